Background: an optimization exercise with open tools, aiming at small area, a short achievable clock period and few clock cycles per item. Do not read the settings as production practice. Where RTL was checked, it was by simulation tests only, not by an equivalence proof against the original. The runs stand in the order in which they began. Some may have run side by side, so a run need not build on the results above it, and the first need not be the original design. Not every run is shown, and edits may drop behaviour that the tests do not exercise. Function not checked in runs 1 to 5: the RTL went through the layout flow alone. No activity file was given, so power comes from the tool's default toggle rates.

--- design.v ---
`default_nettype none
package exu_alu_pkg;
  typedef logic [32-1:0]        xlen_t;
  typedef logic [32-1:0]     pc_t;
  typedef logic [5-1:0] rfidx_t;
  typedef logic [2-1:0]   grp_t;
  typedef logic [4-1:0]    op_t;
  typedef logic [3:0]                  dpath_fn_t;
  typedef struct packed {
    xlen_t  rs1;
    xlen_t  rs2;
    xlen_t  imm;
    pc_t    pc;
    rfidx_t rdidx;
    logic   rdwen;
    logic   ilegl;    
    grp_t   grp;
    op_t    op;
  } exu_issue_t;
  typedef struct packed {
    xlen_t     op1;
    xlen_t     op2;
    dpath_fn_t fn;
  } dpath_req_t;
  typedef struct packed {
    xlen_t wdat;
    logic  err;
    logic  bjp;
    logic  prdt;     
    logic  rslv;     
  } unit_rsp_t;
  typedef struct packed {
    pc_t  pc;
    logic pc_vld;
    logic bjp;
    logic prdt;
    logic rslv;
    logic ilegl;
  } exu_cmt_t;
  typedef struct packed {
    xlen_t  wdat;
    rfidx_t rdidx;
  } exu_wbck_t;
  typedef enum logic [1:0] {
    MDV_IDLE,
    MDV_BUSY,
    MDV_DONE
  } mdv_state_e;
endpackage
`default_nettype wire
`timescale 1ns/100ps
`default_nettype none
module exu_alu_rglr (
  input  wire exu_alu_pkg::op_t        i_op,
  input  wire exu_alu_pkg::xlen_t      i_rs1,
  input  wire exu_alu_pkg::xlen_t      i_rs2,
  input  wire exu_alu_pkg::xlen_t      i_imm,
  output exu_alu_pkg::xlen_t           o_res,
  output logic                         o_taken     
);
  exu_alu_pkg::xlen_t op1, op2;
  logic               do_sub, lt, ltu, eq;
  logic [32:0] sum;                          
  logic [4:0]         shamt;
  assign op1 = i_rs1;
  assign op2 = i_op[3] ? i_imm : i_rs2;
  assign do_sub = ~((i_op == 4'h0) | (i_op == 4'h8));
  assign sum    = {1'b0, op1} + {1'b0, op2 ^ {32{do_sub}}} + {{32{1'b0}}, do_sub};
  assign ltu = ~sum[32];                     
  assign lt  = (op1[32-1] != op2[32-1]) ? op1[32-1] : sum[32-1];
  assign eq  = (op1 == op2);
  assign shamt = op2[4:0];
  always_comb begin
    case (i_op)
      4'h2,  4'hA: o_res = op1 ^ op2;
      4'h3,   4'hB: o_res = op1 | op2;
      4'h4,  4'hC: o_res = op1 & op2;
      4'h5,  4'hD: o_res = op1 << shamt;
      4'h6:        o_res = op1 >> shamt;
      4'h7:        o_res = exu_alu_pkg::xlen_t'($signed(op1) >>> shamt);
      4'h9:        o_res = op2;
      4'hE:        o_res = {{(32-1){1'b0}}, lt};
      4'hF:       o_res = {{(32-1){1'b0}}, ltu};
      default:            o_res = sum[32-1:0];    
    endcase
  end
  always_comb begin
    case (i_op)
      4'h0:  o_taken =  eq;
      4'h1:  o_taken = ~eq;
      4'h2:  o_taken =  lt;
      4'h3:  o_taken = ~lt;
      4'h4: o_taken =  ltu;
      4'h5: o_taken = ~ltu;
      default:      o_taken = 1'b1;                  
    endcase
  end
endmodule
`default_nettype wire
`timescale 1ns/100ps
`default_nettype none
module exu_alu_bjp (
  input  wire exu_alu_pkg::pc_t        i_pc,
  output exu_alu_pkg::xlen_t           o_link
);
  assign o_link = exu_alu_pkg::xlen_t'(i_pc + 4);
endmodule
`default_nettype wire
`timescale 1ns/100ps
`default_nettype none
module exu_alu_muldiv (
  input  wire logic                    i_clk,
  input  wire logic                    i_reset,
  input  wire logic                    i_start,    
  input  wire logic                    i_accept,   
  input  wire exu_alu_pkg::xlen_t      i_rs1,      
  input  wire exu_alu_pkg::xlen_t      i_rs2,
  output logic                         o_done,
  output exu_alu_pkg::xlen_t           o_res
);
  localparam int K = 8;
  localparam int N = 32 / K;
  localparam int W = $clog2(N + 1);
  logic [W-1:0]       cnt;
  exu_alu_pkg::xlen_t acc, acc_in, nxt;
  logic [K-1:0]       digit;
  assign o_done = (cnt == W'(N));
  assign o_res  = acc;
  assign digit  = i_rs2[(N-1-cnt)*K +: K];
  assign acc_in = (cnt == '0) ? '0 : (acc << K);
  assign nxt    = acc_in + i_rs1 * digit;
  always_ff @(posedge i_clk) begin
    if (i_reset | i_accept) cnt <= '0;
    else if (i_start & ~o_done) cnt <= cnt + 1'b1;
  end
  always_ff @(posedge i_clk) begin
    if (~o_done) acc <= nxt;
  end
endmodule
`default_nettype wire
`timescale 1ns/100ps
`default_nettype none
module exu_alu (
  input  wire logic                    i_clk,
  input  wire logic                    i_reset,
  input  wire logic                    i_valid,
  output logic                         o_ready,
  input  wire exu_alu_pkg::exu_issue_t i_issue,
  output logic                         o_cmt_valid,
  input  wire logic                    i_cmt_ready,
  output exu_alu_pkg::exu_cmt_t        o_cmt,
  output logic                         o_wbck_valid,
  input  wire logic                    i_wbck_ready,
  output exu_alu_pkg::exu_wbck_t       o_wbck
);
  logic               is_alu, is_bjp, is_mul;
  logic               done, need_wbck, accept;
  logic               mul_done, taken;
  exu_alu_pkg::xlen_t alu_res, link, mul_res;
  assign is_alu = ~i_issue.ilegl & ~i_issue.grp[1] & ~i_issue.grp[0];
  assign is_bjp = ~i_issue.ilegl & ~i_issue.grp[1] &  i_issue.grp[0];
  assign is_mul = ~i_issue.ilegl &  i_issue.grp[1];
  exu_alu_rglr u_rglr (
    .i_op(i_issue.op), .i_rs1(i_issue.rs1), .i_rs2(i_issue.rs2), .i_imm(i_issue.imm),
    .o_res(alu_res), .o_taken(taken)
  );
  exu_alu_bjp u_bjp (
    .i_pc(i_issue.pc), .o_link(link)
  );
  exu_alu_muldiv u_muldiv (
    .i_clk, .i_reset,
    .i_start(i_valid & is_mul), .i_accept(accept),
    .i_rs1(i_issue.rs1), .i_rs2(i_issue.rs2),
    .o_done(mul_done), .o_res(mul_res)
  );
  assign done      = ~is_mul | mul_done;
  assign need_wbck = i_issue.rdwen & ~i_issue.ilegl;
  assign o_ready   = done & i_cmt_ready & (~need_wbck | i_wbck_ready);
  assign accept    = i_valid & o_ready;
  assign o_cmt_valid  = i_valid & done & (~need_wbck | i_wbck_ready);
  assign o_wbck_valid = i_valid & done & need_wbck & i_cmt_ready;
  assign o_cmt.pc     = i_issue.pc;
  assign o_cmt.pc_vld = 1'b1;
  assign o_cmt.bjp    = is_bjp;
  assign o_cmt.prdt   = is_bjp & i_issue.imm[32-1];
  assign o_cmt.rslv   = is_bjp & taken;
  assign o_cmt.ilegl  = i_issue.ilegl;
  assign o_wbck.wdat  = ({32{is_alu}} & alu_res)
                      | ({32{is_bjp}} & link)
                      | ({32{is_mul}} & mul_res);
  assign o_wbck.rdidx = i_issue.rdidx;
endmodule
`default_nettype wire
--- run.sh ---
#!/bin/bash
# synth_recipe.tcl (not shown) runs the flow's synth.tcl, then flattens the netlist and writes it again
# the make line also repeats each setting of config.mk as NAME=value (left out here)
make -C /OpenROAD-flow-scripts/flow DESIGN_CONFIG=/design/flow/config.mk WORK_HOME=/design/flow/orfs CLKGATE_MAP_FILE= SYNTH_SCRIPT=/design/flow/synth_recipe.tcl finish
--- config.mk ---
export PLATFORM = sky130hd
export DESIGN_NAME = exu_alu
export DESIGN_NICKNAME = exu_alu
export VERILOG_FILES = /design/flow/design.v
export SDC_FILE = /design/flow/constraint.sdc
export NUM_CORES = 4
export LEC_CHECK = 0
export CAP_MARGIN = 20
export CORE_MARGIN = 2
export CORE_UTILIZATION = 40
export SLEW_MARGIN = 20
--- constraint.sdc ---
create_clock -name core_clock -period 10.0 [get_ports {i_clk}]
set_input_delay 2.0000 -clock core_clock [delete_from_list [all_inputs] [get_ports {i_clk}]]
set_output_delay 2.0000 -clock core_clock [all_outputs]
set_load 0.01 [all_outputs]
==> impl_metrics.json, run 1 <==
{
  "rows": 79,
  "finalCritPeriodShare": 0.921,
  "overflow": 0,
  "postCtsSetupBuffers": 0,
  "cts_tree": "built",
  "p_per_area_nw_per_um2": 182,
  "hold_path_class": "flip-flop to flip-flop",
  "hold_viol": 0,
  "yosysUniqueCellTypes": 76,
  "cts_hold_buffers": 0,
  "cp-start-kind": "input pin",
  "syn_inst": 2367,
  "gp_congestion": 1.06,
  "endpoint_kind": "output port",
  "final_core_util": 0.461,
  "avgViaCountPerCell": 6.26,
  "critPathArrivalTime_ns": 7.21,
  "async_flop_share": 0,
  "drc": 0,
  "pwr-share-clk": 0.048,
  "synth_common_cells": "inv_1, nand2_1, fa_1",
  "peakVddDrop_mv": 0.284,
  "max_freq_mhz": 109,
  "clk-insertion-delay-late_ns": 0.29,
  "synth_area_leaders": "fa_1, ha_1, mux4_2",
  "grt_pass1_wl_um": 124000,
  "yosysMostFrequentCell": "inv_1",
  "grt_pass1_vias": 19200,
  "synth_edf_count": 32,
  "skew_ns": 0.00633,
  "synth-xor-area-share": 0.0570,
  "clkTransAtPathRegs_ns": 0.06,
  "cts_resized": 0,
  "avgSynthCellArea_um2": 7.93,
  "syn-num-nets": 2836,
  "yosysWarnings": 2,
  "hpwl_um": 66700,
  "fillers": 4613,
  "slew_violations": 0,
  "synth_flop_cell": "edfxtp_1",
  "track_usage": 0.346,
  "syn-cell-area_um2": 18800,
  "wire_per_inst_um": 27.4,
  "finalSetupViolations": 0,
  "multi_input_area_um2": 15800,
  "worstMarginPinSlew_ns": 1.14,
  "cts.path.max_buffers": 2,
  "status": "finished clean",
  "vias": 19200,
  "die_h_um": 221,
  "fp.dieW_um": 221,
  "drt_pass1_iterations": 6,
  "start_util": 0.404,
  "synth_comb_area_leader": "adder cells",
  "worstSetupPathType": "input pin to output port",
  "synth_largest_area_cell": "fa_1",
  "register_area_um2": 1020,
  "synth_mux_area_frac": 0.128,
  "leakage_nw": 9.40,
  "combPwrFrac": 0.840,
  "layout-drive-gt1-share": 0.0695,
  "timing.setup.tns_ns": 0,
  "slew_headroom": 0.232,
  "postRouteAntennaNets": 0,
  "ios": 223,
  "required_ns": 8.00,
  "power.share.switching": 0.526,
  "power_frac_seq": 0.112,
  "worstPathMaxFanout": 30,
  "synth_compound_area_frac": 0.175,
  "grt_max_degree": 73,
  "core_area_um2": 46500,
  "synth-adder-area-share": 0.287,
  "cts.sinks": 35,
  "drt_wl_total_um": 84200,
  "clockRootBuffer": "clkbuf_16",
  "port_buffers": 211,
  "fp.dieArea_um2": 48600,
  "synth_top_area_frac": 0.192,
  "p_int_mw": 1.85,
  "ff2ff_setup_slack_ns": 3.15,
  "layout_min_cycle_time_ns": 9.21,
  "rsz0062_at_grt": "no",
  "drtIter0Drc": 2451,
  "numCtsBuffers": 5,
  "antenna_found_initial": 3,
  "p_sw_mw": 2.05,
  "ys_seq_area_frac": 0.0544,
  "whs_ns": 0.752,
  "syn2layout_area_growth_pct": 14.3,
  "nNetsFinal": 2927,
  "maxCapViolations": 0,
  "ys_ff_latch": 35,
  "htree_num_levels": 2,
  "synth-simple-area-share": 0.192
}
==> routing by layer <==
metal / track usage / wire length (um) / share of wire / vias up
met3: 0.0866 / 9900 / 0.12 / 249
li1: - / - / - / 8289
met4: 0.160 / 4660 / 0.055 / 4
met5: 0 / 32 / 0.00038 / -
met2: 0.520 / 36100 / 0.43 / 1237
met1: 0.466 / 33500 / 0.40 / 9440
==> power by group through the flow <==
stage / Clock [mW] / Combinational, mW / Sequential (mW)
2_1_floorplan: 0 / 2.29 / 0.377
3_3_place_gp: 0 / 3.18 / 0.439
3_5_place_dp: 0 / 3.21 / 0.440
4_1_cts: 0.191 / 3.25 / 0.436
5_1_grt: 0.197 / 3.63 / 0.438
6_report: 0.189 / 3.28 / 0.436
==> kinds of logic (layout without fill, tap and decap cells) <==
kind of cell / count (synthesis) / after routing
AOI/OAI and AO/OA: 511 / 511
buffers and inverters: 468 / 560
DFF: 35 / 35
other: 1 / 3
and+or+nand+nor: 746 / 746
adders and majority gates: 323 / 323
xor gates and xnor gates: 122 / 122
muxes: 161 / 161
==> registers in the layout (all words and copies together) (netlist names) <==
name          flops
u_muldiv.cnt      3
u_muldiv.acc     32
==> stage by stage <==
step / power, mW / worst slack (ns) / std cells / area [um^2]
2_1_floorplan: 2.67 / 2.18 / 2367 / 18800
3_3_place_gp: 3.61 / 0.969 / 3058 / 21300
3_5_place_dp: 3.65 / 0.840 / 3058 / 21300
4_1_cts: 3.88 / 0.819 / 3066 / 21400
5_1_grt: 4.26 / 0.521 / 3066 / 21400
6_report: 3.90 / 0.787 / 3068 / 21400
==> layout by cell type (no fill, tap or decap), types with 32 or more instances in the layout <==
cell type and instances:
nand3_1 34, a21oi_1 142, and2_1 169, nor2_1 163, o21ai_0 86, clkdlybuf4s50_1 209, nand2_1 231, mux2i_1 92
nor3_1 38, xnor2_1 64, edfxtp_1 32, buf_4 73, xor2_1 58, inv_1 261, fa_1 180, ha_1 143
mux4_2 59
==> area by class of cell <==
| class | count | area share |
|---|---|---|
| inverter | 268 | 0.0470 |
| clock buffer | 5 | 0.00584 |
| timing repair buffer | 284 | 0.124 |
| sequential | 35 | 0.0476 |
| tap | 607 | 0.0354 |
| antenna | 2 | 0.000233 |
| multi-input combinational | 1864 | 0.738 |
| clock inverter | 3 | 0.00204 |
==> worst max-delay path, stage by stage <==
cell and delay (ns):
buf_2 0.74, buf_4 0.36, mux2i_1 0.40, xor2_1 0.20
ha_1 0.36, a211oi_1 0.25, o211ai_1 0.12, a221oi_1 0.34
o22ai_1 0.27, o311ai_1 0.52, nand2b_1 0.12, xnor2_1 0.14
a221oi_1 0.59, a221o_1 0.20, clkdlybuf4s50_1 0.55
==> worst paths after layout <==
path                           startpoint                            to  cells after the start
max                            i_issue[3]                    o_wbck[33]                     15
min          u_muldiv.cnt[1]$_SDFFE_PP0P_  u_muldiv.cnt[1]$_SDFFE_PP0P_                      2
max reg2reg  u_muldiv.cnt[0]$_SDFFE_PP0P_    u_muldiv.acc[29]$_DFFE_PP_                     21
min reg2reg  u_muldiv.cnt[1]$_SDFFE_PP0P_  u_muldiv.cnt[1]$_SDFFE_PP0P_                      2
==> run 2: changes to the inputs <==
==> flow/run.sh (new file) <==
#!/bin/bash
# Standard ORFS layout; the only change is the cell that buffers the ports.
set -euo pipefail
export BUFFER_PORTS_ARGS="-buffer_cell sky130_fd_sc_hd__buf_2"
bash standard.sh > orfs_make.log 2>&1
==> standard.sh (new file) <==
#!/bin/bash
# synth_recipe.tcl (not shown) runs the flow's synth.tcl, then flattens the netlist and writes it again
# the make line also repeats each setting of config.mk as NAME=value (left out here)
make -C /OpenROAD-flow-scripts/flow DESIGN_CONFIG=/design/flow/config.mk WORK_HOME=/design/flow/orfs CLKGATE_MAP_FILE= SYNTH_SCRIPT=/design/flow/synth_recipe.tcl "${@:-finish}"
removed: run.sh
==> impl_metrics.json, run 2 <==
{
  "status": "finished clean",
  "synth_largest_area_cell": "fa_1",
  "p_per_area_nw_per_um2": 191,
  "finalSetupViolations": 0,
  "postPlaceCellArea_um2": 20000,
  "worstMarginPinSlew_ns": 1.21,
  "antenna_found_initial": 3,
  "cts_tree": "built",
  "ys_seq_area_frac": 0.0544,
  "avgViaCountPerCell": 6.29,
  "wire_per_inst_um": 27.6,
  "fp.dieArea_um2": 48600,
  "gp_congestion": 1.01,
  "core_area_um2": 46500,
  "total_power_mw": 3.85,
  "mostFrequentLayoutCell": "inv_1",
  "cts_hold_buffers": 0,
  "syn_inst": 2367,
  "nNetsFinal": 2896,
  "yosysWarnings": 2,
  "avgSynthCellArea_um2": 7.93,
  "maxCapViolations": 0,
  "drt_pass1_iterations": 8,
  "max_freq_mhz": 111,
  "placed_cells": 3027,
  "fillers": 4718,
  "drt_wl_total_um": 83800,
  "postRouteAntennaNets": 0,
  "synth_area_leaders": "fa_1, ha_1, mux4_2",
  "grt_pass1_wl_um": 123000,
  "worstSetupPathType": "input pin to output port",
  "cts_resized": 0,
  "port_buffers": 211,
  "largest_register": "u_muldiv.acc",
  "cts.path.max_buffers": 2,
  "rsz0062_at_grt": "no",
  "start_util": 0.404,
  "hold_path_class": "flip-flop to flip-flop",
  "fin_cells": 3036,
  "synth_common_cells": "inv_1, nand2_1, fa_1",
  "finalCritPeriodShare": 0.900,
  "register_area_um2": 1020,
  "ios": 223,
  "fp.dieW_um": 221,
  "endpoint_kind": "output port",
  "track_usage": 0.345,
  "hpwl_um": 64600,
  "yosysUniqueCellTypes": 76,
  "synth_edf_count": 32,
  "setup_slack_ns": 1.00,
  "layout-drive-gt1-share": 0.143,
  "synth_flop_cell": "edfxtp_1",
  "rows": 79,
  "numCtsBuffers": 5,
  "top_regs": "u_muldiv.acc: 32 flops, u_muldiv.cnt: 3 flops",
  "largest_register_ffs": 32,
  "peakVddDrop_mv": 0.271,
  "leakage_nw": 9.30,
  "drc": 0,
  "overflow": 0,
  "skew_ns": 0.00735,
  "syn-num-nets": 2836,
  "worstPathMaxFanout": 29,
  "multi_input_area_um2": 15800,
  "yosysMostFrequentCell": "inv_1",
  "synth_top_area_frac": 0.192,
  "design_area_um2": 20200,
  "cts.sinks": 35,
  "slew_violations": 0,
  "syn2layout_area_growth_pct": 7.42,
  "die_h_um": 221,
  "pre_cts_ws_ns": 1.19,
  "grt_max_degree": 73,
  "ys_ff_latch": 35,
  "vias": 19100,
  "htree_num_levels": 2,
  "clkTransAtPathRegs_ns": 0.06,
  "critPathArrivalTime_ns": 7.00,
  "cp-start-kind": "input pin",
  "layout_common_cells": "inv_1, nand2_1, buf_2",
  "drtIter0Drc": 2488,
  "slew_headroom": 0.175,
  "grt_pass1_vias": 18900,
  "clk-insertion-delay-late_ns": 0.31,
  "layout_min_cycle_time_ns": 9.00,
  "final_core_util": 0.434,
  "hold_viol": 0,
  "postCtsSetupBuffers": 0,
  "async_flop_share": 0,
  "clockRootBuffer": "clkbuf_16",
  "required_ns": 8.00,
  "syn-cell-area_um2": 18800,
  "whs_ns": 0.750,
  "timing.setup.tns_ns": 0
}
[run 2: cell counts after synthesis]
Identical to the previous run, type by type.
[run 2: worst max-delay path, stage by stage]
cell      delay (ns)
buf_2           0.72
mux2i_1         0.80
xor2_1          0.16
ha_1            0.39
and3_1          0.19
a221o_1         0.38
o22ai_1         0.34
o22ai_1         0.28
o311ai_1        0.42
nand2b_1        0.12
xnor2_1         0.14
a221oi_1        0.66
a221o_1         0.20
buf_2           0.13
[run 2: per-layer routing]
layer | track usage | vias to the layer above | part of all wire
li1 | - | 8212 | -
met2 | 0.527 | 1205 | 0.43
met1 | 0.477 | 9444 | 0.41
met5 | 0 | - | 0.00018
met4 | 0.137 | 2 | 0.046
met3 | 0.0708 | 224 | 0.11
[run 2: report_power, final]
| part | switching, mW | internal [mW] |
|---|---|---|
| Combinational | 1.94 | 1.29 |
| Clock | 0.0736 | 0.118 |
| Sequential | 0.0688 | 0.358 |
| Total | 2.08 | 1.76 |
[run 2: worst paths after layout]
check,endpoint,from,cells after the start,slack [ns]
setup / recovery,o_wbck[33],i_issue[3],14,1.00
hold / removal,u_muldiv.cnt[1]$_SDFFE_PP0P_,u_muldiv.cnt[1]$_SDFFE_PP0P_,2,0.75
setup reg to reg,u_muldiv.acc[29]$_DFFE_PP_,u_muldiv.cnt[0]$_SDFFE_PP0P_,21,2.50
hold reg to reg,u_muldiv.cnt[1]$_SDFFE_PP0P_,u_muldiv.cnt[1]$_SDFFE_PP0P_,2,0.75
[run 2: kinds of logic after synthesis]
kind of cell               Yosys count  share of synthesized area
muxes                              161                      0.128
DFF                                 35                     0.0544
and+or+nand+nor                    746                      0.192
adders and majority gates          323                      0.287
other                                1                   0.000200
buffers and inverters              468                      0.105
AOI/OAI and AO/OA                  511                      0.175
xor gates and xnor gates           122                     0.0570
[run 2: area by class of cell]
class | count | share of cell area
Tap cell | 607 | 0.0377
Inverter | 268 | 0.0500
Multi-Input combinational cell | 1864 | 0.785
Clock inverter | 3 | 0.00211
Clock buffer | 5 | 0.00621
Sequential cell | 35 | 0.0507
Timing Repair Buffer | 253 | 0.0681
Antenna cell | 1 | 0.000124
==> run 3: changes to the inputs <==
--- a/design.v
+++ b/design.v
@@ -50,40 +50,157 @@
 `default_nettype wire
 `timescale 1ns/100ps
 `default_nettype none
+module exu_alu_pfx #(
+  parameter int N     = 32,
+  parameter int STYLE = 0
+) (
+  input  wire logic [N-1:0] i_g,
+  input  wire logic [N-1:0] i_p,
+  output logic      [N-1:0] o_g
+);
+  localparam int L = $clog2(N);
+  if (STYLE == 1) begin : g_skl
+    logic [N-1:0] gg [0:L];
+    logic [N-1:0] pp [0:L];
+    assign gg[0] = i_g;
+    assign pp[0] = i_p;
+    for (genvar l = 0; l < L; l++) begin : g_lvl
+      for (genvar i = 0; i < N; i++) begin : g_bit
+        if ((i >> l) & 1) begin : g_op
+          localparam int J = ((i >> l) << l) - 1;
+          assign gg[l+1][i] = gg[l][i] | (pp[l][i] & gg[l][J]);
+          assign pp[l+1][i] = pp[l][i] & pp[l][J];
+        end else begin : g_pass
+          assign gg[l+1][i] = gg[l][i];
+          assign pp[l+1][i] = pp[l][i];
+        end
+      end
+    end
+    assign o_g = gg[L];
+  end else if (STYLE == 2) begin : g_ks
+    logic [N-1:0] gg [0:L];
+    logic [N-1:0] pp [0:L];
+    assign gg[0] = i_g;
+    assign pp[0] = i_p;
+    for (genvar l = 0; l < L; l++) begin : g_lvl
+      for (genvar i = 0; i < N; i++) begin : g_bit
+        if (i >= (1 << l)) begin : g_op
+          assign gg[l+1][i] = gg[l][i] | (pp[l][i] & gg[l][i-(1<<l)]);
+          assign pp[l+1][i] = pp[l][i] & pp[l][i-(1<<l)];
+        end else begin : g_pass
+          assign gg[l+1][i] = gg[l][i];
+          assign pp[l+1][i] = pp[l][i];
+        end
+      end
+    end
+    assign o_g = gg[L];
+  end else begin : g_bk
+    logic [N-1:0] gg [0:2*L-1];
+    logic [N-1:0] pp [0:2*L-1];
+    assign gg[0] = i_g;
+    assign pp[0] = i_p;
+    for (genvar l = 0; l < L; l++) begin : g_up
+      for (genvar i = 0; i < N; i++) begin : g_bit
+        if (((i + 1) % (2 << l)) == 0) begin : g_op
+          assign gg[l+1][i] = gg[l][i] | (pp[l][i] & gg[l][i-(1<<l)]);
+          assign pp[l+1][i] = pp[l][i] & pp[l][i-(1<<l)];
+        end else begin : g_pass
+          assign gg[l+1][i] = gg[l][i];
+          assign pp[l+1][i] = pp[l][i];
+        end
+      end
+    end
+    for (genvar d = 0; d < L-1; d++) begin : g_dn
+      localparam int S = 1 << (L - 2 - d);    
+      for (genvar i = 0; i < N; i++) begin : g_bit
+        if ((i >= 2*S) && (((i + 1) % (2*S)) == S)) begin : g_op
+          assign gg[L+d+1][i] = gg[L+d][i] | (pp[L+d][i] & gg[L+d][i-S]);
+          assign pp[L+d+1][i] = pp[L+d][i] & pp[L+d][i-S];
+        end else begin : g_pass
+          assign gg[L+d+1][i] = gg[L+d][i];
+          assign pp[L+d+1][i] = pp[L+d][i];
+        end
+      end
+    end
+    assign o_g = gg[2*L-1];
+  end
+endmodule
+`default_nettype wire
+`timescale 1ns/100ps
+`default_nettype none
 module exu_alu_rglr (
   input  wire exu_alu_pkg::op_t        i_op,
+  input  wire logic                    i_alu,      
+  input  wire logic                    i_bjp,      
   input  wire exu_alu_pkg::xlen_t      i_rs1,
   input  wire exu_alu_pkg::xlen_t      i_rs2,
   input  wire exu_alu_pkg::xlen_t      i_imm,
-  output exu_alu_pkg::xlen_t           o_res,
+  input  wire exu_alu_pkg::xlen_t      i_link,
+  output exu_alu_pkg::xlen_t           o_res,      
   output logic                         o_taken     
 );
-  exu_alu_pkg::xlen_t op1, op2;
-  logic               do_sub, lt, ltu, eq;
-  logic [32:0] sum;                          
+  localparam int XL = 32;
+  exu_alu_pkg::xlen_t op1, op2, b, p, g, c, sum, sr, sfill;
+  logic               do_sub, lt, ltu, eq, cout, fill;
   logic [4:0]         shamt;
+  exu_alu_pkg::xlen_t gc;
   assign op1 = i_rs1;
   assign op2 = i_op[3] ? i_imm : i_rs2;
-  assign do_sub = ~((i_op == 4'h0) | (i_op == 4'h8));
-  assign sum    = {1'b0, op1} + {1'b0, op2 ^ {32{do_sub}}} + {{32{1'b0}}, do_sub};
-  assign ltu = ~sum[32];                     
-  assign lt  = (op1[32-1] != op2[32-1]) ? op1[32-1] : sum[32-1];
-  assign eq  = (op1 == op2);
+  assign do_sub = i_bjp | (i_op[2:0] == 3'd1) | (i_op[3:1] == 3'b111);
+  assign b      = op2 ^ {XL{do_sub}};
+  assign p      = op1 ^ b;
+  assign g      = op1 & b;
+  exu_alu_pfx #(.N(XL), .STYLE(1)) u_pfx (
+    .i_g({g[XL-1:1], g[0] | (p[0] & do_sub)}), .i_p(p), .o_g(gc)
+  );
+  assign c    = {gc[XL-2:0], do_sub};
+  assign sum  = p ^ c;
+  assign cout = gc[XL-1];
+  assign ltu = ~cout;                                   
+  assign lt  = (op1[XL-1] ^ op2[XL-1]) ? op1[XL-1] : sum[XL-1];
+  assign eq  = &p;                                      
+  logic               sll;
+  exu_alu_pkg::xlen_t sx, op1_rev, sr_rev;
+  assign sll   = (i_op[2:0] == 3'd5);
   assign shamt = op2[4:0];
+  assign fill  = (i_op == 4'h7) & op1[XL-1];
+  for (genvar i = 0; i < XL; i++) begin : g_rev
+    assign op1_rev[i] = op1[XL-1-i];
+    assign sr_rev[i]  = sr[XL-1-i];
+  end
+  assign sx    = sll ? op1_rev : op1;
+  exu_alu_pkg::xlen_t st [0:5];
+  assign st[0] = sx;
+  for (genvar k = 0; k < 5; k++) begin : g_sh
+    assign st[k+1] = shamt[k] ? {{(1<<k){fill}}, st[k][XL-1:(1<<k)]} : st[k];
+  end
+  assign sr = st[5];
+  logic s_sum, s_p, s_g, s_sr, s_sl, s_op2, s_lt, s_ltu;
   always_comb begin
-    case (i_op)
-      4'h2,  4'hA: o_res = op1 ^ op2;
-      4'h3,   4'hB: o_res = op1 | op2;
-      4'h4,  4'hC: o_res = op1 & op2;
-      4'h5,  4'hD: o_res = op1 << shamt;
-      4'h6:        o_res = op1 >> shamt;
-      4'h7:        o_res = exu_alu_pkg::xlen_t'($signed(op1) >>> shamt);
-      4'h9:        o_res = op2;
-      4'hE:        o_res = {{(32-1){1'b0}}, lt};
-      4'hF:       o_res = {{(32-1){1'b0}}, ltu};
-      default:            o_res = sum[32-1:0];    
-    endcase
+    {s_sum, s_p, s_g, s_sr, s_sl, s_op2, s_lt, s_ltu} = '0;
+    if (i_alu) begin
+      case (i_op)
+        4'h2,  4'hA: s_p   = 1'b1;
+        4'h3,   4'hB: begin s_p = 1'b1; s_g = 1'b1; end
+        4'h4,  4'hC: s_g   = 1'b1;
+        4'h5,  4'hD: s_sl  = 1'b1;
+        4'h6,
+        4'h7:        s_sr  = 1'b1;
+        4'h9:        s_op2 = 1'b1;
+        4'hE:        s_lt  = 1'b1;
+        4'hF:       s_ltu = 1'b1;
+        default:            s_sum = 1'b1;
+      endcase
+    end
   end
+  assign o_res = ({XL{s_sum}} & sum)
+               | ({XL{s_p}}   & p)
+               | ({XL{s_g}}   & g)
+               | ({XL{s_sr}}  & sr)
+               | ({XL{s_sl}}  & sr_rev)
+               | ({XL{s_op2}} & op2)
+               | ({XL{i_bjp}} & i_link)
+               | {{(XL-1){1'b0}}, (s_lt & lt) | (s_ltu & ltu)};
   always_comb begin
     case (i_op)
       4'h0:  o_taken =  eq;
@@ -92,7 +209,7 @@
       4'h3:  o_taken = ~lt;
       4'h4: o_taken =  ltu;
       4'h5: o_taken = ~ltu;
-      default:      o_taken = 1'b1;                  
+      default:      o_taken = 1'b1;                    
     endcase
   end
 endmodule
@@ -103,7 +220,13 @@
   input  wire exu_alu_pkg::pc_t        i_pc,
   output exu_alu_pkg::xlen_t           o_link
 );
-  assign o_link = exu_alu_pkg::xlen_t'(i_pc + 4);
+  localparam int W = 32 - 2;
+  logic [W-1:0] hi, all1;
+  assign hi = i_pc[32-1:2];
+  exu_alu_pfx #(.N(W), .STYLE(1)) u_pfx (
+    .i_g({W{1'b0}} | {{(W-1){1'b0}}, hi[0]}), .i_p(hi), .o_g(all1)
+  );
+  assign o_link = {hi ^ {all1[W-2:0], 1'b1}, i_pc[1:0]};
 endmodule
 `default_nettype wire
 `timescale 1ns/100ps
@@ -118,17 +241,24 @@
   output logic                         o_done,
   output exu_alu_pkg::xlen_t           o_res
 );
-  localparam int K = 8;
-  localparam int N = 32 / K;
-  localparam int W = $clog2(N + 1);
+  localparam int XL = 32;
+  localparam int K  = 8;
+  localparam int N  = XL / K;
+  localparam int W  = $clog2(N + 1);
   logic [W-1:0]       cnt;
-  exu_alu_pkg::xlen_t acc, acc_in, nxt;
-  logic [K-1:0]       digit;
+  exu_alu_pkg::xlen_t acc, acc_in, s, c, p, g, gc, nxt;
+  logic [XL:0]        rs2x;
+  logic [K:0]         dig;
   assign o_done = (cnt == W'(N));
   assign o_res  = acc;
-  assign digit  = i_rs2[(N-1-cnt)*K +: K];
-  assign acc_in = (cnt == '0) ? '0 : (acc << K);
-  assign nxt    = acc_in + i_rs1 * digit;
+  assign rs2x   = {i_rs2, 1'b0};
+  assign dig    = rs2x[(N-1-cnt)*K +: K+1];
+  assign acc_in = (cnt == '0) ? '0 : acc;
+  exu_alu_mulstep u_step (.i_rs1, .i_acc(acc_in), .i_dig(dig), .o_s(s), .o_c(c));
+  assign p = s ^ c;
+  assign g = s & c;
+  exu_alu_pfx #(.N(XL), .STYLE(1)) u_pfx (.i_g(g), .i_p(p), .o_g(gc));
+  assign nxt = p ^ {gc[XL-2:0], 1'b0};
   always_ff @(posedge i_clk) begin
     if (i_reset | i_accept) cnt <= '0;
     else if (i_start & ~o_done) cnt <= cnt + 1'b1;
@@ -137,6 +267,670 @@
     if (~o_done) acc <= nxt;
   end
 endmodule
+module exu_alu_mulstep (
+  input  wire logic [31:0] i_rs1,
+  input  wire logic [31:0] i_acc,
+  input  wire logic [8:0] i_dig,
+  output logic      [31:0] o_s,
+  output logic      [31:0] o_c
+);
+  logic b_one1;
+  logic b_two2;
+  logic b_neg3;
+  logic pp4;
+  logic pp5;
+  logic pp6;
+  logic pp7;
+  logic pp8;
+  logic pp9;
+  logic pp10;
+  logic pp11;
+  logic pp12;
+  logic pp13;
+  logic pp14;
+  logic pp15;
+  logic pp16;
+  logic pp17;
+  logic pp18;
+  logic pp19;
+  logic pp20;
+  logic pp21;
+  logic pp22;
+  logic pp23;
+  logic pp24;
+  logic pp25;
+  logic pp26;
+  logic pp27;
+  logic pp28;
+  logic pp29;
+  logic pp30;
+  logic pp31;
+  logic pp32;
+  logic pp33;
+  logic pp34;
+  logic pp35;
+  logic b_one36;
+  logic b_two37;
+  logic b_neg38;
+  logic pp39;
+  logic pp40;
+  logic pp41;
+  logic pp42;
+  logic pp43;
+  logic pp44;
+  logic pp45;
+  logic pp46;
+  logic pp47;
+  logic pp48;
+  logic pp49;
+  logic pp50;
+  logic pp51;
+  logic pp52;
+  logic pp53;
+  logic pp54;
+  logic pp55;
+  logic pp56;
+  logic pp57;
+  logic pp58;
+  logic pp59;
+  logic pp60;
+  logic pp61;
+  logic pp62;
+  logic pp63;
+  logic pp64;
+  logic pp65;
+  logic pp66;
+  logic pp67;
+  logic pp68;
+  logic b_one69;
+  logic b_two70;
+  logic b_neg71;
+  logic pp72;
+  logic pp73;
+  logic pp74;
+  logic pp75;
+  logic pp76;
+  logic pp77;
+  logic pp78;
+  logic pp79;
+  logic pp80;
+  logic pp81;
+  logic pp82;
+  logic pp83;
+  logic pp84;
+  logic pp85;
+  logic pp86;
+  logic pp87;
+  logic pp88;
+  logic pp89;
+  logic pp90;
+  logic pp91;
+  logic pp92;
+  logic pp93;
+  logic pp94;
+  logic pp95;
+  logic pp96;
+  logic pp97;
+  logic pp98;
+  logic pp99;
+  logic b_one100;
+  logic b_two101;
+  logic b_neg102;
+  logic pp103;
+  logic pp104;
+  logic pp105;
+  logic pp106;
+  logic pp107;
+  logic pp108;
+  logic pp109;
+  logic pp110;
+  logic pp111;
+  logic pp112;
+  logic pp113;
+  logic pp114;
+  logic pp115;
+  logic pp116;
+  logic pp117;
+  logic pp118;
+  logic pp119;
+  logic pp120;
+  logic pp121;
+  logic pp122;
+  logic pp123;
+  logic pp124;
+  logic pp125;
+  logic pp126;
+  logic pp127;
+  logic pp128;
+  logic hs129;
+  logic hc130;
+  logic hs131;
+  logic hc132;
+  logic fs133;
+  logic fc134;
+  logic fs135;
+  logic fc136;
+  logic fs137;
+  logic fc138;
+  logic fs139;
+  logic fc140;
+  logic fs141;
+  logic fc142;
+  logic fs143;
+  logic fc144;
+  logic fs145;
+  logic fc146;
+  logic fs147;
+  logic fc148;
+  logic fs149;
+  logic fc150;
+  logic fs151;
+  logic fc152;
+  logic fs153;
+  logic fc154;
+  logic fs155;
+  logic fc156;
+  logic fs157;
+  logic fc158;
+  logic fs159;
+  logic fc160;
+  logic fs161;
+  logic fc162;
+  logic fs163;
+  logic fc164;
+  logic fs165;
+  logic fc166;
+  logic fs167;
+  logic fc168;
+  logic fs169;
+  logic fc170;
+  logic fs171;
+  logic fc172;
+  logic fs173;
+  logic fc174;
+  logic fs175;
+  logic fc176;
+  logic fs177;
+  logic fc178;
+  logic fs179;
+  logic fc180;
+  logic hs181;
+  logic hc182;
+  logic hs183;
+  logic hc184;
+  logic fs185;
+  logic fc186;
+  logic fs187;
+  logic fc188;
+  logic fs189;
+  logic fc190;
+  logic fs191;
+  logic fc192;
+  logic fs193;
+  logic fc194;
+  logic fs195;
+  logic fc196;
+  logic fs197;
+  logic fc198;
+  logic fs199;
+  logic fc200;
+  logic fs201;
+  logic fc202;
+  logic fs203;
+  logic fc204;
+  logic fs205;
+  logic fc206;
+  logic fs207;
+  logic fc208;
+  logic fs209;
+  logic fc210;
+  logic fs211;
+  logic fc212;
+  logic fs213;
+  logic fc214;
+  logic fs215;
+  logic fc216;
+  logic fs217;
+  logic fc218;
+  logic fs219;
+  logic fc220;
+  logic fs221;
+  logic fc222;
+  logic fs223;
+  logic fc224;
+  logic fs225;
+  logic fc226;
+  logic fs227;
+  logic fc228;
+  logic fs229;
+  logic fc230;
+  logic fs231;
+  logic fc232;
+  logic fs233;
+  logic fc234;
+  logic fs235;
+  logic fc236;
+  logic hs237;
+  logic hc238;
+  logic hs239;
+  logic hc240;
+  logic fs241;
+  logic fc242;
+  logic fs243;
+  logic fc244;
+  logic fs245;
+  logic fc246;
+  logic fs247;
+  logic fc248;
+  logic fs249;
+  logic fc250;
+  logic fs251;
+  logic fc252;
+  logic fs253;
+  logic fc254;
+  logic fs255;
+  logic fc256;
+  logic fs257;
+  logic fc258;
+  logic fs259;
+  logic fc260;
+  logic fs261;
+  logic fc262;
+  logic fs263;
+  logic fc264;
+  logic fs265;
+  logic fc266;
+  logic fs267;
+  logic fc268;
+  logic fs269;
+  logic fc270;
+  logic fs271;
+  logic fc272;
+  logic fs273;
+  logic fc274;
+  logic fs275;
+  logic fc276;
+  logic fs277;
+  logic fc278;
+  logic fs279;
+  logic fc280;
+  logic fs281;
+  logic fc282;
+  logic fs283;
+  logic fc284;
+  logic fs285;
+  logic fc286;
+  logic fs287;
+  logic fc288;
+  logic fs289;
+  logic fc290;
+  logic fs291;
+  logic fc292;
+  logic fs293;
+  logic fc294;
+  logic fs295;
+  logic fc296;
+  assign b_one1 = i_dig[1] ^ i_dig[0];
+  assign b_two2 = (i_dig[2] & ~i_dig[1] & ~i_dig[0]) | (~i_dig[2] & i_dig[1] & i_dig[0]);
+  assign b_neg3 = i_dig[2];
+  assign pp4 = (b_one1 & i_rs1[0]) ^ b_neg3;
+  assign pp5 = ((b_one1 & i_rs1[1]) | (b_two2 & i_rs1[0])) ^ b_neg3;
+  assign pp6 = ((b_one1 & i_rs1[2]) | (b_two2 & i_rs1[1])) ^ b_neg3;
+  assign pp7 = ((b_one1 & i_rs1[3]) | (b_two2 & i_rs1[2])) ^ b_neg3;
+  assign pp8 = ((b_one1 & i_rs1[4]) | (b_two2 & i_rs1[3])) ^ b_neg3;
+  assign pp9 = ((b_one1 & i_rs1[5]) | (b_two2 & i_rs1[4])) ^ b_neg3;
+  assign pp10 = ((b_one1 & i_rs1[6]) | (b_two2 & i_rs1[5])) ^ b_neg3;
+  assign pp11 = ((b_one1 & i_rs1[7]) | (b_two2 & i_rs1[6])) ^ b_neg3;
+  assign pp12 = ((b_one1 & i_rs1[8]) | (b_two2 & i_rs1[7])) ^ b_neg3;
+  assign pp13 = ((b_one1 & i_rs1[9]) | (b_two2 & i_rs1[8])) ^ b_neg3;
+  assign pp14 = ((b_one1 & i_rs1[10]) | (b_two2 & i_rs1[9])) ^ b_neg3;
+  assign pp15 = ((b_one1 & i_rs1[11]) | (b_two2 & i_rs1[10])) ^ b_neg3;
+  assign pp16 = ((b_one1 & i_rs1[12]) | (b_two2 & i_rs1[11])) ^ b_neg3;
+  assign pp17 = ((b_one1 & i_rs1[13]) | (b_two2 & i_rs1[12])) ^ b_neg3;
+  assign pp18 = ((b_one1 & i_rs1[14]) | (b_two2 & i_rs1[13])) ^ b_neg3;
+  assign pp19 = ((b_one1 & i_rs1[15]) | (b_two2 & i_rs1[14])) ^ b_neg3;
+  assign pp20 = ((b_one1 & i_rs1[16]) | (b_two2 & i_rs1[15])) ^ b_neg3;
+  assign pp21 = ((b_one1 & i_rs1[17]) | (b_two2 & i_rs1[16])) ^ b_neg3;
+  assign pp22 = ((b_one1 & i_rs1[18]) | (b_two2 & i_rs1[17])) ^ b_neg3;
+  assign pp23 = ((b_one1 & i_rs1[19]) | (b_two2 & i_rs1[18])) ^ b_neg3;
+  assign pp24 = ((b_one1 & i_rs1[20]) | (b_two2 & i_rs1[19])) ^ b_neg3;
+  assign pp25 = ((b_one1 & i_rs1[21]) | (b_two2 & i_rs1[20])) ^ b_neg3;
+  assign pp26 = ((b_one1 & i_rs1[22]) | (b_two2 & i_rs1[21])) ^ b_neg3;
+  assign pp27 = ((b_one1 & i_rs1[23]) | (b_two2 & i_rs1[22])) ^ b_neg3;
+  assign pp28 = ((b_one1 & i_rs1[24]) | (b_two2 & i_rs1[23])) ^ b_neg3;
+  assign pp29 = ((b_one1 & i_rs1[25]) | (b_two2 & i_rs1[24])) ^ b_neg3;
+  assign pp30 = ((b_one1 & i_rs1[26]) | (b_two2 & i_rs1[25])) ^ b_neg3;
+  assign pp31 = ((b_one1 & i_rs1[27]) | (b_two2 & i_rs1[26])) ^ b_neg3;
+  assign pp32 = ((b_one1 & i_rs1[28]) | (b_two2 & i_rs1[27])) ^ b_neg3;
+  assign pp33 = ((b_one1 & i_rs1[29]) | (b_two2 & i_rs1[28])) ^ b_neg3;
+  assign pp34 = ((b_one1 & i_rs1[30]) | (b_two2 & i_rs1[29])) ^ b_neg3;
+  assign pp35 = ((b_one1 & i_rs1[31]) | (b_two2 & i_rs1[30])) ^ b_neg3;
+  assign b_one36 = i_dig[3] ^ i_dig[2];
+  assign b_two37 = (i_dig[4] & ~i_dig[3] & ~i_dig[2]) | (~i_dig[4] & i_dig[3] & i_dig[2]);
+  assign b_neg38 = i_dig[4];
+  assign pp39 = (b_one36 & i_rs1[0]) ^ b_neg38;
+  assign pp40 = ((b_one36 & i_rs1[1]) | (b_two37 & i_rs1[0])) ^ b_neg38;
+  assign pp41 = ((b_one36 & i_rs1[2]) | (b_two37 & i_rs1[1])) ^ b_neg38;
+  assign pp42 = ((b_one36 & i_rs1[3]) | (b_two37 & i_rs1[2])) ^ b_neg38;
+  assign pp43 = ((b_one36 & i_rs1[4]) | (b_two37 & i_rs1[3])) ^ b_neg38;
+  assign pp44 = ((b_one36 & i_rs1[5]) | (b_two37 & i_rs1[4])) ^ b_neg38;
+  assign pp45 = ((b_one36 & i_rs1[6]) | (b_two37 & i_rs1[5])) ^ b_neg38;
+  assign pp46 = ((b_one36 & i_rs1[7]) | (b_two37 & i_rs1[6])) ^ b_neg38;
+  assign pp47 = ((b_one36 & i_rs1[8]) | (b_two37 & i_rs1[7])) ^ b_neg38;
+  assign pp48 = ((b_one36 & i_rs1[9]) | (b_two37 & i_rs1[8])) ^ b_neg38;
+  assign pp49 = ((b_one36 & i_rs1[10]) | (b_two37 & i_rs1[9])) ^ b_neg38;
+  assign pp50 = ((b_one36 & i_rs1[11]) | (b_two37 & i_rs1[10])) ^ b_neg38;
+  assign pp51 = ((b_one36 & i_rs1[12]) | (b_two37 & i_rs1[11])) ^ b_neg38;
+  assign pp52 = ((b_one36 & i_rs1[13]) | (b_two37 & i_rs1[12])) ^ b_neg38;
+  assign pp53 = ((b_one36 & i_rs1[14]) | (b_two37 & i_rs1[13])) ^ b_neg38;
+  assign pp54 = ((b_one36 & i_rs1[15]) | (b_two37 & i_rs1[14])) ^ b_neg38;
+  assign pp55 = ((b_one36 & i_rs1[16]) | (b_two37 & i_rs1[15])) ^ b_neg38;
+  assign pp56 = ((b_one36 & i_rs1[17]) | (b_two37 & i_rs1[16])) ^ b_neg38;
+  assign pp57 = ((b_one36 & i_rs1[18]) | (b_two37 & i_rs1[17])) ^ b_neg38;
+  assign pp58 = ((b_one36 & i_rs1[19]) | (b_two37 & i_rs1[18])) ^ b_neg38;
+  assign pp59 = ((b_one36 & i_rs1[20]) | (b_two37 & i_rs1[19])) ^ b_neg38;
+  assign pp60 = ((b_one36 & i_rs1[21]) | (b_two37 & i_rs1[20])) ^ b_neg38;
+  assign pp61 = ((b_one36 & i_rs1[22]) | (b_two37 & i_rs1[21])) ^ b_neg38;
+  assign pp62 = ((b_one36 & i_rs1[23]) | (b_two37 & i_rs1[22])) ^ b_neg38;
+  assign pp63 = ((b_one36 & i_rs1[24]) | (b_two37 & i_rs1[23])) ^ b_neg38;
+  assign pp64 = ((b_one36 & i_rs1[25]) | (b_two37 & i_rs1[24])) ^ b_neg38;
+  assign pp65 = ((b_one36 & i_rs1[26]) | (b_two37 & i_rs1[25])) ^ b_neg38;
+  assign pp66 = ((b_one36 & i_rs1[27]) | (b_two37 & i_rs1[26])) ^ b_neg38;
+  assign pp67 = ((b_one36 & i_rs1[28]) | (b_two37 & i_rs1[27])) ^ b_neg38;
+  assign pp68 = ((b_one36 & i_rs1[29]) | (b_two37 & i_rs1[28])) ^ b_neg38;
+  assign b_one69 = i_dig[5] ^ i_dig[4];
+  assign b_two70 = (i_dig[6] & ~i_dig[5] & ~i_dig[4]) | (~i_dig[6] & i_dig[5] & i_dig[4]);
+  assign b_neg71 = i_dig[6];
+  assign pp72 = (b_one69 & i_rs1[0]) ^ b_neg71;
+  assign pp73 = ((b_one69 & i_rs1[1]) | (b_two70 & i_rs1[0])) ^ b_neg71;
+  assign pp74 = ((b_one69 & i_rs1[2]) | (b_two70 & i_rs1[1])) ^ b_neg71;
+  assign pp75 = ((b_one69 & i_rs1[3]) | (b_two70 & i_rs1[2])) ^ b_neg71;
+  assign pp76 = ((b_one69 & i_rs1[4]) | (b_two70 & i_rs1[3])) ^ b_neg71;
+  assign pp77 = ((b_one69 & i_rs1[5]) | (b_two70 & i_rs1[4])) ^ b_neg71;
+  assign pp78 = ((b_one69 & i_rs1[6]) | (b_two70 & i_rs1[5])) ^ b_neg71;
+  assign pp79 = ((b_one69 & i_rs1[7]) | (b_two70 & i_rs1[6])) ^ b_neg71;
+  assign pp80 = ((b_one69 & i_rs1[8]) | (b_two70 & i_rs1[7])) ^ b_neg71;
+  assign pp81 = ((b_one69 & i_rs1[9]) | (b_two70 & i_rs1[8])) ^ b_neg71;
+  assign pp82 = ((b_one69 & i_rs1[10]) | (b_two70 & i_rs1[9])) ^ b_neg71;
+  assign pp83 = ((b_one69 & i_rs1[11]) | (b_two70 & i_rs1[10])) ^ b_neg71;
+  assign pp84 = ((b_one69 & i_rs1[12]) | (b_two70 & i_rs1[11])) ^ b_neg71;
+  assign pp85 = ((b_one69 & i_rs1[13]) | (b_two70 & i_rs1[12])) ^ b_neg71;
+  assign pp86 = ((b_one69 & i_rs1[14]) | (b_two70 & i_rs1[13])) ^ b_neg71;
+  assign pp87 = ((b_one69 & i_rs1[15]) | (b_two70 & i_rs1[14])) ^ b_neg71;
+  assign pp88 = ((b_one69 & i_rs1[16]) | (b_two70 & i_rs1[15])) ^ b_neg71;
+  assign pp89 = ((b_one69 & i_rs1[17]) | (b_two70 & i_rs1[16])) ^ b_neg71;
+  assign pp90 = ((b_one69 & i_rs1[18]) | (b_two70 & i_rs1[17])) ^ b_neg71;
+  assign pp91 = ((b_one69 & i_rs1[19]) | (b_two70 & i_rs1[18])) ^ b_neg71;
+  assign pp92 = ((b_one69 & i_rs1[20]) | (b_two70 & i_rs1[19])) ^ b_neg71;
+  assign pp93 = ((b_one69 & i_rs1[21]) | (b_two70 & i_rs1[20])) ^ b_neg71;
+  assign pp94 = ((b_one69 & i_rs1[22]) | (b_two70 & i_rs1[21])) ^ b_neg71;
+  assign pp95 = ((b_one69 & i_rs1[23]) | (b_two70 & i_rs1[22])) ^ b_neg71;
+  assign pp96 = ((b_one69 & i_rs1[24]) | (b_two70 & i_rs1[23])) ^ b_neg71;
+  assign pp97 = ((b_one69 & i_rs1[25]) | (b_two70 & i_rs1[24])) ^ b_neg71;
+  assign pp98 = ((b_one69 & i_rs1[26]) | (b_two70 & i_rs1[25])) ^ b_neg71;
+  assign pp99 = ((b_one69 & i_rs1[27]) | (b_two70 & i_rs1[26])) ^ b_neg71;
+  assign b_one100 = i_dig[7] ^ i_dig[6];
+  assign b_two101 = (i_dig[8] & ~i_dig[7] & ~i_dig[6]) | (~i_dig[8] & i_dig[7] & i_dig[6]);
+  assign b_neg102 = i_dig[8];
+  assign pp103 = (b_one100 & i_rs1[0]) ^ b_neg102;
+  assign pp104 = ((b_one100 & i_rs1[1]) | (b_two101 & i_rs1[0])) ^ b_neg102;
+  assign pp105 = ((b_one100 & i_rs1[2]) | (b_two101 & i_rs1[1])) ^ b_neg102;
+  assign pp106 = ((b_one100 & i_rs1[3]) | (b_two101 & i_rs1[2])) ^ b_neg102;
+  assign pp107 = ((b_one100 & i_rs1[4]) | (b_two101 & i_rs1[3])) ^ b_neg102;
+  assign pp108 = ((b_one100 & i_rs1[5]) | (b_two101 & i_rs1[4])) ^ b_neg102;
+  assign pp109 = ((b_one100 & i_rs1[6]) | (b_two101 & i_rs1[5])) ^ b_neg102;
+  assign pp110 = ((b_one100 & i_rs1[7]) | (b_two101 & i_rs1[6])) ^ b_neg102;
+  assign pp111 = ((b_one100 & i_rs1[8]) | (b_two101 & i_rs1[7])) ^ b_neg102;
+  assign pp112 = ((b_one100 & i_rs1[9]) | (b_two101 & i_rs1[8])) ^ b_neg102;
+  assign pp113 = ((b_one100 & i_rs1[10]) | (b_two101 & i_rs1[9])) ^ b_neg102;
+  assign pp114 = ((b_one100 & i_rs1[11]) | (b_two101 & i_rs1[10])) ^ b_neg102;
+  assign pp115 = ((b_one100 & i_rs1[12]) | (b_two101 & i_rs1[11])) ^ b_neg102;
+  assign pp116 = ((b_one100 & i_rs1[13]) | (b_two101 & i_rs1[12])) ^ b_neg102;
+  assign pp117 = ((b_one100 & i_rs1[14]) | (b_two101 & i_rs1[13])) ^ b_neg102;
+  assign pp118 = ((b_one100 & i_rs1[15]) | (b_two101 & i_rs1[14])) ^ b_neg102;
+  assign pp119 = ((b_one100 & i_rs1[16]) | (b_two101 & i_rs1[15])) ^ b_neg102;
+  assign pp120 = ((b_one100 & i_rs1[17]) | (b_two101 & i_rs1[16])) ^ b_neg102;
+  assign pp121 = ((b_one100 & i_rs1[18]) | (b_two101 & i_rs1[17])) ^ b_neg102;
+  assign pp122 = ((b_one100 & i_rs1[19]) | (b_two101 & i_rs1[18])) ^ b_neg102;
+  assign pp123 = ((b_one100 & i_rs1[20]) | (b_two101 & i_rs1[19])) ^ b_neg102;
+  assign pp124 = ((b_one100 & i_rs1[21]) | (b_two101 & i_rs1[20])) ^ b_neg102;
+  assign pp125 = ((b_one100 & i_rs1[22]) | (b_two101 & i_rs1[21])) ^ b_neg102;
+  assign pp126 = ((b_one100 & i_rs1[23]) | (b_two101 & i_rs1[22])) ^ b_neg102;
+  assign pp127 = ((b_one100 & i_rs1[24]) | (b_two101 & i_rs1[23])) ^ b_neg102;
+  assign pp128 = ((b_one100 & i_rs1[25]) | (b_two101 & i_rs1[24])) ^ b_neg102;
+  assign hs129 = pp10 ^ pp43;
+  assign hc130 = pp10 & pp43;
+  assign hs131 = pp11 ^ pp44;
+  assign hc132 = pp11 & pp44;
+  assign fs133 = pp12 ^ pp45 ^ pp76;
+  assign fc134 = (pp12 & pp45) | (pp12 & pp76) | (pp45 & pp76);
+  assign fs135 = pp13 ^ pp46 ^ pp77;
+  assign fc136 = (pp13 & pp46) | (pp13 & pp77) | (pp46 & pp77);
+  assign fs137 = pp14 ^ pp47 ^ pp78;
+  assign fc138 = (pp14 & pp47) | (pp14 & pp78) | (pp47 & pp78);
+  assign fs139 = pp15 ^ pp48 ^ pp79;
+  assign fc140 = (pp15 & pp48) | (pp15 & pp79) | (pp48 & pp79);
+  assign fs141 = pp16 ^ pp49 ^ pp80;
+  assign fc142 = (pp16 & pp49) | (pp16 & pp80) | (pp49 & pp80);
+  assign fs143 = pp17 ^ pp50 ^ pp81;
+  assign fc144 = (pp17 & pp50) | (pp17 & pp81) | (pp50 & pp81);
+  assign fs145 = pp18 ^ pp51 ^ pp82;
+  assign fc146 = (pp18 & pp51) | (pp18 & pp82) | (pp51 & pp82);
+  assign fs147 = pp19 ^ pp52 ^ pp83;
+  assign fc148 = (pp19 & pp52) | (pp19 & pp83) | (pp52 & pp83);
+  assign fs149 = pp20 ^ pp53 ^ pp84;
+  assign fc150 = (pp20 & pp53) | (pp20 & pp84) | (pp53 & pp84);
+  assign fs151 = pp21 ^ pp54 ^ pp85;
+  assign fc152 = (pp21 & pp54) | (pp21 & pp85) | (pp54 & pp85);
+  assign fs153 = pp22 ^ pp55 ^ pp86;
+  assign fc154 = (pp22 & pp55) | (pp22 & pp86) | (pp55 & pp86);
+  assign fs155 = pp23 ^ pp56 ^ pp87;
+  assign fc156 = (pp23 & pp56) | (pp23 & pp87) | (pp56 & pp87);
+  assign fs157 = pp24 ^ pp57 ^ pp88;
+  assign fc158 = (pp24 & pp57) | (pp24 & pp88) | (pp57 & pp88);
+  assign fs159 = pp25 ^ pp58 ^ pp89;
+  assign fc160 = (pp25 & pp58) | (pp25 & pp89) | (pp58 & pp89);
+  assign fs161 = pp26 ^ pp59 ^ pp90;
+  assign fc162 = (pp26 & pp59) | (pp26 & pp90) | (pp59 & pp90);
+  assign fs163 = pp27 ^ pp60 ^ pp91;
+  assign fc164 = (pp27 & pp60) | (pp27 & pp91) | (pp60 & pp91);
+  assign fs165 = pp28 ^ pp61 ^ pp92;
+  assign fc166 = (pp28 & pp61) | (pp28 & pp92) | (pp61 & pp92);
+  assign fs167 = pp29 ^ pp62 ^ pp93;
+  assign fc168 = (pp29 & pp62) | (pp29 & pp93) | (pp62 & pp93);
+  assign fs169 = pp30 ^ pp63 ^ pp94;
+  assign fc170 = (pp30 & pp63) | (pp30 & pp94) | (pp63 & pp94);
+  assign fs171 = pp31 ^ pp64 ^ pp95;
+  assign fc172 = (pp31 & pp64) | (pp31 & pp95) | (pp64 & pp95);
+  assign fs173 = pp32 ^ pp65 ^ pp96;
+  assign fc174 = (pp32 & pp65) | (pp32 & pp96) | (pp65 & pp96);
+  assign fs175 = pp33 ^ pp66 ^ pp97;
+  assign fc176 = (pp33 & pp66) | (pp33 & pp97) | (pp66 & pp97);
+  assign fs177 = pp34 ^ pp67 ^ pp98;
+  assign fc178 = (pp34 & pp67) | (pp34 & pp98) | (pp67 & pp98);
+  assign fs179 = pp35 ^ pp68 ^ pp99;
+  assign fc180 = (pp35 & pp68) | (pp35 & pp99) | (pp68 & pp99);
+  assign hs181 = pp8 ^ pp41;
+  assign hc182 = pp8 & pp41;
+  assign hs183 = pp9 ^ pp42;
+  assign hc184 = pp9 & pp42;
+  assign fs185 = pp74 ^ pp103 ^ b_neg102;
+  assign fc186 = (pp74 & pp103) | (pp74 & b_neg102) | (pp103 & b_neg102);
+  assign fs187 = pp75 ^ pp104 ^ hs131;
+  assign fc188 = (pp75 & pp104) | (pp75 & hs131) | (pp104 & hs131);
+  assign fs189 = pp105 ^ i_acc[0] ^ fs133;
+  assign fc190 = (pp105 & i_acc[0]) | (pp105 & fs133) | (i_acc[0] & fs133);
+  assign fs191 = pp106 ^ i_acc[1] ^ fs135;
+  assign fc192 = (pp106 & i_acc[1]) | (pp106 & fs135) | (i_acc[1] & fs135);
+  assign fs193 = pp107 ^ i_acc[2] ^ fs137;
+  assign fc194 = (pp107 & i_acc[2]) | (pp107 & fs137) | (i_acc[2] & fs137);
+  assign fs195 = pp108 ^ i_acc[3] ^ fs139;
+  assign fc196 = (pp108 & i_acc[3]) | (pp108 & fs139) | (i_acc[3] & fs139);
+  assign fs197 = pp109 ^ i_acc[4] ^ fs141;
+  assign fc198 = (pp109 & i_acc[4]) | (pp109 & fs141) | (i_acc[4] & fs141);
+  assign fs199 = pp110 ^ i_acc[5] ^ fs143;
+  assign fc200 = (pp110 & i_acc[5]) | (pp110 & fs143) | (i_acc[5] & fs143);
+  assign fs201 = pp111 ^ i_acc[6] ^ fs145;
+  assign fc202 = (pp111 & i_acc[6]) | (pp111 & fs145) | (i_acc[6] & fs145);
+  assign fs203 = pp112 ^ i_acc[7] ^ fs147;
+  assign fc204 = (pp112 & i_acc[7]) | (pp112 & fs147) | (i_acc[7] & fs147);
+  assign fs205 = pp113 ^ i_acc[8] ^ fs149;
+  assign fc206 = (pp113 & i_acc[8]) | (pp113 & fs149) | (i_acc[8] & fs149);
+  assign fs207 = pp114 ^ i_acc[9] ^ fs151;
+  assign fc208 = (pp114 & i_acc[9]) | (pp114 & fs151) | (i_acc[9] & fs151);
+  assign fs209 = pp115 ^ i_acc[10] ^ fs153;
+  assign fc210 = (pp115 & i_acc[10]) | (pp115 & fs153) | (i_acc[10] & fs153);
+  assign fs211 = pp116 ^ i_acc[11] ^ fs155;
+  assign fc212 = (pp116 & i_acc[11]) | (pp116 & fs155) | (i_acc[11] & fs155);
+  assign fs213 = pp117 ^ i_acc[12] ^ fs157;
+  assign fc214 = (pp117 & i_acc[12]) | (pp117 & fs157) | (i_acc[12] & fs157);
+  assign fs215 = pp118 ^ i_acc[13] ^ fs159;
+  assign fc216 = (pp118 & i_acc[13]) | (pp118 & fs159) | (i_acc[13] & fs159);
+  assign fs217 = pp119 ^ i_acc[14] ^ fs161;
+  assign fc218 = (pp119 & i_acc[14]) | (pp119 & fs161) | (i_acc[14] & fs161);
+  assign fs219 = pp120 ^ i_acc[15] ^ fs163;
+  assign fc220 = (pp120 & i_acc[15]) | (pp120 & fs163) | (i_acc[15] & fs163);
+  assign fs221 = pp121 ^ i_acc[16] ^ fs165;
+  assign fc222 = (pp121 & i_acc[16]) | (pp121 & fs165) | (i_acc[16] & fs165);
+  assign fs223 = pp122 ^ i_acc[17] ^ fs167;
+  assign fc224 = (pp122 & i_acc[17]) | (pp122 & fs167) | (i_acc[17] & fs167);
+  assign fs225 = pp123 ^ i_acc[18] ^ fs169;
+  assign fc226 = (pp123 & i_acc[18]) | (pp123 & fs169) | (i_acc[18] & fs169);
+  assign fs227 = pp124 ^ i_acc[19] ^ fs171;
+  assign fc228 = (pp124 & i_acc[19]) | (pp124 & fs171) | (i_acc[19] & fs171);
+  assign fs229 = pp125 ^ i_acc[20] ^ fs173;
+  assign fc230 = (pp125 & i_acc[20]) | (pp125 & fs173) | (i_acc[20] & fs173);
+  assign fs231 = pp126 ^ i_acc[21] ^ fs175;
+  assign fc232 = (pp126 & i_acc[21]) | (pp126 & fs175) | (i_acc[21] & fs175);
+  assign fs233 = pp127 ^ i_acc[22] ^ fs177;
+  assign fc234 = (pp127 & i_acc[22]) | (pp127 & fs177) | (i_acc[22] & fs177);
+  assign fs235 = pp128 ^ i_acc[23] ^ fs179;
+  assign fc236 = (pp128 & i_acc[23]) | (pp128 & fs179) | (i_acc[23] & fs179);
+  assign hs237 = pp6 ^ pp39;
+  assign hc238 = pp6 & pp39;
+  assign hs239 = pp7 ^ pp40;
+  assign hc240 = pp7 & pp40;
+  assign fs241 = pp72 ^ b_neg71 ^ hs181;
+  assign fc242 = (pp72 & b_neg71) | (pp72 & hs181) | (b_neg71 & hs181);
+  assign fs243 = pp73 ^ hs183 ^ hc182;
+  assign fc244 = (pp73 & hs183) | (pp73 & hc182) | (hs183 & hc182);
+  assign fs245 = hs129 ^ fs185 ^ hc184;
+  assign fc246 = (hs129 & fs185) | (hs129 & hc184) | (fs185 & hc184);
+  assign fs247 = hc130 ^ fs187 ^ fc186;
+  assign fc248 = (hc130 & fs187) | (hc130 & fc186) | (fs187 & fc186);
+  assign fs249 = hc132 ^ fs189 ^ fc188;
+  assign fc250 = (hc132 & fs189) | (hc132 & fc188) | (fs189 & fc188);
+  assign fs251 = fc134 ^ fs191 ^ fc190;
+  assign fc252 = (fc134 & fs191) | (fc134 & fc190) | (fs191 & fc190);
+  assign fs253 = fc136 ^ fs193 ^ fc192;
+  assign fc254 = (fc136 & fs193) | (fc136 & fc192) | (fs193 & fc192);
+  assign fs255 = fc138 ^ fs195 ^ fc194;
+  assign fc256 = (fc138 & fs195) | (fc138 & fc194) | (fs195 & fc194);
+  assign fs257 = fc140 ^ fs197 ^ fc196;
+  assign fc258 = (fc140 & fs197) | (fc140 & fc196) | (fs197 & fc196);
+  assign fs259 = fc142 ^ fs199 ^ fc198;
+  assign fc260 = (fc142 & fs199) | (fc142 & fc198) | (fs199 & fc198);
+  assign fs261 = fc144 ^ fs201 ^ fc200;
+  assign fc262 = (fc144 & fs201) | (fc144 & fc200) | (fs201 & fc200);
+  assign fs263 = fc146 ^ fs203 ^ fc202;
+  assign fc264 = (fc146 & fs203) | (fc146 & fc202) | (fs203 & fc202);
+  assign fs265 = fc148 ^ fs205 ^ fc204;
+  assign fc266 = (fc148 & fs205) | (fc148 & fc204) | (fs205 & fc204);
+  assign fs267 = fc150 ^ fs207 ^ fc206;
+  assign fc268 = (fc150 & fs207) | (fc150 & fc206) | (fs207 & fc206);
+  assign fs269 = fc152 ^ fs209 ^ fc208;
+  assign fc270 = (fc152 & fs209) | (fc152 & fc208) | (fs209 & fc208);
+  assign fs271 = fc154 ^ fs211 ^ fc210;
+  assign fc272 = (fc154 & fs211) | (fc154 & fc210) | (fs211 & fc210);
+  assign fs273 = fc156 ^ fs213 ^ fc212;
+  assign fc274 = (fc156 & fs213) | (fc156 & fc212) | (fs213 & fc212);
+  assign fs275 = fc158 ^ fs215 ^ fc214;
+  assign fc276 = (fc158 & fs215) | (fc158 & fc214) | (fs215 & fc214);
+  assign fs277 = fc160 ^ fs217 ^ fc216;
+  assign fc278 = (fc160 & fs217) | (fc160 & fc216) | (fs217 & fc216);
+  assign fs279 = fc162 ^ fs219 ^ fc218;
+  assign fc280 = (fc162 & fs219) | (fc162 & fc218) | (fs219 & fc218);
+  assign fs281 = fc164 ^ fs221 ^ fc220;
+  assign fc282 = (fc164 & fs221) | (fc164 & fc220) | (fs221 & fc220);
+  assign fs283 = fc166 ^ fs223 ^ fc222;
+  assign fc284 = (fc166 & fs223) | (fc166 & fc222) | (fs223 & fc222);
+  assign fs285 = fc168 ^ fs225 ^ fc224;
+  assign fc286 = (fc168 & fs225) | (fc168 & fc224) | (fs225 & fc224);
+  assign fs287 = fc170 ^ fs227 ^ fc226;
+  assign fc288 = (fc170 & fs227) | (fc170 & fc226) | (fs227 & fc226);
+  assign fs289 = fc172 ^ fs229 ^ fc228;
+  assign fc290 = (fc172 & fs229) | (fc172 & fc228) | (fs229 & fc228);
+  assign fs291 = fc174 ^ fs231 ^ fc230;
+  assign fc292 = (fc174 & fs231) | (fc174 & fc230) | (fs231 & fc230);
+  assign fs293 = fc176 ^ fs233 ^ fc232;
+  assign fc294 = (fc176 & fs233) | (fc176 & fc232) | (fs233 & fc232);
+  assign fs295 = fc178 ^ fs235 ^ fc234;
+  assign fc296 = (fc178 & fs235) | (fc178 & fc234) | (fs235 & fc234);
+  assign o_s[0] = pp4;
+  assign o_c[0] = b_neg3;
+  assign o_s[1] = pp5;
+  assign o_c[1] = 1'b0;
+  assign o_s[2] = b_neg38;
+  assign o_c[2] = hs237;
+  assign o_s[3] = hs239;
+  assign o_c[3] = hc238;
+  assign o_s[4] = fs241;
+  assign o_c[4] = hc240;
+  assign o_s[5] = fs243;
+  assign o_c[5] = fc242;
+  assign o_s[6] = fs245;
+  assign o_c[6] = fc244;
+  assign o_s[7] = fs247;
+  assign o_c[7] = fc246;
+  assign o_s[8] = fs249;
+  assign o_c[8] = fc248;
+  assign o_s[9] = fs251;
+  assign o_c[9] = fc250;
+  assign o_s[10] = fs253;
+  assign o_c[10] = fc252;
+  assign o_s[11] = fs255;
+  assign o_c[11] = fc254;
+  assign o_s[12] = fs257;
+  assign o_c[12] = fc256;
+  assign o_s[13] = fs259;
+  assign o_c[13] = fc258;
+  assign o_s[14] = fs261;
+  assign o_c[14] = fc260;
+  assign o_s[15] = fs263;
+  assign o_c[15] = fc262;
+  assign o_s[16] = fs265;
+  assign o_c[16] = fc264;
+  assign o_s[17] = fs267;
+  assign o_c[17] = fc266;
+  assign o_s[18] = fs269;
+  assign o_c[18] = fc268;
+  assign o_s[19] = fs271;
+  assign o_c[19] = fc270;
+  assign o_s[20] = fs273;
+  assign o_c[20] = fc272;
+  assign o_s[21] = fs275;
+  assign o_c[21] = fc274;
+  assign o_s[22] = fs277;
+  assign o_c[22] = fc276;
+  assign o_s[23] = fs279;
+  assign o_c[23] = fc278;
+  assign o_s[24] = fs281;
+  assign o_c[24] = fc280;
+  assign o_s[25] = fs283;
+  assign o_c[25] = fc282;
+  assign o_s[26] = fs285;
+  assign o_c[26] = fc284;
+  assign o_s[27] = fs287;
+  assign o_c[27] = fc286;
+  assign o_s[28] = fs289;
+  assign o_c[28] = fc288;
+  assign o_s[29] = fs291;
+  assign o_c[29] = fc290;
+  assign o_s[30] = fs293;
+  assign o_c[30] = fc292;
+  assign o_s[31] = fs295;
+  assign o_c[31] = fc294;
+endmodule
 `default_nettype wire
 `timescale 1ns/100ps
 `default_nettype none
@@ -161,7 +955,7 @@
   assign is_bjp = ~i_issue.ilegl & ~i_issue.grp[1] &  i_issue.grp[0];
   assign is_mul = ~i_issue.ilegl &  i_issue.grp[1];
   exu_alu_rglr u_rglr (
-    .i_op(i_issue.op), .i_rs1(i_issue.rs1), .i_rs2(i_issue.rs2), .i_imm(i_issue.imm),
+    .i_op(i_issue.op), .i_alu(is_alu), .i_bjp(is_bjp), .i_link(link), .i_rs1(i_issue.rs1), .i_rs2(i_issue.rs2), .i_imm(i_issue.imm),
     .o_res(alu_res), .o_taken(taken)
   );
   exu_alu_bjp u_bjp (
@@ -185,9 +979,7 @@
   assign o_cmt.prdt   = is_bjp & i_issue.imm[32-1];
   assign o_cmt.rslv   = is_bjp & taken;
   assign o_cmt.ilegl  = i_issue.ilegl;
-  assign o_wbck.wdat  = ({32{is_alu}} & alu_res)
-                      | ({32{is_bjp}} & link)
-                      | ({32{is_mul}} & mul_res);
+  assign o_wbck.wdat  = alu_res | ({32{is_mul}} & mul_res);
   assign o_wbck.rdidx = i_issue.rdidx;
 endmodule
 `default_nettype wire
--- a/config.mk
+++ b/config.mk
@@ -8,4 +8,5 @@
 export CAP_MARGIN = 20
 export CORE_MARGIN = 2
 export CORE_UTILIZATION = 40
+export SETUP_SLACK_MARGIN = 3
 export SLEW_MARGIN = 20
==> impl_metrics.json, run 3 <==
{
  "status": "finished clean",
  "endpoint_kind": "output port",
  "cts_hold_buffers": 0,
  "syn-cell-area_um2": 14000,
  "worstPathMaxFanout": 6,
  "max_freq_mhz": 132,
  "skew_ns": 0.00958,
  "setup.worst_path.end": "o_wbck[13]",
  "fp.dieW_um": 191,
  "numCtsBuffers": 5,
  "gp_congestion": 1.02,
  "avgSynthCellArea_um2": 8.26,
  "cpMostUsedCell": "fa_2",
  "worstSetupPathType": "input pin to output port",
  "ff2ff_setup_slack_ns": 3.29,
  "layout_min_cycle_time_ns": 7.57,
  "drc": 0,
  "slew_violations": 0,
  "mostFrequentLayoutCell": "buf_2",
  "rows": 68,
  "clk-insertion-delay-late_ns": 0.29,
  "peakVddDrop_mv": 0.552,
  "synth_common_cells": "mux2i_1, xnor2_1, a22oi_1",
  "cp-start-kind": "input pin",
  "synth_edf_count": 32,
  "wire_per_inst_um": 28.1,
  "synth_flop_cell": "edfxtp_1",
  "synth_largest_area_cell": "mux2i_1",
  "antenna_found_initial": 0,
  "slowest_delay_ns": 0.50,
  "total_power_mw": 5.51,
  "largest_register_ffs": 32,
  "port_buffers": 211,
  "rsz0062_at_grt": "yes",
  "layout-drive-gt1-share": 0.372,
  "syn_inst": 1692,
  "ys_seq_area_frac": 0.0731,
  "synth_top_area_frac": 0.136,
  "p_int_mw": 2.85,
  "cts.path.max_buffers": 2,
  "drt_wl_total_um": 67500,
  "reg2reg_depth": 23,
  "maxCapViolations": 0,
  "grt_max_degree": 48,
  "avgViaCountPerCell": 6.54,
  "ys_ff_latch": 35,
  "largest_register": "u_muldiv.acc",
  "pwr-share-clk": 0.034,
  "grt_pass1_wl_um": 94500,
  "async_flop_share": 0,
  "die_h_um": 191,
  "yosysUniqueCellTypes": 74,
  "htree_num_levels": 2,
  "p_per_area_nw_per_um2": 289,
  "crit_path_top_delay_cell": "a221o_4",
  "clockRootBuffer": "clkbuf_16",
  "yosysMostFrequentCell": "mux2i_1",
  "hold_path_class": "flip-flop to flip-flop",
  "drt_pass1_iterations": 8,
  "fillers": 3070,
  "leakage_nw": 8.11,
  "syn2layout_area_growth_pct": 36.3,
  "timing.setup.tns_ns": 0,
  "clkTransAtPathRegs_ns": 0.06,
  "worstMarginPinSlew_ns": 0.979,
  "whs_ns": 0.747,
  "combPwrFrac": 0.870,
  "layout_common_cells": "buf_2, buf_4, mux2i_1",
  "critPathArrivalTime_ns": 5.57,
  "grt_pass1_vias": 14800,
  "required_ns": 8.00,
  "power.share.switching": 0.482,
  "finalSetupViolations": 0,
  "crit_start": "i_issue[2]",
  "p_sw_mw": 2.66,
  "ios": 223,
  "cts.sinks": 35,
  "multi_input_area_um2": 13500,
  "slew_headroom": 0.342,
  "reg2reg_to": "u_muldiv.acc[31]$_DFFE_PP_",
  "vias": 15700,
  "finalCritPeriodShare": 0.757,
  "power_frac_seq": 0.096,
  "hold_viol": 0,
  "core_area_um2": 34500,
  "overflow": 0,
  "start_util": 0.405,
  "drtIter0Drc": 1952,
  "nNetsFinal": 2250,
  "fp.dieArea_um2": 36400,
  "crit_chain": "buf_12, and2_4, a221o_4, buf_6, nand2_4, o21ai_4, fa_2, nand3_4, a21oi_4, nor3_4, inv_1, fa_2, a222oi_1, o211ai_1, a21oi_2, o221ai_2, buf_2",
  "timing.rr.start": "u_muldiv.cnt[0]$_SDFFE_PP0P_",
  "hpwl_um": 45500,
  "cts_tree": "built",
  "postRouteAntennaNets": 0,
  "track_usage": 0.348,
  "syn-num-nets": 1996,
  "n_antenna_cell": 0,
  "final_core_util": 0.553,
  "synth_area_leaders": "mux2i_1, fa_1, xnor2_1",
  "yosysWarnings": 9,
  "top_regs": "u_muldiv.acc: 32 flops, u_muldiv.cnt: 3 flops",
  "register_area_um2": 1020
}
run 3: metal layers:
layer  track usage  routed length [um]
met4         0.225                5280
met3        0.0744                8200
met1         0.449               24800
met5             0                   0
met2         0.527               29300
run 3: timing repair:
action,in CTS,in global routing
resized for setup,241,172
cloned,14,4
pin swaps,88,79
setup endpoints to repair,54,53
setup buffers,93,72
run 3: cell type report:
type | instances | share of cell area
inverter | 111 | 0.0221
clock buffer | 6 | 0.00729
multi-input combinational | 1373 | 0.708
tap | 455 | 0.0299
clock inverter | 2 | 0.00184
sequential | 35 | 0.0537
timing repair buffer | 420 | 0.177
run 3: worst min-delay path by stage:
| stage | from | end | slack [ns] | depth (start not counted) |
|---|---|---|---|---|
| after detailed placement | u_muldiv.cnt[1]$_SDFFE_PP0P_ | u_muldiv.cnt[1]$_SDFFE_PP0P_ | 0.72 | 2 |
| after global placement | u_muldiv.cnt[1]$_SDFFE_PP0P_ | u_muldiv.cnt[1]$_SDFFE_PP0P_ | 0.73 | 2 |
| after global routing | u_muldiv.cnt[1]$_SDFFE_PP0P_ | u_muldiv.cnt[1]$_SDFFE_PP0P_ | 0.83 | 2 |
| final | u_muldiv.cnt[1]$_SDFFE_PP0P_ | u_muldiv.cnt[1]$_SDFFE_PP0P_ | 0.75 | 2 |
| after floorplan | u_muldiv.cnt[1]$_SDFFE_PP0P_ | u_muldiv.cnt[1]$_SDFFE_PP0P_ | 0.68 | 3 |
| after CTS | u_muldiv.cnt[1]$_SDFFE_PP0P_ | u_muldiv.cnt[1]$_SDFFE_PP0P_ | 0.73 | 2 |
run 3: stage by stage:
step	instance area (um^2)	instances	setup slack, ns
2_1_floorplan	14200	1692	2.60
3_3_place_gp	15100	2210	1.63
3_5_place_dp	15100	2210	1.52
4_1_cts	17500	2325	2.48
6_report	19000	2402	2.43
5_1_grt	19000	2402	2.24
run 3: kinds of logic after synthesis:
logic type | share of synthesized area
AO/OA/AOI/OAI | 0.218
flip-flops | 0.0731
other | 0.000268
adder cells (fa/ha/maj) | 0.186
buffers and inverters | 0.0950
multiplexers | 0.169
AND/OR/NAND/NOR | 0.117
XOR/XNOR | 0.143
run 3: worst max-delay path, delay by kind of cell:
kind | cells | cell delay [ns]
compound gates | 7 | 1.59
fa+ha+maj | 2 | 0.82
simple gates | 4 | 0.61
buf+inv | 4 | 0.56
run 3: power groups by stage:
stage / Clock (mW) / Sequential, mW / Combinational [mW]
2_1_floorplan: 0 / 0.436 / 2.65
3_3_place_gp: 0 / 0.516 / 3.43
3_5_place_dp: 0 / 0.519 / 3.49
4_1_cts: 0.190 / 0.516 / 4.18
5_1_grt: 0.197 / 0.525 / 5.18
6_report: 0.188 / 0.530 / 4.79
==> run 4: changes to the inputs <==
--- a/config.mk
+++ b/config.mk
@@ -8,5 +8,5 @@
 export CAP_MARGIN = 20
 export CORE_MARGIN = 2
 export CORE_UTILIZATION = 40
-export SETUP_SLACK_MARGIN = 3
+export SETUP_SLACK_MARGIN = 4
 export SLEW_MARGIN = 20
==> impl_metrics.json, run 4 <==
{
  "status": "finished clean",
  "rows": 68,
  "die_h_um": 191,
  "ff2ff_setup_slack_ns": 3.36,
  "mostFrequentLayoutCell": "buf_2",
  "crit_path_top_delay_cell": "a221o_4",
  "slew_headroom": 0.334,
  "endpoint_kind": "output port",
  "syn-cell-area_um2": 14000,
  "worstSetupPathType": "input pin to output port",
  "layout_min_cycle_time_ns": 7.70,
  "crit_chain": "buf_8, nor2_4, nand2_2, buf_6, clkinv_8, a221o_4, buf_4, xnor2_1, ha_1, a21oi_1, o21ai_0, a22oi_2, nand2_2, o31ai_4, mux2i_1, nor4_2, mux2_4, o221ai_2, buf_2",
  "async_flop_share": 0,
  "htree_num_levels": 2,
  "required_ns": 8.00,
  "layout-drive-gt1-share": 0.342,
  "yosysWarnings": 9,
  "layout_common_cells": "buf_2, mux2i_1, xnor2_1",
  "ios": 223,
  "port_buffers": 211,
  "design_area_um2": 18200,
  "avgSynthCellArea_um2": 8.26,
  "synth_flop_cell": "edfxtp_1",
  "synth_largest_area_cell": "mux2i_1",
  "cts.sinks": 35,
  "avgViaCountPerCell": 6.42,
  "yosysUniqueCellTypes": 74,
  "antenna_found_initial": 3,
  "synth_area_leaders": "mux2i_1, fa_1, xnor2_1",
  "ys_seq_area_frac": 0.0731,
  "clk-insertion-delay-late_ns": 0.29,
  "finalSetupViolations": 0,
  "slew_violations": 0,
  "clkTransAtPathRegs_ns": 0.06,
  "syn_inst": 1692,
  "worstPathMaxFanout": 6,
  "grt_pass1_wl_um": 92200,
  "hold_path_class": "flip-flop to flip-flop",
  "cpMostUsedCell": "nand2_2",
  "drtIter0Drc": 1662,
  "hold_end": "u_muldiv.cnt[1]$_SDFFE_PP0P_",
  "skew_ns": 0.00895,
  "hpwl_um": 45700,
  "p_per_area_nw_per_um2": 302,
  "wire_per_inst_um": 27.0,
  "postRouteAntennaNets": 0,
  "ys_ff_latch": 35,
  "synth_top_area_frac": 0.136,
  "grt_max_degree": 49,
  "worstMarginPinSlew_ns": 0.996,
  "rsz0062_at_grt": "yes",
  "largest_register_ffs": 32,
  "drc": 0,
  "grt_pass1_vias": 14400,
  "slowest_delay_ns": 0.41,
  "top_regs": "u_muldiv.acc: 32 flops, u_muldiv.cnt: 3 flops",
  "fp.dieW_um": 191,
  "syn2layout_area_growth_pct": 30.4,
  "hold_path_depth": 2,
  "start_util": 0.405,
  "largest_register": "u_muldiv.acc",
  "gp_congestion": 0.963,
  "overflow": 0,
  "timing.rr.start": "u_muldiv.cnt[0]$_SDFFE_PP0P_",
  "clockRootBuffer": "clkbuf_16",
  "track_usage": 0.339,
  "syn-num-nets": 1996,
  "synth_edf_count": 32,
  "postPlaceCellArea_um2": 15300,
  "leakage_nw": 7.89,
  "n_antenna_cell": 0,
  "reg2reg_to": "u_muldiv.acc[31]$_DFFE_PP_",
  "drt_wl_total_um": 63600,
  "maxCapViolations": 0,
  "max_freq_mhz": 130,
  "finalCritPeriodShare": 0.770,
  "drt_pass1_iterations": 7,
  "yosysMostFrequentCell": "mux2i_1",
  "hold_viol": 0,
  "timing.setup.tns_ns": 0,
  "reg2reg_depth": 23,
  "hold_start": "u_muldiv.cnt[1]$_SDFFE_PP0P_",
  "cp-start-kind": "input pin",
  "core_area_um2": 34500,
  "cts_tree": "built",
  "vias": 15100,
  "numCtsBuffers": 5,
  "synth_common_cells": "mux2i_1, xnor2_1, a22oi_1",
  "nNetsFinal": 2202,
  "peakVddDrop_mv": 0.460,
  "fp.dieArea_um2": 36400,
  "critPathArrivalTime_ns": 5.70,
  "cts.path.max_buffers": 2
}
-- run 4: worst max-delay path by stage --
stage	from	endpoint	slack, ns	cells past startpoint
detailed placement	i_issue[6]	o_wbck[21]	1.48	18
CTS	i_issue[6]	o_wbck[5]	2.44	19
finish	i_issue[6]	o_wbck[5]	2.30	19
floorplan	i_issue[3]	o_cmt[1]	2.60	17
global placement	i_issue[6]	o_wbck[13]	1.61	18
global route	i_issue[6]	o_wbck[5]	2.26	19
-- run 4: worst max-delay path: cells and delay by family --
family / cells / cell delay, ns
AND/OR/NAND/NOR: 4 / 0.29
AO/OA/AOI/OAI: 6 / 1.71
buffers and inverters: 5 / 0.61
adder cells (fa/ha/maj): 1 / 0.37
XOR/XNOR: 1 / 0.12
multiplexers: 2 / 0.59
-- run 4: timing repair --
item,4_1_cts,5_1_grt
hold buffers,0,0
gates resized for setup,214,73
endpoints found under the setup margin,58,57
setup buffers,79,35
cloned,16,1
pin swaps,102,58
-- run 4: routing by layer --
| layer | track usage | vias to the layer above | routed length [um] |
|---|---|---|---|
| met5 | 0 | - | 26 |
| met4 | 0.213 | 4 | 4870 |
| met3 | 0.0674 | 246 | 6300 |
| met2 | 0.519 | 938 | 27900 |
| met1 | 0.436 | 7374 | 24500 |
| li1 | - | 6543 | - |
-- run 4: layout make-up --
type / instances / area, um^2
flip-flops and latches: 35 / 1020
well taps: 455 / 569
fillers: 3166 / 16200
multi-input cells: 1372 / 13100
clock inverters: 2 / 35.0
inverters: 111 / 433
clock buffers: 6 / 139
repair buffers: 373 / 2900
-- run 4: per-stage QoR --
step	total power [mW]	setup WS [ns]	hold slack (ns)	util	cells
floorplan	3.25	2.60	0.678	-	1692
global placement	4.12	1.61	0.727	0.444	2215
detailed placement	4.18	1.48	0.761	0.444	2215
CTS	5.03	2.44	0.770	0.508	2318
global route	5.96	2.26	0.810	0.529	2354
finish	5.50	2.30	0.760	0.529	2354
-- run 4: cell families after synthesis --
| group | share of synthesized area |
|---|---|
| compound gates | 0.218 |
| xor+xnor | 0.143 |
| fa+ha+maj | 0.186 |
| buf+inv | 0.0950 |
| flops | 0.0731 |
| mux | 0.169 |
| other cells | 0.000268 |
| simple gates | 0.117 |
-- run 4: where the power goes --
group	switching, mW	total, mW	internal (mW)	leakage [nW]
registers	0.117	0.535	0.418	0.363
logic	2.43	4.77	2.34	7.44
clock network	0.0666	0.191	0.124	0.0868
==> run 5: changes to the inputs <==
--- a/design.v
+++ b/design.v
@@ -246,30 +246,35 @@
   localparam int N  = XL / K;
   localparam int W  = $clog2(N + 1);
   logic [W-1:0]       cnt;
-  exu_alu_pkg::xlen_t acc, acc_in, s, c, p, g, gc, nxt;
+  exu_alu_pkg::xlen_t acc_s, acc_c;             
+  exu_alu_pkg::xlen_t in_s, in_c, s, c, p, g, gc;
   logic [XL:0]        rs2x;
   logic [K:0]         dig;
   assign o_done = (cnt == W'(N));
-  assign o_res  = acc;
-  assign rs2x   = {i_rs2, 1'b0};
-  assign dig    = rs2x[(N-1-cnt)*K +: K+1];
-  assign acc_in = (cnt == '0) ? '0 : acc;
-  exu_alu_mulstep u_step (.i_rs1, .i_acc(acc_in), .i_dig(dig), .o_s(s), .o_c(c));
-  assign p = s ^ c;
-  assign g = s & c;
-  exu_alu_pfx #(.N(XL), .STYLE(1)) u_pfx (.i_g(g), .i_p(p), .o_g(gc));
-  assign nxt = p ^ {gc[XL-2:0], 1'b0};
+  assign rs2x = {i_rs2, 1'b0};
+  assign dig  = rs2x[(N-1-cnt)*K +: K+1];
+  assign in_s = (cnt == '0) ? '0 : acc_s;
+  assign in_c = (cnt == '0) ? '0 : acc_c;
+  exu_alu_mulstep u_step (.i_rs1, .i_acc_s(in_s), .i_acc_c(in_c), .i_dig(dig), .o_s(s), .o_c(c));
   always_ff @(posedge i_clk) begin
     if (i_reset | i_accept) cnt <= '0;
     else if (i_start & ~o_done) cnt <= cnt + 1'b1;
   end
   always_ff @(posedge i_clk) begin
-    if (~o_done) acc <= nxt;
+    if (~o_done) begin
+      acc_s <= s;
+      acc_c <= c;
+    end
   end
+  assign p = acc_s ^ acc_c;
+  assign g = acc_s & acc_c;
+  exu_alu_pfx #(.N(XL), .STYLE(0)) u_pfx (.i_g(g), .i_p(p), .o_g(gc));
+  assign o_res = p ^ {gc[XL-2:0], 1'b0};
 endmodule
 module exu_alu_mulstep (
   input  wire logic [31:0] i_rs1,
-  input  wire logic [31:0] i_acc,
+  input  wire logic [31:0] i_acc_s,
+  input  wire logic [31:0] i_acc_c,
   input  wire logic [8:0] i_dig,
   output logic      [31:0] o_s,
   output logic      [31:0] o_c
@@ -408,8 +413,8 @@
   logic hc132;
   logic fs133;
   logic fc134;
-  logic fs135;
-  logic fc136;
+  logic hs135;
+  logic hc136;
   logic fs137;
   logic fc138;
   logic fs139;
@@ -454,10 +459,10 @@
   logic fc178;
   logic fs179;
   logic fc180;
-  logic hs181;
-  logic hc182;
-  logic hs183;
-  logic hc184;
+  logic fs181;
+  logic fc182;
+  logic fs183;
+  logic fc184;
   logic fs185;
   logic fc186;
   logic fs187;
@@ -502,18 +507,18 @@
   logic fc226;
   logic fs227;
   logic fc228;
-  logic fs229;
-  logic fc230;
-  logic fs231;
-  logic fc232;
+  logic hs229;
+  logic hc230;
+  logic hs231;
+  logic hc232;
   logic fs233;
   logic fc234;
   logic fs235;
   logic fc236;
-  logic hs237;
-  logic hc238;
-  logic hs239;
-  logic hc240;
+  logic fs237;
+  logic fc238;
+  logic fs239;
+  logic fc240;
   logic fs241;
   logic fc242;
   logic fs243;
@@ -558,10 +563,10 @@
   logic fc282;
   logic fs283;
   logic fc284;
-  logic fs285;
-  logic fc286;
-  logic fs287;
-  logic fc288;
+  logic hs285;
+  logic hc286;
+  logic hs287;
+  logic hc288;
   logic fs289;
   logic fc290;
   logic fs291;
@@ -570,6 +575,54 @@
   logic fc294;
   logic fs295;
   logic fc296;
+  logic fs297;
+  logic fc298;
+  logic fs299;
+  logic fc300;
+  logic fs301;
+  logic fc302;
+  logic fs303;
+  logic fc304;
+  logic fs305;
+  logic fc306;
+  logic fs307;
+  logic fc308;
+  logic fs309;
+  logic fc310;
+  logic fs311;
+  logic fc312;
+  logic fs313;
+  logic fc314;
+  logic fs315;
+  logic fc316;
+  logic fs317;
+  logic fc318;
+  logic fs319;
+  logic fc320;
+  logic fs321;
+  logic fc322;
+  logic fs323;
+  logic fc324;
+  logic fs325;
+  logic fc326;
+  logic fs327;
+  logic fc328;
+  logic fs329;
+  logic fc330;
+  logic fs331;
+  logic fc332;
+  logic fs333;
+  logic fc334;
+  logic fs335;
+  logic fc336;
+  logic fs337;
+  logic fc338;
+  logic fs339;
+  logic fc340;
+  logic fs341;
+  logic fc342;
+  logic fs343;
+  logic fc344;
   assign b_one1 = i_dig[1] ^ i_dig[0];
   assign b_two2 = (i_dig[2] & ~i_dig[1] & ~i_dig[0]) | (~i_dig[2] & i_dig[1] & i_dig[0]);
   assign b_neg3 = i_dig[2];
@@ -704,232 +757,280 @@
   assign hc132 = pp11 & pp44;
   assign fs133 = pp12 ^ pp45 ^ pp76;
   assign fc134 = (pp12 & pp45) | (pp12 & pp76) | (pp45 & pp76);
-  assign fs135 = pp13 ^ pp46 ^ pp77;
-  assign fc136 = (pp13 & pp46) | (pp13 & pp77) | (pp46 & pp77);
-  assign fs137 = pp14 ^ pp47 ^ pp78;
-  assign fc138 = (pp14 & pp47) | (pp14 & pp78) | (pp47 & pp78);
-  assign fs139 = pp15 ^ pp48 ^ pp79;
-  assign fc140 = (pp15 & pp48) | (pp15 & pp79) | (pp48 & pp79);
-  assign fs141 = pp16 ^ pp49 ^ pp80;
-  assign fc142 = (pp16 & pp49) | (pp16 & pp80) | (pp49 & pp80);
-  assign fs143 = pp17 ^ pp50 ^ pp81;
-  assign fc144 = (pp17 & pp50) | (pp17 & pp81) | (pp50 & pp81);
-  assign fs145 = pp18 ^ pp51 ^ pp82;
-  assign fc146 = (pp18 & pp51) | (pp18 & pp82) | (pp51 & pp82);
-  assign fs147 = pp19 ^ pp52 ^ pp83;
-  assign fc148 = (pp19 & pp52) | (pp19 & pp83) | (pp52 & pp83);
-  assign fs149 = pp20 ^ pp53 ^ pp84;
-  assign fc150 = (pp20 & pp53) | (pp20 & pp84) | (pp53 & pp84);
-  assign fs151 = pp21 ^ pp54 ^ pp85;
-  assign fc152 = (pp21 & pp54) | (pp21 & pp85) | (pp54 & pp85);
-  assign fs153 = pp22 ^ pp55 ^ pp86;
-  assign fc154 = (pp22 & pp55) | (pp22 & pp86) | (pp55 & pp86);
-  assign fs155 = pp23 ^ pp56 ^ pp87;
-  assign fc156 = (pp23 & pp56) | (pp23 & pp87) | (pp56 & pp87);
-  assign fs157 = pp24 ^ pp57 ^ pp88;
-  assign fc158 = (pp24 & pp57) | (pp24 & pp88) | (pp57 & pp88);
-  assign fs159 = pp25 ^ pp58 ^ pp89;
-  assign fc160 = (pp25 & pp58) | (pp25 & pp89) | (pp58 & pp89);
-  assign fs161 = pp26 ^ pp59 ^ pp90;
-  assign fc162 = (pp26 & pp59) | (pp26 & pp90) | (pp59 & pp90);
-  assign fs163 = pp27 ^ pp60 ^ pp91;
-  assign fc164 = (pp27 & pp60) | (pp27 & pp91) | (pp60 & pp91);
-  assign fs165 = pp28 ^ pp61 ^ pp92;
-  assign fc166 = (pp28 & pp61) | (pp28 & pp92) | (pp61 & pp92);
-  assign fs167 = pp29 ^ pp62 ^ pp93;
-  assign fc168 = (pp29 & pp62) | (pp29 & pp93) | (pp62 & pp93);
-  assign fs169 = pp30 ^ pp63 ^ pp94;
-  assign fc170 = (pp30 & pp63) | (pp30 & pp94) | (pp63 & pp94);
-  assign fs171 = pp31 ^ pp64 ^ pp95;
-  assign fc172 = (pp31 & pp64) | (pp31 & pp95) | (pp64 & pp95);
-  assign fs173 = pp32 ^ pp65 ^ pp96;
-  assign fc174 = (pp32 & pp65) | (pp32 & pp96) | (pp65 & pp96);
-  assign fs175 = pp33 ^ pp66 ^ pp97;
-  assign fc176 = (pp33 & pp66) | (pp33 & pp97) | (pp66 & pp97);
-  assign fs177 = pp34 ^ pp67 ^ pp98;
-  assign fc178 = (pp34 & pp67) | (pp34 & pp98) | (pp67 & pp98);
-  assign fs179 = pp35 ^ pp68 ^ pp99;
-  assign fc180 = (pp35 & pp68) | (pp35 & pp99) | (pp68 & pp99);
-  assign hs181 = pp8 ^ pp41;
-  assign hc182 = pp8 & pp41;
-  assign hs183 = pp9 ^ pp42;
-  assign hc184 = pp9 & pp42;
-  assign fs185 = pp74 ^ pp103 ^ b_neg102;
-  assign fc186 = (pp74 & pp103) | (pp74 & b_neg102) | (pp103 & b_neg102);
-  assign fs187 = pp75 ^ pp104 ^ hs131;
-  assign fc188 = (pp75 & pp104) | (pp75 & hs131) | (pp104 & hs131);
-  assign fs189 = pp105 ^ i_acc[0] ^ fs133;
-  assign fc190 = (pp105 & i_acc[0]) | (pp105 & fs133) | (i_acc[0] & fs133);
-  assign fs191 = pp106 ^ i_acc[1] ^ fs135;
-  assign fc192 = (pp106 & i_acc[1]) | (pp106 & fs135) | (i_acc[1] & fs135);
-  assign fs193 = pp107 ^ i_acc[2] ^ fs137;
-  assign fc194 = (pp107 & i_acc[2]) | (pp107 & fs137) | (i_acc[2] & fs137);
-  assign fs195 = pp108 ^ i_acc[3] ^ fs139;
-  assign fc196 = (pp108 & i_acc[3]) | (pp108 & fs139) | (i_acc[3] & fs139);
-  assign fs197 = pp109 ^ i_acc[4] ^ fs141;
-  assign fc198 = (pp109 & i_acc[4]) | (pp109 & fs141) | (i_acc[4] & fs141);
-  assign fs199 = pp110 ^ i_acc[5] ^ fs143;
-  assign fc200 = (pp110 & i_acc[5]) | (pp110 & fs143) | (i_acc[5] & fs143);
-  assign fs201 = pp111 ^ i_acc[6] ^ fs145;
-  assign fc202 = (pp111 & i_acc[6]) | (pp111 & fs145) | (i_acc[6] & fs145);
-  assign fs203 = pp112 ^ i_acc[7] ^ fs147;
-  assign fc204 = (pp112 & i_acc[7]) | (pp112 & fs147) | (i_acc[7] & fs147);
-  assign fs205 = pp113 ^ i_acc[8] ^ fs149;
-  assign fc206 = (pp113 & i_acc[8]) | (pp113 & fs149) | (i_acc[8] & fs149);
-  assign fs207 = pp114 ^ i_acc[9] ^ fs151;
-  assign fc208 = (pp114 & i_acc[9]) | (pp114 & fs151) | (i_acc[9] & fs151);
-  assign fs209 = pp115 ^ i_acc[10] ^ fs153;
-  assign fc210 = (pp115 & i_acc[10]) | (pp115 & fs153) | (i_acc[10] & fs153);
-  assign fs211 = pp116 ^ i_acc[11] ^ fs155;
-  assign fc212 = (pp116 & i_acc[11]) | (pp116 & fs155) | (i_acc[11] & fs155);
-  assign fs213 = pp117 ^ i_acc[12] ^ fs157;
-  assign fc214 = (pp117 & i_acc[12]) | (pp117 & fs157) | (i_acc[12] & fs157);
-  assign fs215 = pp118 ^ i_acc[13] ^ fs159;
-  assign fc216 = (pp118 & i_acc[13]) | (pp118 & fs159) | (i_acc[13] & fs159);
-  assign fs217 = pp119 ^ i_acc[14] ^ fs161;
-  assign fc218 = (pp119 & i_acc[14]) | (pp119 & fs161) | (i_acc[14] & fs161);
-  assign fs219 = pp120 ^ i_acc[15] ^ fs163;
-  assign fc220 = (pp120 & i_acc[15]) | (pp120 & fs163) | (i_acc[15] & fs163);
-  assign fs221 = pp121 ^ i_acc[16] ^ fs165;
-  assign fc222 = (pp121 & i_acc[16]) | (pp121 & fs165) | (i_acc[16] & fs165);
-  assign fs223 = pp122 ^ i_acc[17] ^ fs167;
-  assign fc224 = (pp122 & i_acc[17]) | (pp122 & fs167) | (i_acc[17] & fs167);
-  assign fs225 = pp123 ^ i_acc[18] ^ fs169;
-  assign fc226 = (pp123 & i_acc[18]) | (pp123 & fs169) | (i_acc[18] & fs169);
-  assign fs227 = pp124 ^ i_acc[19] ^ fs171;
-  assign fc228 = (pp124 & i_acc[19]) | (pp124 & fs171) | (i_acc[19] & fs171);
-  assign fs229 = pp125 ^ i_acc[20] ^ fs173;
-  assign fc230 = (pp125 & i_acc[20]) | (pp125 & fs173) | (i_acc[20] & fs173);
-  assign fs231 = pp126 ^ i_acc[21] ^ fs175;
-  assign fc232 = (pp126 & i_acc[21]) | (pp126 & fs175) | (i_acc[21] & fs175);
-  assign fs233 = pp127 ^ i_acc[22] ^ fs177;
-  assign fc234 = (pp127 & i_acc[22]) | (pp127 & fs177) | (i_acc[22] & fs177);
-  assign fs235 = pp128 ^ i_acc[23] ^ fs179;
-  assign fc236 = (pp128 & i_acc[23]) | (pp128 & fs179) | (i_acc[23] & fs179);
-  assign hs237 = pp6 ^ pp39;
-  assign hc238 = pp6 & pp39;
-  assign hs239 = pp7 ^ pp40;
-  assign hc240 = pp7 & pp40;
-  assign fs241 = pp72 ^ b_neg71 ^ hs181;
-  assign fc242 = (pp72 & b_neg71) | (pp72 & hs181) | (b_neg71 & hs181);
-  assign fs243 = pp73 ^ hs183 ^ hc182;
-  assign fc244 = (pp73 & hs183) | (pp73 & hc182) | (hs183 & hc182);
-  assign fs245 = hs129 ^ fs185 ^ hc184;
-  assign fc246 = (hs129 & fs185) | (hs129 & hc184) | (fs185 & hc184);
-  assign fs247 = hc130 ^ fs187 ^ fc186;
-  assign fc248 = (hc130 & fs187) | (hc130 & fc186) | (fs187 & fc186);
-  assign fs249 = hc132 ^ fs189 ^ fc188;
-  assign fc250 = (hc132 & fs189) | (hc132 & fc188) | (fs189 & fc188);
-  assign fs251 = fc134 ^ fs191 ^ fc190;
-  assign fc252 = (fc134 & fs191) | (fc134 & fc190) | (fs191 & fc190);
-  assign fs253 = fc136 ^ fs193 ^ fc192;
-  assign fc254 = (fc136 & fs193) | (fc136 & fc192) | (fs193 & fc192);
-  assign fs255 = fc138 ^ fs195 ^ fc194;
-  assign fc256 = (fc138 & fs195) | (fc138 & fc194) | (fs195 & fc194);
-  assign fs257 = fc140 ^ fs197 ^ fc196;
-  assign fc258 = (fc140 & fs197) | (fc140 & fc196) | (fs197 & fc196);
-  assign fs259 = fc142 ^ fs199 ^ fc198;
-  assign fc260 = (fc142 & fs199) | (fc142 & fc198) | (fs199 & fc198);
-  assign fs261 = fc144 ^ fs201 ^ fc200;
-  assign fc262 = (fc144 & fs201) | (fc144 & fc200) | (fs201 & fc200);
-  assign fs263 = fc146 ^ fs203 ^ fc202;
-  assign fc264 = (fc146 & fs203) | (fc146 & fc202) | (fs203 & fc202);
-  assign fs265 = fc148 ^ fs205 ^ fc204;
-  assign fc266 = (fc148 & fs205) | (fc148 & fc204) | (fs205 & fc204);
-  assign fs267 = fc150 ^ fs207 ^ fc206;
-  assign fc268 = (fc150 & fs207) | (fc150 & fc206) | (fs207 & fc206);
-  assign fs269 = fc152 ^ fs209 ^ fc208;
-  assign fc270 = (fc152 & fs209) | (fc152 & fc208) | (fs209 & fc208);
-  assign fs271 = fc154 ^ fs211 ^ fc210;
-  assign fc272 = (fc154 & fs211) | (fc154 & fc210) | (fs211 & fc210);
-  assign fs273 = fc156 ^ fs213 ^ fc212;
-  assign fc274 = (fc156 & fs213) | (fc156 & fc212) | (fs213 & fc212);
-  assign fs275 = fc158 ^ fs215 ^ fc214;
-  assign fc276 = (fc158 & fs215) | (fc158 & fc214) | (fs215 & fc214);
-  assign fs277 = fc160 ^ fs217 ^ fc216;
-  assign fc278 = (fc160 & fs217) | (fc160 & fc216) | (fs217 & fc216);
-  assign fs279 = fc162 ^ fs219 ^ fc218;
-  assign fc280 = (fc162 & fs219) | (fc162 & fc218) | (fs219 & fc218);
-  assign fs281 = fc164 ^ fs221 ^ fc220;
-  assign fc282 = (fc164 & fs221) | (fc164 & fc220) | (fs221 & fc220);
-  assign fs283 = fc166 ^ fs223 ^ fc222;
-  assign fc284 = (fc166 & fs223) | (fc166 & fc222) | (fs223 & fc222);
-  assign fs285 = fc168 ^ fs225 ^ fc224;
-  assign fc286 = (fc168 & fs225) | (fc168 & fc224) | (fs225 & fc224);
-  assign fs287 = fc170 ^ fs227 ^ fc226;
-  assign fc288 = (fc170 & fs227) | (fc170 & fc226) | (fs227 & fc226);
-  assign fs289 = fc172 ^ fs229 ^ fc228;
-  assign fc290 = (fc172 & fs229) | (fc172 & fc228) | (fs229 & fc228);
-  assign fs291 = fc174 ^ fs231 ^ fc230;
-  assign fc292 = (fc174 & fs231) | (fc174 & fc230) | (fs231 & fc230);
-  assign fs293 = fc176 ^ fs233 ^ fc232;
-  assign fc294 = (fc176 & fs233) | (fc176 & fc232) | (fs233 & fc232);
-  assign fs295 = fc178 ^ fs235 ^ fc234;
-  assign fc296 = (fc178 & fs235) | (fc178 & fc234) | (fs235 & fc234);
+  assign hs135 = pp105 ^ i_acc_s[0];
+  assign hc136 = pp105 & i_acc_s[0];
+  assign fs137 = pp13 ^ pp46 ^ pp77;
+  assign fc138 = (pp13 & pp46) | (pp13 & pp77) | (pp46 & pp77);
+  assign fs139 = pp106 ^ i_acc_s[1] ^ i_acc_c[1];
+  assign fc140 = (pp106 & i_acc_s[1]) | (pp106 & i_acc_c[1]) | (i_acc_s[1] & i_acc_c[1]);
+  assign fs141 = pp14 ^ pp47 ^ pp78;
+  assign fc142 = (pp14 & pp47) | (pp14 & pp78) | (pp47 & pp78);
+  assign fs143 = pp107 ^ i_acc_s[2] ^ i_acc_c[2];
+  assign fc144 = (pp107 & i_acc_s[2]) | (pp107 & i_acc_c[2]) | (i_acc_s[2] & i_acc_c[2]);
+  assign fs145 = pp15 ^ pp48 ^ pp79;
+  assign fc146 = (pp15 & pp48) | (pp15 & pp79) | (pp48 & pp79);
+  assign fs147 = pp108 ^ i_acc_s[3] ^ i_acc_c[3];
+  assign fc148 = (pp108 & i_acc_s[3]) | (pp108 & i_acc_c[3]) | (i_acc_s[3] & i_acc_c[3]);
+  assign fs149 = pp16 ^ pp49 ^ pp80;
+  assign fc150 = (pp16 & pp49) | (pp16 & pp80) | (pp49 & pp80);
+  assign fs151 = pp109 ^ i_acc_s[4] ^ i_acc_c[4];
+  assign fc152 = (pp109 & i_acc_s[4]) | (pp109 & i_acc_c[4]) | (i_acc_s[4] & i_acc_c[4]);
+  assign fs153 = pp17 ^ pp50 ^ pp81;
+  assign fc154 = (pp17 & pp50) | (pp17 & pp81) | (pp50 & pp81);
+  assign fs155 = pp110 ^ i_acc_s[5] ^ i_acc_c[5];
+  assign fc156 = (pp110 & i_acc_s[5]) | (pp110 & i_acc_c[5]) | (i_acc_s[5] & i_acc_c[5]);
+  assign fs157 = pp18 ^ pp51 ^ pp82;
+  assign fc158 = (pp18 & pp51) | (pp18 & pp82) | (pp51 & pp82);
+  assign fs159 = pp111 ^ i_acc_s[6] ^ i_acc_c[6];
+  assign fc160 = (pp111 & i_acc_s[6]) | (pp111 & i_acc_c[6]) | (i_acc_s[6] & i_acc_c[6]);
+  assign fs161 = pp19 ^ pp52 ^ pp83;
+  assign fc162 = (pp19 & pp52) | (pp19 & pp83) | (pp52 & pp83);
+  assign fs163 = pp112 ^ i_acc_s[7] ^ i_acc_c[7];
+  assign fc164 = (pp112 & i_acc_s[7]) | (pp112 & i_acc_c[7]) | (i_acc_s[7] & i_acc_c[7]);
+  assign fs165 = pp20 ^ pp53 ^ pp84;
+  assign fc166 = (pp20 & pp53) | (pp20 & pp84) | (pp53 & pp84);
+  assign fs167 = pp113 ^ i_acc_s[8] ^ i_acc_c[8];
+  assign fc168 = (pp113 & i_acc_s[8]) | (pp113 & i_acc_c[8]) | (i_acc_s[8] & i_acc_c[8]);
+  assign fs169 = pp21 ^ pp54 ^ pp85;
+  assign fc170 = (pp21 & pp54) | (pp21 & pp85) | (pp54 & pp85);
+  assign fs171 = pp114 ^ i_acc_s[9] ^ i_acc_c[9];
+  assign fc172 = (pp114 & i_acc_s[9]) | (pp114 & i_acc_c[9]) | (i_acc_s[9] & i_acc_c[9]);
+  assign fs173 = pp22 ^ pp55 ^ pp86;
+  assign fc174 = (pp22 & pp55) | (pp22 & pp86) | (pp55 & pp86);
+  assign fs175 = pp115 ^ i_acc_s[10] ^ i_acc_c[10];
+  assign fc176 = (pp115 & i_acc_s[10]) | (pp115 & i_acc_c[10]) | (i_acc_s[10] & i_acc_c[10]);
+  assign fs177 = pp23 ^ pp56 ^ pp87;
+  assign fc178 = (pp23 & pp56) | (pp23 & pp87) | (pp56 & pp87);
+  assign fs179 = pp116 ^ i_acc_s[11] ^ i_acc_c[11];
+  assign fc180 = (pp116 & i_acc_s[11]) | (pp116 & i_acc_c[11]) | (i_acc_s[11] & i_acc_c[11]);
+  assign fs181 = pp24 ^ pp57 ^ pp88;
+  assign fc182 = (pp24 & pp57) | (pp24 & pp88) | (pp57 & pp88);
+  assign fs183 = pp117 ^ i_acc_s[12] ^ i_acc_c[12];
+  assign fc184 = (pp117 & i_acc_s[12]) | (pp117 & i_acc_c[12]) | (i_acc_s[12] & i_acc_c[12]);
+  assign fs185 = pp25 ^ pp58 ^ pp89;
+  assign fc186 = (pp25 & pp58) | (pp25 & pp89) | (pp58 & pp89);
+  assign fs187 = pp118 ^ i_acc_s[13] ^ i_acc_c[13];
+  assign fc188 = (pp118 & i_acc_s[13]) | (pp118 & i_acc_c[13]) | (i_acc_s[13] & i_acc_c[13]);
+  assign fs189 = pp26 ^ pp59 ^ pp90;
+  assign fc190 = (pp26 & pp59) | (pp26 & pp90) | (pp59 & pp90);
+  assign fs191 = pp119 ^ i_acc_s[14] ^ i_acc_c[14];
+  assign fc192 = (pp119 & i_acc_s[14]) | (pp119 & i_acc_c[14]) | (i_acc_s[14] & i_acc_c[14]);
+  assign fs193 = pp27 ^ pp60 ^ pp91;
+  assign fc194 = (pp27 & pp60) | (pp27 & pp91) | (pp60 & pp91);
+  assign fs195 = pp120 ^ i_acc_s[15] ^ i_acc_c[15];
+  assign fc196 = (pp120 & i_acc_s[15]) | (pp120 & i_acc_c[15]) | (i_acc_s[15] & i_acc_c[15]);
+  assign fs197 = pp28 ^ pp61 ^ pp92;
+  assign fc198 = (pp28 & pp61) | (pp28 & pp92) | (pp61 & pp92);
+  assign fs199 = pp121 ^ i_acc_s[16] ^ i_acc_c[16];
+  assign fc200 = (pp121 & i_acc_s[16]) | (pp121 & i_acc_c[16]) | (i_acc_s[16] & i_acc_c[16]);
+  assign fs201 = pp29 ^ pp62 ^ pp93;
+  assign fc202 = (pp29 & pp62) | (pp29 & pp93) | (pp62 & pp93);
+  assign fs203 = pp122 ^ i_acc_s[17] ^ i_acc_c[17];
+  assign fc204 = (pp122 & i_acc_s[17]) | (pp122 & i_acc_c[17]) | (i_acc_s[17] & i_acc_c[17]);
+  assign fs205 = pp30 ^ pp63 ^ pp94;
+  assign fc206 = (pp30 & pp63) | (pp30 & pp94) | (pp63 & pp94);
+  assign fs207 = pp123 ^ i_acc_s[18] ^ i_acc_c[18];
+  assign fc208 = (pp123 & i_acc_s[18]) | (pp123 & i_acc_c[18]) | (i_acc_s[18] & i_acc_c[18]);
+  assign fs209 = pp31 ^ pp64 ^ pp95;
+  assign fc210 = (pp31 & pp64) | (pp31 & pp95) | (pp64 & pp95);
+  assign fs211 = pp124 ^ i_acc_s[19] ^ i_acc_c[19];
+  assign fc212 = (pp124 & i_acc_s[19]) | (pp124 & i_acc_c[19]) | (i_acc_s[19] & i_acc_c[19]);
+  assign fs213 = pp32 ^ pp65 ^ pp96;
+  assign fc214 = (pp32 & pp65) | (pp32 & pp96) | (pp65 & pp96);
+  assign fs215 = pp125 ^ i_acc_s[20] ^ i_acc_c[20];
+  assign fc216 = (pp125 & i_acc_s[20]) | (pp125 & i_acc_c[20]) | (i_acc_s[20] & i_acc_c[20]);
+  assign fs217 = pp33 ^ pp66 ^ pp97;
+  assign fc218 = (pp33 & pp66) | (pp33 & pp97) | (pp66 & pp97);
+  assign fs219 = pp126 ^ i_acc_s[21] ^ i_acc_c[21];
+  assign fc220 = (pp126 & i_acc_s[21]) | (pp126 & i_acc_c[21]) | (i_acc_s[21] & i_acc_c[21]);
+  assign fs221 = pp34 ^ pp67 ^ pp98;
+  assign fc222 = (pp34 & pp67) | (pp34 & pp98) | (pp67 & pp98);
+  assign fs223 = pp127 ^ i_acc_s[22] ^ i_acc_c[22];
+  assign fc224 = (pp127 & i_acc_s[22]) | (pp127 & i_acc_c[22]) | (i_acc_s[22] & i_acc_c[22]);
+  assign fs225 = pp35 ^ pp68 ^ pp99;
+  assign fc226 = (pp35 & pp68) | (pp35 & pp99) | (pp68 & pp99);
+  assign fs227 = pp128 ^ i_acc_s[23] ^ i_acc_c[23];
+  assign fc228 = (pp128 & i_acc_s[23]) | (pp128 & i_acc_c[23]) | (i_acc_s[23] & i_acc_c[23]);
+  assign hs229 = pp8 ^ pp41;
+  assign hc230 = pp8 & pp41;
+  assign hs231 = pp9 ^ pp42;
+  assign hc232 = pp9 & pp42;
+  assign fs233 = pp74 ^ pp103 ^ b_neg102;
+  assign fc234 = (pp74 & pp103) | (pp74 & b_neg102) | (pp103 & b_neg102);
+  assign fs235 = pp75 ^ pp104 ^ hs131;
+  assign fc236 = (pp75 & pp104) | (pp75 & hs131) | (pp104 & hs131);
+  assign fs237 = i_acc_c[0] ^ fs133 ^ hs135;
+  assign fc238 = (i_acc_c[0] & fs133) | (i_acc_c[0] & hs135) | (fs133 & hs135);
+  assign fs239 = fs137 ^ fs139 ^ fc134;
+  assign fc240 = (fs137 & fs139) | (fs137 & fc134) | (fs139 & fc134);
+  assign fs241 = fs141 ^ fs143 ^ fc138;
+  assign fc242 = (fs141 & fs143) | (fs141 & fc138) | (fs143 & fc138);
+  assign fs243 = fs145 ^ fs147 ^ fc142;
+  assign fc244 = (fs145 & fs147) | (fs145 & fc142) | (fs147 & fc142);
+  assign fs245 = fs149 ^ fs151 ^ fc146;
+  assign fc246 = (fs149 & fs151) | (fs149 & fc146) | (fs151 & fc146);
+  assign fs247 = fs153 ^ fs155 ^ fc150;
+  assign fc248 = (fs153 & fs155) | (fs153 & fc150) | (fs155 & fc150);
+  assign fs249 = fs157 ^ fs159 ^ fc154;
+  assign fc250 = (fs157 & fs159) | (fs157 & fc154) | (fs159 & fc154);
+  assign fs251 = fs161 ^ fs163 ^ fc158;
+  assign fc252 = (fs161 & fs163) | (fs161 & fc158) | (fs163 & fc158);
+  assign fs253 = fs165 ^ fs167 ^ fc162;
+  assign fc254 = (fs165 & fs167) | (fs165 & fc162) | (fs167 & fc162);
+  assign fs255 = fs169 ^ fs171 ^ fc166;
+  assign fc256 = (fs169 & fs171) | (fs169 & fc166) | (fs171 & fc166);
+  assign fs257 = fs173 ^ fs175 ^ fc170;
+  assign fc258 = (fs173 & fs175) | (fs173 & fc170) | (fs175 & fc170);
+  assign fs259 = fs177 ^ fs179 ^ fc174;
+  assign fc260 = (fs177 & fs179) | (fs177 & fc174) | (fs179 & fc174);
+  assign fs261 = fs181 ^ fs183 ^ fc178;
+  assign fc262 = (fs181 & fs183) | (fs181 & fc178) | (fs183 & fc178);
+  assign fs263 = fs185 ^ fs187 ^ fc182;
+  assign fc264 = (fs185 & fs187) | (fs185 & fc182) | (fs187 & fc182);
+  assign fs265 = fs189 ^ fs191 ^ fc186;
+  assign fc266 = (fs189 & fs191) | (fs189 & fc186) | (fs191 & fc186);
+  assign fs267 = fs193 ^ fs195 ^ fc190;
+  assign fc268 = (fs193 & fs195) | (fs193 & fc190) | (fs195 & fc190);
+  assign fs269 = fs197 ^ fs199 ^ fc194;
+  assign fc270 = (fs197 & fs199) | (fs197 & fc194) | (fs199 & fc194);
+  assign fs271 = fs201 ^ fs203 ^ fc198;
+  assign fc272 = (fs201 & fs203) | (fs201 & fc198) | (fs203 & fc198);
+  assign fs273 = fs205 ^ fs207 ^ fc202;
+  assign fc274 = (fs205 & fs207) | (fs205 & fc202) | (fs207 & fc202);
+  assign fs275 = fs209 ^ fs211 ^ fc206;
+  assign fc276 = (fs209 & fs211) | (fs209 & fc206) | (fs211 & fc206);
+  assign fs277 = fs213 ^ fs215 ^ fc210;
+  assign fc278 = (fs213 & fs215) | (fs213 & fc210) | (fs215 & fc210);
+  assign fs279 = fs217 ^ fs219 ^ fc214;
+  assign fc280 = (fs217 & fs219) | (fs217 & fc214) | (fs219 & fc214);
+  assign fs281 = fs221 ^ fs223 ^ fc218;
+  assign fc282 = (fs221 & fs223) | (fs221 & fc218) | (fs223 & fc218);
+  assign fs283 = fs225 ^ fs227 ^ fc222;
+  assign fc284 = (fs225 & fs227) | (fs225 & fc222) | (fs227 & fc222);
+  assign hs285 = pp6 ^ pp39;
+  assign hc286 = pp6 & pp39;
+  assign hs287 = pp7 ^ pp40;
+  assign hc288 = pp7 & pp40;
+  assign fs289 = pp72 ^ b_neg71 ^ hs229;
+  assign fc290 = (pp72 & b_neg71) | (pp72 & hs229) | (b_neg71 & hs229);
+  assign fs291 = pp73 ^ hs231 ^ hc230;
+  assign fc292 = (pp73 & hs231) | (pp73 & hc230) | (hs231 & hc230);
+  assign fs293 = hs129 ^ fs233 ^ hc232;
+  assign fc294 = (hs129 & fs233) | (hs129 & hc232) | (fs233 & hc232);
+  assign fs295 = hc130 ^ fs235 ^ fc234;
+  assign fc296 = (hc130 & fs235) | (hc130 & fc234) | (fs235 & fc234);
+  assign fs297 = hc132 ^ fs237 ^ fc236;
+  assign fc298 = (hc132 & fs237) | (hc132 & fc236) | (fs237 & fc236);
+  assign fs299 = hc136 ^ fs239 ^ fc238;
+  assign fc300 = (hc136 & fs239) | (hc136 & fc238) | (fs239 & fc238);
+  assign fs301 = fc140 ^ fs241 ^ fc240;
+  assign fc302 = (fc140 & fs241) | (fc140 & fc240) | (fs241 & fc240);
+  assign fs303 = fc144 ^ fs243 ^ fc242;
+  assign fc304 = (fc144 & fs243) | (fc144 & fc242) | (fs243 & fc242);
+  assign fs305 = fc148 ^ fs245 ^ fc244;
+  assign fc306 = (fc148 & fs245) | (fc148 & fc244) | (fs245 & fc244);
+  assign fs307 = fc152 ^ fs247 ^ fc246;
+  assign fc308 = (fc152 & fs247) | (fc152 & fc246) | (fs247 & fc246);
+  assign fs309 = fc156 ^ fs249 ^ fc248;
+  assign fc310 = (fc156 & fs249) | (fc156 & fc248) | (fs249 & fc248);
+  assign fs311 = fc160 ^ fs251 ^ fc250;
+  assign fc312 = (fc160 & fs251) | (fc160 & fc250) | (fs251 & fc250);
+  assign fs313 = fc164 ^ fs253 ^ fc252;
+  assign fc314 = (fc164 & fs253) | (fc164 & fc252) | (fs253 & fc252);
+  assign fs315 = fc168 ^ fs255 ^ fc254;
+  assign fc316 = (fc168 & fs255) | (fc168 & fc254) | (fs255 & fc254);
+  assign fs317 = fc172 ^ fs257 ^ fc256;
+  assign fc318 = (fc172 & fs257) | (fc172 & fc256) | (fs257 & fc256);
+  assign fs319 = fc176 ^ fs259 ^ fc258;
+  assign fc320 = (fc176 & fs259) | (fc176 & fc258) | (fs259 & fc258);
+  assign fs321 = fc180 ^ fs261 ^ fc260;
+  assign fc322 = (fc180 & fs261) | (fc180 & fc260) | (fs261 & fc260);
+  assign fs323 = fc184 ^ fs263 ^ fc262;
+  assign fc324 = (fc184 & fs263) | (fc184 & fc262) | (fs263 & fc262);
+  assign fs325 = fc188 ^ fs265 ^ fc264;
+  assign fc326 = (fc188 & fs265) | (fc188 & fc264) | (fs265 & fc264);
+  assign fs327 = fc192 ^ fs267 ^ fc266;
+  assign fc328 = (fc192 & fs267) | (fc192 & fc266) | (fs267 & fc266);
+  assign fs329 = fc196 ^ fs269 ^ fc268;
+  assign fc330 = (fc196 & fs269) | (fc196 & fc268) | (fs269 & fc268);
+  assign fs331 = fc200 ^ fs271 ^ fc270;
+  assign fc332 = (fc200 & fs271) | (fc200 & fc270) | (fs271 & fc270);
+  assign fs333 = fc204 ^ fs273 ^ fc272;
+  assign fc334 = (fc204 & fs273) | (fc204 & fc272) | (fs273 & fc272);
+  assign fs335 = fc208 ^ fs275 ^ fc274;
+  assign fc336 = (fc208 & fs275) | (fc208 & fc274) | (fs275 & fc274);
+  assign fs337 = fc212 ^ fs277 ^ fc276;
+  assign fc338 = (fc212 & fs277) | (fc212 & fc276) | (fs277 & fc276);
+  assign fs339 = fc216 ^ fs279 ^ fc278;
+  assign fc340 = (fc216 & fs279) | (fc216 & fc278) | (fs279 & fc278);
+  assign fs341 = fc220 ^ fs281 ^ fc280;
+  assign fc342 = (fc220 & fs281) | (fc220 & fc280) | (fs281 & fc280);
+  assign fs343 = fc224 ^ fs283 ^ fc282;
+  assign fc344 = (fc224 & fs283) | (fc224 & fc282) | (fs283 & fc282);
   assign o_s[0] = pp4;
   assign o_c[0] = b_neg3;
   assign o_s[1] = pp5;
   assign o_c[1] = 1'b0;
   assign o_s[2] = b_neg38;
-  assign o_c[2] = hs237;
-  assign o_s[3] = hs239;
-  assign o_c[3] = hc238;
-  assign o_s[4] = fs241;
-  assign o_c[4] = hc240;
-  assign o_s[5] = fs243;
-  assign o_c[5] = fc242;
-  assign o_s[6] = fs245;
-  assign o_c[6] = fc244;
-  assign o_s[7] = fs247;
-  assign o_c[7] = fc246;
-  assign o_s[8] = fs249;
-  assign o_c[8] = fc248;
-  assign o_s[9] = fs251;
-  assign o_c[9] = fc250;
-  assign o_s[10] = fs253;
-  assign o_c[10] = fc252;
-  assign o_s[11] = fs255;
-  assign o_c[11] = fc254;
-  assign o_s[12] = fs257;
-  assign o_c[12] = fc256;
-  assign o_s[13] = fs259;
-  assign o_c[13] = fc258;
-  assign o_s[14] = fs261;
-  assign o_c[14] = fc260;
-  assign o_s[15] = fs263;
-  assign o_c[15] = fc262;
-  assign o_s[16] = fs265;
-  assign o_c[16] = fc264;
-  assign o_s[17] = fs267;
-  assign o_c[17] = fc266;
-  assign o_s[18] = fs269;
-  assign o_c[18] = fc268;
-  assign o_s[19] = fs271;
-  assign o_c[19] = fc270;
-  assign o_s[20] = fs273;
-  assign o_c[20] = fc272;
-  assign o_s[21] = fs275;
-  assign o_c[21] = fc274;
-  assign o_s[22] = fs277;
-  assign o_c[22] = fc276;
-  assign o_s[23] = fs279;
-  assign o_c[23] = fc278;
-  assign o_s[24] = fs281;
-  assign o_c[24] = fc280;
-  assign o_s[25] = fs283;
-  assign o_c[25] = fc282;
-  assign o_s[26] = fs285;
-  assign o_c[26] = fc284;
-  assign o_s[27] = fs287;
-  assign o_c[27] = fc286;
-  assign o_s[28] = fs289;
-  assign o_c[28] = fc288;
-  assign o_s[29] = fs291;
-  assign o_c[29] = fc290;
-  assign o_s[30] = fs293;
-  assign o_c[30] = fc292;
-  assign o_s[31] = fs295;
-  assign o_c[31] = fc294;
+  assign o_c[2] = hs285;
+  assign o_s[3] = hs287;
+  assign o_c[3] = hc286;
+  assign o_s[4] = fs289;
+  assign o_c[4] = hc288;
+  assign o_s[5] = fs291;
+  assign o_c[5] = fc290;
+  assign o_s[6] = fs293;
+  assign o_c[6] = fc292;
+  assign o_s[7] = fs295;
+  assign o_c[7] = fc294;
+  assign o_s[8] = fs297;
+  assign o_c[8] = fc296;
+  assign o_s[9] = fs299;
+  assign o_c[9] = fc298;
+  assign o_s[10] = fs301;
+  assign o_c[10] = fc300;
+  assign o_s[11] = fs303;
+  assign o_c[11] = fc302;
+  assign o_s[12] = fs305;
+  assign o_c[12] = fc304;
+  assign o_s[13] = fs307;
+  assign o_c[13] = fc306;
+  assign o_s[14] = fs309;
+  assign o_c[14] = fc308;
+  assign o_s[15] = fs311;
+  assign o_c[15] = fc310;
+  assign o_s[16] = fs313;
+  assign o_c[16] = fc312;
+  assign o_s[17] = fs315;
+  assign o_c[17] = fc314;
+  assign o_s[18] = fs317;
+  assign o_c[18] = fc316;
+  assign o_s[19] = fs319;
+  assign o_c[19] = fc318;
+  assign o_s[20] = fs321;
+  assign o_c[20] = fc320;
+  assign o_s[21] = fs323;
+  assign o_c[21] = fc322;
+  assign o_s[22] = fs325;
+  assign o_c[22] = fc324;
+  assign o_s[23] = fs327;
+  assign o_c[23] = fc326;
+  assign o_s[24] = fs329;
+  assign o_c[24] = fc328;
+  assign o_s[25] = fs331;
+  assign o_c[25] = fc330;
+  assign o_s[26] = fs333;
+  assign o_c[26] = fc332;
+  assign o_s[27] = fs335;
+  assign o_c[27] = fc334;
+  assign o_s[28] = fs337;
+  assign o_c[28] = fc336;
+  assign o_s[29] = fs339;
+  assign o_c[29] = fc338;
+  assign o_s[30] = fs341;
+  assign o_c[30] = fc340;
+  assign o_s[31] = fs343;
+  assign o_c[31] = fc342;
 endmodule
 `default_nettype wire
 `timescale 1ns/100ps
==> flow/run.sh (replaced) <==
#!/bin/bash
# ORFS layout as standard.sh runs it, with two changes:
#  - the ports are buffered with buf_2 instead of the cell buffer_ports picks;
#  - synthesis maps logic with an area-oriented ABC script (flow/abc_map.script),
#    the rest of synthesis is synth_recipe.tcl unchanged.
set -euo pipefail
here=$(pwd)
export BUFFER_PORTS_ARGS="-buffer_cell sky130_fd_sc_hd__buf_2"
export OWN_ABC_SCRIPT="$here/flow/abc_map.script"
{
  cat <<'TCL'
proc abc {args} {
  set i [lsearch $args -script]
  if {$i >= 0} { lset args [expr {$i + 1}] $::env(OWN_ABC_SCRIPT) }
  yosys abc {*}$args
}
TCL
  cat synth_recipe.tcl
} > own_synth.tcl
sed "s#SYNTH_SCRIPT=[^ ]*#SYNTH_SCRIPT=$here/own_synth.tcl#" standard.sh > own_standard.sh
bash own_standard.sh > orfs_make.log 2>&1
==> flow/abc_map.script (new file) <==
&get -n
&st
&dch
&nf -a
&put
topo
stime -c
==> impl_metrics.json, run 5 <==
{
  "status": "finished clean",
  "hold_path_class": "flip-flop to flip-flop",
  "clockRootBuffer": "clkbuf_16",
  "drt_pass1_iterations": 6,
  "p_sw_mw": 1.84,
  "rows": 68,
  "power_frac_seq": 0.169,
  "core_area_um2": 34600,
  "worstSetupPathType": "input pin to output port",
  "start_util": 0.407,
  "wire_per_inst_um": 28.5,
  "avgViaCountPerCell": 6.52,
  "layout_common_cells": "buf_2, xnor2_1, a22oi_1",
  "gp_congestion": 0.979,
  "syn_inst": 1559,
  "timing.setup.tns_ns": 0,
  "p_int_mw": 1.85,
  "hold_viol": 0,
  "synth_edf_count": 63,
  "endpoint_kind": "output port",
  "slowest_delay_ns": 0.34,
  "synth_flop_cell": "edfxtp_1",
  "htree_num_levels": 3,
  "drt_wl_total_um": 66200,
  "async_flop_share": 0,
  "antenna_found_initial": 0,
  "slew_headroom": 0.225,
  "synth_largest_area_cell": "fa_1",
  "leakage_nw": 7.10,
  "cpMostUsedCell": "buf_4",
  "crit_path_top_delay_cell": "a211o_4",
  "avgSynthCellArea_um2": 9.03,
  "setup_slack_ns": 2.47,
  "combPwrFrac": 0.747,
  "maxCapViolations": 0,
  "power.share.switching": 0.499,
  "hpwl_um": 46500,
  "synth_top_area_frac": 0.162,
  "nNetsFinal": 2201,
  "critPathArrivalTime_ns": 5.53,
  "synth_area_leaders": "fa_1, edfxtp_1, xnor2_1",
  "port_buffers": 211,
  "pre_cts_ws_ns": 1.59,
  "largest_register": "u_muldiv.acc_s",
  "clkTransAtPathRegs_ns": 0.06,
  "grt_pass1_vias": 14300,
  "die_h_um": 192,
  "worstPathMaxFanout": 8,
  "hold_start": "u_muldiv.cnt[1]$_SDFFE_PP0P_",
  "slew_violations": 0,
  "clk-insertion-delay-late_ns": 0.34,
  "yosysWarnings": 12,
  "yosysUniqueCellTypes": 61,
  "largest_register_ffs": 32,
  "ys_seq_area_frac": 0.139,
  "syn2layout_area_growth_pct": 26.4,
  "postPlaceCellArea_um2": 15800,
  "fp.dieW_um": 192,
  "cts_hold_buffers": 0,
  "finalCritPeriodShare": 0.753,
  "fillers": 3269,
  "syn-cell-area_um2": 14100,
  "crit_chain": "buf_12, nor2b_4, nor2b_4, nor3_4, buf_6, buf_12, xor2_2, ha_1, a21o_1, a21o_1, a211o_4, buf_4, a21o_4, clkinv_8, buf_4, buf_4, nor3_1, or3_1, a31oi_1, nand3_1, buf_2",
  "total_power_mw": 3.69,
  "peakVddDrop_mv": 0.109,
  "rsz0062_at_grt": "yes",
  "design_area_um2": 17800,
  "skew_ns": 0.00845,
  "ys_ff_latch": 66,
  "required_ns": 8.00,
  "max_freq_mhz": 133,
  "synth_common_cells": "xnor2_1, a22oi_1, mux2i_1",
  "syn-num-nets": 1896,
  "cts.sinks": 66,
  "ios": 223,
  "cp-start-kind": "input pin",
  "path_buf_inv": 8,
  "worstMarginPinSlew_ns": 1.16,
  "layout-drive-gt1-share": 0.258,
  "finalSetupViolations": 0,
  "crit_start": "i_issue[0]",
  "grt_max_degree": 66,
  "layout_min_cycle_time_ns": 7.53,
  "cts.path.max_buffers": 2,
  "top_regs": "u_muldiv.acc_s: 32 flops, u_muldiv.acc_c: 31 flops, u_muldiv.cnt: 3 flops",
  "fp.dieArea_um2": 36700,
  "pwr-share-clk": 0.084,
  "mostFrequentLayoutCell": "buf_2",
  "p_per_area_nw_per_um2": 207,
  "vias": 15100,
  "n_antenna_cell": 0,
  "drc": 0,
  "postRouteAntennaNets": 0,
  "yosysMostFrequentCell": "xnor2_1",
  "overflow": 0,
  "drtIter0Drc": 1692,
  "grt_pass1_wl_um": 94600,
  "numCtsBuffers": 9,
  "cp_top_family": "compound AO/OA/AOI/OAI gates",
  "timing.rr.start": "u_muldiv.cnt[0]$_SDFFE_PP0P_",
  "cts_tree": "built",
  "track_usage": 0.354
}
==> run 5: kinds of logic after synthesis <==
| group | count (synthesis) | synth area share |
|---|---|---|
| AO/OA/AOI/OAI | 473 | 0.228 |
| other | 1 | 0.000266 |
| multiplexers | 136 | 0.105 |
| buffers and inverters | 138 | 0.0475 |
| XOR/XNOR | 192 | 0.119 |
| flip-flops | 66 | 0.139 |
| AND/OR/NAND/NOR | 362 | 0.131 |
| adder cells (fa/ha/maj) | 191 | 0.231 |
==> run 5: worst min-delay path, cell delays in order, from the launching register on <==
cell and delay, ns:
dfxtp_1 0.52, mux2i_1 0.23, nor2_1 0.05
==> run 5: worst paths after layout <==
check	slack [ns]	depth (start not counted)	endpoint
setup reg to reg	4.98	16	u_muldiv.acc_s[31]$_DFFE_PP_
hold reg to reg	0.84	2	u_muldiv.cnt[1]$_SDFFE_PP0P_
setup / recovery	2.47	21	o_wbck[31]
hold / removal	0.84	2	u_muldiv.cnt[1]$_SDFFE_PP0P_
==> run 5: metal layers <==
layer	track usage	wire, um
met5	0	0
met4	0.184	4090
met3	0.0612	6580
met2	0.559	29800
met1	0.465	25700
==> run 5: area by class of cell <==
| type | count | area, um^2 | share of cell area |
|---|---|---|---|
| timing repair buffer | 328 | 2240 | 0.126 |
| sequential | 66 | 1950 | 0.110 |
| inverter | 98 | 394 | 0.0221 |
| clock inverter | 5 | 46.3 | 0.00260 |
| multi-input combinational | 1361 | 12400 | 0.695 |
| tap | 455 | 569 | 0.0320 |
| clock buffer | 10 | 229 | 0.0129 |
==> run 5: per-stage QoR <==
step | cells | hold slack, ns | util
after global placement | 2209 | 0.811 | 0.457
after detailed placement | 2209 | 0.828 | 0.457
after CTS | 2299 | 0.835 | 0.502
after global routing | 2323 | 0.898 | 0.514
final | 2323 | 0.842 | 0.514
after floorplan | 1559 | 0.643 | -
==> run 5: power groups by stage <==
stage	clock network (mW)	registers (mW)	logic, mW
2_1_floorplan	0	0.584	1.59
3_3_place_gp	0	0.625	2.38
3_5_place_dp	0	0.624	2.43
4_1_cts	0.309	0.620	2.61
5_1_grt	0.324	0.635	3.00
6_report	0.310	0.624	2.75
==> run 5: repair_timing <==
action	in CTS	in global routing
cloned	9	1
setup buffers	66	23
pin swaps	74	39
gates resized for setup	148	43
endpoints found under the setup margin	80	67
==> run 6: changes to the inputs <==
--- a/design.v
+++ b/design.v
@@ -46,6 +46,14 @@
     MDV_BUSY,
     MDV_DONE
   } mdv_state_e;
+  function automatic integer clog2(input integer v);
+    integer r;
+    begin
+      r = 0;
+      while ((1 << r) < v) r = r + 1;
+      clog2 = r;
+    end
+  endfunction
 endpackage
 `default_nettype wire
 `timescale 1ns/100ps
@@ -58,7 +66,7 @@
   input  wire logic [N-1:0] i_p,
   output logic      [N-1:0] o_g
 );
-  localparam int L = $clog2(N);
+  localparam int L = exu_alu_pkg::clog2(N);
   if (STYLE == 1) begin : g_skl
     logic [N-1:0] gg [0:L];
     logic [N-1:0] pp [0:L];
@@ -244,7 +252,7 @@
   localparam int XL = 32;
   localparam int K  = 8;
   localparam int N  = XL / K;
-  localparam int W  = $clog2(N + 1);
+  localparam int W  = exu_alu_pkg::clog2(N + 1);
   logic [W-1:0]       cnt;
   exu_alu_pkg::xlen_t acc_s, acc_c;             
   exu_alu_pkg::xlen_t in_s, in_c, s, c, p, g, gc;
==> impl_metrics.json, run 6 <==
{
  "timing.setup.tns_ns": 0,
  "clk-insertion-delay-late_ns": 0.34,
  "layout-drive-gt1-share": 0.258,
  "core_area_um2": 34600,
  "synth_common_cells": "xnor2_1, a22oi_1, mux2i_1",
  "cts_tree": "built",
  "drt_pass1_iterations": 6,
  "cpMostUsedCell": "buf_4",
  "grt_max_degree": 66,
  "syn2layout_area_growth_pct": 26.4,
  "synth_top_area_frac": 0.162,
  "fp.dieW_um": 192,
  "fp.dieArea_um2": 36700,
  "track_usage": 0.354,
  "hold_viol": 0,
  "syn-num-nets": 1896,
  "drc": 0,
  "rsz0062_at_grt": "yes",
  "worstSetupPathType": "input pin to output port",
  "placed_cells": 2209,
  "mostFrequentLayoutCell": "buf_2",
  "final_core_util": 0.514,
  "status": "finished clean",
  "port_buffers": 211,
  "max_freq_mhz": 133,
  "antenna_found_initial": 0,
  "gp_congestion": 0.979,
  "largest_register": "u_muldiv.acc_s",
  "synth_edf_count": 63,
  "grt_pass1_wl_um": 94600,
  "cts.path.max_buffers": 2,
  "crit_chain": "buf_12, nor2b_4, nor2b_4, nor3_4, buf_6, buf_12, xor2_2, ha_1, a21o_1, a21o_1, a211o_4, buf_4, a21o_4, clkinv_8, buf_4, buf_4, nor3_1, or3_1, a31oi_1, nand3_1, buf_2",
  "slew_headroom": 0.225,
  "clkTransAtPathRegs_ns": 0.06,
  "endpoint_kind": "output port",
  "avgViaCountPerCell": 6.52,
  "worstPathMaxFanout": 8,
  "ios": 223,
  "ys_ff_latch": 66,
  "syn-cell-area_um2": 14100,
  "grt_pass1_vias": 14300,
  "crit_start": "i_issue[0]",
  "layout_common_cells": "buf_2, xnor2_1, a22oi_1",
  "cts.sinks": 66,
  "largest_register_ffs": 32,
  "numCtsBuffers": 9,
  "postRouteAntennaNets": 0,
  "p_per_area_nw_per_um2": 207,
  "n_antenna_cell": 0,
  "drt_wl_total_um": 66200,
  "ys_seq_area_frac": 0.139,
  "leakage_nw": 7.10,
  "timing.rr.start": "u_muldiv.cnt[0]$_SDFFE_PP0P_",
  "maxCapViolations": 0,
  "yosysMostFrequentCell": "xnor2_1",
  "yosysWarnings": 12,
  "drtIter0Drc": 1692,
  "cp-start-kind": "input pin",
  "critPathArrivalTime_ns": 5.53,
  "total_power_mw": 3.69,
  "vias": 15100,
  "crit_path_top_delay_cell": "a211o_4",
  "async_flop_share": 0,
  "rows": 68,
  "synth_flop_cell": "edfxtp_1",
  "required_ns": 8.00,
  "synth_largest_area_cell": "fa_1",
  "slowest_delay_ns": 0.34,
  "worstMarginPinSlew_ns": 1.16,
  "hpwl_um": 46500,
  "yosysUniqueCellTypes": 61,
  "skew_ns": 0.00845,
  "overflow": 0,
  "hold_start": "u_muldiv.cnt[1]$_SDFFE_PP0P_",
  "fin_cells": 2323,
  "top_regs": "u_muldiv.acc_s: 32 flops, u_muldiv.acc_c: 31 flops, u_muldiv.cnt: 3 flops",
  "syn_inst": 1559,
  "wire_per_inst_um": 28.5,
  "finalSetupViolations": 0,
  "avgSynthCellArea_um2": 9.03,
  "peakVddDrop_mv": 0.109,
  "htree_num_levels": 3,
  "finalCritPeriodShare": 0.753,
  "nNetsFinal": 2201,
  "slew_violations": 0,
  "clockRootBuffer": "clkbuf_16",
  "hold_path_class": "flip-flop to flip-flop",
  "layout_min_cycle_time_ns": 7.53,
  "synth_area_leaders": "fa_1, edfxtp_1, xnor2_1",
  "start_util": 0.407,
  "die_h_um": 192
}
-- run 6: through the flow --
step           hold WS [ns]  setup slack, ns  cell area [um^2]
2_1_floorplan         0.643             2.23             14300
3_3_place_gp          0.811             1.68             15800
3_5_place_dp          0.828             1.59             15800
4_1_cts               0.835             2.62             17400
5_1_grt               0.898             2.39             17800
6_report              0.842             2.47             17800
-- run 6: layer usage --
layer,up-vias,wire [um],part of all wire,track usage
met3,201,6580,0.099,0.0612
met2,1050,29800,0.45,0.559
met4,0,4090,0.062,0.184
met5,-,0,0,0
li1,6444,-,-,-
met1,7449,25700,0.39,0.465
-- run 6: kinds of logic after synthesis --
| kind of cell | synth area share |
|---|---|
| AND/OR/NAND/NOR | 0.131 |
| adder cells (fa/ha/maj) | 0.231 |
| AO/OA/AOI/OAI | 0.228 |
| flip-flops | 0.139 |
| XOR/XNOR | 0.119 |
| other | 0.000266 |
| buffers and inverters | 0.0475 |
| multiplexers | 0.105 |
-- run 6: where the power goes --
| part | switching [mW] | internal, mW |
|---|---|---|
| logic | 1.62 | 1.13 |
| clock network | 0.122 | 0.189 |
| registers | 0.0971 | 0.527 |
| total | 1.84 | 1.85 |
-- run 6: layout make-up --
class	instances	area, um^2
Multi-Input combinational cell	1361	12400
Clock inverter	5	46.3
Tap cell	455	569
Sequential cell	66	1950
Fill cell	3269	16800
Timing Repair Buffer	328	2240
Clock buffer	10	229
Inverter	98	394
-- run 6: critical path: cells and delay by family --
| family | cells | cell delay [ns] |
|---|---|---|
| simple gates | 6 | 0.98 |
| compound gates | 5 | 1.17 |
| fa+ha+maj | 1 | 0.27 |
| xor+xnor | 1 | 0.15 |
| buf+inv | 8 | 0.95 |
-- run 6: repair_timing --
action / in CTS / in global routing
hold buffers: 0 / 0
setup buffers: 66 / 23
pin swaps: 74 / 39
gates cloned: 9 / 1
endpoints found under the setup margin: 80 / 67
resized for setup: 148 / 43
-- run 6: worst paths after layout --
kind / depth (start not counted) / slack (ns) / to
max reg2reg: 16 / 4.98 / u_muldiv.acc_s[31]$_DFFE_PP_
min reg2reg: 2 / 0.84 / u_muldiv.cnt[1]$_SDFFE_PP0P_
max: 21 / 2.47 / o_wbck[31]
min: 2 / 0.84 / u_muldiv.cnt[1]$_SDFFE_PP0P_
Testbench counts for the RTL of run 6, summed over its fixed seeds: cycles 5,236, items 3,200.
==> run 7: changes to the inputs <==
--- a/design.v
+++ b/design.v
@@ -140,24 +140,28 @@
   input  wire exu_alu_pkg::op_t        i_op,
   input  wire logic                    i_alu,      
   input  wire logic                    i_bjp,      
+  input  wire logic                    i_mul,      
+  input  wire exu_alu_pkg::xlen_t      i_mul_s,    
+  input  wire exu_alu_pkg::xlen_t      i_mul_c,
   input  wire exu_alu_pkg::xlen_t      i_rs1,
   input  wire exu_alu_pkg::xlen_t      i_rs2,
   input  wire exu_alu_pkg::xlen_t      i_imm,
-  input  wire exu_alu_pkg::xlen_t      i_link,
-  output exu_alu_pkg::xlen_t           o_res,      
+  input  wire exu_alu_pkg::xlen_t      i_ext,      
+  output exu_alu_pkg::xlen_t           o_res,
   output logic                         o_taken     
 );
   localparam int XL = 32;
-  exu_alu_pkg::xlen_t op1, op2, b, p, g, c, sum, sr, sfill;
+  exu_alu_pkg::xlen_t op1, op2, a, b, p, g, c, sum, sr, sfill;
   logic               do_sub, lt, ltu, eq, cout, fill;
   logic [4:0]         shamt;
   exu_alu_pkg::xlen_t gc;
   assign op1 = i_rs1;
   assign op2 = i_op[3] ? i_imm : i_rs2;
-  assign do_sub = i_bjp | (i_op[2:0] == 3'd1) | (i_op[3:1] == 3'b111);
-  assign b      = op2 ^ {XL{do_sub}};
-  assign p      = op1 ^ b;
-  assign g      = op1 & b;
+  assign do_sub = ~i_mul & (i_bjp | (i_op[0] & ~i_op[1]) | (i_op[2] & i_op[1]));
+  assign a      = i_mul ? i_mul_s : op1;
+  assign b      = (i_mul ? i_mul_c : op2) ^ {XL{do_sub}};
+  assign p      = a ^ b;
+  assign g      = a & b;
   exu_alu_pfx #(.N(XL), .STYLE(1)) u_pfx (
     .i_g({g[XL-1:1], g[0] | (p[0] & do_sub)}), .i_p(p), .o_g(gc)
   );
@@ -186,6 +190,7 @@
   logic s_sum, s_p, s_g, s_sr, s_sl, s_op2, s_lt, s_ltu;
   always_comb begin
     {s_sum, s_p, s_g, s_sr, s_sl, s_op2, s_lt, s_ltu} = '0;
+    if (i_mul) s_sum = 1'b1;
     if (i_alu) begin
       case (i_op)
         4'h2,  4'hA: s_p   = 1'b1;
@@ -201,14 +206,19 @@
       endcase
     end
   end
-  assign o_res = ({XL{s_sum}} & sum)
-               | ({XL{s_p}}   & p)
+  exu_alu_pkg::xlen_t other, res_c0, res_c1;
+  assign other = ({XL{s_p}}   & p)
                | ({XL{s_g}}   & g)
                | ({XL{s_sr}}  & sr)
                | ({XL{s_sl}}  & sr_rev)
                | ({XL{s_op2}} & op2)
-               | ({XL{i_bjp}} & i_link)
-               | {{(XL-1){1'b0}}, (s_lt & lt) | (s_ltu & ltu)};
+               | i_ext;
+  assign res_c0 = other | ({XL{s_sum}} &  p);
+  assign res_c1 = other | ({XL{s_sum}} & ~p);
+  always_comb begin
+    for (int i = 0; i < XL; i++) o_res[i] = c[i] ? res_c1[i] : res_c0[i];
+    o_res[0] = o_res[0] | (s_lt & lt) | (s_ltu & ltu);
+  end
   always_comb begin
     case (i_op)
       4'h0:  o_taken =  eq;
@@ -247,7 +257,8 @@
   input  wire exu_alu_pkg::xlen_t      i_rs1,      
   input  wire exu_alu_pkg::xlen_t      i_rs2,
   output logic                         o_done,
-  output exu_alu_pkg::xlen_t           o_res
+  output exu_alu_pkg::xlen_t           o_s,        
+  output exu_alu_pkg::xlen_t           o_c         
 );
   localparam int XL = 32;
   localparam int K  = 8;
@@ -255,7 +266,7 @@
   localparam int W  = exu_alu_pkg::clog2(N + 1);
   logic [W-1:0]       cnt;
   exu_alu_pkg::xlen_t acc_s, acc_c;             
-  exu_alu_pkg::xlen_t in_s, in_c, s, c, p, g, gc;
+  exu_alu_pkg::xlen_t in_s, in_c, s, c;
   logic [XL:0]        rs2x;
   logic [K:0]         dig;
   assign o_done = (cnt == W'(N));
@@ -274,10 +285,8 @@
       acc_c <= c;
     end
   end
-  assign p = acc_s ^ acc_c;
-  assign g = acc_s & acc_c;
-  exu_alu_pfx #(.N(XL), .STYLE(0)) u_pfx (.i_g(g), .i_p(p), .o_g(gc));
-  assign o_res = p ^ {gc[XL-2:0], 1'b0};
+  assign o_s = acc_s;
+  assign o_c = acc_c;
 endmodule
 module exu_alu_mulstep (
   input  wire logic [31:0] i_rs1,
@@ -1056,15 +1065,16 @@
   input  wire logic                    i_wbck_ready,
   output exu_alu_pkg::exu_wbck_t       o_wbck
 );
-  logic               is_alu, is_bjp, is_mul;
+  logic               is_bjp, is_mul, dp_alu, dp_bjp;
   logic               done, need_wbck, accept;
   logic               mul_done, taken;
-  exu_alu_pkg::xlen_t alu_res, link, mul_res;
-  assign is_alu = ~i_issue.ilegl & ~i_issue.grp[1] & ~i_issue.grp[0];
+  exu_alu_pkg::xlen_t alu_res, link, mul_s, mul_c, ext_res;
   assign is_bjp = ~i_issue.ilegl & ~i_issue.grp[1] &  i_issue.grp[0];
   assign is_mul = ~i_issue.ilegl &  i_issue.grp[1];
+  assign dp_alu = ~i_issue.grp[1] & ~i_issue.grp[0];
+  assign dp_bjp = ~i_issue.grp[1] &  i_issue.grp[0];
   exu_alu_rglr u_rglr (
-    .i_op(i_issue.op), .i_alu(is_alu), .i_bjp(is_bjp), .i_link(link), .i_rs1(i_issue.rs1), .i_rs2(i_issue.rs2), .i_imm(i_issue.imm),
+    .i_op(i_issue.op), .i_alu(dp_alu), .i_bjp(dp_bjp), .i_mul(i_issue.grp[1]), .i_mul_s(mul_s), .i_mul_c(mul_c), .i_ext(ext_res), .i_rs1(i_issue.rs1), .i_rs2(i_issue.rs2), .i_imm(i_issue.imm),
     .o_res(alu_res), .o_taken(taken)
   );
   exu_alu_bjp u_bjp (
@@ -1074,7 +1084,7 @@
     .i_clk, .i_reset,
     .i_start(i_valid & is_mul), .i_accept(accept),
     .i_rs1(i_issue.rs1), .i_rs2(i_issue.rs2),
-    .o_done(mul_done), .o_res(mul_res)
+    .o_done(mul_done), .o_s(mul_s), .o_c(mul_c)
   );
   assign done      = ~is_mul | mul_done;
   assign need_wbck = i_issue.rdwen & ~i_issue.ilegl;
@@ -1088,7 +1098,8 @@
   assign o_cmt.prdt   = is_bjp & i_issue.imm[32-1];
   assign o_cmt.rslv   = is_bjp & taken;
   assign o_cmt.ilegl  = i_issue.ilegl;
-  assign o_wbck.wdat  = alu_res | ({32{is_mul}} & mul_res);
+  assign ext_res = {32{dp_bjp}} & link;
+  assign o_wbck.wdat  = alu_res;
   assign o_wbck.rdidx = i_issue.rdidx;
 endmodule
 `default_nettype wire
--- a/flow/run.sh
+++ b/flow/run.sh
@@ -1,11 +1,11 @@
 #!/bin/bash
 # ORFS layout as standard.sh runs it, with two changes:
-#  - the ports are buffered with buf_2 instead of the cell buffer_ports picks;
+#  - the ports are buffered with buf_1 instead of the cell buffer_ports picks;
 #  - synthesis maps logic with an area-oriented ABC script (flow/abc_map.script),
 #    the rest of synthesis is synth_recipe.tcl unchanged.
 set -euo pipefail
 here=$(pwd)
-export BUFFER_PORTS_ARGS="-buffer_cell sky130_fd_sc_hd__buf_2"
+export BUFFER_PORTS_ARGS="-buffer_cell sky130_fd_sc_hd__buf_1"
 export OWN_ABC_SCRIPT="$here/flow/abc_map.script"
 {
   cat <<'TCL'
--- a/config.mk
+++ b/config.mk
@@ -8,5 +8,5 @@
 export CAP_MARGIN = 20
 export CORE_MARGIN = 2
 export CORE_UTILIZATION = 40
-export SETUP_SLACK_MARGIN = 4
+export SETUP_SLACK_MARGIN = 3
 export SLEW_MARGIN = 20
==> impl_metrics.json, run 7 <==
{
  "status": "finished clean",
  "crit_start": "i_issue[1]",
  "cts_hold_buffers": 0,
  "synth-adder-area-share": 0.186,
  "max_freq_mhz": 136,
  "pre_cts_ws_ns": 1.65,
  "design_area_um2": 17200,
  "total_power_mw": 3.45,
  "clockRootBuffer": "clkbuf_16",
  "placed_cells": 2179,
  "layout_min_cycle_time_ns": 7.37,
  "ff2ff_setup_slack_ns": 4.43,
  "worstSetupPathType": "input pin to output port",
  "finalCritPeriodShare": 0.737,
  "rows": 66,
  "skew_ns": 0.0122,
  "mostFrequentLayoutCell": "buf_1",
  "synth_area_leaders": "edfxtp_1, fa_1, mux2i_1",
  "syn_inst": 1520,
  "hold_start": "u_muldiv.cnt[2]$_SDFFE_PP0P_",
  "hold_path_class": "flip-flop to flip-flop",
  "cts.path.max_buffers": 2,
  "numCtsBuffers": 9,
  "hold_viol": 0,
  "clk-insertion-delay-late_ns": 0.35,
  "crit_path_top_delay_cell": "o31a_4",
  "largest_register": "u_muldiv.acc_s",
  "setup_slack_ns": 2.63,
  "drc": 0,
  "fin_cells": 2296,
  "slew_violations": 0,
  "drt_wl_total_um": 61900,
  "synth-xor-area-share": 0.117,
  "synth-simple-area-share": 0.130,
  "core_area_um2": 32600,
  "critPathArrivalTime_ns": 5.37,
  "htree_num_levels": 3,
  "async_flop_share": 0,
  "top_regs": "u_muldiv.acc_s: 32 flops, u_muldiv.acc_c: 31 flops, u_muldiv.cnt: 3 flops",
  "start_util": 0.408,
  "synth_comb_area_leader": "compound AO/OA/AOI/OAI gates",
  "gp_congestion": 0.994,
  "setup.worst_path.end": "o_cmt[1]",
  "required_ns": 8.00,
  "finalSetupViolations": 0,
  "whs_ns": 0.827,
  "largest_register_ffs": 32,
  "grt_pass1_wl_um": 88800,
  "grt_pass1_vias": 13800,
  "port_buffers": 211,
  "drtIter0Drc": 1525,
  "layout-drive-gt1-share": 0.189,
  "crit_chain": "buf_12, and2_4, o31a_4, buf_12, xor2_1, ha_1, a21oi_2, nor2_1, a211oi_2, o21ai_1, a21oi_2, buf_6, nor2_4, nor3_2, nand3b_1, a31oi_4, buf_6, nand4b_1, a31oi_2, buf_2",
  "timing.setup.tns_ns": 0,
  "yosysWarnings": 9,
  "ys_ff_latch": 66,
  "hpwl_um": 45200,
  "fillers": 3071,
  "cts.sinks": 66,
  "n_antenna_cell": 0,
  "grt_max_degree": 64,
  "reg2reg_depth": 15,
  "slew_headroom": 0.309,
  "synth_compound_area_frac": 0.221,
  "syn-num-nets": 1807,
  "track_usage": 0.338,
  "cts_tree": "built",
  "fp.dieW_um": 186,
  "postRouteAntennaNets": 0,
  "antenna_found_initial": 1,
  "ys_seq_area_frac": 0.147,
  "cp-start-kind": "input pin",
  "rsz0062_at_grt": "yes",
  "layout_common_cells": "buf_1, xnor2_1, a22oi_1",
  "die_h_um": 186,
  "yosysMostFrequentCell": "o21ai_0",
  "peakVddDrop_mv": 0.0968,
  "synth_mux_area_frac": 0.152,
  "synth_largest_area_cell": "edfxtp_1",
  "ios": 223,
  "leakage_nw": 6.48,
  "reg2reg_to": "u_muldiv.acc_s[31]$_DFFE_PP_",
  "final_core_util": 0.527,
  "timing.rr.start": "u_muldiv.cnt[0]$_SDFFE_PP0P_",
  "synth_edf_count": 63,
  "nNetsFinal": 2136,
  "postPlaceCellArea_um2": 14900,
  "overflow": 0,
  "slowest_delay_ns": 0.34,
  "worstPathMaxFanout": 8,
  "syn-cell-area_um2": 13300,
  "synth_top_area_frac": 0.142,
  "syn2layout_area_growth_pct": 29.2,
  "fp.dieArea_um2": 34700,
  "clkTransAtPathRegs_ns": 0.06,
  "avgViaCountPerCell": 6.31,
  "synth_flop_cell": "edfxtp_1",
  "synth_common_cells": "o21ai_0, xnor2_1, mux2i_1",
  "endpoint_kind": "output port",
  "yosysUniqueCellTypes": 58,
  "vias": 14500,
  "worstMarginPinSlew_ns": 1.03,
  "drt_pass1_iterations": 6,
  "maxCapViolations": 0,
  "avgSynthCellArea_um2": 8.75,
  "p_per_area_nw_per_um2": 201,
  "wire_per_inst_um": 27.0
}
==> run 7: worst min-delay path by stage <==
| stage | end | slack (ns) | depth (start not counted) |
|---|---|---|---|
| floorplan | u_muldiv.cnt[1]$_SDFFE_PP0P_ | 0.62 | 2 |
| global route | u_muldiv.cnt[1]$_SDFFE_PP0P_ | 0.88 | 3 |
| finish | u_muldiv.cnt[2]$_SDFFE_PP0P_ | 0.83 | 3 |
| detailed placement | u_muldiv.cnt[2]$_SDFFE_PP0P_ | 0.82 | 3 |
| global placement | u_muldiv.cnt[2]$_SDFFE_PP0P_ | 0.83 | 3 |
| CTS | u_muldiv.cnt[2]$_SDFFE_PP0P_ | 0.83 | 3 |
==> run 7: worst max-delay path: cells and delay by family <==
| family | cells | cell delay, ns |
|---|---|---|
| simple gates | 6 | 0.74 |
| buf+inv | 5 | 0.68 |
| compound gates | 7 | 1.44 |
| fa+ha+maj | 1 | 0.32 |
| xor+xnor | 1 | 0.16 |
==> run 7: logic make-up after synthesis <==
family	count (synthesis)
multiplexers	186
buffers and inverters	128
other	1
AO/OA/AOI/OAI	457
flip-flops	66
XOR/XNOR	178
AND/OR/NAND/NOR	363
adder cells (fa/ha/maj)	141
==> run 7: layout make-up <==
cell class / instances / area (um^2) / share of cell area
multi-input cells: 1329 / 11800 / 0.685
repair buffers: 355 / 2270 / 0.132
flip-flops and latches: 66 / 1950 / 0.114
well taps: 442 / 553 / 0.0322
inverters: 88 / 333 / 0.0194
clock buffers: 9 / 225 / 0.0131
clock inverters: 7 / 77.6 / 0.00451
==> run 7: timing repair <==
action | in CTS | in global routing
resized for setup | 135 | 165
setup buffers | 41 | 50
endpoints found under the setup margin | 33 | 29
cloned | 7 | 3
pin swaps | 52 | 65
==> run 7: layer usage <==
metal  part of all wire  routed length (um)  track usage  up-vias
li1                   -                   -            -     6286
met3              0.092                5670       0.0583      179
met4              0.059                3640        0.165        0
met1               0.41               25200        0.453     7157
met5                  0                   0            0        -
met2               0.44               27400        0.530      877
==> run 7: power by group <==
part	leakage [nW]	internal [mW]	switching [mW]
Combinational	5.61	1.08	1.42
Sequential	0.716	0.514	0.0963
Clock	0.152	0.196	0.144
Testbench counts for the RTL of run 7, summed over its fixed seeds: cycles 5,236, items 3,200.
==> run 8: changes to the inputs <==
==> flow/abc_map.script (replaced) <==
&get -n
&st
&dch
&nf
&put
buffer -c
topo
stime -c
upsize -c
dnsize -c
==> impl_metrics.json, run 8 <==
{
  "status": "finished clean",
  "yosysUniqueCellTypes": 80,
  "antenna_found_initial": 2,
  "top_layer": "met4",
  "clkTransAtPathRegs_ns": 0.06,
  "ys_seq_area_frac": 0.140,
  "hold_viol": 0,
  "timing.setup.tns_ns": 0,
  "cp_top_family": "simple AND/OR/NAND/NOR gates",
  "synth_top_area_frac": 0.135,
  "n_antenna_cell": 0,
  "leakage_nw": 6.70,
  "core_area_um2": 34500,
  "endpoint_kind": "output port",
  "cts.sinks": 66,
  "finalCritPeriodShare": 0.736,
  "top_regs": "u_muldiv.acc_s: 32 flops, u_muldiv.acc_c: 31 flops, u_muldiv.cnt: 3 flops",
  "avgViaCountPerCell": 6.32,
  "synth_common_cells": "xnor2_1, mux2i_1, a22oi_1",
  "start_util": 0.406,
  "largest_register_ffs": 32,
  "crit_chain": "buf_8, nor2b_4, o31a_4, buf_12, xor2_1, ha_1, buf_4, nand2_2, nor2_2, nand3_4, or4_4, o21ai_4, mux2i_1, nor4_2, a31oi_2, buf_2",
  "layout-drive-gt1-share": 0.191,
  "register_area_um2": 1950,
  "syn-num-nets": 1950,
  "vias": 14400,
  "port_buffers": 211,
  "slew_headroom": 0.233,
  "layout_common_cells": "buf_1, xnor2_1, a22oi_1",
  "whs_ns": 0.812,
  "slowest_delay_ns": 0.56,
  "path_buf_inv": 4,
  "async_flop_share": 0,
  "hold_path_class": "flip-flop to flip-flop",
  "fp.dieW_um": 191,
  "critPathArrivalTime_ns": 5.36,
  "rsz0062_at_grt": "yes",
  "hpwl_um": 47300,
  "p_per_area_nw_per_um2": 201,
  "final_core_util": 0.485,
  "syn2layout_area_growth_pct": 19.7,
  "htree_num_levels": 3,
  "drt_pass1_iterations": 6,
  "largest_register": "u_muldiv.acc_s",
  "synth_flop_cell": "edfxtp_1",
  "grt_pass1_wl_um": 90400,
  "dr_wl_met3_um": 5200,
  "overflow": 0,
  "wire_per_inst_um": 27.9,
  "layout_min_cycle_time_ns": 7.36,
  "gp_congestion": 1.07,
  "maxCapViolations": 0,
  "worstMarginPinSlew_ns": 1.14,
  "grt_max_degree": 64,
  "syn-cell-area_um2": 14000,
  "nNetsFinal": 2107,
  "multi_input_area_um2": 11600,
  "fin_cells": 2280,
  "numCtsBuffers": 9,
  "grt_pass1_vias": 13600,
  "cp-start-kind": "input pin",
  "syn_inst": 1663,
  "synth_edf_count": 63,
  "cts_tree": "built",
  "ios": 223,
  "synth_largest_area_cell": "edfxtp_1",
  "yosysMostFrequentCell": "xnor2_1",
  "rows": 68,
  "worstSetupPathType": "input pin to output port",
  "peakVddDrop_mv": 0.0806,
  "fp.dieArea_um2": 36500,
  "clockRootBuffer": "clkbuf_16",
  "crit_path_top_delay_cell": "or4_4",
  "avgSynthCellArea_um2": 8.41,
  "cts.path.max_buffers": 2,
  "worstPathMaxFanout": 8,
  "max_freq_mhz": 136,
  "die_h_um": 191,
  "clk-insertion-delay-late_ns": 0.33,
  "drc": 0,
  "mostFrequentLayoutCell": "buf_1",
  "skew_ns": 0.00695,
  "drt_wl_total_um": 63600,
  "fillers": 3331,
  "cts_hold_buffers": 0,
  "dr_wl_met2_um": 28600,
  "ys_ff_latch": 66,
  "yosysWarnings": 9,
  "synth_area_leaders": "edfxtp_1, fa_1, mux2i_1",
  "postRouteAntennaNets": 0,
  "required_ns": 8.00,
  "placed_cells": 2188,
  "wl_met1_um": 24400,
  "finalSetupViolations": 0,
  "drtIter0Drc": 1543,
  "track_usage": 0.338,
  "slew_violations": 0
}
[run 8: cell families (layout without fill, tap and decap cells)]
group | count (synthesis) | count (layout) | synth area share
simple gates | 363 | 363 | 0.125
compound gates | 457 | 459 | 0.214
mux | 186 | 188 | 0.145
flops | 66 | 66 | 0.140
fa+ha+maj | 141 | 141 | 0.177
buf+inv | 271 | 429 | 0.0874
other cells | 1 | 1 | 0.000268
xor+xnor | 178 | 178 | 0.112
[run 8: final cells by class]
cell class	instances	share of cell area
Inverter	88	0.0200
Sequential cell	66	0.117
Timing Repair Buffer	325	0.119
Clock inverter	7	0.00419
Multi-Input combinational cell	1330	0.693
Clock buffer	9	0.0135
Tap cell	455	0.0340
[run 8: report_power, final]
group	leakage (nW)	internal [mW]	switching (mW)
Combinational	5.85	1.03	1.39
Clock	0.135	0.192	0.131
Sequential	0.716	0.514	0.101
[run 8: final timing paths]
kind                                              startpoint                           end  slack, ns  cells past startpoint
worst min-delay path            u_muldiv.cnt[1]$_SDFFE_PP0P_  u_muldiv.cnt[1]$_SDFFE_PP0P_       0.81                      2
worst max-delay path                              i_issue[0]                      o_cmt[1]       2.64                     16
worst min register to register  u_muldiv.cnt[1]$_SDFFE_PP0P_  u_muldiv.cnt[1]$_SDFFE_PP0P_       0.81                      2
worst max register to register  u_muldiv.cnt[0]$_SDFFE_PP0P_  u_muldiv.acc_s[31]$_DFFE_PP_       4.36                     14
[run 8: worst reg2reg max path: stages (launching register included)]
cell      delay [ns]
dfxtp_1         0.81
mux4_2          0.65
nand2b_1        0.10
buf_4           0.44
inv_2           0.30
a21boi_4        0.85
a22oi_1         0.26
xnor2_1         0.26
fa_1            0.48
fa_1            0.45
xor2_1          0.22
xnor2_1         0.18
xnor2_1         0.17
xnor2_1         0.16
xnor2_1         0.08
[run 8: per-layer routing]
layer,track usage,vias up
li1,-,6233
met1,0.432,7021
met2,0.537,933
met3,0.0352,230
met4,0.229,0
met5,0,-
[run 8: metrics by stage]
stage / total power, mW / setup slack, ns / cell area [um^2]
after floorplan: 1.98 / 2.98 / 14100
after global placement: 2.60 / 1.79 / 14900
after detailed placement: 2.62 / 1.65 / 14900
after CTS: 3.20 / 2.75 / 16200
after global routing: 3.60 / 2.53 / 16700
final: 3.36 / 2.64 / 16700
[run 8: what timing repair did]
item,in CTS,in global routing
setup buffers,46,21
pin swaps,55,29
cloned,6,3
setup endpoints to repair,33,30
resized for setup,130,79
==> run 9: changes to the inputs <==
--- a/flow/run.sh
+++ b/flow/run.sh
@@ -1,7 +1,7 @@
 #!/bin/bash
 # ORFS layout as standard.sh runs it, with two changes:
 #  - the ports are buffered with buf_1 instead of the cell buffer_ports picks;
-#  - synthesis maps logic with an area-oriented ABC script (flow/abc_map.script),
+#  - synthesis maps logic with a shorter ABC script (delay-aware mapping, no SOP balancing loop) (flow/abc_map.script),
 #    the rest of synthesis is synth_recipe.tcl unchanged.
 set -euo pipefail
 here=$(pwd)
==> impl_metrics.json, run 9 <==
{
  "status": "finished clean",
  "power_frac_seq": 0.183,
  "rows": 68,
  "async_flop_share": 0,
  "avgSynthCellArea_um2": 8.41,
  "pre_cts_ws_ns": 1.65,
  "postRouteAntennaNets": 0,
  "max_freq_mhz": 136,
  "ys_ff_latch": 66,
  "cts.sinks": 66,
  "p_per_area_nw_per_um2": 201,
  "grt_pass1_wl_um": 90400,
  "power.share.switching": 0.483,
  "grt_max_degree": 64,
  "cp-start-kind": "input pin",
  "p_sw_mw": 1.62,
  "total_power_mw": 3.36,
  "overflow": 0,
  "clk-insertion-delay-late_ns": 0.33,
  "clkTransAtPathRegs_ns": 0.06,
  "drc": 0,
  "whs_ns": 0.812,
  "drtIter0Drc": 1543,
  "reg2reg_depth": 14,
  "layout_common_cells": "buf_1, xnor2_1, a22oi_1",
  "wire_per_inst_um": 27.9,
  "start_util": 0.406,
  "rsz0062_at_grt": "yes",
  "grt_pass1_vias": 13600,
  "skew_ns": 0.00695,
  "pwr-share-clk": 0.096,
  "hpwl_um": 47300,
  "gp_congestion": 1.07,
  "leakage_nw": 6.70,
  "worstMarginPinSlew_ns": 1.14,
  "antenna_found_initial": 2,
  "yosysWarnings": 9,
  "finalCritPeriodShare": 0.736,
  "vias": 14400,
  "setup_slack_ns": 2.64,
  "maxCapViolations": 0,
  "synth_area_leaders": "edfxtp_1, fa_1, mux2i_1",
  "largest_register": "u_muldiv.acc_s",
  "hold_end": "u_muldiv.cnt[1]$_SDFFE_PP0P_",
  "syn2layout_area_growth_pct": 19.7,
  "nNetsFinal": 2107,
  "cts.path.max_buffers": 2,
  "worstPathMaxFanout": 8,
  "yosysMostFrequentCell": "xnor2_1",
  "synth_top_area_frac": 0.135,
  "finalSetupViolations": 0,
  "clockRootBuffer": "clkbuf_16",
  "die_h_um": 191,
  "synth_edf_count": 63,
  "ff2ff_setup_slack_ns": 4.36,
  "htree_num_levels": 3,
  "slew_headroom": 0.233,
  "slew_violations": 0,
  "ys_seq_area_frac": 0.140,
  "synth_largest_area_cell": "edfxtp_1",
  "drt_wl_total_um": 63600,
  "synth_common_cells": "xnor2_1, mux2i_1, a22oi_1",
  "syn_inst": 1663,
  "endpoint_kind": "output port",
  "fillers": 3331,
  "synth_flop_cell": "edfxtp_1",
  "hold_path_depth": 2,
  "peakVddDrop_mv": 0.0806,
  "syn-num-nets": 1950,
  "avgViaCountPerCell": 6.32,
  "layout_min_cycle_time_ns": 7.36,
  "layout-drive-gt1-share": 0.191,
  "yosysUniqueCellTypes": 80,
  "timing.rr.start": "u_muldiv.cnt[0]$_SDFFE_PP0P_",
  "worstSetupPathType": "input pin to output port",
  "postPlaceCellArea_um2": 14900,
  "critPathArrivalTime_ns": 5.36,
  "hold_start": "u_muldiv.cnt[1]$_SDFFE_PP0P_",
  "timing.setup.tns_ns": 0,
  "port_buffers": 211,
  "design_area_um2": 16700,
  "drt_pass1_iterations": 6,
  "track_usage": 0.338,
  "core_area_um2": 34500,
  "cts_tree": "built",
  "ios": 223,
  "p_int_mw": 1.74,
  "syn-cell-area_um2": 14000,
  "mostFrequentLayoutCell": "buf_1",
  "numCtsBuffers": 9,
  "largest_register_ffs": 32,
  "reg2reg_to": "u_muldiv.acc_s[31]$_DFFE_PP_",
  "fp.dieW_um": 191,
  "hold_path_class": "flip-flop to flip-flop",
  "n_antenna_cell": 0,
  "top_regs": "u_muldiv.acc_s: 32 flops, u_muldiv.acc_c: 31 flops, u_muldiv.cnt: 3 flops",
  "hold_viol": 0,
  "fp.dieArea_um2": 36500,
  "required_ns": 8.00,
  "combPwrFrac": 0.721
}
[run 9: cell counts after synthesis]
No cell type changed its count.
[run 9: worst max-delay path: stages]
cell     delay (ns)
buf_8          0.10
nor2b_4        0.12
o31a_4         0.42
buf_12         0.18
xor2_1         0.16
ha_1           0.34
buf_4          0.13
nand2_2        0.09
nor2_2         0.15
nand3_4        0.15
or4_4          0.56
o21ai_4        0.23
mux2i_1        0.12
nor4_2         0.34
a31oi_2        0.13
buf_2          0.15
[run 9: how the worst max path moves through the flow]
stage | from | to | slack (ns)
after floorplan | i_issue[3] | o_wbck[26] | 2.98
after global placement | i_issue[1] | o_cmt[1] | 1.79
after detailed placement | i_issue[3] | o_cmt[1] | 1.65
after CTS | i_issue[0] | o_cmt[1] | 2.75
after global routing | i_issue[0] | o_cmt[1] | 2.53
final | i_issue[0] | o_cmt[1] | 2.64
[run 9: cells by family (layout without fill, tap and decap cells)]
kind of cell / count (synthesis) / in the layout / synth area share
xor+xnor: 178 / 178 / 0.112
simple gates: 363 / 363 / 0.125
mux: 186 / 188 / 0.145
flops: 66 / 66 / 0.140
fa+ha+maj: 141 / 141 / 0.177
other cells: 1 / 1 / 0.000268
buf+inv: 271 / 429 / 0.0874
compound gates: 457 / 459 / 0.214
[run 9: area by class of cell]
class                      instances  area (um^2)  share of cell area
clock inverter                     7         70.1             0.00419
sequential                        66         1950               0.117
timing repair buffer             325         1980               0.119
clock buffer                       9          225              0.0135
inverter                          88          334              0.0200
multi-input combinational       1330        11600               0.693
tap                              455          569              0.0340
[run 9: power by group through the flow]
stage          combinational [mW]  sequential, mW  clock (mW)
2_1_floorplan                1.44           0.541           0
3_3_place_gp                 1.98           0.613           0
3_5_place_dp                 2.01           0.612           0
4_1_cts                      2.27           0.608       0.326
5_1_grt                      2.65           0.618       0.335
6_report                     2.43           0.616       0.323
[run 9: metal layers]
layer | track usage | vias up | routed length, um
met1 | 0.432 | 7021 | 24400
met4 | 0.229 | 0 | 5340
li1 | - | 6233 | -
met5 | 0 | - | 0
met2 | 0.537 | 933 | 28600
met3 | 0.0352 | 230 | 5200
[run 9: what timing repair did]
action                                  in CTS  in global routing
gates resized for setup                    130                 79
hold buffers                                 0                  0
setup buffers                               46                 21
cloned                                       6                  3
endpoints found under the setup margin      33                 30
pin swaps                                   55                 29
[run 9: metrics by stage]
step,utilization,cells
floorplan,-,1663
global placement,0.433,2188
detailed placement,0.433,2188
CTS,0.470,2256
global route,0.485,2280
finish,0.485,2280
==> run 10: changes to the inputs <==
--- a/design.v
+++ b/design.v
@@ -152,25 +152,33 @@
 );
   localparam int XL = 32;
   exu_alu_pkg::xlen_t op1, op2, a, b, p, g, c, sum, sr, sfill;
-  logic               do_sub, lt, ltu, eq, cout, fill;
+  logic               do_sub, eq, fill;
   logic [4:0]         shamt;
   exu_alu_pkg::xlen_t gc;
   assign op1 = i_rs1;
   assign op2 = i_op[3] ? i_imm : i_rs2;
   assign do_sub = ~i_mul & (i_bjp | (i_op[0] & ~i_op[1]) | (i_op[2] & i_op[1]));
   assign a      = i_mul ? i_mul_s : op1;
-  assign b      = (i_mul ? i_mul_c : op2) ^ {XL{do_sub}};
-  assign p      = a ^ b;
-  assign g      = a & b;
+  assign b      = i_mul ? i_mul_c : op2;
+  exu_alu_pkg::xlen_t pa, ga, gs;
+  assign pa     = a ^ b;
+  assign ga     = a & b;
+  assign gs     = a & ~b;
+  assign p      = pa ^ {XL{do_sub}};
+  assign g      = do_sub ? gs : ga;
   exu_alu_pfx #(.N(XL), .STYLE(1)) u_pfx (
     .i_g({g[XL-1:1], g[0] | (p[0] & do_sub)}), .i_p(p), .o_g(gc)
   );
   assign c    = {gc[XL-2:0], do_sub};
   assign sum  = p ^ c;
-  assign cout = gc[XL-1];
-  assign ltu = ~cout;                                   
-  assign lt  = (op1[XL-1] ^ op2[XL-1]) ? op1[XL-1] : sum[XL-1];
   assign eq  = &p;                                      
+  logic sdiff;
+  logic [1:0] lt_k, ltu_k;                              
+  assign sdiff    = op1[XL-1] ^ op2[XL-1];
+  assign ltu_k[0] = ~g[XL-1];                           
+  assign ltu_k[1] = ~(g[XL-1] | p[XL-1]);
+  assign lt_k[0]  = sdiff ? op1[XL-1] :  p[XL-1];
+  assign lt_k[1]  = sdiff ? op1[XL-1] : ~p[XL-1];
   logic               sll;
   exu_alu_pkg::xlen_t sx, op1_rev, sr_rev;
   assign sll   = (i_op[2:0] == 3'd5);
@@ -215,21 +223,26 @@
                | i_ext;
   assign res_c0 = other | ({XL{s_sum}} &  p);
   assign res_c1 = other | ({XL{s_sum}} & ~p);
+  logic [1:0] slt_k, taken_k;
   always_comb begin
-    for (int i = 0; i < XL; i++) o_res[i] = c[i] ? res_c1[i] : res_c0[i];
-    o_res[0] = o_res[0] | (s_lt & lt) | (s_ltu & ltu);
+    for (int k = 0; k < 2; k++) begin
+      slt_k[k] = (s_lt & lt_k[k]) | (s_ltu & ltu_k[k]);
+      case (i_op)
+        4'h0:  taken_k[k] =  eq;
+        4'h1:  taken_k[k] = ~eq;
+        4'h2:  taken_k[k] =  lt_k[k];
+        4'h3:  taken_k[k] = ~lt_k[k];
+        4'h4: taken_k[k] =  ltu_k[k];
+        4'h5: taken_k[k] = ~ltu_k[k];
+        default:      taken_k[k] = 1'b1;               
+      endcase
+    end
   end
   always_comb begin
-    case (i_op)
-      4'h0:  o_taken =  eq;
-      4'h1:  o_taken = ~eq;
-      4'h2:  o_taken =  lt;
-      4'h3:  o_taken = ~lt;
-      4'h4: o_taken =  ltu;
-      4'h5: o_taken = ~ltu;
-      default:      o_taken = 1'b1;                    
-    endcase
+    for (int i = 0; i < XL; i++) o_res[i] = c[i] ? res_c1[i] : res_c0[i];
+    o_res[0] = o_res[0] | slt_k[c[XL-1]];
   end
+  assign o_taken = taken_k[c[XL-1]];
 endmodule
 `default_nettype wire
 `timescale 1ns/100ps
@@ -270,14 +283,27 @@
   logic [XL:0]        rs2x;
   logic [K:0]         dig;
   assign o_done = (cnt == W'(N));
+  logic [N-1:0] top_eq;                         
+  logic [W-1:0] skip, eff;
+  logic         first;
   assign rs2x = {i_rs2, 1'b0};
-  assign dig  = rs2x[(N-1-cnt)*K +: K+1];
-  assign in_s = (cnt == '0) ? '0 : acc_s;
-  assign in_c = (cnt == '0) ? '0 : acc_c;
+  assign top_eq[0] = 1'b0;
+  for (genvar t = 1; t < N; t++) begin : g_eq
+    assign top_eq[t] = (&rs2x[XL:t*K]) | ~(|rs2x[XL:t*K]);
+  end
+  always_comb begin
+    skip = '0;
+    for (int t = N - 1; t >= 1; t--) if (top_eq[t]) skip = W'(N - t);
+  end
+  assign first = (cnt == '0);
+  assign eff   = first ? skip : cnt;
+  assign dig   = rs2x[(N-1-eff)*K +: K+1];
+  assign in_s  = first ? '0 : acc_s;
+  assign in_c  = first ? '0 : acc_c;
   exu_alu_mulstep u_step (.i_rs1, .i_acc_s(in_s), .i_acc_c(in_c), .i_dig(dig), .o_s(s), .o_c(c));
   always_ff @(posedge i_clk) begin
     if (i_reset | i_accept) cnt <= '0;
-    else if (i_start & ~o_done) cnt <= cnt + 1'b1;
+    else if (i_start & ~o_done) cnt <= eff + 1'b1;
   end
   always_ff @(posedge i_clk) begin
     if (~o_done) begin
@@ -1074,7 +1100,7 @@
   assign dp_alu = ~i_issue.grp[1] & ~i_issue.grp[0];
   assign dp_bjp = ~i_issue.grp[1] &  i_issue.grp[0];
   exu_alu_rglr u_rglr (
-    .i_op(i_issue.op), .i_alu(dp_alu), .i_bjp(dp_bjp), .i_mul(i_issue.grp[1]), .i_mul_s(mul_s), .i_mul_c(mul_c), .i_ext(ext_res), .i_rs1(i_issue.rs1), .i_rs2(i_issue.rs2), .i_imm(i_issue.imm),
+    .i_op(i_issue.op), .i_alu(dp_alu), .i_bjp(i_issue.grp[0]), .i_mul(mul_done), .i_mul_s(mul_s), .i_mul_c(mul_c), .i_ext(ext_res), .i_rs1(i_issue.rs1), .i_rs2(i_issue.rs2), .i_imm(i_issue.imm),
     .o_res(alu_res), .o_taken(taken)
   );
   exu_alu_bjp u_bjp (
==> impl_metrics.json, run 10 <==
{
  "status": "finished clean",
  "yosysWarnings": 9,
  "rsz0062_at_grt": "yes",
  "timing.setup.tns_ns": 0,
  "maxCapViolations": 0,
  "crit_chain": "clkbuf_16, buf_16, mux2_4, mux2i_2, xnor2_1, xnor2_1, buf_4, nand2b_4, o21ai_4, a21oi_4, o211ai_1, a21o_1, and2_4, or3_1, a31o_2, buf_1",
  "ios": 223,
  "endpoint_kind": "output port",
  "fillers": 3332,
  "cpMostUsedCell": "xnor2_1",
  "drc": 0,
  "numCtsBuffers": 9,
  "async_flop_share": 0,
  "clk-insertion-delay-late_ns": 0.36,
  "largest_register_ffs": 32,
  "finalSetupViolations": 0,
  "core_area_um2": 34600,
  "slowest_delay_ns": 0.33,
  "gp_congestion": 0.974,
  "layout_common_cells": "buf_1, mux2i_1, nand2_1",
  "syn-num-nets": 1960,
  "fp.dieArea_um2": 36800,
  "cts.path.max_buffers": 2,
  "slew_headroom": 0.130,
  "syn_inst": 1706,
  "hold_viol": 0,
  "port_buffers": 211,
  "wire_per_inst_um": 27.6,
  "avgSynthCellArea_um2": 8.27,
  "nNetsFinal": 2138,
  "antenna_found_initial": 4,
  "yosysUniqueCellTypes": 77,
  "syn2layout_area_growth_pct": 24.6,
  "fin_cells": 2349,
  "whs_ns": 0.617,
  "synth_top_area_frac": 0.134,
  "synth_edf_count": 63,
  "drt_pass1_iterations": 6,
  "postPlaceCellArea_um2": 15000,
  "crit_path_top_delay_cell": "mux2_4",
  "cp-start-kind": "input pin",
  "critPathArrivalTime_ns": 5.07,
  "layout_min_cycle_time_ns": 7.07,
  "syn-cell-area_um2": 14100,
  "synth_common_cells": "mux2i_1, xnor2_1, nand2_1",
  "grt_max_degree": 51,
  "htree_num_levels": 3,
  "track_usage": 0.344,
  "slew_violations": 0,
  "design_area_um2": 17600,
  "grt_pass1_wl_um": 92500,
  "worstMarginPinSlew_ns": 1.29,
  "cts.sinks": 66,
  "hold_path_class": "flip-flop to flip-flop",
  "peakVddDrop_mv": 0.0918,
  "top_regs": "u_muldiv.acc_s: 32 flops, u_muldiv.acc_c: 31 flops, u_muldiv.cnt: 3 flops",
  "cts_tree": "built",
  "yosysMostFrequentCell": "mux2i_1",
  "fp.dieW_um": 192,
  "clkTransAtPathRegs_ns": 0.06,
  "placed_cells": 2232,
  "layout-drive-gt1-share": 0.213,
  "ys_seq_area_frac": 0.138,
  "vias": 14900,
  "hpwl_um": 47400,
  "clockRootBuffer": "clkbuf_16",
  "die_h_um": 192,
  "leakage_nw": 6.99,
  "avgViaCountPerCell": 6.36,
  "drtIter0Drc": 1821,
  "worstSetupPathType": "input pin to output port",
  "skew_ns": 0.00567,
  "rows": 68,
  "required_ns": 8.00,
  "finalCritPeriodShare": 0.707,
  "overflow": 0,
  "p_per_area_nw_per_um2": 141,
  "synth_largest_area_cell": "edfxtp_1",
  "ys_ff_latch": 66,
  "grt_pass1_vias": 13800,
  "max_freq_mhz": 141,
  "largest_register": "u_muldiv.acc_s",
  "mostFrequentLayoutCell": "buf_1",
  "worstPathMaxFanout": 6,
  "synth_area_leaders": "edfxtp_1, fa_1, mux2i_1",
  "postRouteAntennaNets": 0,
  "drt_wl_total_um": 64900,
  "start_util": 0.407,
  "synth_flop_cell": "edfxtp_1"
}
## run 10: changes by cell type in the layout (fill, tap and decap cells not counted), moves of 17 or more
cell      change
nand2_1      +45
o21ai_0      -24
ha_1         -22
and2_1       -28
o21ai_1      -22
mux2i_1      +44
o211ai_1     +17
xor2_2       +17
## run 10: layer usage
metal,global-route usage,up-vias,wire [um]
li1,-,6418,-
met1,0.443,7333,25100
met2,0.550,1001,29800
met3,0.0502,183,6030
met4,0.199,0,3940
met5,0,-,0
## run 10: path summary, 6_finish.rpt
kind	start	endpoint	slack (ns)	cells past startpoint
max	i_issue[3]	o_wbck[26]	2.93	16
min	u_muldiv.cnt[1]$_SDFFE_PP0P_	u_muldiv.cnt[1]$_SDFFE_PP0P_	0.62	2
max reg2reg	u_muldiv.cnt[2]$_SDFFE_PP0P_	u_muldiv.acc_s[31]$_DFFE_PN_	4.59	16
min reg2reg	u_muldiv.cnt[1]$_SDFFE_PP0P_	u_muldiv.cnt[1]$_SDFFE_PP0P_	0.62	2
## run 10: layout make-up
cell class              instances  area (um^2)  area share
repair buffers                342         2290       0.131
flip-flops and latches         66         1950       0.111
multi-input cells            1384        12100       0.691
well taps                     455          569      0.0324
inverters                      81          329      0.0187
clock buffers                   9          225      0.0128
clock inverters                 7         45.0     0.00256
diodes                          5         12.5    0.000712
## run 10: power breakdown
| group | leakage, nW | internal, mW | switching (mW) |
|---|---|---|---|
| clock | 0.125 | 0.167 | 0.142 |
| sequential | 0.717 | 0.501 | 0.116 |
| combinational | 6.15 | 0.654 | 0.902 |
## run 10: per-stage QoR
| step | utilization | power, mW | setup slack, ns |
|---|---|---|---|
| floorplan | - | 1.47 | 3.00 |
| global placement | 0.433 | 1.89 | 1.72 |
| detailed placement | 0.433 | 1.92 | 1.61 |
| CTS | 0.485 | 2.38 | 2.96 |
| global route | 0.507 | 2.66 | 2.83 |
| finish | 0.507 | 2.48 | 2.93 |
## run 10: logic make-up (layout without fill, tap and decap cells)
kind of cell    count (synthesis)  in the layout  share of synthesized area
simple gates                  402            402                      0.129
xor+xnor                      214            214                      0.134
flops                          66             66                      0.138
mux                           216            220                      0.159
fa+ha+maj                     109            109                      0.147
buf+inv                       260            439                     0.0852
other cells                     1              6                   0.000266
compound gates                438            438                      0.208
## run 10: worst max-delay path, delay by kind of cell
kind            cells  cell delay, ns
buf+inv             4            0.60
mux                 2            0.51
xor+xnor            2            0.36
compound gates      5            0.98
simple gates        3            0.62
## run 10: what timing repair did
| item | 4_1_cts | 5_1_grt |
|---|---|---|
| resized for setup | 201 | 119 |
| setup buffers | 54 | 26 |
| hold buffers | 0 | 0 |
| pin swaps | 35 | 48 |
| setup endpoints to repair | 86 | 71 |
| cloned | 12 | 4 |
Testbench counts for the RTL of run 10, summed over its fixed seeds: cycles 4,972, items 3,200.
==> run 11: changes to the inputs <==
--- a/config.mk
+++ b/config.mk
@@ -8,5 +8,5 @@
 export CAP_MARGIN = 20
 export CORE_MARGIN = 2
 export CORE_UTILIZATION = 40
-export SETUP_SLACK_MARGIN = 3
+export SETUP_SLACK_MARGIN = 2.5
 export SLEW_MARGIN = 20
==> impl_metrics.json, run 11 <==
{
  "clockRootBuffer": "clkbuf_16",
  "yosysWarnings": 9,
  "worstMarginPinSlew_ns": 1.17,
  "drc": 0,
  "ios": 223,
  "die_h_um": 192,
  "drtIter0Drc": 1354,
  "setup_slack_ns": 2.56,
  "postRouteAntennaNets": 0,
  "clkTransAtPathRegs_ns": 0.06,
  "finalSetupViolations": 0,
  "pre_cts_ws_ns": 1.72,
  "synth_area_leaders": "edfxtp_1, fa_1, mux2i_1",
  "numCtsBuffers": 9,
  "top_regs": "u_muldiv.acc_s: 32 flops, u_muldiv.acc_c: 31 flops, u_muldiv.cnt: 3 flops",
  "synth_common_cells": "mux2i_1, xnor2_1, nand2_1",
  "placed_cells": 2227,
  "drt_pass1_iterations": 8,
  "syn_inst": 1706,
  "hpwl_um": 48300,
  "grt_pass1_wl_um": 89500,
  "ys_seq_area_frac": 0.138,
  "synth_edf_count": 63,
  "mostFrequentLayoutCell": "buf_1",
  "vias": 14100,
  "gp_congestion": 0.968,
  "synth_largest_area_cell": "edfxtp_1",
  "largest_register_ffs": 32,
  "grt_pass1_vias": 13400,
  "ys_ff_latch": 66,
  "maxCapViolations": 0,
  "crit_path_top_delay_cell": "xor2_1",
  "skew_ns": 0.00771,
  "slew_violations": 0,
  "syn-cell-area_um2": 14100,
  "endpoint_kind": "output port",
  "cpMostUsedCell": "nand2_1",
  "wire_per_inst_um": 27.3,
  "fp.dieArea_um2": 36800,
  "layout_min_cycle_time_ns": 7.44,
  "cts.path.max_buffers": 2,
  "slew_headroom": 0.217,
  "max_freq_mhz": 134,
  "overflow": 0,
  "crit_chain": "clkbuf_8, buf_12, mux2_2, mux2i_1, xnor2_1, xor2_1, nand2_1, nor2_2, nand2_1, o211a_2, o31a_1, nor2b_1, nor3_1, o31ai_1, buf_1",
  "avgSynthCellArea_um2": 8.27,
  "nNetsFinal": 2053,
  "start_util": 0.407,
  "timing.setup.tns_ns": 0,
  "core_area_um2": 34600,
  "track_usage": 0.332,
  "peakVddDrop_mv": 0.107,
  "leakage_nw": 6.28,
  "cp-start-kind": "input pin",
  "port_buffers": 211,
  "cts.sinks": 66,
  "cts_tree": "built",
  "yosysMostFrequentCell": "mux2i_1",
  "layout-drive-gt1-share": 0.0992,
  "hold_path_class": "flip-flop to flip-flop",
  "rows": 68,
  "slowest_delay_ns": 0.41,
  "synth_flop_cell": "edfxtp_1",
  "syn2layout_area_growth_pct": 11.9,
  "fin_cells": 2262,
  "largest_register": "u_muldiv.acc_s",
  "worstPathMaxFanout": 19,
  "htree_num_levels": 3,
  "status": "finished clean",
  "layout_common_cells": "buf_1, mux2i_1, nand2_1",
  "rsz0062_at_grt": "yes",
  "p_per_area_nw_per_um2": 153,
  "synth_top_area_frac": 0.134,
  "yosysUniqueCellTypes": 77,
  "critPathArrivalTime_ns": 5.44,
  "async_flop_share": 0,
  "design_area_um2": 15800,
  "hold_viol": 0,
  "worstSetupPathType": "input pin to output port",
  "syn-num-nets": 1960,
  "grt_max_degree": 53,
  "clk-insertion-delay-late_ns": 0.36,
  "total_power_mw": 2.41,
  "postPlaceCellArea_um2": 14900,
  "avgViaCountPerCell": 6.23,
  "antenna_found_initial": 3,
  "finalCritPeriodShare": 0.744,
  "whs_ns": 0.595,
  "required_ns": 8.00,
  "final_core_util": 0.456,
  "drt_wl_total_um": 61900,
  "fp.dieW_um": 192
}
==> run 11: cell counts after synthesis <==
Identical to the previous run, type by type.
==> run 11: area by class of cell <==
type / count / area, um^2
tap: 455 / 569
multi-input combinational: 1381 / 11300
sequential: 66 / 1950
clock inverter: 7 / 118
fill: 3510 / 18800
timing repair buffer: 260 / 1260
clock buffer: 9 / 225
inverter: 81 / 312
antenna: 3 / 7.51
==> run 11: layer usage <==
layer	global-route usage	vias to the layer above	routed length [um]
li1	-	6234	-
met1	0.431	6873	25100
met2	0.549	856	28600
met3	0.0554	139	5500
met4	0.132	0	2590
met5	0	-	0
==> run 11: cells by family (layout without fill, tap and decap cells) <==
| kind of cell | Yosys count | count (layout) | synth area share |
|---|---|---|---|
| flip-flops | 66 | 66 | 0.138 |
| AO/OA/AOI/OAI | 438 | 438 | 0.208 |
| AND/OR/NAND/NOR | 402 | 402 | 0.129 |
| other | 1 | 4 | 0.000266 |
| buffers and inverters | 260 | 357 | 0.0852 |
| XOR/XNOR | 214 | 214 | 0.134 |
| multiplexers | 216 | 217 | 0.159 |
| adder cells (fa/ha/maj) | 109 | 109 | 0.147 |
==> run 11: path summary, 6_finish.rpt <==
check / start / end / slack [ns] / depth (start not counted)
max: i_issue[3] / o_wbck[34] / 2.56 / 15
min: u_muldiv.cnt[1]$_SDFFE_PP0P_ / u_muldiv.cnt[1]$_SDFFE_PP0P_ / 0.59 / 2
max reg2reg: u_muldiv.cnt[2]$_SDFFE_PP0P_ / u_muldiv.acc_s[31]$_DFFE_PN_ / 4.18 / 17
min reg2reg: u_muldiv.cnt[1]$_SDFFE_PP0P_ / u_muldiv.cnt[1]$_SDFFE_PP0P_ / 0.59 / 2
==> run 11: timing repair <==
action | CTS | global route
gates resized for setup | 34 | 47
cloned | 1 | 1
hold endpoints to repair | 0 | 0
pin swaps | 0 | 4
hold buffers | 0 | 0
setup buffers | 5 | 9
setup endpoints to repair | 74 | 65
==> run 11: worst max-delay path: cells and delay by family <==
family	cells	cell delay (ns)
mux	2	0.58
simple gates	5	0.66
compound gates	3	0.96
buf+inv	3	0.58
xor+xnor	2	0.63
==> run 11: where the power goes <==
group | leakage (nW) | total, mW | internal [mW] | switching [mW]
clock network | 0.159 | 0.387 | 0.243 | 0.144
registers | 0.716 | 0.623 | 0.501 | 0.122
logic | 5.41 | 1.40 | 0.556 | 0.846
==> run 12: changes to the inputs <==
==> flow/abc_map.script (replaced) <==
&get -n
&st
&dch
&nf -a
&put
topo
stime -c
==> impl_metrics.json, run 12 <==
{
  "whs_ns": 0.618,
  "cts.sinks": 66,
  "finalCritPeriodShare": 0.737,
  "mostFrequentLayoutCell": "buf_1",
  "fp.dieArea_um2": 35200,
  "largest_register": "u_muldiv.acc_s",
  "timing.rr.start": "u_muldiv.cnt[0]$_SDFFE_PP0P_",
  "layout_common_cells": "buf_1, mux2i_1, nand2_1",
  "syn-num-nets": 1821,
  "worstSetupPathType": "input pin to output port",
  "die_h_um": 187,
  "htree_num_levels": 3,
  "reg2reg_to": "u_muldiv.acc_s[31]$_DFFE_PN_",
  "syn2layout_area_growth_pct": 19.0,
  "antenna_found_initial": 2,
  "nNetsFinal": 2065,
  "fp.dieW_um": 187,
  "finalSetupViolations": 0,
  "core_area_um2": 33400,
  "largest_register_ffs": 32,
  "slew_headroom": 0.316,
  "maxCapViolations": 0,
  "timing.setup.tns_ns": 0,
  "clk-insertion-delay-late_ns": 0.34,
  "required_ns": 8.00,
  "clockRootBuffer": "clkbuf_16",
  "drt_pass1_iterations": 6,
  "synth_comb_area_leader": "compound AO/OA/AOI/OAI gates",
  "rows": 67,
  "layout-drive-gt1-share": 0.0964,
  "drtIter0Drc": 1563,
  "avgViaCountPerCell": 6.23,
  "synth_compound_area_frac": 0.217,
  "clkTransAtPathRegs_ns": 0.05,
  "overflow": 0,
  "max_freq_mhz": 136,
  "pre_cts_ws_ns": 1.24,
  "synth-xor-area-share": 0.140,
  "synth_largest_area_cell": "edfxtp_1",
  "status": "finished clean",
  "leakage_nw": 5.97,
  "design_area_um2": 16000,
  "port_buffers": 211,
  "hold_path_depth": 2,
  "numCtsBuffers": 9,
  "ys_seq_area_frac": 0.145,
  "n_antenna_cell": 0,
  "peakVddDrop_mv": 0.0902,
  "drt_wl_total_um": 60500,
  "slew_violations": 0,
  "final_core_util": 0.480,
  "setup_slack_ns": 2.63,
  "track_usage": 0.335,
  "synth_top_area_frac": 0.140,
  "syn-cell-area_um2": 13500,
  "rsz0062_at_grt": "no",
  "start_util": 0.404,
  "worstMarginPinSlew_ns": 1.03,
  "cts.path.max_buffers": 2,
  "hold_end": "u_muldiv.cnt[0]$_SDFFE_PP0P_",
  "gp_congestion": 1.00,
  "synth_flop_cell": "edfxtp_1",
  "layout_min_cycle_time_ns": 7.37,
  "grt_max_degree": 63,
  "critPathArrivalTime_ns": 5.37,
  "yosysUniqueCellTypes": 62,
  "placed_cells": 2224,
  "synth_edf_count": 63,
  "grt_pass1_vias": 13600,
  "p_per_area_nw_per_um2": 146,
  "top_regs": "u_muldiv.acc_s: 32 flops, u_muldiv.acc_c: 31 flops, u_muldiv.cnt: 3 flops",
  "ios": 223,
  "skew_ns": 0.00542,
  "fin_cells": 2263,
  "async_flop_share": 0,
  "cts_tree": "built",
  "endpoint_kind": "output port",
  "avgSynthCellArea_um2": 8.59,
  "ys_ff_latch": 66,
  "drc": 0,
  "syn_inst": 1567,
  "synth-simple-area-share": 0.135,
  "hpwl_um": 47200,
  "synth_area_leaders": "edfxtp_1, fa_1, mux2i_1",
  "ff2ff_setup_slack_ns": 4.29,
  "vias": 14100,
  "cp-start-kind": "input pin",
  "synth-adder-area-share": 0.153,
  "wire_per_inst_um": 26.7,
  "hold_start": "u_muldiv.cnt[0]$_SDFFE_PP0P_",
  "synth_mux_area_frac": 0.164,
  "yosysMostFrequentCell": "mux2i_1",
  "worstPathMaxFanout": 17,
  "yosysWarnings": 9,
  "hold_viol": 0,
  "grt_pass1_wl_um": 88300,
  "total_power_mw": 2.34,
  "synth_common_cells": "mux2i_1, xnor2_1, nand2_1",
  "postRouteAntennaNets": 0,
  "postPlaceCellArea_um2": 15100,
  "reg2reg_depth": 19,
  "cts_hold_buffers": 0,
  "hold_path_class": "flip-flop to flip-flop"
}
[run 12: changes by cell type after synthesis, sizes merged]
cell / change
buf: -28
clkbuf: -111
clkinv: +81
inv: -81
[run 12: per-layer routing]
| metal | vias to the layer above | wire, um | GRT usage |
|---|---|---|---|
| met5 | - | 13 | 0 |
| met4 | 2 | 2370 | 0.118 |
| met2 | 828 | 27600 | 0.549 |
| met1 | 6901 | 25400 | 0.452 |
| li1 | 6246 | - | - |
| met3 | 116 | 5090 | 0.0460 |
[run 12: kinds of logic (layout without fill, tap and decap cells)]
kind of cell / Yosys count / after routing
AND/OR/NAND/NOR: 402 / 403
XOR/XNOR: 214 / 215
flip-flops: 66 / 66
multiplexers: 216 / 217
AO/OA/AOI/OAI: 438 / 438
buffers and inverters: 121 / 366
adder cells (fa/ha/maj): 109 / 109
other: 1 / 1
[run 12: worst max path at each step]
stage                                  from                            to  depth (start not counted)
4_1_cts                         i_issue[92]  u_muldiv.acc_s[31]$_DFFE_PN_                         21
2_1_floorplan  u_muldiv.cnt[2]$_SDFFE_PP0P_                    o_wbck[26]                         12
3_3_place_gp                    i_issue[92]  u_muldiv.acc_s[31]$_DFFE_PN_                         22
3_5_place_dp                    i_issue[92]  u_muldiv.acc_s[31]$_DFFE_PN_                         21
6_report                         i_issue[1]                    o_wbck[26]                         16
5_1_grt                        i_issue[103]  u_muldiv.acc_s[31]$_DFFE_PN_                         22
[run 12: timing repair]
action,4_1_cts,5_1_grt
endpoints found under the hold margin,0,0
setup buffers,8,13
setup endpoints to repair,81,61
pin swaps,4,5
cloned,2,1
gates resized for setup,41,59
[run 12: power by group]
group / internal (mW) / switching [mW] / leakage [nW]
Sequential: 0.502 / 0.121 / 0.717
Clock: 0.189 / 0.120 / 0.135
Combinational: 0.563 / 0.845 / 5.12
[run 12: area by class of cell]
type	count	area, um^2
Multi-Input combinational cell	1383	11600
Tap cell	448	561
Clock buffer	10	229
Sequential cell	66	1960
Clock inverter	5	46.3
Timing Repair Buffer	270	1340
Fill cell	3367	17300
Inverter	81	325
[run 12: critical path, cell delays in order]
cell      delay, ns
buf_2          0.26
nand3b_1       0.18
buf_4          0.20
buf_4          0.30
mux2i_1        0.14
mux2i_1        0.39
mux2i_2        0.17
and2_0         0.21
a211o_1        0.28
o211ai_1       0.10
o21ai_0        0.26
nor2_1         0.30
nor2_1         0.08
o311ai_0       0.13
a31o_1         0.19
buf_1          0.15
==> run 13: changes to the inputs <==
==> flow/abc_map.script (replaced) <==
&get -n
&st
&dch
&nf
&put
buffer -c
topo
stime -c
upsize -c
dnsize -c
--- a/config.mk
+++ b/config.mk
@@ -8,5 +8,6 @@
 export CAP_MARGIN = 20
 export CORE_MARGIN = 2
 export CORE_UTILIZATION = 40
+export GPL_ROUTABILITY_DRIVEN = 0
 export SETUP_SLACK_MARGIN = 2.5
 export SLEW_MARGIN = 20
==> impl_metrics.json, run 13 <==
{
  "largest_register": "u_muldiv.acc_s",
  "syn-num-nets": 1960,
  "fp.dieW_um": 192,
  "ios": 223,
  "status": "finished clean",
  "synth_common_cells": "mux2i_1, xnor2_1, nand2_1",
  "fin_cells": 2266,
  "total_power_mw": 2.44,
  "pwr-share-clk": 0.166,
  "cpMostUsedCell": "o211ai_1",
  "yosysUniqueCellTypes": 77,
  "crit_path_top_delay_cell": "mux2i_1",
  "maxCapViolations": 0,
  "crit_chain": "buf_8, buf_12, mux2i_1, o211ai_1, o21ai_0, or2_2, and2_0, and3_1, nand4b_1, o211ai_1, nand3_1, o211a_1, buf_1",
  "path_buf_inv": 3,
  "syn-cell-area_um2": 14100,
  "cp-start-kind": "input pin",
  "synth_flop_cell": "edfxtp_1",
  "slew_violations": 0,
  "slowest_delay_ns": 0.59,
  "timing.setup.tns_ns": 0,
  "htree_num_levels": 3,
  "syn2layout_area_growth_pct": 12.1,
  "avgViaCountPerCell": 6.28,
  "synth_largest_area_cell": "edfxtp_1",
  "overflow": 0,
  "avgSynthCellArea_um2": 8.27,
  "vias": 14200,
  "layout_common_cells": "buf_1, mux2i_1, nand2_1",
  "postPlaceCellArea_um2": 15000,
  "worstPathMaxFanout": 17,
  "grt_pass1_vias": 13200,
  "leakage_nw": 6.31,
  "grt_max_degree": 58,
  "critPathArrivalTime_ns": 5.47,
  "finalCritPeriodShare": 0.747,
  "synth_top_area_frac": 0.134,
  "hold_path_class": "flip-flop to flip-flop",
  "skew_ns": 0.0110,
  "wire_per_inst_um": 25.9,
  "p_int_mw": 1.34,
  "clk-insertion-delay-late_ns": 0.35,
  "power.share.switching": 0.451,
  "rsz0062_at_grt": "yes",
  "antenna_found_initial": 7,
  "cts_tree": "built",
  "synth_area_leaders": "edfxtp_1, fa_1, mux2i_1",
  "largest_register_ffs": 32,
  "top_regs": "u_muldiv.acc_s: 32 flops, u_muldiv.acc_c: 31 flops, u_muldiv.cnt: 3 flops",
  "cts_hold_buffers": 0,
  "numCtsBuffers": 9,
  "worstSetupPathType": "input pin to output port",
  "ys_seq_area_frac": 0.138,
  "p_per_area_nw_per_um2": 154,
  "die_h_um": 192,
  "pre_cts_ws_ns": 1.78,
  "track_usage": 0.311,
  "mostFrequentLayoutCell": "buf_1",
  "combPwrFrac": 0.585,
  "postRouteAntennaNets": 0,
  "nNetsFinal": 2055,
  "fp.dieArea_um2": 36800,
  "synth_edf_count": 63,
  "required_ns": 8.00,
  "layout_min_cycle_time_ns": 7.47,
  "drtIter0Drc": 1987,
  "clkTransAtPathRegs_ns": 0.06,
  "drc": 0,
  "cts.path.max_buffers": 2,
  "placed_cells": 2231,
  "peakVddDrop_mv": 0.0947,
  "yosysMostFrequentCell": "mux2i_1",
  "clockRootBuffer": "clkbuf_16",
  "finalSetupViolations": 0,
  "rows": 68,
  "layout-drive-gt1-share": 0.0997,
  "drt_pass1_iterations": 8,
  "ys_ff_latch": 66,
  "power_frac_seq": 0.249,
  "drt_wl_total_um": 58700,
  "max_freq_mhz": 134,
  "endpoint_kind": "output port",
  "hold_viol": 0,
  "p_sw_mw": 1.10,
  "cts.sinks": 66,
  "port_buffers": 211,
  "design_area_um2": 15800,
  "final_core_util": 0.457,
  "grt_pass1_wl_um": 84800,
  "hpwl_um": 45500,
  "core_area_um2": 34600,
  "setup_slack_ns": 2.53,
  "syn_inst": 1706,
  "worstMarginPinSlew_ns": 1.07,
  "start_util": 0.407,
  "cp_top_family": "simple AND/OR/NAND/NOR gates",
  "yosysWarnings": 9,
  "slew_headroom": 0.286,
  "whs_ns": 0.589,
  "async_flop_share": 0
}
## run 13: cell count changes in the layout (fill, tap and decap cells not counted), moves of 7 or more
cell,previous run,this run
a21oi_1,67,74
mux2_1,36,0
and2_0,18,2
and2_1,4,23
mux2_2,1,37
o21ai_2,11,2
clkinv_1,80,0
o21ai_0,72,93
o21ai_1,15,4
inv_1,0,77
a21oi_2,8,1
## run 13: area by class of cell
| cell class | count | area [um^2] |
|---|---|---|
| diodes | 5 | 12.5 |
| clock buffers | 10 | 229 |
| clock inverters | 6 | 138 |
| fillers | 3462 | 18800 |
| inverters | 81 | 312 |
| multi-input cells | 1381 | 11300 |
| flip-flops and latches | 66 | 1950 |
| well taps | 455 | 569 |
| repair buffers | 262 | 1270 |
## run 13: power groups by stage
| stage | sequential, mW | combinational, mW | clock, mW |
|---|---|---|---|
| after global placement | 0.603 | 1.33 | 0 |
| after CTS | 0.598 | 1.37 | 0.406 |
| after global routing | 0.613 | 1.57 | 0.417 |
| after detailed placement | 0.604 | 1.35 | 0 |
| after floorplan | 0.535 | 0.935 | 0 |
| final | 0.608 | 1.43 | 0.405 |
## run 13: logic make-up after synthesis
kind of cell    after synthesis  synth area share
flops                        66             0.138
other cells                   1          0.000266
buf+inv                     260            0.0852
compound gates              438             0.208
simple gates                402             0.129
mux                         216             0.159
fa+ha+maj                   109             0.147
xor+xnor                    214             0.134
## run 13: worst paths after layout
path,start,slack (ns),depth (start not counted),endpoint
max reg2reg,u_muldiv.cnt[2]$_SDFFE_PP0P_,4.21,17,u_muldiv.acc_s[31]$_DFFE_PN_
min reg2reg,u_muldiv.cnt[1]$_SDFFE_PP0P_,0.59,2,u_muldiv.cnt[1]$_SDFFE_PP0P_
max,i_issue[3],2.53,13,o_cmt[1]
min,u_muldiv.cnt[1]$_SDFFE_PP0P_,0.59,2,u_muldiv.cnt[1]$_SDFFE_PP0P_
## run 13: worst reg2reg max path: stages (launching register included)
cell and delay (ns):
dfxtp_1 0.69, or3_1 0.20, buf_4 0.46, mux2i_4 0.44, inv_2 0.19, and2_0 0.17
a311oi_1 0.37, a211oi_4 0.04, buf_4 0.32, mux2_4 0.48, a22oi_1 0.20, xor2_1 0.22
fa_1 0.45, fa_1 0.43, xnor2_1 0.20, xnor2_1 0.15, xnor2_1 0.17, xnor3_1 0.33
## run 13: routing by layer
layer  up-vias  part of all wire  track usage
met5         -           0.00039            0
met4         4             0.054        0.162
met3       175              0.11       0.0685
met2       999              0.45        0.496
met1      6821              0.38        0.394
li1       6238                 -            -
## run 13: repair_timing
item | CTS | global route
setup buffers | 4 | 8
cloned | 1 | 1
gates resized for setup | 21 | 54
endpoints found under the setup margin | 72 | 60
pin swaps | 1 | 8
==> run 14: changes to the inputs <==
--- a/config.mk
+++ b/config.mk
@@ -8,6 +8,6 @@
 export CAP_MARGIN = 20
 export CORE_MARGIN = 2
 export CORE_UTILIZATION = 40
-export GPL_ROUTABILITY_DRIVEN = 0
+export CTS_BUF_LIST = sky130_fd_sc_hd__clkbuf_4 sky130_fd_sc_hd__clkbuf_8
 export SETUP_SLACK_MARGIN = 2.5
 export SLEW_MARGIN = 20
==> impl_metrics.json, run 14 <==
{
  "synth_edf_count": 63,
  "synth_largest_area_cell": "edfxtp_1",
  "timing.setup.tns_ns": 0,
  "cpMostUsedCell": "xnor2_1",
  "worstSetupPathType": "flip-flop to output port",
  "total_power_mw": 2.31,
  "power_frac_seq": 0.269,
  "skew_ns": 0.0110,
  "placed_cells": 2227,
  "port_buffers": 211,
  "cp_top_family": "compound AO/OA/AOI/OAI gates",
  "finalSetupViolations": 0,
  "fp.dieW_um": 192,
  "die_h_um": 192,
  "synth-xor-area-share": 0.134,
  "rsz0062_at_grt": "yes",
  "cts_tree": "built",
  "hpwl_um": 48300,
  "setup.worst_path.end": "o_wbck[34]",
  "peakVddDrop_mv": 0.0970,
  "synth-adder-area-share": 0.147,
  "ios": 223,
  "layout-drive-gt1-share": 0.0966,
  "path_buf_inv": 2,
  "syn2layout_area_growth_pct": 10.9,
  "drc": 0,
  "yosysUniqueCellTypes": 77,
  "antenna_found_initial": 4,
  "ys_seq_area_frac": 0.138,
  "ff2ff_setup_slack_ns": 4.05,
  "final_core_util": 0.452,
  "yosysMostFrequentCell": "mux2i_1",
  "numCtsBuffers": 9,
  "clockRootBuffer": "clkbuf_8",
  "p_per_area_nw_per_um2": 148,
  "layout_common_cells": "buf_1, mux2i_1, nand2_1",
  "core_area_um2": 34600,
  "slowest_delay_ns": 0.78,
  "synth_area_leaders": "edfxtp_1, fa_1, mux2i_1",
  "avgViaCountPerCell": 6.18,
  "slew_violations": 0,
  "setup_slack_ns": 2.49,
  "syn-num-nets": 1960,
  "grt_pass1_wl_um": 89300,
  "maxCapViolations": 0,
  "busiest_layer": "met2",
  "hold_path_class": "flip-flop to flip-flop",
  "worstMarginPinSlew_ns": 1.14,
  "pre_cts_ws_ns": 1.72,
  "combPwrFrac": 0.603,
  "timing.rr.start": "u_muldiv.cnt[2]$_SDFFE_PP0P_",
  "top_regs": "u_muldiv.acc_s: 32 flops, u_muldiv.acc_c: 31 flops, u_muldiv.cnt: 3 flops",
  "whs_ns": 0.591,
  "syn_inst": 1706,
  "max_freq_mhz": 133,
  "synth-simple-area-share": 0.129,
  "slew_headroom": 0.234,
  "cp-start-kind": "flip-flop",
  "drt_wl_total_um": 61700,
  "fp.dieArea_um2": 36800,
  "cp.depth": 14,
  "rows": 68,
  "critPathArrivalTime_ns": 5.51,
  "cts.sinks": 66,
  "nNetsFinal": 2051,
  "postRouteAntennaNets": 0,
  "grt_max_degree": 53,
  "wire_per_inst_um": 27.3,
  "crit_start": "u_muldiv.cnt[2]$_SDFFE_PP0P_",
  "leakage_nw": 6.22,
  "start_util": 0.407,
  "p_int_mw": 1.22,
  "clk-insertion-delay-late_ns": 0.38,
  "hold_viol": 0,
  "avgSynthCellArea_um2": 8.27,
  "layout_min_cycle_time_ns": 7.51,
  "required_ns": 8.00,
  "pwr-share-clk": 0.128,
  "gp_congestion": 0.968,
  "syn-cell-area_um2": 14100,
  "reg2reg_to": "u_muldiv.acc_s[31]$_DFFE_PN_",
  "gr-usage-met1": 0.429,
  "status": "finished clean",
  "largest_register_ffs": 32,
  "synth_mux_area_frac": 0.159,
  "overflow": 0,
  "power.share.switching": 0.474,
  "synth_top_area_frac": 0.134,
  "design_area_um2": 15600,
  "postPlaceCellArea_um2": 14900,
  "finalCritPeriodShare": 0.751,
  "reg2reg_depth": 17,
  "grt_pass1_vias": 13400,
  "synth_common_cells": "mux2i_1, xnor2_1, nand2_1",
  "drt_pass1_iterations": 6,
  "fin_cells": 2261,
  "track_usage": 0.331,
  "vias": 14000,
  "ys_ff_latch": 66,
  "crit_chain": "nor3b_2, buf_4, mux2i_1, xnor2_1, xnor2_1, a21oi_2, o21ai_2, a21oi_4, o211a_2, o31a_1, nor2b_1, nor3_1, o31ai_1, buf_1",
  "synth_comb_area_leader": "compound AO/OA/AOI/OAI gates",
  "yosysWarnings": 9,
  "drtIter0Drc": 1258,
  "grt_util_met2": 0.545,
  "synth_flop_cell": "edfxtp_1",
  "worstPathMaxFanout": 35,
  "largest_register": "u_muldiv.acc_s",
  "p_sw_mw": 1.09,
  "async_flop_share": 0,
  "mostFrequentLayoutCell": "buf_1",
  "cts.path.max_buffers": 2,
  "clkTransAtPathRegs_ns": 0.09,
  "grt.met3_usage": 0.0608,
  "crit_path_top_delay_cell": "dfxtp_1",
  "endpoint_kind": "output port",
  "htree_num_levels": 3,
  "synth_compound_area_frac": 0.208
}
## run 14: cell counts after synthesis
Identical to the previous run, type by type.
## run 14: cell families (layout without fill, tap and decap cells)
family                   count (synthesis)  count (layout)
AO/OA/AOI/OAI                          438             438
multiplexers                           216             217
flip-flops                              66              66
AND/OR/NAND/NOR                        402             402
buffers and inverters                  260             355
XOR/XNOR                               214             214
adder cells (fa/ha/maj)                109             109
other                                    1               5
## run 14: layout make-up
type	count	area (um^2)
multi-input cells	1381	11300
clock inverters	7	118
repair buffers	258	1240
flip-flops and latches	66	1950
clock buffers	9	124
fillers	3522	19000
well taps	455	569
diodes	4	10.0
inverters	81	312
## run 14: how the worst min path moves through the flow
stage,from,endpoint,slack [ns],depth (start not counted)
after floorplan,u_muldiv.cnt[1]$_SDFFE_PP0P_,u_muldiv.cnt[1]$_SDFFE_PP0P_,0.50,2
after global placement,u_muldiv.cnt[1]$_SDFFE_PP0P_,u_muldiv.cnt[1]$_SDFFE_PP0P_,0.57,2
after detailed placement,u_muldiv.cnt[1]$_SDFFE_PP0P_,u_muldiv.cnt[1]$_SDFFE_PP0P_,0.58,2
after CTS,u_muldiv.cnt[1]$_SDFFE_PP0P_,u_muldiv.cnt[1]$_SDFFE_PP0P_,0.60,2
after global routing,u_muldiv.cnt[1]$_SDFFE_PP0P_,u_muldiv.cnt[1]$_SDFFE_PP0P_,0.63,2
final,u_muldiv.cnt[1]$_SDFFE_PP0P_,u_muldiv.cnt[1]$_SDFFE_PP0P_,0.59,2
## run 14: per-layer routing
metal | part of all wire | routed length (um)
met1 | 0.40 | 24900
met4 | 0.041 | 2550
met2 | 0.46 | 28600
met3 | 0.092 | 5680
met5 | 0 | 0
## run 14: repair_timing
item / CTS / global route
gates cloned: 1 / 1
setup buffers: 5 / 7
endpoints found under the hold margin: 0 / 0
pin swaps: 0 / 4
endpoints found under the setup margin: 73 / 63
gates resized for setup: 34 / 40
hold buffers: 0 / 0
## run 14: power by group through the flow
stage | Sequential [mW] | Combinational (mW) | Clock, mW
2_1_floorplan | 0.535 | 0.935 | 0
3_3_place_gp | 0.620 | 1.30 | 0
3_5_place_dp | 0.621 | 1.33 | 0
4_1_cts | 0.613 | 1.36 | 0.298
5_1_grt | 0.624 | 1.54 | 0.309
6_report | 0.623 | 1.39 | 0.296
## run 14: worst reg2reg max path, delay by kind of cell (launching register included)
kind | cells | cell delay (ns)
flip-flops | 1 | 0.78
XOR/XNOR | 5 | 1.09
AND/OR/NAND/NOR | 3 | 0.64
adder cells (fa/ha/maj) | 2 | 0.92
buffers and inverters | 3 | 1.00
multiplexers | 2 | 0.72
AO/OA/AOI/OAI | 2 | 0.56
==> run 15: changes to the inputs <==
--- a/config.mk
+++ b/config.mk
@@ -8,6 +8,6 @@
 export CAP_MARGIN = 20
 export CORE_MARGIN = 2
 export CORE_UTILIZATION = 40
-export CTS_BUF_LIST = sky130_fd_sc_hd__clkbuf_4 sky130_fd_sc_hd__clkbuf_8
 export SETUP_SLACK_MARGIN = 2.5
 export SLEW_MARGIN = 20
+export TNS_END_PERCENT = 10
==> impl_metrics.json, run 15 <==
{
  "cts.path.max_buffers": 2,
  "drt_pass1_iterations": 7,
  "worstPathMaxFanout": 35,
  "avgViaCountPerCell": 6.21,
  "finalSetupViolations": 0,
  "max_freq_mhz": 134,
  "rsz0062_at_grt": "yes",
  "fp.dieArea_um2": 36800,
  "cts.sinks": 66,
  "rows": 68,
  "hold_path_class": "flip-flop to flip-flop",
  "cts_tree": "built",
  "gp_congestion": 0.968,
  "maxCapViolations": 0,
  "layout_min_cycle_time_ns": 7.48,
  "cpMostUsedCell": "a21oi_2",
  "ys_ff_latch": 66,
  "grt_pass1_vias": 13400,
  "drt_wl_total_um": 61500,
  "die_h_um": 192,
  "fillers": 3536,
  "cts_hold_buffers": 0,
  "crit_path_top_delay_cell": "dfxtp_1",
  "syn-cell-area_um2": 14100,
  "skew_ns": 0.00762,
  "grt_pass1_wl_um": 88900,
  "clk-insertion-delay-late_ns": 0.35,
  "top_regs": "u_muldiv.acc_s: 32 flops, u_muldiv.acc_c: 31 flops, u_muldiv.cnt: 3 flops",
  "synth_common_cells": "mux2i_1, xnor2_1, nand2_1",
  "hold_viol": 0,
  "synth_area_leaders": "edfxtp_1, fa_1, mux2i_1",
  "wire_per_inst_um": 27.3,
  "total_power_mw": 2.40,
  "ys_seq_area_frac": 0.138,
  "setup_slack_ns": 2.52,
  "leakage_nw": 6.24,
  "fin_cells": 2255,
  "p_per_area_nw_per_um2": 153,
  "whs_ns": 0.598,
  "worstSetupPathType": "flip-flop to output port",
  "status": "finished clean",
  "async_flop_share": 0,
  "yosysUniqueCellTypes": 77,
  "crit_chain": "nor3b_2, buf_4, mux2i_1, xnor2_1, xnor2_2, a21oi_2, o21ai_2, a21oi_2, o211ai_1, a21o_1, and2_1, or3_1, a31o_2, buf_1",
  "nNetsFinal": 2047,
  "synth_largest_area_cell": "edfxtp_1",
  "clkTransAtPathRegs_ns": 0.06,
  "worstMarginPinSlew_ns": 1.11,
  "required_ns": 8.00,
  "slew_headroom": 0.256,
  "pre_cts_ws_ns": 1.72,
  "yosysMostFrequentCell": "mux2i_1",
  "yosysWarnings": 9,
  "avgSynthCellArea_um2": 8.27,
  "slowest_delay_ns": 0.78,
  "largest_register_ffs": 32,
  "syn-num-nets": 1960,
  "mostFrequentLayoutCell": "buf_1",
  "htree_num_levels": 3,
  "drc": 0,
  "grt_max_degree": 53,
  "endpoint_kind": "output port",
  "peakVddDrop_mv": 0.105,
  "ios": 223,
  "synth_flop_cell": "edfxtp_1",
  "start_util": 0.407,
  "postRouteAntennaNets": 0,
  "antenna_found_initial": 2,
  "placed_cells": 2227,
  "postPlaceCellArea_um2": 14900,
  "fp.dieW_um": 192,
  "finalCritPeriodShare": 0.748,
  "syn2layout_area_growth_pct": 11.2,
  "cp-start-kind": "flip-flop",
  "largest_register": "u_muldiv.acc_s",
  "layout_common_cells": "buf_1, mux2i_1, nand2_1",
  "synth_edf_count": 63,
  "slew_violations": 0,
  "overflow": 0,
  "synth_top_area_frac": 0.134,
  "clockRootBuffer": "clkbuf_16",
  "port_buffers": 211,
  "syn_inst": 1706,
  "layout-drive-gt1-share": 0.0918,
  "drtIter0Drc": 1342,
  "final_core_util": 0.453,
  "numCtsBuffers": 9,
  "critPathArrivalTime_ns": 5.48,
  "design_area_um2": 15700,
  "timing.setup.tns_ns": 0,
  "hpwl_um": 48300,
  "track_usage": 0.330,
  "core_area_um2": 34600,
  "vias": 14000
}
==> run 15: cell counts after synthesis <==
No cell type changed its count.
==> run 15: kinds of logic after synthesis <==
kind of cell | Yosys count | share of synthesized area
compound gates | 438 | 0.208
xor+xnor | 214 | 0.134
fa+ha+maj | 109 | 0.147
buf+inv | 260 | 0.0852
flops | 66 | 0.138
mux | 216 | 0.159
other cells | 1 | 0.000266
simple gates | 402 | 0.129
==> run 15: path summary, 6_finish.rpt <==
path	cells past startpoint	endpoint	from	slack, ns
min reg2reg	2	u_muldiv.cnt[1]$_SDFFE_PP0P_	u_muldiv.cnt[1]$_SDFFE_PP0P_	0.60
max reg2reg	16	u_muldiv.acc_s[13]$_DFFE_PN_	u_muldiv.cnt[2]$_SDFFE_PP0P_	4.11
max	14	o_wbck[26]	u_muldiv.cnt[2]$_SDFFE_PP0P_	2.52
min	2	u_muldiv.cnt[1]$_SDFFE_PP0P_	u_muldiv.cnt[1]$_SDFFE_PP0P_	0.60
==> run 15: critical path: cells and delay by family, from the launching register on <==
kind | cells | cell delay [ns]
flops | 1 | 0.78
mux | 1 | 0.59
simple gates | 3 | 1.04
compound gates | 6 | 1.46
buf+inv | 2 | 0.78
xor+xnor | 2 | 0.39
==> run 15: cell type report <==
type	instances	area, um^2	share of cell area
tap	455	569	0.0363
sequential	66	1950	0.124
timing repair buffer	255	1210	0.0772
clock inverter	7	118	0.00750
multi-input combinational	1380	11300	0.720
antenna	2	5.00	0.000319
inverter	81	312	0.0199
clock buffer	9	225	0.0144
==> run 15: where the power goes <==
| part | internal, mW | leakage [nW] | switching (mW) |
|---|---|---|---|
| logic | 0.548 | 5.36 | 0.841 |
| registers | 0.501 | 0.716 | 0.121 |
| clock network | 0.243 | 0.159 | 0.142 |
| total | 1.29 | 6.24 | 1.10 |
==> run 15: per-layer routing <==
| layer | share of wire | up-vias | global-route usage | wire length [um] |
|---|---|---|---|---|
| met5 | 0 | - | 0 | 0 |
| met4 | 0.045 | 0 | 0.135 | 2780 |
| met3 | 0.092 | 146 | 0.0537 | 5660 |
| met2 | 0.46 | 786 | 0.542 | 28200 |
| met1 | 0.40 | 6846 | 0.430 | 24800 |
| li1 | - | 6232 | - | - |
==> run 15: what timing repair did <==
action / 4_1_cts / 5_1_grt
setup buffers: 2 / 7
gates resized for setup: 25 / 42
gates cloned: 0 / 1
pin swaps: 0 / 2
endpoints found under the setup margin: 74 / 68
endpoints found under the hold margin: 0 / 0

==> re-timing with driven ports <==
How much do the figures lean on ideal ports? The routed layouts below were timed once more, with nothing changed but the port constraints.
Step 1 sets driving cells, clkbuf_16 on the clock port and buf_2 on the other inputs (assumed; they add their load-dependent delay and slew).
Step 2 moves the port delays by t, midway between the first and last clock arrival at a register: inputs arrive t later, outputs are due t later. That takes back most of the time a late clock gives input paths.
Three values: ideal ports, drivers, drivers and shift; two values: the first two.
run	shift t [ns]	setup slack, ns	hold WS [ns]
run 1	0.335	0.787 / 0.731 / 0.731	0.752 / 0.752 / 0.752
run 2	0.352	1.005 / 0.942 / 0.942	0.750 / 0.750 / 0.750
run 3	0.334	2.425 / 2.350 / 2.093	0.747 / 0.747 / 0.747
run 4	0.337	2.299 / 2.250 / 2.131	0.760 / 0.760 / 0.760
run 5	0.383	2.466 / 2.320 / 2.320	0.842 / 0.842 / 0.842
run 6	0.383	2.466 / 2.320 / 2.320	0.842 / 0.842 / 0.842
run 7	0.395	2.632 / 2.541 / 2.541	0.827 / 0.827 / 0.827
run 8	0.371	2.636 / 2.488 / 2.488	0.812 / 0.812 / 0.812
run 9	0.371	2.636 / 2.488 / 2.488	0.812 / 0.812 / 0.812
run 10	0.403	2.929 / 2.817 / 2.627	0.617 / 0.617 / 0.617
run 11	0.402	2.558 / 2.522 / 2.360	0.595 / 0.595 / 0.595
run 12	0.384	2.633 / 2.587 / 2.282	0.618 / 0.618 / 0.618
run 13	0.391	2.532 / 2.471 / 2.250	0.589 / 0.589 / 0.589
run 14	0.415	2.491 / 2.451 / 2.226	0.591 / 0.591 / 0.591
run 15	0.398	2.524 / 2.474 / 2.220	0.598 / 0.598 / 0.598
After both steps every run listed still meets setup and hold. For run 12, which loses most, drivers alone change the setup slack by -0.046 ns; drivers and shift together by -0.351 ns.
